Source: an optimization exercise on an open RTL-to-GDS flow (aim: small area). Production flows keep margins and buffers that such runs may drop.
Where RTL was checked, it was by simulation tests only, not by an equivalence proof against the original.
The runs stand in the order in which they began. Some may have run side by side, so a run need not build on the results above it, and the first need not be the original design.
The series may have gaps, and a smaller design here may also do less where the tests do not look.
For run 3, only the layout was checked, not whether the RTL still works.
Power is estimated from default activity; no workload was simulated.

**flow/design.v**
```verilog
package ex_pkg;
    localparam logic [3:0] ALU_ADD  = 4'd0;
    localparam logic [3:0] ALU_SUB  = 4'd1;
    localparam logic [3:0] ALU_SLL  = 4'd2;
    localparam logic [3:0] ALU_SLT  = 4'd3;
    localparam logic [3:0] ALU_SLTU = 4'd4;
    localparam logic [3:0] ALU_XOR  = 4'd5;
    localparam logic [3:0] ALU_SRL  = 4'd6;
    localparam logic [3:0] ALU_SRA  = 4'd7;
    localparam logic [3:0] ALU_OR   = 4'd8;
    localparam logic [3:0] ALU_AND  = 4'd9;
    localparam logic [5:0] MD_LAST = 6'd33;
endpackage
module muldiv_iter
#(parameter int MD_KIND = 0)
(
    input  logic [2:0]  op,
    input  logic [31:0] a,
    input  logic [31:0] b,
    input  logic        first,      
    input  logic        last_step,  
    input  logic        final_c,    
    input  logic [31:0] hi,
    input  logic [31:0] lo,
    output logic [31:0] hi_d,       
    output logic [31:0] lo_d,       
    output logic [31:0] result_c    
);
    logic        is_div, sgn, a_neg, b_neg, b_zero;
    logic        mul_a_sgn, mul_b_sgn;
    logic [32:0] x, y_raw, y;
    logic        inv;
    logic [33:0] sum;
    logic        ge;
    ex_add #(.W(33), .KIND(MD_KIND)) u_add (.a(x), .b(y), .ci(inv), .s(sum[32:0]), .co(sum[33]));
    always_comb begin
        is_div    = op[2];
        sgn       = ~op[0];
        a_neg     = sgn & a[31];
        b_neg     = sgn & b[31];
        b_zero    = (b == 32'd0);
        mul_a_sgn = op[1] ^ op[0];            
        mul_b_sgn = ~op[1] & op[0];           
        x     = 33'd0;
        y_raw = 33'd0;
        inv   = 1'b0;
        if (first) begin
            y_raw = is_div ? {1'b0, a} : {1'b0, b};
            inv   = is_div & a_neg;
        end else if (final_c) begin
            if (is_div) begin
                y_raw = op[1] ? {1'b0, hi} : {1'b0, lo};
                inv   = op[1] ? a_neg : (sgn & (a[31] ^ b[31]) & ~b_zero);
            end else begin
                y_raw = (op == 3'd0) ? {1'b0, lo} : {1'b0, hi};
            end
        end else if (is_div) begin
            x     = {hi, lo[31]};
            y_raw = {b_neg, b};
            inv   = ~b_neg;
        end else begin
            x     = {mul_a_sgn & hi[31], hi};
            y_raw = lo[0] ? {mul_a_sgn & a[31], a} : 33'd0;
            inv   = last_step & mul_b_sgn & lo[0];
        end
        y   = y_raw ^ {33{inv}};
        ge  = sum[33];
        if (first) begin
            hi_d = 32'd0;
            lo_d = sum[31:0];
        end else if (is_div) begin
            hi_d = ge ? sum[31:0] : {hi[30:0], lo[31]};
            lo_d = {lo[30:0], ge};
        end else begin
            hi_d = sum[32:1];
            lo_d = {sum[0], lo[31:1]};
        end
        result_c = sum[31:0];
    end
endmodule
module ex_add #(
    parameter int W    = 32,
    parameter int KIND = 1
) (
    input  logic [W-1:0] a,
    input  logic [W-1:0] b,
    input  logic         ci,
    output logic [W-1:0] s,
    output logic         co
);
    logic [W-1:0] p, g, gg, pp;
    logic [W:0]   c;
    always_comb begin
        p = a ^ b;
        g = a & b;
        gg = g;
        pp = p;
        gg[0] = g[0] | (p[0] & ci);
        if (KIND == 0) begin
            for (int i = 1; i < W; i++) gg[i] = g[i] | (p[i] & gg[i-1]);
        end else begin
            for (int l = 1; l < W; l = l * 2)
                for (int j = 2 * l - 1; j < W; j = j + 2 * l) begin
                    gg[j] = gg[j] | (pp[j] & gg[j-l]);
                    pp[j] = pp[j] & pp[j-l];
                end
            for (int l = W / 2; l >= 1; l = l / 2)
                for (int j = 3 * l - 1; j < W; j = j + 2 * l) begin
                    gg[j] = gg[j] | (pp[j] & gg[j-l]);
                    pp[j] = pp[j] & pp[j-l];
                end
        end
        c = {gg, ci};
        s = p ^ c[W-1:0];
        co = c[W];
    end
endmodule
module ex_stage
#(parameter int ALU_KIND = 1, parameter int PC_KIND = 1, parameter int INC_KIND = 0, parameter int MD_KIND = 1)
(
    input  logic        clock,
    input  logic        reset,
    input  logic [31:0] d1_in,
    input  logic [31:0] d2_in,
    input  logic [4:0]  rd_in,
    input  logic [31:0] imm_in,
    input  logic [31:0] ctrl_in,
    input  logic [31:0] pc_in,
    output logic        branch,
    output logic [31:0] branch_target,
    output logic        stall,
    output logic [31:0] result_out,
    output logic [31:0] store_data_out,
    output logic [4:0]  rd_out,
    output logic        mem_read_out,
    output logic        mem_write_out,
    output logic        reg_write_out,
    output logic [2:0]  mem_size_out
);
    logic [3:0]  alu_op;
    logic [2:0]  funct3;
    logic        use_imm, br, jal, jalr, lui, auipc, mem_read, mem_write, reg_write;
    logic        muldiv, valid;
    assign alu_op    = ctrl_in[3:0];
    assign funct3    = ctrl_in[6:4];
    assign use_imm   = ctrl_in[7];
    assign br        = ctrl_in[8];
    assign jal       = ctrl_in[9];
    assign jalr      = ctrl_in[10];
    assign lui       = ctrl_in[11];
    assign auipc     = ctrl_in[12];
    assign mem_read  = ctrl_in[13];
    assign mem_write = ctrl_in[14];
    assign reg_write = ctrl_in[15];
    assign muldiv    = ctrl_in[16];
    assign valid     = ctrl_in[31];
    logic [31:0] op_b;
    logic        sub, lt_sgn;
    logic [32:0] add_c;
    logic        lt, eq;
    logic [31:0] xor_c;
    assign op_b   = use_imm ? imm_in : d2_in;
    assign sub    = br | (alu_op == ex_pkg::ALU_SUB) | (alu_op == ex_pkg::ALU_SLT)
                  | (alu_op == ex_pkg::ALU_SLTU);
    assign lt_sgn = br ? ~funct3[1] : (alu_op == ex_pkg::ALU_SLT);
    logic add_co_unused;
    ex_add #(.W(33), .KIND(ALU_KIND)) u_alu_add (
        .a({lt_sgn & d1_in[31], d1_in}), .b({lt_sgn & op_b[31], op_b} ^ {33{sub}}),
        .ci(sub), .s(add_c), .co(add_co_unused));
    assign lt     = add_c[32];
    assign xor_c  = d1_in ^ op_b;
    assign eq     = (xor_c == 32'd0);
    logic        shl;
    logic [31:0] sh_in, sh_r, sh_out;
    logic [4:0]  shamt;
    assign shl   = (alu_op == ex_pkg::ALU_SLL);
    assign shamt = op_b[4:0];
    always_comb begin
        for (int i = 0; i < 32; i++) sh_in[i] = shl ? d1_in[31-i] : d1_in[i];
        sh_r = 32'($signed({(alu_op == ex_pkg::ALU_SRA) & d1_in[31], sh_in}) >>> shamt);
        for (int i = 0; i < 32; i++) sh_out[i] = shl ? sh_r[31-i] : sh_r[i];
    end
    logic [31:0] alu_c;
    always_comb begin
        case (alu_op)
            ex_pkg::ALU_ADD, ex_pkg::ALU_SUB:  alu_c = add_c[31:0];
            ex_pkg::ALU_SLT, ex_pkg::ALU_SLTU: alu_c = {31'd0, lt};
            ex_pkg::ALU_XOR:                   alu_c = xor_c;
            ex_pkg::ALU_OR:                    alu_c = d1_in | op_b;
            ex_pkg::ALU_AND:                   alu_c = d1_in & op_b;
            default:                           alu_c = sh_out;
        endcase
    end
    logic        cond;
    logic [31:0] pc_imm;
    assign cond   = funct3[2] ? (lt ^ funct3[0]) : (~funct3[1] & (eq ^ funct3[0]));
    logic pc_co_unused;
    ex_add #(.W(32), .KIND(PC_KIND)) u_pc_add (.a(pc_in), .b(imm_in), .ci(1'b0), .s(pc_imm), .co(pc_co_unused));
    logic [29:0] pc4_hi; logic pc4_co_unused;
    ex_add #(.W(30), .KIND(INC_KIND)) u_pc4 (.a(pc_in[31:2]), .b(30'd0), .ci(1'b1), .s(pc4_hi), .co(pc4_co_unused));
    assign branch = valid & (jal | jalr | (br & cond));
    assign branch_target = jalr ? {add_c[31:1], 1'b0} : pc_imm;
    logic [5:0]  cnt_q;
    logic [31:0] res_q, st_q;
    logic [31:0] md_hi_d, md_lo_d, md_result;
    assign stall = valid & muldiv & (cnt_q != ex_pkg::MD_LAST);
    muldiv_iter #(.MD_KIND(MD_KIND)) u_muldiv (
        .op        (funct3),
        .a         (d1_in),
        .b         (d2_in),
        .first     (cnt_q == 6'd0),
        .last_step (cnt_q == 6'd32),
        .final_c   (cnt_q == ex_pkg::MD_LAST),
        .hi        (st_q),
        .lo        (res_q),
        .hi_d      (md_hi_d),
        .lo_d      (md_lo_d),
        .result_c  (md_result)
    );
    logic [31:0] result_c;
    always_comb begin
        if (jal | jalr)  result_c = {pc4_hi, pc_in[1:0]};
        else if (lui)    result_c = imm_in;
        else if (auipc)  result_c = pc_imm;
        else if (muldiv) result_c = md_result;
        else             result_c = alu_c;
    end
    logic [4:0] rd_q;
    logic [2:0] sz_q;
    logic       mr_q, mw_q, rw_q;
    always_ff @(posedge clock) begin
        if (reset) begin
            cnt_q <= 6'd0;
            mr_q  <= 1'b0;
            mw_q  <= 1'b0;
            rw_q  <= 1'b0;
        end else begin
            cnt_q <= stall ? cnt_q + 6'd1 : 6'd0;
            mr_q  <= ~stall & valid & mem_read;
            mw_q  <= ~stall & valid & mem_write;
            rw_q  <= ~stall & valid & reg_write;
        end
    end
    always_ff @(posedge clock) begin
        res_q <= stall ? md_lo_d : result_c;
        st_q  <= stall ? md_hi_d : d2_in;
        rd_q  <= rd_in;
        sz_q  <= funct3;
    end
    assign result_out     = res_q;
    assign store_data_out = st_q;
    assign rd_out         = rd_q;
    assign mem_read_out   = mr_q;
    assign mem_write_out  = mw_q;
    assign reg_write_out  = rw_q;
    assign mem_size_out   = sz_q;
endmodule
```
**flow/run.sh**
```bash
#!/bin/bash
# synth_recipe.tcl (not shown) runs the flow's synth.tcl, then flattens the netlist and writes it again
# the make line also repeats each setting of config.mk as NAME=value (left out here)
make -C /OpenROAD-flow-scripts/flow DESIGN_CONFIG=/design/flow/config.mk WORK_HOME=/design/flow/orfs CLKGATE_MAP_FILE= SYNTH_SCRIPT=/design/flow/synth_recipe.tcl finish
```
**flow/config.mk**
```make
export PLATFORM = sky130hd
export DESIGN_NAME = ex_stage
export DESIGN_NICKNAME = ex_stage
export VERILOG_FILES = /design/flow/design.v
export SDC_FILE = /design/flow/constraint.sdc
export NUM_CORES = 4
export LEC_CHECK = 0
export CAP_MARGIN = 20
export CORE_MARGIN = 2
export CORE_UTILIZATION = 40
export SLEW_MARGIN = 20
```
**flow/constraint.sdc**
```tcl
create_clock -name core_clock -period 7.0 [get_ports {clock}]
set_input_delay 1.4000 -clock core_clock [delete_from_list [all_inputs] [get_ports {clock}]]
set_output_delay 1.4000 -clock core_clock [all_outputs]
set_load 0.01 [all_outputs]
```
==> impl_metrics.toml, run 1 <==
[logic_synthesis]
postSynthCellCount = 2235
synth_warnings = 5
synth-compound-area-share_pct = 27.1
synth_top_cell_by_area = "ha_1"
netlist_area_um2 = 17300
ys_seq_area_share_pct = 9.37
synthAdderAreaFrac_pct = 19.1
synth_edf_count = 0
postSynthAreaPerCell_um2 = 7.74
synth_top_area_share_pct = 13.5
synthXorXnorAreaFrac_pct = 6.03
syn_nets = 2637
synthTopCellsByArea = "ha_1 (13%), dfxtp_1 (9.4%), mux2i_1 (7.9%)"
synth_ff_type = "dfxtp_1"
synth_comb_area_leader = "compound AO/OA/AOI/OAI gates"
synth_mux_area_share_pct = 16.4
yosysUniqueCellTypes = 71
synthSimpleGateAreaFrac_pct = 15.6
ys_async_sr_fraction_pct = 0
synth_seq_cells = 81

[cts]
cts_tree = "done"
clkTransAtPathRegs_ps = 60
cts_sinks = 81
cts_buffer_depth = 2
cts_buffers = 9
cts_hold_buf = 0
root_buffer = "clkbuf_16"
clkLatencyLatePin_ps = 370
htree_num_levels = 3

[finish]
fillCellCount = 4071
nets = 3075
drive_above_1_share_pct = 20.3
synthToLayoutAreaGrowth_pct = 36.7
final_cells = 3264
final_core_util_pct = 55.2

[drt]
drc_errors = 0
dr.pass1.iters = 5
wl_um = 94500
vias_per_cell = 6.37
ant_nets = 0
dr_total_vias = 20794
wire_per_inst_um = 28.9
drtIter0Drc = 2133

[power]
leakagePower_nw = 10.3
p_sw_share_pct = 46.0
power.total_mw = 3.70
power_density_nw_per_um2 = 156
internal_power_mw = 2.00
combPwrFrac_pct = 69.4
p_clk_share_pct = 14.9
p_switching_mw = 1.70
seqPwrFrac_pct = 15.6
peakVddDrop_v = 0.0000872

[die]
initial_core_util_pct = 40.3
core_area_um2 = 42900
num_rows = 76
boundaryPins = 276
dieHeight_um = 212
die_x_um = 212
dieArea_um2 = 44900

[global_route]
grt_pass1_wl_um = 133000
grt_max_degree = 104
use_met2_pct = 65.9
grt_use_total_pct = 40.6
grt_util_met1_pct = 50.7
gr-usage-met3_pct = 6.36
grt_antenna_before_repair = 3
grt_overflow_total = 0
busiest_layer = "met2"
grt_pass1_vias = 19715

[worst_setup_path]
worst_setup_path_end_kind = "output pin"
ff2ff_path_depth = 30
critPathMaxFanout = 7
crit_arrival_ps = 5470
reg2reg_to = "st_q[5]"
path_class = "input pin to output pin"
cp-start-kind = "input pin"
r2r_setup_slack_ps = 1130
r2r_start = "cnt_q[2]"
worstPathRequired_ps = 5600

[timing]
maxSlewHeadroom_pct = 29.0
slew_viol_final = 0
fmax_ghz = 0.146
post-route-period-util_pct = 98.1
setup_violations = 0
hold_viol_final = 0
finClkSkew_ps = 4.75
post-route-worst-setup-slack_ps = 132
period_minus_slack_ps = 6870
worstMarginPinSlew_ps = 1060

[min_path]
worst_hold_path.endpoint = "cnt_q[0]"
hp-start = "cnt_q[0]"
hold_depth = 1
hold_path_class = "flip-flop to flip-flop"

[placement]
pre_cts_ws_ps = -673
numPortBuffers = 261
gp_congestion = 1.06
dp_hpwl_um = 75100
dp_cells = 3214

[outcome]
outcome = "complete, no violations"

[job]
max-cap-violations = 0
-- cells by family after synthesis --
family                     Yosys count
AOI/OAI and AO/OA                  697
and+or+nand+nor                    591
buffers and inverters              284
adders and majority gates          235
muxes                              228
xor gates and xnor gates           119
DFF                                 81
-- stage by stage --
stage | setup TNS (ps) | instance area (um2) | hold slack, ps
6_report | 0 | 23700 | 525
3_5_place_dp | -25470 | 22400 | 521
4_1_cts | 0 | 23000 | 530
5_1_grt | -1240 | 23700 | 551
3_3_place_gp | -21720 | 22400 | 513
2_1_floorplan | 0 | 17300 | 475
-- power groups by stage --
stage / clock (mW) / sequential, mW / combinational (mW)
final: 0.552 / 0.579 / 2.57
after global routing: 0.570 / 0.581 / 2.71
after CTS: 0.557 / 0.575 / 2.45
after detailed placement: 0 / 0.585 / 2.41
after global placement: 0 / 0.586 / 2.39
after floorplan: 0 / 0.576 / 1.19
-- area by class of cell --
cell class                 instances  area [um2]  area share (%)
antenna                            1        2.50          0.0106
inverter                         115         434            1.84
multi-input combinational       1870       15100            63.9
tap                              585         732            3.09
clock inverter                     4        75.1           0.317
timing repair buffer             596        5410            22.9
sequential                        81        1620            6.86
clock buffer                      12         256            1.08
-- routing by layer --
metal / part of all wire, % / vias to the layer above / wire [um]
li1: - / 9205 / -
met1: 39 / 10112 / 36600
met2: 45 / 1241 / 42700
met3: 8.9 / 236 / 8370
met4: 7.2 / 0 / 6780
met5: 0 / - / 0
-- cell usage in the layout (no fill, tap or decap), types with 75 or more instances in the layout --
cell / count
a221oi_1: 75
clkdlybuf4s50_1: 230
inv_1: 110
nand2_1: 255
o21ai_0: 132
buf_4: 310
ha_1: 169
mux2i_1: 133
nor2_1: 118
a21oi_1: 155
dfxtp_1: 81
-- what timing repair did --
| item | in CTS | in global routing |
|---|---|---|
| resized for setup | 63 | 89 |
| cloned | 0 | 5 |
| setup buffers | 4 | 24 |
| setup endpoints to repair | 60 | 59 |
| pin swaps | 16 | 41 |
-- worst max path at each step --
stage	start	to	slack, ps	depth (start not counted)
final	ctrl_in[1]	branch_target[22]	130	18
after global routing	d2_in[16]	st_q[11]	-90	31
after CTS	ctrl_in[2]	branch_target[31]	2	20
after detailed placement	ctrl_in[1]	branch_target[31]	-670	18
after global placement	ctrl_in[1]	branch_target[31]	-610	19
after floorplan	ctrl_in[6]	st_q[14]	40	23
-- registers in the layout, summed over array words and instances, names as in the netlist --
signal / count
cnt_q: 6
sz_q: 3
mw_q: 1
st_q: 32
mr_q: 1
rw_q: 1
rd_q: 5
res_q: 32
-- synthesized netlist by cell type (all sizes together) (6+ instances only) --
cell type and n:
a22o 20, a211oi 55, o21a 12, nor3 40, nand2b 9, and3 24, o221ai 7, o22ai 8
or3 11, mux4 35, o21ai 141, buf 44, a22oi 8, mux2i 141, xnor2 69, mux2 52
inv 112, clkbuf 125, nand2 256, a21oi 171, nor4 16, a311oi 11, a31oi 23, o31ai 24
nand3 43, fa 49, o211ai 37, o311ai 6, a2111oi 6, nor2b 29, ha 186, nand3b 9
nand4 9, nor2 120, and2 8, xor2 50, a311o 13, o2111ai 10, a221oi 75, a221o 16
or2 8, a21o 30, dfxtp 81
-- worst max-delay path: stages --
cell,delay (ps)
clkdlybuf4s15_1,260
buf_4,160
nor3_4,50
a211o_4,430
buf_6,160
xnor2_1,200
ha_2,330
a2111oi_4,190
nor3_1,80
buf_4,170
nand3b_1,180
nand2_1,100
nor2b_2,190
nand2b_1,70
a21o_1,190
fa_1,500
mux2_2,300
clkdlybuf4s50_1,480
==> run 2: changes to the inputs <==
--- a/flow/design.v
+++ b/flow/design.v
@@ -14,3 +14,2 @@
 module muldiv_iter
-#(parameter int MD_KIND = 0)
 (
@@ -34,3 +33,2 @@
     logic        ge;
-    ex_add #(.W(33), .KIND(MD_KIND)) u_add (.a(x), .b(y), .ci(inv), .s(sum[32:0]), .co(sum[33]));
     always_comb begin
@@ -66,2 +64,3 @@
         y   = y_raw ^ {33{inv}};
+        sum = {1'b0, x} + {1'b0, y} + {33'd0, inv};
         ge  = sum[33];
@@ -80,41 +79,3 @@
 endmodule
-module ex_add #(
-    parameter int W    = 32,
-    parameter int KIND = 1
-) (
-    input  logic [W-1:0] a,
-    input  logic [W-1:0] b,
-    input  logic         ci,
-    output logic [W-1:0] s,
-    output logic         co
-);
-    logic [W-1:0] p, g, gg, pp;
-    logic [W:0]   c;
-    always_comb begin
-        p = a ^ b;
-        g = a & b;
-        gg = g;
-        pp = p;
-        gg[0] = g[0] | (p[0] & ci);
-        if (KIND == 0) begin
-            for (int i = 1; i < W; i++) gg[i] = g[i] | (p[i] & gg[i-1]);
-        end else begin
-            for (int l = 1; l < W; l = l * 2)
-                for (int j = 2 * l - 1; j < W; j = j + 2 * l) begin
-                    gg[j] = gg[j] | (pp[j] & gg[j-l]);
-                    pp[j] = pp[j] & pp[j-l];
-                end
-            for (int l = W / 2; l >= 1; l = l / 2)
-                for (int j = 3 * l - 1; j < W; j = j + 2 * l) begin
-                    gg[j] = gg[j] | (pp[j] & gg[j-l]);
-                    pp[j] = pp[j] & pp[j-l];
-                end
-        end
-        c = {gg, ci};
-        s = p ^ c[W-1:0];
-        co = c[W];
-    end
-endmodule
 module ex_stage
-#(parameter int ALU_KIND = 1, parameter int PC_KIND = 1, parameter int INC_KIND = 0, parameter int MD_KIND = 1)
 (
@@ -165,6 +126,4 @@
     assign lt_sgn = br ? ~funct3[1] : (alu_op == ex_pkg::ALU_SLT);
-    logic add_co_unused;
-    ex_add #(.W(33), .KIND(ALU_KIND)) u_alu_add (
-        .a({lt_sgn & d1_in[31], d1_in}), .b({lt_sgn & op_b[31], op_b} ^ {33{sub}}),
-        .ci(sub), .s(add_c), .co(add_co_unused));
+    assign add_c  = {lt_sgn & d1_in[31], d1_in}
+                  + ({lt_sgn & op_b[31], op_b} ^ {33{sub}}) + {32'd0, sub};
     assign lt     = add_c[32];
@@ -196,6 +155,3 @@
     assign cond   = funct3[2] ? (lt ^ funct3[0]) : (~funct3[1] & (eq ^ funct3[0]));
-    logic pc_co_unused;
-    ex_add #(.W(32), .KIND(PC_KIND)) u_pc_add (.a(pc_in), .b(imm_in), .ci(1'b0), .s(pc_imm), .co(pc_co_unused));
-    logic [29:0] pc4_hi; logic pc4_co_unused;
-    ex_add #(.W(30), .KIND(INC_KIND)) u_pc4 (.a(pc_in[31:2]), .b(30'd0), .ci(1'b1), .s(pc4_hi), .co(pc4_co_unused));
+    assign pc_imm = pc_in + imm_in;
     assign branch = valid & (jal | jalr | (br & cond));
@@ -206,3 +162,3 @@
     assign stall = valid & muldiv & (cnt_q != ex_pkg::MD_LAST);
-    muldiv_iter #(.MD_KIND(MD_KIND)) u_muldiv (
+    muldiv_iter u_muldiv (
         .op        (funct3),
@@ -221,3 +177,3 @@
     always_comb begin
-        if (jal | jalr)  result_c = {pc4_hi, pc_in[1:0]};
+        if (jal | jalr)  result_c = {pc_in[31:2] + 30'd1, pc_in[1:0]};
         else if (lui)    result_c = imm_in;
==> flow/flow/run.sh (new file) <==
#!/bin/bash
# The standard layout, with the smallest buffer (buf_1) on every port
# instead of the default delay buffer; repair upsizes it where needed.
set -euo pipefail
bash standard.sh "BUFFER_PORTS_ARGS=-buffer_cell sky130_fd_sc_hd__buf_1" finish > make_finish.log 2>&1
==> flow/standard.sh (new file) <==
#!/bin/bash
# synth_recipe.tcl (not shown) runs the flow's synth.tcl, then flattens the netlist and writes it again
# the make line also repeats each setting of config.mk as NAME=value (left out here)
make -C /OpenROAD-flow-scripts/flow DESIGN_CONFIG=/design/flow/config.mk WORK_HOME=/design/flow/orfs CLKGATE_MAP_FILE= SYNTH_SCRIPT=/design/flow/synth_recipe.tcl "${@:-finish}"
removed: flow/run.sh
==> impl_metrics.toml, run 2 <==
[outcome]
outcome = "complete, no violations"

[global_route]
grt_pass1_vias = 21515
grt_use_total_pct = 42.3
grt_antenna_before_repair = 8
grt_max_degree = 123
grt_pass1_wl_um = 147000
grt_overflow_total = 0

[power]
internal_power_mw = 1.74
leakagePower_nw = 9.18
p_clk_share_pct = 16.4
p_switching_mw = 1.80
combPwrFrac_pct = 66.9
seqPwrFrac_pct = 16.7
peakVddDrop_v = 0.000101
power_density_nw_per_um2 = 163
p_sw_share_pct = 50.9

[finish]
drive_above_1_share_pct = 13.1
synthToLayoutAreaGrowth_pct = 17.7
multiInputGateArea_um2 = 15800
seqCellArea_um2 = 1620
fillCellCount = 4658
final_core_util_pct = 47.8
final_common_cell = "nand2_1"
final_cell_mix = "nand2_1 (270), buf_1 (257), buf_4 (226)"
reg_top3 = "res_q x32, st_q x32, cnt_q x6"
nets = 3181

[logic_synthesis]
yosysUniqueCellTypes = 89
synth_top_area_share_pct = 11.1
netlist_area_um2 = 18400
synthTopCellsByArea = "ha_1 (11%), mux2i_1 (9.1%), dfxtp_1 (8.8%)"
postSynthAreaPerCell_um2 = 7.29
synth_edf_count = 0
synth_seq_cells = 81
synth_comb_area_leader = "compound AO/OA/AOI/OAI gates"
synth_warnings = 2
syn_nets = 2860
ys_async_sr_fraction_pct = 0
synth-compound-area-share_pct = 31.3
synthSimpleGateAreaFrac_pct = 18.1
synthAdderAreaFrac_pct = 11.5
ys_seq_area_share_pct = 8.81
synthXorXnorAreaFrac_pct = 8.37
postSynthCellCount = 2526
netlist_top_cells_count = "nand2_1 (270), a21oi_1 (210), nor2_1 (171), mux2i_1 (167), ha_1 (164)"
synth_mux_area_share_pct = 15.7
synth_ff_type = "dfxtp_1"
synthMostInstantiatedCell = "nand2_1"
synth_top_cell_by_area = "ha_1"

[die]
die_x_um = 219
initial_core_util_pct = 40.6
num_rows = 78
dieArea_um2 = 47700
boundaryPins = 276
core_area_um2 = 45400
dieHeight_um = 219

[drt]
wire_per_inst_um = 30.2
ant_nets = 0
drtIter0Drc = 3224
dr_total_vias = 23182
vias_per_cell = 6.71
drc_errors = 0
dr.pass1.iters = 7
wl_um = 104000

[timing]
slew_viol_final = 0
finClkSkew_ps = 11.5
setup_violations = 0
fmax_ghz = 0.144
maxSlewHeadroom_pct = 25.5
worstMarginPinSlew_ps = 1110
post-route-period-util_pct = 98.9
setup_tns_ps = 0
hold_viol_final = 0
rsz0062_at_grt = "yes"
post-route-worst-setup-slack_ps = 79.4
period_minus_slack_ps = 6920

[worst_setup_path]
worst_setup_path_end_kind = "output pin"
path_class = "input pin to output pin"
reg2reg_to = "st_q[22]"
cpPeakStageDelay_ps = 430
ff2ff_path_depth = 22
worstPathRequired_ps = 5600
worstSetupStartpoint = "ctrl_in[0]"
cp-start-kind = "input pin"
r2r_start = "cnt_q[1]"
crit_chain = "buf_1, nor4b_2, nor3_2, buf_4, buf_12, xnor2_1, ha_1, o21ai_0, nor4_2, nor3_2, buf_4, a211oi_2, o21ai_1, a21oi_2, o31a_1, xnor2_2, xnor2_1, a21oi_1, o21ai_0, buf_1"
crit_arrival_ps = 5520
critPathMaxFanout = 20
r2r_setup_slack_ps = 1320
critical-path-slowest-cell = "o31a_1"

[cts]
cts_tree = "done"
htree_num_levels = 3
cts_buffers = 9
clkTransAtPathRegs_ps = 60
cts_sinks = 81
cts_buffer_depth = 2
root_buffer = "clkbuf_16"
clkLatencyLatePin_ps = 370

[min_path]
worst_hold_path.endpoint = "cnt_q[0]"
hp-start = "cnt_q[0]"
hold_depth = 1
hold_path_class = "flip-flop to flip-flop"

[placement]
pre_cts_ws_ps = -198
gp_congestion = 1.06
dp_hpwl_um = 84600
numPortBuffers = 261

[job]
max-cap-violations = 0
==> run 2: cell count changes in the layout (fill, tap and decap cells not counted), sizes merged, moves of 23 or more <==
cell and change:
a311oi +25, o21ai +48, mux2i +27, a22oi +23, xnor2 +49, nor2 +51, a21oi +39, buf +153
clkdlybuf4s50 -230, fa -46
==> run 2: final cells by class <==
cell class                      instances  area share (%)
Timing Repair Buffer                  491            12.8
Clock buffer                            9            1.04
Sequential cell                        81            7.48
Antenna cell                            4          0.0462
Tap cell                              600            3.46
Multi-Input combinational cell       2155            72.8
Inverter                              109            1.89
Clock inverter                          7           0.543
==> run 2: timing repair <==
action | 4_1_cts | 5_1_grt
pin swaps | 2 | 1
resized for setup | 3 | 6
hold buffers | 0 | 0
hold endpoints to repair | 0 | 0
setup buffers | 2 | 0
endpoints found under the setup margin | 1 | 5
==> run 2: worst max path at each step <==
stage	endpoint	cells after the start
after global routing	branch	21
after CTS	branch	20
after global placement	branch	19
after detailed placement	branch	19
final	branch	20
after floorplan	branch	18
==> run 2: per-stage QoR <==
stage / total power [mW] / hold slack [ps] / instances / area, um2
CTS: 3.46 / 565 / 3452 / 21600
floorplan: 1.90 / 468 / 2526 / 18400
finish: 3.53 / 550 / 3456 / 21700
global route: 3.69 / 585 / 3452 / 21700
global placement: 2.86 / 503 / 3434 / 21300
detailed placement: 2.87 / 560 / 3434 / 21300
==> run 2: kinds of logic (layout without fill, tap and decap cells) <==
family	after synthesis	in the layout
muxes	243	243
xor gates and xnor gates	176	176
AOI/OAI and AO/OA	857	857
buffers and inverters	290	616
adders and majority gates	167	167
and+or+nand+nor	712	712
other	0	4
DFF	81	81
==> run 2: power by group through the flow <==
stage / combinational, mW / sequential [mW] / clock (mW)
after floorplan: 1.32 / 0.581 / 0
after global placement: 2.26 / 0.596 / 0
after detailed placement: 2.27 / 0.597 / 0
after CTS: 2.29 / 0.586 / 0.581
after global routing: 2.49 / 0.592 / 0.602
final: 2.36 / 0.590 / 0.579
==> run 2: worst max-delay path, delay by kind of cell <==
family	cells	cell delay (ps)
buffers and inverters	5	830
AND/OR/NAND/NOR	4	880
AO/OA/AOI/OAI	7	1520
adder cells (fa/ha/maj)	1	280
XOR/XNOR	3	580
==> run 2: routing by layer <==
layer | vias to the layer above | wire length [um] | GRT usage [%]
li1 | 10165 | - | -
met1 | 11154 | 42600 | 55.7
met2 | 1583 | 44300 | 63.9
met3 | 274 | 11500 | 11.0
met4 | 6 | 5990 | 20.5
met5 | - | 41 | 0
==> run 3: changes to the inputs <==
==> flow/design.v (replaced) <==
package ex_pkg;
    localparam logic [3:0] ALU_ADD  = 4'd0;
    localparam logic [3:0] ALU_SUB  = 4'd1;
    localparam logic [3:0] ALU_SLL  = 4'd2;
    localparam logic [3:0] ALU_SLT  = 4'd3;
    localparam logic [3:0] ALU_SLTU = 4'd4;
    localparam logic [3:0] ALU_XOR  = 4'd5;
    localparam logic [3:0] ALU_SRL  = 4'd6;
    localparam logic [3:0] ALU_SRA  = 4'd7;
    localparam logic [3:0] ALU_OR   = 4'd8;
    localparam logic [3:0] ALU_AND  = 4'd9;
    localparam logic [5:0] MD_LAST = 6'd33;
endpackage
module muldiv_iter
(
    input  logic [2:0]  op,
    input  logic [31:0] a,
    input  logic [31:0] b,
    input  logic [5:0]  cnt,        
    input  logic [31:0] hi,
    input  logic [31:0] lo,
    output logic [32:0] x,          
    output logic [32:0] y,
    output logic        inv,
    input  logic [32:0] sum,        
    input  logic        co,
    output logic        shift,      
    output logic [31:0] hi_d,       
    output logic [31:0] lo_d        
);
    logic is_div, sgn, a_neg, b_neg, mul_a_sgn, mul_b_sgn;
    logic first, step1, last_step, final_c;
    logic [32:0] y_raw;
    always_comb begin
        first     = (cnt == 6'd0);
        step1     = (cnt == 6'd1);
        last_step = (cnt == 6'd32);
        final_c   = (cnt == ex_pkg::MD_LAST);
        shift     = ~first & ~final_c;
        is_div    = op[2];
        sgn       = ~op[0];
        a_neg     = sgn & a[31];
        b_neg     = sgn & b[31];
        mul_a_sgn = op[1] ^ op[0];            
        mul_b_sgn = ~op[1] & op[0];           
        x     = 33'd0;
        y_raw = 33'd0;
        inv   = 1'b0;
        if (first) begin
            y_raw = is_div ? {1'b0, a} : {1'b0, b};
            inv   = is_div & a_neg;
        end else if (final_c) begin
            if (is_div) begin
                y_raw = op[1] ? {1'b0, hi} : {1'b0, lo};
                inv   = op[1] ? a_neg : (sgn & (a[31] ^ b[31]) & ~(&lo));
            end else begin
                y_raw = (op == 3'd0) ? {1'b0, lo} : {1'b0, hi};
            end
        end else if (is_div) begin
            x     = step1 ? {32'd0, lo[31]} : {hi, lo[31]};
            y_raw = {b_neg, b};
            inv   = ~b_neg;
        end else begin
            x     = step1 ? 33'd0 : {mul_a_sgn & hi[31], hi};
            y_raw = lo[0] ? {mul_a_sgn & a[31], a} : 33'd0;
            inv   = last_step & mul_b_sgn & lo[0];
        end
        y = y_raw ^ {33{inv}};
        if (is_div) begin
            hi_d = co ? sum[31:0] : x[31:0];
            lo_d = {lo[30:0], co};
        end else begin
            hi_d = sum[32:1];
            lo_d = {sum[0], lo[31:1]};
        end
    end
endmodule
module ex_add #(
    parameter int W = 33
) (
    input  logic [W-1:0] a,
    input  logic [W-1:0] b,
    input  logic         ci,
    output logic [W-1:0] s,
    output logic         co,
    output logic [W-1:0] p,
    output logic [W-1:0] g
);
    logic [W-1:0] gg, pp;
    logic [W:0]   c;
    always_comb begin
        p  = a ^ b;
        g  = a & b;
        gg = g;
        pp = p;
        gg[0] = g[0] | (p[0] & ci);
        for (int l = 1; l < W; l = l * 2)
            for (int j = 2 * l - 1; j < W; j = j + 2 * l) begin
                gg[j] = gg[j] | (pp[j] & gg[j-l]);
                pp[j] = pp[j] & pp[j-l];
            end
        for (int l = W / 2; l >= 1; l = l / 2)
            for (int j = 3 * l - 1; j < W; j = j + 2 * l) begin
                gg[j] = gg[j] | (pp[j] & gg[j-l]);
                pp[j] = pp[j] & pp[j-l];
            end
        c  = {gg, ci};
        s  = p ^ c[W-1:0];
        co = c[W];
    end
endmodule
module ex_inc #(
    parameter int W = 30
) (
    input  logic [W-1:0] a,
    output logic [W-1:0] s
);
    logic [W:0] c;
    always_comb begin
        c[0] = 1'b1;
        for (int i = 0; i < W; i++) begin
            s[i]   = a[i] ^ c[i];
            c[i+1] = a[i] & c[i];
        end
    end
endmodule
module ex_cmp (
    input  logic [31:0] a,
    input  logic [31:0] b,
    input  logic        sgn,
    output logic        lt,
    output logic        eq
);
    logic [31:0] l, e;
    always_comb begin
        for (int i = 0; i < 32; i++) begin
            l[i] = ~a[i] & b[i];
            e[i] = ~(a[i] ^ b[i]);
        end
        l[31] = sgn ? (a[31] & ~b[31]) : (~a[31] & b[31]);
        for (int w = 1; w < 32; w = w * 2)
            for (int j = 0; j < 32; j = j + 2 * w) begin
                l[j] = l[j+w] | (e[j+w] & l[j]);
                e[j] = e[j+w] & e[j];
            end
        lt = l[0];
        eq = e[0];
    end
endmodule
module ex_stage
(
    input  logic        clock,
    input  logic        reset,
    input  logic [31:0] d1_in,
    input  logic [31:0] d2_in,
    input  logic [4:0]  rd_in,
    input  logic [31:0] imm_in,
    input  logic [31:0] ctrl_in,
    input  logic [31:0] pc_in,
    output logic        branch,
    output logic [31:0] branch_target,
    output logic        stall,
    output logic [31:0] result_out,
    output logic [31:0] store_data_out,
    output logic [4:0]  rd_out,
    output logic        mem_read_out,
    output logic        mem_write_out,
    output logic        reg_write_out,
    output logic [2:0]  mem_size_out
);
    logic [3:0]  alu_op;
    logic [2:0]  funct3;
    logic        use_imm, br, jal, jalr, lui, auipc, mem_read, mem_write, reg_write;
    logic        muldiv, valid;
    assign alu_op    = ctrl_in[3:0];
    assign funct3    = ctrl_in[6:4];
    assign use_imm   = ctrl_in[7];
    assign br        = ctrl_in[8];
    assign jal       = ctrl_in[9];
    assign jalr      = ctrl_in[10];
    assign lui       = ctrl_in[11];
    assign auipc     = ctrl_in[12];
    assign mem_read  = ctrl_in[13];
    assign mem_write = ctrl_in[14];
    assign reg_write = ctrl_in[15];
    assign muldiv    = ctrl_in[16];
    assign valid     = ctrl_in[31];
    logic [5:0]  cnt_q;
    logic [31:0] res_q, st_q;
    logic [31:0] op_b;
    logic        sub, lt_sgn;
    logic [32:0] ax, ay, sum, p, g;
    logic        ainv, co;
    logic [32:0] md_x, md_y;
    logic        md_inv, md_shift;
    logic [31:0] md_hi_d, md_lo_d;
    assign op_b   = use_imm ? imm_in : d2_in;
    assign sub    = (alu_op == ex_pkg::ALU_SUB) | (alu_op == ex_pkg::ALU_SLT)
                  | (alu_op == ex_pkg::ALU_SLTU);
    assign lt_sgn = (alu_op == ex_pkg::ALU_SLT);
    always_comb begin
        if (muldiv) begin
            ax   = md_x;
            ay   = md_y;
            ainv = md_inv;
        end else begin
            ax   = lui ? 33'd0 : {lt_sgn & d1_in[31], d1_in};
            ay   = {lt_sgn & op_b[31], op_b} ^ {33{sub}};
            ainv = sub;
        end
    end
    ex_add #(.W(33)) u_add (.a(ax), .b(ay), .ci(ainv), .s(sum), .co(co), .p(p), .g(g));
    muldiv_iter u_muldiv (
        .op    (funct3),
        .a     (d1_in),
        .b     (d2_in),
        .cnt   (cnt_q),
        .hi    (st_q),
        .lo    (res_q),
        .x     (md_x),
        .y     (md_y),
        .inv   (md_inv),
        .sum   (sum),
        .co    (co),
        .shift (md_shift),
        .hi_d  (md_hi_d),
        .lo_d  (md_lo_d)
    );
    logic        shl;
    logic [31:0] sh_in, sh_r, sh_out;
    assign shl = (alu_op == ex_pkg::ALU_SLL);
    always_comb begin
        for (int i = 0; i < 32; i++) sh_in[i] = shl ? d1_in[31-i] : d1_in[i];
        sh_r = 32'($signed({(alu_op == ex_pkg::ALU_SRA) & d1_in[31], sh_in}) >>> op_b[4:0]);
        for (int i = 0; i < 32; i++) sh_out[i] = shl ? sh_r[31-i] : sh_r[i];
    end
    logic        lt;
    logic [31:0] alu_c;
    assign lt = sum[32];
    always_comb begin
        case (alu_op)
            ex_pkg::ALU_ADD, ex_pkg::ALU_SUB:  alu_c = sum[31:0];
            ex_pkg::ALU_SLT, ex_pkg::ALU_SLTU: alu_c = {31'd0, lt};
            ex_pkg::ALU_XOR:                   alu_c = p[31:0];
            ex_pkg::ALU_OR:                    alu_c = p[31:0] | g[31:0];
            ex_pkg::ALU_AND:                   alu_c = g[31:0];
            default:                           alu_c = sh_out;
        endcase
    end
    logic        cond, lt_br, eq_br;
    logic [31:0] tgt;
    logic [29:0] pc4_hi;
    logic        tgt_co_unused;
    logic [31:0] tgt_p_unused, tgt_g_unused;
    ex_add #(.W(32)) u_tgt_add (.a(jalr ? d1_in : pc_in), .b(imm_in), .ci(1'b0), .s(tgt),
                                .co(tgt_co_unused), .p(tgt_p_unused), .g(tgt_g_unused));
    ex_inc #(.W(30)) u_pc4 (.a(pc_in[31:2]), .s(pc4_hi));
    ex_cmp u_cmp (.a(d1_in), .b(d2_in), .sgn(~funct3[1]), .lt(lt_br), .eq(eq_br));
    assign cond   = funct3[2] ? (lt_br ^ funct3[0]) : (~funct3[1] & (eq_br ^ funct3[0]));
    assign branch = valid & (jal | jalr | (br & cond));
    assign branch_target = {tgt[31:1], tgt[0] & ~jalr};
    logic [31:0] result_c;
    always_comb begin
        if (jal | jalr)  result_c = {pc4_hi, pc_in[1:0]};
        else if (auipc)  result_c = tgt;
        else             result_c = alu_c;    
    end
    logic [4:0] rd_q;
    logic [2:0] sz_q;
    logic       mr_q, mw_q, rw_q;
    assign stall = valid & muldiv & (cnt_q != ex_pkg::MD_LAST);
    always_ff @(posedge clock) begin
        if (reset) begin
            cnt_q <= 6'd0;
            mr_q  <= 1'b0;
            mw_q  <= 1'b0;
            rw_q  <= 1'b0;
        end else begin
            cnt_q <= stall ? cnt_q + 6'd1 : 6'd0;
            mr_q  <= ~stall & valid & mem_read;
            mw_q  <= ~stall & valid & mem_write;
            rw_q  <= ~stall & valid & reg_write;
        end
    end
    always_ff @(posedge clock) begin
        res_q <= (stall & md_shift) ? md_lo_d : result_c;
        st_q  <= stall ? md_hi_d : d2_in;
        rd_q  <= rd_in;
        sz_q  <= funct3;
    end
    assign result_out     = res_q;
    assign store_data_out = st_q;
    assign rd_out         = rd_q;
    assign mem_read_out   = mr_q;
    assign mem_write_out  = mw_q;
    assign reg_write_out  = rw_q;
    assign mem_size_out   = sz_q;
endmodule
==> impl_metrics.toml, run 3 <==
[outcome]
outcome = "failed layout checks"
so.violations = "setup timing"

[finish]
synthToLayoutAreaGrowth_pct = 23.4
reg_top3 = "res_q x32, st_q x32, cnt_q x6"
nets = 2910
final_core_util_pct = 50.2
final_common_cell = "nand2_1"
fillCellCount = 4076
final_cells = 3088
drive_above_1_share_pct = 20.4
final_area_um2 = 20600
final_cell_mix = "nand2_1 (276), buf_4 (257), buf_1 (254)"

[cts]
root_buffer = "clkbuf_16"
clkLatencyLatePin_ps = 400
cts_hold_buf = 0
cts_buffers = 9
cts_buffer_depth = 2
cts_sinks = 81
htree_num_levels = 3
clkTransAtPathRegs_ps = 80
cts_tree = "done"

[die]
num_rows = 74
dieHeight_um = 208
core_area_um2 = 41000
boundaryPins = 276
die_x_um = 208
dieArea_um2 = 43400
initial_core_util_pct = 40.7

[logic_synthesis]
synth_top_cell_by_area = "ha_1"
ys_seq_area_share_pct = 9.72
synth_seq_cells = 81
ys_async_sr_fraction_pct = 0
yosysUniqueCellTypes = 76
synth_ff_type = "dfxtp_1"
synth_warnings = 6
syn_nets = 2535
netlist_area_um2 = 16700
netlist_top_cells_count = "nand2_1 (276), mux2i_1 (170), o21ai_0 (165), ha_1 (159), nor2_1 (151)"
postSynthAreaPerCell_um2 = 7.67
synth_top_area_share_pct = 11.9
synthMostInstantiatedCell = "nand2_1"
synthTopCellsByArea = "ha_1 (12%), mux2i_1 (10%), dfxtp_1 (9.7%)"
postSynthCellCount = 2175
synth_edf_count = 0

[worst_setup_path]
worstPathRequired_ps = 7320
path_class = "input pin to flip-flop"
ff2ff_path_depth = 27
critPathMaxFanout = 7
worst_setup_path_end_kind = "flip-flop"
crit_arrival_ps = 7340
crit_top_cell = "buf_4"
critical-path-slowest-cell = "fa_2"
r2r_setup_slack_ps = 240
r2r_start = "res_q[17]"
cp-start-kind = "input pin"
reg2reg_to = "st_q[7]"
cpPeakStageDelay_ps = 440

[timing]
period_minus_slack_ps = 7030
whs_ps = 543
post-route-worst-setup-slack_ps = -26.4
setup_violations = 4
finClkSkew_ps = 18.1
hold_viol_final = 0
slew_viol_final = 0
fmax_ghz = 0.142
maxSlewHeadroom_pct = 26.0
post-route-period-util_pct = 100
rsz0062_at_grt = "yes"
worstMarginPinSlew_ps = 1110
setup_tns_ps = -53.3

[min_path]
worst_hold_path.endpoint = "cnt_q[0]"
hold_depth = 1
hold_path_class = "flip-flop to flip-flop"
hp-start = "cnt_q[0]"

[power]
leakagePower_nw = 8.85
power.total_mw = 3.13
peakVddDrop_v = 0.000140
power_density_nw_per_um2 = 152

[drt]
vias_per_cell = 6.38
ant_nets = 0
drtIter0Drc = 2084
dr.pass1.iters = 6
drc_errors = 0
dr_total_vias = 19696
wl_um = 82400
wire_per_inst_um = 26.7

[global_route]
grt_use_total_pct = 36.3
grt_antenna_before_repair = 0
grt_pass1_wl_um = 119000
grt_pass1_vias = 18542
grt_overflow_total = 0
grt_max_degree = 76

[job]
max-cap-violations = 0

[placement]
pre_cts_ws_ps = -675
dp_hpwl_um = 63100
gp_congestion = 1.01
place_area_um2 = 19700
dp_cells = 3050
numPortBuffers = 261
-- run 3: layout make-up --
| cell class | count | area (um2) | area share (%) |
|---|---|---|---|
| Multi-Input combinational cell | 1835 | 14400 | 70.1 |
| Timing Repair Buffer | 535 | 3240 | 15.7 |
| Sequential cell | 81 | 1620 | 7.87 |
| Tap cell | 532 | 666 | 3.23 |
| Inverter | 88 | 340 | 1.65 |
| Clock buffer | 9 | 225 | 1.09 |
| Clock inverter | 7 | 65.1 | 0.316 |
| Antenna cell | 1 | 2.50 | 0.0121 |
-- run 3: report_power, final --
| group | total (mW) | switching, mW | internal (mW) | leakage, nW |
|---|---|---|---|---|
| logic | 2.03 | 1.20 | 0.827 | 8.03 |
| clock network | 0.540 | 0.288 | 0.252 | 0.141 |
| registers | 0.564 | 0.0534 | 0.511 | 0.680 |
-- run 3: how the worst max path moves through the flow --
stage | endpoint | cells past startpoint | startpoint | slack (ps)
finish | st_q[7] | 29 | ctrl_in[4] | -30
global route | st_q[7] | 29 | ctrl_in[4] | -240
CTS | st_q[7] | 30 | ctrl_in[5] | -3
detailed placement | st_q[11] | 29 | ctrl_in[4] | -670
global placement | res_q[30] | 33 | pc_in[2] | -630
floorplan | st_q[4] | 29 | ctrl_in[5] | 30
-- run 3: logic make-up after synthesis --
kind of cell	Yosys count	share of synthesized area, %
adders and majority gates	193	16.0
buffers and inverters	259	6.46
xor gates and xnor gates	103	5.41
DFF	81	9.72
muxes	311	22.2
AOI/OAI and AO/OA	631	24.4
and+or+nand+nor	597	15.9
-- run 3: metal layers --
layer  up-vias  wire length, um  GRT usage [%]  part of all wire [%]
li1       8834                -              -                     -
met1      9489            34300           48.5                    42
met2      1172            36400           56.9                    44
met5         -                0              0                     0
met4         0             3420           13.7                   4.1
met3       201             8320           8.12                    10
-- run 3: critical path, delay by kind of cell --
family | cells | cell delay (ps)
adders and majority gates | 4 | 1380
and+or+nand+nor | 5 | 990
AOI/OAI and AO/OA | 12 | 2160
xor gates and xnor gates | 1 | 90
muxes | 1 | 280
buffers and inverters | 6 | 1030
-- run 3: what timing repair did --
action,CTS,global route
endpoints found under the setup margin,36,40
setup buffers,4,13
pin swaps,14,47
gates cloned,1,3
gates resized for setup,29,114
==> run 4: changes to the inputs <==
--- a/flow/design.v
+++ b/flow/design.v
@@ -21,4 +21,11 @@
     input  logic [31:0] lo,
-    output logic [32:0] x,          
-    output logic [32:0] y,
+    output logic        xs_hi,
+    output logic        xs_hish,
+    output logic        xs_lo31,
+    output logic        x_top,
+    output logic        ys_a,
+    output logic        ys_b,
+    output logic        ys_hi,
+    output logic        ys_lo,
+    output logic        y_top,
     output logic        inv,
@@ -26,2 +33,3 @@
     input  logic        co,
+    input  logic [31:0] x_low,      
     output logic        shift,      
@@ -31,4 +39,3 @@
     logic is_div, sgn, a_neg, b_neg, mul_a_sgn, mul_b_sgn;
-    logic first, step1, last_step, final_c;
-    logic [32:0] y_raw;
+    logic first, step1, last_step, final_c, step;
     always_comb begin
@@ -38,3 +45,4 @@
         final_c   = (cnt == ex_pkg::MD_LAST);
-        shift     = ~first & ~final_c;
+        step      = ~first & ~final_c;
+        shift     = step;
         is_div    = op[2];
@@ -45,27 +53,21 @@
         mul_b_sgn = ~op[1] & op[0];           
-        x     = 33'd0;
-        y_raw = 33'd0;
-        inv   = 1'b0;
-        if (first) begin
-            y_raw = is_div ? {1'b0, a} : {1'b0, b};
-            inv   = is_div & a_neg;
-        end else if (final_c) begin
-            if (is_div) begin
-                y_raw = op[1] ? {1'b0, hi} : {1'b0, lo};
-                inv   = op[1] ? a_neg : (sgn & (a[31] ^ b[31]) & ~(&lo));
-            end else begin
-                y_raw = (op == 3'd0) ? {1'b0, lo} : {1'b0, hi};
-            end
-        end else if (is_div) begin
-            x     = step1 ? {32'd0, lo[31]} : {hi, lo[31]};
-            y_raw = {b_neg, b};
-            inv   = ~b_neg;
-        end else begin
-            x     = step1 ? 33'd0 : {mul_a_sgn & hi[31], hi};
-            y_raw = lo[0] ? {mul_a_sgn & a[31], a} : 33'd0;
-            inv   = last_step & mul_b_sgn & lo[0];
-        end
-        y = y_raw ^ {33{inv}};
+        xs_hi   = step & ~is_div & ~step1;
+        xs_hish = step & is_div & ~step1;
+        xs_lo31 = step & is_div;
+        x_top   = xs_hish ? hi[31] : (xs_hi & mul_a_sgn & hi[31]);
+        ys_a  = (first & is_div) | (step & ~is_div & lo[0]);
+        ys_b  = (first & ~is_div) | (step & is_div);
+        ys_hi = final_c & (is_div ? op[1] : (op[1:0] != 2'd0));
+        ys_lo = final_c & ~(is_div ? op[1] : (op[1:0] != 2'd0));
+        y_top = step & (is_div ? b_neg : (lo[0] & mul_a_sgn & a[31]));
+        if (first)
+            inv = is_div & a_neg;
+        else if (final_c)
+            inv = is_div & (op[1] ? a_neg : (sgn & (a[31] ^ b[31]) & ~(&lo)));
+        else if (is_div)
+            inv = ~b_neg;
+        else
+            inv = last_step & mul_b_sgn & lo[0];
         if (is_div) begin
-            hi_d = co ? sum[31:0] : x[31:0];
+            hi_d = co ? sum[31:0] : x_low;
             lo_d = {lo[30:0], co};
@@ -109,17 +111,2 @@
         co = c[W];
-    end
-endmodule
-module ex_inc #(
-    parameter int W = 30
-) (
-    input  logic [W-1:0] a,
-    output logic [W-1:0] s
-);
-    logic [W:0] c;
-    always_comb begin
-        c[0] = 1'b1;
-        for (int i = 0; i < W; i++) begin
-            s[i]   = a[i] ^ c[i];
-            c[i+1] = a[i] & c[i];
-        end
     end
@@ -190,39 +177,53 @@
     logic [31:0] op_b;
-    logic        sub, lt_sgn;
+    logic        sub, lt_sgn, alu_mode, pc_link, y_alu;
     logic [32:0] ax, ay, sum, p, g;
     logic        ainv, co;
-    logic [32:0] md_x, md_y;
-    logic        md_inv, md_shift;
+    logic        xs_hi, xs_hish, xs_lo31, x_top, ys_a, ys_b, ys_hi, ys_lo, y_top, md_inv;
+    logic        md_shift;
     logic [31:0] md_hi_d, md_lo_d;
-    assign op_b   = use_imm ? imm_in : d2_in;
-    assign sub    = (alu_op == ex_pkg::ALU_SUB) | (alu_op == ex_pkg::ALU_SLT)
-                  | (alu_op == ex_pkg::ALU_SLTU);
-    assign lt_sgn = (alu_op == ex_pkg::ALU_SLT);
-    always_comb begin
-        if (muldiv) begin
-            ax   = md_x;
-            ay   = md_y;
-            ainv = md_inv;
-        end else begin
-            ax   = lui ? 33'd0 : {lt_sgn & d1_in[31], d1_in};
-            ay   = {lt_sgn & op_b[31], op_b} ^ {33{sub}};
-            ainv = sub;
-        end
-    end
-    ex_add #(.W(33)) u_add (.a(ax), .b(ay), .ci(ainv), .s(sum), .co(co), .p(p), .g(g));
+    assign op_b     = use_imm ? imm_in : d2_in;
+    assign sub      = (alu_op == ex_pkg::ALU_SUB) | (alu_op == ex_pkg::ALU_SLT)
+                    | (alu_op == ex_pkg::ALU_SLTU);
+    assign lt_sgn   = (alu_op == ex_pkg::ALU_SLT);
+    assign alu_mode = ~muldiv & ~lui & ~jal & ~jalr;
+    assign pc_link  = ~muldiv & (jal | jalr);      
+    assign y_alu    = ~muldiv & ~jal & ~jalr;      
+    always_comb begin
+        for (int i = 0; i < 32; i++) begin
+            ax[i] = (alu_mode & d1_in[i]) | (pc_link & pc_in[i]) | (muldiv & xs_hi & st_q[i])
+                  | (muldiv & xs_hish & (i == 0 ? res_q[31] & xs_lo31 : st_q[i > 0 ? i-1 : 0]));
+            ay[i] = (y_alu & use_imm & imm_in[i]) | (((y_alu & ~use_imm) | (muldiv & ys_b)) & d2_in[i])
+                  | (muldiv & ys_a & d1_in[i]) | (muldiv & ys_hi & st_q[i]) | (muldiv & ys_lo & res_q[i])
+                  | ((i == 2) & pc_link);
+        end
+        ax[0]  = (alu_mode & d1_in[0]) | (pc_link & pc_in[0]) | (muldiv & xs_hi & st_q[0])
+               | (muldiv & xs_lo31 & res_q[31]);
+        ax[32] = muldiv ? x_top : (alu_mode & lt_sgn & d1_in[31]);
+        ay[32] = muldiv ? y_top : (alu_mode & lt_sgn & op_b[31]);
+        ainv   = muldiv ? md_inv : (alu_mode & sub);
+    end
+    ex_add #(.W(33)) u_add (.a(ax), .b(ay ^ {33{ainv}}), .ci(ainv), .s(sum), .co(co), .p(p), .g(g));
     muldiv_iter u_muldiv (
-        .op    (funct3),
-        .a     (d1_in),
-        .b     (d2_in),
-        .cnt   (cnt_q),
-        .hi    (st_q),
-        .lo    (res_q),
-        .x     (md_x),
-        .y     (md_y),
-        .inv   (md_inv),
-        .sum   (sum),
-        .co    (co),
-        .shift (md_shift),
-        .hi_d  (md_hi_d),
-        .lo_d  (md_lo_d)
+        .op      (funct3),
+        .a       (d1_in),
+        .b       (d2_in),
+        .cnt     (cnt_q),
+        .hi      (st_q),
+        .lo      (res_q),
+        .xs_hi   (xs_hi),
+        .xs_hish (xs_hish),
+        .xs_lo31 (xs_lo31),
+        .x_top   (x_top),
+        .ys_a    (ys_a),
+        .ys_b    (ys_b),
+        .ys_hi   (ys_hi),
+        .ys_lo   (ys_lo),
+        .y_top   (y_top),
+        .inv     (md_inv),
+        .sum     (sum),
+        .co      (co),
+        .x_low   (ax[31:0]),
+        .shift   (md_shift),
+        .hi_d    (md_hi_d),
+        .lo_d    (md_lo_d)
     );
@@ -251,3 +252,2 @@
     logic [31:0] tgt;
-    logic [29:0] pc4_hi;
     logic        tgt_co_unused;
@@ -256,3 +256,2 @@
                                 .co(tgt_co_unused), .p(tgt_p_unused), .g(tgt_g_unused));
-    ex_inc #(.W(30)) u_pc4 (.a(pc_in[31:2]), .s(pc4_hi));
     ex_cmp u_cmp (.a(d1_in), .b(d2_in), .sgn(~funct3[1]), .lt(lt_br), .eq(eq_br));
@@ -263,5 +262,4 @@
     always_comb begin
-        if (jal | jalr)  result_c = {pc4_hi, pc_in[1:0]};
-        else if (auipc)  result_c = tgt;
-        else             result_c = alu_c;    
+        if (auipc) result_c = tgt;
+        else       result_c = alu_c;    
     end
--- a/flow/config.mk
+++ b/flow/config.mk
@@ -11 +11,2 @@
 export SLEW_MARGIN = 20
+export SYNTH_HIERARCHICAL = 1
==> impl_metrics.toml, run 4 <==
[cts]
cts_tree = "done"
cts_resized = 0
htree_num_levels = 3
cts_buffers = 9
cts_setup_buffers = 0
clkLatencyLatePin_ps = 370
cts_sinks = 81
clkTransAtPathRegs_ps = 70
root_buffer = "clkbuf_16"
cts_buffer_depth = 2
cts_hold_buf = 0

[finish]
antenna_cells = 0
final_cells = 2446
reg_top3 = "res_q x32, st_q x32, cnt_q x6"
synthToLayoutAreaGrowth_pct = 14.0
drive_above_1_share_pct = 12.1
final_cell_mix = "nand2_1 (285), buf_1 (258), a21oi_1 (163)"
final_area_um2 = 15700
fillCellCount = 3547
nets = 2286
final_common_cell = "nand2_1"

[timing]
period_minus_slack_ps = 6530
post-route-period-util_pct = 93.2
setup_violations = 0
post-route-worst-setup-slack_ps = 474
hold_viol_final = 0
worstMarginPinSlew_ps = 1120
slew_viol_final = 0
maxSlewHeadroom_pct = 24.9
rsz0062_at_grt = "no"
fmax_ghz = 0.153
whs_ps = 623
setup_tns_ps = 0
finClkSkew_ps = 11.9

[worst_setup_path]
crit_arrival_ps = 6770
crit_top_cell = "a21oi_1"
crit_chain = "buf_1, inv_1, ha_1, mux2_2, nor2b_1, and2_1, buf_4, a221o_1, a21oi_1, xor2_1, fa_1, a211o_1, a211oi_4, nor4_4, nor4_2, o31ai_1, fa_1, a221o_1, a21oi_1, nor3_1, a21oi_1, o41ai_1, or3_1"
critPathMaxFanout = 31
cp-start-kind = "input pin"
critical-path-slowest-cell = "fa_1"
path_class = "input pin to flip-flop"
ff2ff_path_depth = 23
r2r_start = "res_q[14]"
r2r_setup_slack_ps = 550
worst_setup_path_end_kind = "flip-flop"
cpPeakStageDelay_ps = 500
reg2reg_to = "res_q[22]"
worstPathRequired_ps = 7240
worstSetupStartpoint = "ctrl_in[4]"

[die]
die_x_um = 190
core_area_um2 = 34300
initial_core_util_pct = 40.3
dieArea_um2 = 36000
dieHeight_um = 190
num_rows = 68
boundaryPins = 276

[power]
peakVddDrop_v = 0.000127
leakagePower_nw = 6.52
power_density_nw_per_um2 = 167

[global_route]
grt_overflow_total = 0
grt_use_total_pct = 35.9
grt_antenna_before_repair = 0
grt_max_degree = 57
grt_pass1_wl_um = 96500
grt_pass1_vias = 14866

[logic_synthesis]
netlist_area_um2 = 13800
postSynthCellCount = 1775
synth_warnings = 11
postSynthAreaPerCell_um2 = 7.78
syn_nets = 2075

[min_path]
worst_hold_path.endpoint = "cnt_q[2]"
hp-start = "cnt_q[2]"
hold_depth = 2
hold_path_class = "flip-flop to flip-flop"

[placement]
place_area_um2 = 15500
dp_hpwl_um = 51600
dp_cells = 2430
pre_cts_ws_ps = 231
gp_congestion = 1.05
numPortBuffers = 261

[drt]
ant_nets = 0
wl_um = 65900
vias_per_cell = 6.39
drtIter0Drc = 1825
dr.pass1.iters = 8
drc_errors = 0
wire_per_inst_um = 26.9
dr_total_vias = 15626

[job]
max-cap-violations = 0

[outcome]
outcome = "complete, no violations"
-- run 4: area by class of cell --
class / count / area [um2] / area share, %
timing repair buffer: 325 / 1520 / 9.63
multi-input combinational: 1474 / 11400 / 72.5
sequential: 81 / 1620 / 10.3
inverter: 95 / 357 / 2.27
clock buffer: 10 / 239 / 1.52
clock inverter: 6 / 33.8 / 0.215
tap: 455 / 569 / 3.62
-- run 4: how the worst max path moves through the flow --
| stage | endpoint | slack (ps) | cells after the start |
|---|---|---|---|
| after floorplan | res_q[22] | 570 | 24 |
| after global placement | res_q[22] | 260 | 25 |
| after detailed placement | res_q[22] | 230 | 24 |
| after CTS | res_q[22] | 580 | 23 |
| after global routing | res_q[22] | 190 | 24 |
| final | res_q[22] | 470 | 23 |
-- run 4: metrics by stage --
stage | total power, mW | utilization (%)
5_1_grt | 2.76 | 45.9
3_5_place_dp | 2.10 | 45.1
3_3_place_gp | 2.09 | 45.1
4_1_cts | 2.60 | 45.9
6_report | 2.62 | 45.9
2_1_floorplan | 1.53 | -
-- run 4: per-layer routing --
| metal | GRT usage (%) | part of all wire [%] | wire [um] | up-vias |
|---|---|---|---|---|
| met2 | 56.9 | 44 | 29300 | 923 |
| met3 | 5.04 | 8.9 | 5860 | 147 |
| met5 | 0 | 0 | 0 | - |
| li1 | - | - | - | 7025 |
| met4 | 20.1 | 6.2 | 4100 | 0 |
| met1 | 46.9 | 40 | 26600 | 7531 |
-- run 4: critical path, delay by kind of cell --
kind                     cells  cell delay [ps]
XOR/XNOR                     1              130
AND/OR/NAND/NOR              6             1100
multiplexers                 1              280
buffers and inverters        3              540
adder cells (fa/ha/maj)      3             1180
AO/OA/AOI/OAI                9             2140
-- run 4: power breakdown --
| group | internal, mW | switching [mW] | total, mW |
|---|---|---|---|
| combinational | 0.557 | 0.948 | 1.51 |
| sequential | 0.524 | 0.106 | 0.630 |
| clock | 0.249 | 0.240 | 0.489 |
| total | 1.33 | 1.29 | 2.62 |
==> run 5: changes to the inputs <==
--- a/flow/design.v
+++ b/flow/design.v
@@ -184,5 +184,5 @@
     assign op_b     = use_imm ? imm_in : d2_in;
-    assign sub      = (alu_op == ex_pkg::ALU_SUB) | (alu_op == ex_pkg::ALU_SLT)
+    assign sub      = br | (alu_op == ex_pkg::ALU_SUB) | (alu_op == ex_pkg::ALU_SLT)
                     | (alu_op == ex_pkg::ALU_SLTU);
-    assign lt_sgn   = (alu_op == ex_pkg::ALU_SLT);
+    assign lt_sgn   = br ? ~funct3[1] : (alu_op == ex_pkg::ALU_SLT);
     assign alu_mode = ~muldiv & ~lui & ~jal & ~jalr;
@@ -256,3 +256,4 @@
                                 .co(tgt_co_unused), .p(tgt_p_unused), .g(tgt_g_unused));
-    ex_cmp u_cmp (.a(d1_in), .b(d2_in), .sgn(~funct3[1]), .lt(lt_br), .eq(eq_br));
+    assign lt_br = sum[32];
+    assign eq_br = &p[31:0];
     assign cond   = funct3[2] ? (lt_br ^ funct3[0]) : (~funct3[1] & (eq_br ^ funct3[0]));
--- a/flow/config.mk
+++ b/flow/config.mk
@@ -7,2 +7,3 @@
 export LEC_CHECK = 0
+export ABC_AREA = 1
 export CAP_MARGIN = 20
==> impl_metrics.toml, run 5 <==
[outcome]
outcome = "complete, no violations"

[global_route]
grt_antenna_before_repair = 7
grt_overflow_total = 0
grt_pass1_wl_um = 101000
grt_use_total_pct = 39.9
grt_pass1_vias = 16230
grt_max_degree = 70

[worst_setup_path]
path_depth = 30
crit_arrival_ps = 5320
cpPeakStageDelay_ps = 420
critical-path-slowest-cell = "fa_1"
critPathMaxFanout = 27
path_class = "input pin to output pin"
path_delay_family = "compound AO/OA/AOI/OAI gates"
reg2reg_to = "res_q[23]"
ff2ff_path_depth = 38
r2r_setup_slack_ps = 1870
crit_top_cell = "nand2_1"
worst_setup_path_end_kind = "output pin"
endpoint = "branch"
r2r_start = "cnt_q[5]"
worstPathRequired_ps = 5600
cp-start-kind = "input pin"
worstSetupStartpoint = "ctrl_in[5]"
path_buf_inv = 7

[placement]
dp_hpwl_um = 55500
numPortBuffers = 261
dp_cells = 2971
gp_congestion = 1.10

[timing]
hold_viol_final = 0
period_minus_slack_ps = 6720
setup_tns_ps = 0
worstMarginPinSlew_ps = 1100
slew_viol_final = 0
maxSlewHeadroom_pct = 26.7
finClkSkew_ps = 13.6
fmax_ghz = 0.149
setup_violations = 0
rsz0062_at_grt = "no"
whs_ps = 547
post-route-period-util_pct = 96.0

[logic_synthesis]
netlist_area_um2 = 13200
synth_warnings = 10
syn_nets = 2583
postSynthAreaPerCell_um2 = 5.71
postSynthCellCount = 2316

[cts]
htree_num_levels = 3
root_buffer = "clkbuf_16"
cts_buffer_depth = 2
clkLatencyLatePin_ps = 370
clkTransAtPathRegs_ps = 70
cts_sinks = 81
cts_buffers = 9
cts_tree = "done"

[drt]
vias_per_cell = 5.87
drc_errors = 0
wire_per_inst_um = 23.3
dr.pass1.iters = 6
wl_um = 69700
dr_total_vias = 17576
ant_nets = 0
drtIter0Drc = 2187

[finish]
fillCellCount = 3649
synthToLayoutAreaGrowth_pct = 15.4
multiInputGateArea_um2 = 10200
final_cell_mix = "nand2_1 (706), nand3_1 (403), buf_1 (259)"
drive_above_1_share_pct = 6.79
final_cells = 2993
seqCellArea_um2 = 1620
reg_top3 = "res_q x32, st_q x32, cnt_q x6"
nets = 2808
final_common_cell = "nand2_1"

[power]
p_clk_share_pct = 18.8
p_switching_mw = 1.38
p_sw_share_pct = 51.7
internal_power_mw = 1.29
peakVddDrop_v = 0.000104
combPwrFrac_pct = 56.9
seqPwrFrac_pct = 24.3
power_density_nw_per_um2 = 175
leakagePower_nw = 7.05

[min_path]
hold_path_class = "flip-flop to flip-flop"
hp-start = "cnt_q[3]"

[die]
die_x_um = 186
boundaryPins = 276
dieHeight_um = 186
num_rows = 66
core_area_um2 = 32500
dieArea_um2 = 34600
initial_core_util_pct = 40.7

[job]
max-cap-violations = 0
[run 5: repair_timing]
item | 4_1_cts | 5_1_grt
setup buffers | 0 | 0
pin swaps | 0 | 2
hold buffers | 0 | 0
endpoints found under the setup margin | 1 | 1
resized for setup | 2 | 22
[run 5: per-layer routing]
| layer | track usage (%) | part of all wire [%] |
|---|---|---|
| met5 | 0 | 0.039 |
| met4 | 20.5 | 5.5 |
| met3 | 10.3 | 11 |
| met2 | 58.2 | 41 |
| met1 | 53.8 | 42 |
[run 5: worst min-delay path by stage]
stage                     to  slack (ps)  cells past startpoint
global route        cnt_q[3]         590                      2
global placement    cnt_q[3]         520                      2
floorplan           cnt_q[0]         490                      1
detailed placement  cnt_q[3]         540                      2
finish              cnt_q[3]         550                      2
CTS                 cnt_q[3]         550                      2
[run 5: worst reg2reg max path: cells and delay by family (launching register included)]
family                   cells  cell delay (ps)
buffers and inverters        7              880
adder cells (fa/ha/maj)      2              670
flip-flops                   1              390
AO/OA/AOI/OAI                6              930
AND/OR/NAND/NOR             21             1820
XOR/XNOR                     2              360
[run 5: area by class of cell]
class	count	area share [%]
flip-flops and latches	81	10.6
repair buffers	349	11.1
multi-input cells	1851	66.6
inverters	249	6.12
diodes	5	0.0819
clock buffers	13	1.77
clock inverters	3	0.139
well taps	442	3.62
[run 5: power by group through the flow]
| stage | sequential, mW | combinational [mW] | clock (mW) |
|---|---|---|---|
| after floorplan | 0.622 | 0.901 | 0 |
| after global placement | 0.650 | 1.45 | 0 |
| after detailed placement | 0.648 | 1.46 | 0 |
| after CTS | 0.638 | 1.47 | 0.506 |
| after global routing | 0.647 | 1.66 | 0.526 |
| final | 0.650 | 1.52 | 0.504 |
[run 5: through the flow]
| step | total power, mW | utilization (%) | setup WS [ps] | cell area [um2] |
|---|---|---|---|---|
| after floorplan | 1.52 | - | 419 | 13200 |
| final | 2.67 | 46.9 | 279 | 15300 |
| after CTS | 2.61 | 46.6 | 145 | 15200 |
| after global placement | 2.10 | 45.7 | -18.6 | 14900 |
| after global routing | 2.83 | 46.9 | 2.47 | 15300 |
| after detailed placement | 2.11 | 45.7 | -3.09 | 14900 |
==> run 6: changes to the inputs <==
--- a/flow/design.v
+++ b/flow/design.v
@@ -111,25 +111,2 @@
         co = c[W];
-    end
-endmodule
-module ex_cmp (
-    input  logic [31:0] a,
-    input  logic [31:0] b,
-    input  logic        sgn,
-    output logic        lt,
-    output logic        eq
-);
-    logic [31:0] l, e;
-    always_comb begin
-        for (int i = 0; i < 32; i++) begin
-            l[i] = ~a[i] & b[i];
-            e[i] = ~(a[i] ^ b[i]);
-        end
-        l[31] = sgn ? (a[31] & ~b[31]) : (~a[31] & b[31]);
-        for (int w = 1; w < 32; w = w * 2)
-            for (int j = 0; j < 32; j = j + 2 * w) begin
-                l[j] = l[j+w] | (e[j+w] & l[j]);
-                e[j] = e[j+w] & e[j];
-            end
-        lt = l[0];
-        eq = e[0];
     end
@@ -230,3 +207,3 @@
     logic        shl;
-    logic [31:0] sh_in, sh_r, sh_out;
+    logic [31:0] sh_in, sh_r;
     assign shl = (alu_op == ex_pkg::ALU_SLL);
@@ -235,16 +212,2 @@
         sh_r = 32'($signed({(alu_op == ex_pkg::ALU_SRA) & d1_in[31], sh_in}) >>> op_b[4:0]);
-        for (int i = 0; i < 32; i++) sh_out[i] = shl ? sh_r[31-i] : sh_r[i];
-    end
-    logic        lt;
-    logic [31:0] alu_c;
-    assign lt = sum[32];
-    always_comb begin
-        case (alu_op)
-            ex_pkg::ALU_ADD, ex_pkg::ALU_SUB:  alu_c = sum[31:0];
-            ex_pkg::ALU_SLT, ex_pkg::ALU_SLTU: alu_c = {31'd0, lt};
-            ex_pkg::ALU_XOR:                   alu_c = p[31:0];
-            ex_pkg::ALU_OR:                    alu_c = p[31:0] | g[31:0];
-            ex_pkg::ALU_AND:                   alu_c = g[31:0];
-            default:                           alu_c = sh_out;
-        endcase
     end
@@ -256,3 +219,5 @@
                                 .co(tgt_co_unused), .p(tgt_p_unused), .g(tgt_g_unused));
-    assign lt_br = sum[32];
+    logic lt;
+    assign lt    = sum[32];
+    assign lt_br = lt;
     assign eq_br = &p[31:0];
@@ -261,7 +226,2 @@
     assign branch_target = {tgt[31:1], tgt[0] & ~jalr};
-    logic [31:0] result_c;
-    always_comb begin
-        if (auipc) result_c = tgt;
-        else       result_c = alu_c;    
-    end
     logic [4:0] rd_q;
@@ -270,2 +230,18 @@
     assign stall = valid & muldiv & (cnt_q != ex_pkg::MD_LAST);
+    logic        r_md, r_sum, r_lt, r_p, r_g, r_srl, r_sll, r_tgt;
+    logic [31:0] res_d;
+    always_comb begin
+        r_md  = stall & md_shift;
+        r_tgt = ~r_md & auipc;
+        r_sum = ~r_md & ~auipc & (alu_op == ex_pkg::ALU_ADD || alu_op == ex_pkg::ALU_SUB);
+        r_lt  = ~r_md & ~auipc & (alu_op == ex_pkg::ALU_SLT || alu_op == ex_pkg::ALU_SLTU);
+        r_p   = ~r_md & ~auipc & (alu_op == ex_pkg::ALU_XOR || alu_op == ex_pkg::ALU_OR);
+        r_g   = ~r_md & ~auipc & (alu_op == ex_pkg::ALU_AND || alu_op == ex_pkg::ALU_OR);
+        r_srl = ~r_md & ~auipc & (alu_op == ex_pkg::ALU_SRL || alu_op == ex_pkg::ALU_SRA);
+        r_sll = ~r_md & ~auipc & shl;
+        for (int i = 0; i < 32; i++)
+            res_d[i] = (r_md & md_lo_d[i]) | (r_tgt & tgt[i]) | (r_sum & sum[i]) | (r_p & p[i])
+                     | (r_g & g[i]) | (r_srl & sh_r[i]) | (r_sll & sh_r[31-i]);
+        res_d[0] = res_d[0] | (r_lt & lt);
+    end
     always_ff @(posedge clock) begin
@@ -284,3 +260,3 @@
     always_ff @(posedge clock) begin
-        res_q <= (stall & md_shift) ? md_lo_d : result_c;
+        res_q <= res_d;
         st_q  <= stall ? md_hi_d : d2_in;
--- a/flow/config.mk
+++ b/flow/config.mk
@@ -11,2 +11,3 @@
 export CORE_UTILIZATION = 40
+export GPL_TIMING_DRIVEN = 0
 export SLEW_MARGIN = 20
==> impl_metrics.toml, run 6 <==
[worst_setup_path]
cp-start-kind = "input pin"
reg2reg_to = "st_q[30]"
critical-path-slowest-cell = "fa_1"
worstSetupStartpoint = "ctrl_in[2]"
cpPeakStageDelay_ps = 460
worstPathRequired_ps = 5600
path_delay_family = "buffers and inverters"
path_class = "input pin to output pin"
r2r_setup_slack_ps = 1490
worst_setup_path_end_kind = "output pin"
path_buf_inv = 9
r2r_start = "cnt_q[5]"
endpoint = "branch"
path_depth = 29
crit_top_cell = "nand2_2"
critPathMaxFanout = 10
crit_arrival_ps = 5620
ff2ff_path_depth = 33

[cts]
cts_hold_buf = 0
root_buffer = "clkbuf_16"
clkLatencyLatePin_ps = 390
clkTransAtPathRegs_ps = 70
cts_tree = "done"
cts_sinks = 81
cts_buffers = 9
cts_buffer_depth = 2
htree_num_levels = 3

[timing]
worstMarginPinSlew_ps = 1290
maxSlewHeadroom_pct = 13.3
hold_viol_final = 0
setup_violations = 1
fmax_ghz = 0.142
finClkSkew_ps = 15.8
post-route-worst-setup-slack_ps = -21.6
setup_tns_ps = -21.6
period_minus_slack_ps = 7020
rsz0062_at_grt = "yes"
slew_viol_final = 0
post-route-period-util_pct = 100

[die]
dieArea_um2 = 34500
num_rows = 66
initial_core_util_pct = 40.6
dieHeight_um = 186
boundaryPins = 276
die_x_um = 186
core_area_um2 = 32500

[drt]
wire_per_inst_um = 26.5
ant_nets = 0
drtIter0Drc = 2644
drc_errors = 0
dr.pass1.iters = 6
dr_total_vias = 18652
wl_um = 80100
vias_per_cell = 6.17

[finish]
final_common_cell = "nand2_1"
nets = 2841
final_cell_mix = "nand2_1 (648), nand3_1 (463), buf_1 (258)"
reg_top3 = "res_q x32, st_q x32, cnt_q x6"
synthToLayoutAreaGrowth_pct = 18.6
drive_above_1_share_pct = 10.0

[power]
leakagePower_nw = 6.95
peakVddDrop_v = 0.000123
power_density_nw_per_um2 = 180

[outcome]
outcome = "failed layout checks"
so.violations = "setup timing"

[global_route]
grt_pass1_wl_um = 113000
grt_max_degree = 15
grt_overflow_total = 0
grt_antenna_before_repair = 3
grt_pass1_vias = 17558
grt_use_total_pct = 45.8

[logic_synthesis]
postSynthCellCount = 2272
postSynthAreaPerCell_um2 = 5.81
netlist_area_um2 = 13200
synth_warnings = 10
syn_nets = 2539

[min_path]
hold_path_class = "flip-flop to flip-flop"

[placement]
numPortBuffers = 259
pre_cts_ws_ps = -1200
dp_hpwl_um = 65000
gp_congestion = 1.06

[job]
max-cap-violations = 0
## run 6: worst min path at each step
stage | depth (start not counted) | slack [ps] | start | to
finish | 1 | 540 | cnt_q[0] | cnt_q[0]
global route | 1 | 580 | cnt_q[0] | cnt_q[0]
CTS | 1 | 550 | cnt_q[0] | cnt_q[0]
detailed placement | 1 | 530 | cnt_q[0] | cnt_q[0]
global placement | 1 | 500 | cnt_q[0] | cnt_q[0]
floorplan | 1 | 480 | cnt_q[0] | cnt_q[0]
## run 6: worst register-to-register path, delay by kind of cell (launching register included)
kind,cells,cell delay [ps]
AO/OA/AOI/OAI,7,1140
XOR/XNOR,1,150
buffers and inverters,7,1190
flip-flops,1,390
AND/OR/NAND/NOR,15,1640
adder cells (fa/ha/maj),3,980
## run 6: area by class of cell
class,instances,area [um2]
fillers,3693,16900
multi-input cells,1845,10300
flip-flops and latches,81,1620
repair buffers,291,1250
inverters,212,808
plain buffers,134,757
well taps,442,553
clock buffers,10,229
clock inverters,6,90.1
diodes,1,2.50
## run 6: routing by layer
layer / up-vias / routed length [um] / GRT usage (%)
met5: - / 13 / 0
met4: 2 / 7400 / 35.7
met3: 351 / 9540 / 11.0
met2: 1418 / 32300 / 67.3
met1: 8631 / 30900 / 57.4
li1: 8250 / - / -
## run 6: where the power goes
part	leakage, nW	internal, mW	switching [mW]
Combinational	6.11	0.498	1.09
Clock	0.153	0.314	0.246
Sequential	0.678	0.527	0.149
Total	6.95	1.34	1.48
## run 6: metrics by stage
stage	std cells	total power, mW	hold WS, ps	utilization, %	cell area [um2]
3_3_place_gp	2973	2.12	501	45.3	14700
6_report	3022	2.82	539	48.1	15700
2_1_floorplan	2272	1.50	477	-	13200
4_1_cts	3005	2.71	547	47.1	15300
3_5_place_dp	2973	2.13	531	45.3	14700
5_1_grt	3021	2.94	579	48.1	15700
## run 6: timing repair
item | 4_1_cts | 5_1_grt
setup endpoints to repair | 1 | 1
setup buffers | 16 | 16
pin swaps | 6 | 21
resized for setup | 61 | 60
==> run 7: changes to the inputs <==
--- a/flow/design.v
+++ b/flow/design.v
@@ -154,3 +154,3 @@
     logic [31:0] op_b;
-    logic        sub, lt_sgn, alu_mode, pc_link, y_alu;
+    logic        sub, lt_sgn, alu_mode, x_pc, pc_link, y_alu;
     logic [32:0] ax, ay, sum, p, g;
@@ -164,3 +164,4 @@
     assign lt_sgn   = br ? ~funct3[1] : (alu_op == ex_pkg::ALU_SLT);
-    assign alu_mode = ~muldiv & ~lui & ~jal & ~jalr;
+    assign alu_mode = ~muldiv & ~lui & ~jal & ~jalr & ~auipc;
+    assign x_pc     = ~muldiv & (jal | jalr | auipc);
     assign pc_link  = ~muldiv & (jal | jalr);      
@@ -169,3 +170,3 @@
         for (int i = 0; i < 32; i++) begin
-            ax[i] = (alu_mode & d1_in[i]) | (pc_link & pc_in[i]) | (muldiv & xs_hi & st_q[i])
+            ax[i] = (alu_mode & d1_in[i]) | (x_pc & pc_in[i]) | (muldiv & xs_hi & st_q[i])
                   | (muldiv & xs_hish & (i == 0 ? res_q[31] & xs_lo31 : st_q[i > 0 ? i-1 : 0]));
@@ -175,3 +176,3 @@
         end
-        ax[0]  = (alu_mode & d1_in[0]) | (pc_link & pc_in[0]) | (muldiv & xs_hi & st_q[0])
+        ax[0]  = (alu_mode & d1_in[0]) | (x_pc & pc_in[0]) | (muldiv & xs_hi & st_q[0])
                | (muldiv & xs_lo31 & res_q[31]);
@@ -230,3 +231,3 @@
     assign stall = valid & muldiv & (cnt_q != ex_pkg::MD_LAST);
-    logic        r_md, r_sum, r_lt, r_p, r_g, r_srl, r_sll, r_tgt;
+    logic        r_md, r_sum, r_lt, r_p, r_g, r_srl, r_sll;
     logic [31:0] res_d;
@@ -234,11 +235,10 @@
         r_md  = stall & md_shift;
-        r_tgt = ~r_md & auipc;
-        r_sum = ~r_md & ~auipc & (alu_op == ex_pkg::ALU_ADD || alu_op == ex_pkg::ALU_SUB);
-        r_lt  = ~r_md & ~auipc & (alu_op == ex_pkg::ALU_SLT || alu_op == ex_pkg::ALU_SLTU);
-        r_p   = ~r_md & ~auipc & (alu_op == ex_pkg::ALU_XOR || alu_op == ex_pkg::ALU_OR);
-        r_g   = ~r_md & ~auipc & (alu_op == ex_pkg::ALU_AND || alu_op == ex_pkg::ALU_OR);
-        r_srl = ~r_md & ~auipc & (alu_op == ex_pkg::ALU_SRL || alu_op == ex_pkg::ALU_SRA);
-        r_sll = ~r_md & ~auipc & shl;
+        r_sum = ~r_md & (alu_op == ex_pkg::ALU_ADD || alu_op == ex_pkg::ALU_SUB);
+        r_lt  = ~r_md & (alu_op == ex_pkg::ALU_SLT || alu_op == ex_pkg::ALU_SLTU);
+        r_p   = ~r_md & (alu_op == ex_pkg::ALU_XOR || alu_op == ex_pkg::ALU_OR);
+        r_g   = ~r_md & (alu_op == ex_pkg::ALU_AND || alu_op == ex_pkg::ALU_OR);
+        r_srl = ~r_md & (alu_op == ex_pkg::ALU_SRL || alu_op == ex_pkg::ALU_SRA);
+        r_sll = ~r_md & shl;
         for (int i = 0; i < 32; i++)
-            res_d[i] = (r_md & md_lo_d[i]) | (r_tgt & tgt[i]) | (r_sum & sum[i]) | (r_p & p[i])
+            res_d[i] = (r_md & md_lo_d[i]) | (r_sum & sum[i]) | (r_p & p[i])
                      | (r_g & g[i]) | (r_srl & sh_r[i]) | (r_sll & sh_r[31-i]);
--- a/flow/config.mk
+++ b/flow/config.mk
@@ -11,3 +11,2 @@
 export CORE_UTILIZATION = 40
-export GPL_TIMING_DRIVEN = 0
 export SLEW_MARGIN = 20
==> impl_metrics.toml, run 7 <==
[timing]
maxSlewHeadroom_pct = 25.2
setup_violations = 0
period_minus_slack_ps = 6780
finClkSkew_ps = 15.7
slew_viol_final = 0
worstMarginPinSlew_ps = 1120
whs_ps = 529
hold_viol_final = 0
fmax_ghz = 0.147
post-route-period-util_pct = 96.9

[drt]
drtIter0Drc = 2434
dr.pass1.iters = 7
dr_total_vias = 16978
drc_errors = 0
vias_per_cell = 6.00
wl_um = 66300
ant_nets = 0
wire_per_inst_um = 23.5

[min_path]
hold_path_class = "flip-flop to flip-flop"

[logic_synthesis]
syn_nets = 2421
netlist_area_um2 = 12600
postSynthAreaPerCell_um2 = 5.84
postSynthCellCount = 2154
synth_warnings = 10

[cts]
root_buffer = "clkbuf_16"
cts_hold_buf = 0
clkLatencyLatePin_ps = 370
htree_num_levels = 3
cts_sinks = 81
cts_buffer_depth = 2
cts_buffers = 9
cts_tree = "done"
clkTransAtPathRegs_ps = 70

[global_route]
use_met2_pct = 58.3
grt_overflow_total = 0
grt_pass1_wl_um = 97000
grt_use_total_pct = 39.2
grt_antenna_before_repair = 2
gr-usage-met3_pct = 8.49
grt_util_met1_pct = 54.1
grt_max_degree = 66
busiest_layer = "met2"
grt_pass1_vias = 15270

[power]
p_clk_share_pct = 19.7
p_switching_mw = 1.26
combPwrFrac_pct = 56.2
leakagePower_nw = 6.82
power_density_nw_per_um2 = 168
power.total_mw = 2.51
internal_power_mw = 1.25
seqPwrFrac_pct = 24.2
peakVddDrop_v = 0.000117
p_sw_share_pct = 50.3

[placement]
dp_hpwl_um = 53600
place_area_um2 = 14500
numPortBuffers = 261
gp_congestion = 1.00

[finish]
final_area_um2 = 15000
synthToLayoutAreaGrowth_pct = 19.2
drive_above_1_share_pct = 9.21
final_common_cell = "nand2_1"
final_cell_mix = "nand2_1 (655), nand3_1 (424), buf_1 (257)"
final_core_util_pct = 48.7
antenna_cells = 0
nets = 2694
fillCellCount = 3337
reg_top3 = "res_q x32, st_q x32, cnt_q x6"

[worst_setup_path]
path_class = "input pin to output pin"
critPathMaxFanout = 25
path_delay_family = "adder cells"
crit_arrival_ps = 5380
critical-path-slowest-cell = "fa_1"
cpPeakStageDelay_ps = 530
path_buf_inv = 9
worst_setup_path_end_kind = "output pin"
crit_top_cell = "nand2_1"
cp-start-kind = "input pin"
worstPathRequired_ps = 5600

[die]
boundaryPins = 276
core_area_um2 = 30700
dieArea_um2 = 32900
initial_core_util_pct = 40.9
num_rows = 64
dieHeight_um = 181
die_x_um = 181

[outcome]
outcome = "complete, no violations"

[job]
max-cap-violations = 0
-- run 7: area by class of cell --
class,count,area [um2],area share (%)
Timing Repair Buffer,382,2030,13.5
Inverter,195,732,4.88
Clock inverter,7,60.1,0.401
Multi-Input combinational cell,1758,9830,65.6
Sequential cell,81,1620,10.8
Tap cell,396,495,3.31
Clock buffer,9,225,1.50
-- run 7: power groups by stage --
stage	sequential [mW]	combinational, mW	clock [mW]
final	0.607	1.41	0.494
after global routing	0.607	1.52	0.510
after CTS	0.600	1.35	0.497
after detailed placement	0.612	1.35	0
after global placement	0.611	1.34	0
after floorplan	0.593	0.791	0
-- run 7: worst reg2reg max path: cells and delay by family, from the launching register on --
kind	cells	cell delay, ps
buf+inv	5	670
flops	1	390
fa+ha+maj	2	720
simple gates	18	1810
xor+xnor	2	340
compound gates	4	970
-- run 7: per-layer routing --
metal  wire length, um  share of wire, %  vias to the layer above
met1             27300                41                     7862
met5                28             0.042                        -
met2             27500                41                     1123
li1                  -                 -                     7807
met3              8270                12                      182
met4              3240               4.9                        4
-- run 7: timing repair --
action / 4_1_cts / 5_1_grt
setup endpoints to repair: 1 / 1
resized for setup: 2 / 44
pin swaps: 0 / 7
setup buffers: 0 / 4
-- run 7: worst paths after layout --
check / startpoint / endpoint / slack [ps] / cells past startpoint
worst min-delay path: cnt_q[0] / cnt_q[0] / 530 / 1
worst max-delay path: ctrl_in[4] / branch / 220 / 34
worst min register to register: cnt_q[0] / cnt_q[0] / 530 / 1
worst max register to register: cnt_q[5] / res_q[23] / 1990 / 31
-- run 7: metrics by stage --
| step | std cells | setup TNS, ps | worst slack [ps] |
|---|---|---|---|
| 3_5_place_dp | 2807 | -42.5 | -42.5 |
| 5_1_grt | 2828 | -23.7 | -23.7 |
| 6_report | 2828 | 0 | 220 |
| 3_3_place_gp | 2806 | -4.39 | -4.39 |
| 2_1_floorplan | 2154 | 0 | 395 |
| 4_1_cts | 2823 | 0 | 5.42 |
==> run 8: changes to the inputs <==
==> flow/flow/run.sh (replaced) <==
#!/bin/bash
# The standard layout with two changes:
#  - synthesis maps with flow/abc.script (area-oriented mapping) in place of
#    ORFS's abc script; the rest of synth_recipe.tcl is unchanged;
#  - the smallest buffer (buf_1) on every port instead of the default delay
#    buffer; repair upsizes it where needed.
# Each tool's output stays in orfs/logs; make's own output goes to make_finish.log.
set -euo pipefail
here=$(pwd)
{
  head -n 1 synth_recipe.tcl
  cat <<EOT
proc abc {args} {
  set i [lsearch -exact \$args -script]
  if {\$i >= 0} { set args [lreplace \$args \$i [expr {\$i + 1}] -script $here/flow/abc.script] }
  yosys abc {*}\$args
}
EOT
  tail -n +2 synth_recipe.tcl
} > own_synth.tcl
bash standard.sh "SYNTH_SCRIPT=$here/own_synth.tcl" \
  "BUFFER_PORTS_ARGS=-buffer_cell sky130_fd_sc_hd__buf_1" finish > make_finish.log 2>&1
==> flow/flow/abc.script (new file) <==
strash
dch -f
amap
topo
dnsize -c
==> impl_metrics.toml, run 8 <==
[timing]
hold_viol_final = 0
rsz0062_at_grt = "yes"
whs_ps = 506
setup_tns_ps = -1130
worstMarginPinSlew_ps = 1120
finClkSkew_ps = 16.1
fmax_ghz = 0.123
setup_violations = 1
post-route-worst-setup-slack_ps = -1130
slew_viol_final = 0
period_minus_slack_ps = 8130
maxSlewHeadroom_pct = 25.1
post-route-period-util_pct = 116

[logic_synthesis]
postSynthAreaPerCell_um2 = 6.67
syn_nets = 1876
postSynthCellCount = 1609
synth_warnings = 10
netlist_area_um2 = 10700

[worst_setup_path]
path_buf_inv = 7
crit_arrival_ps = 6730
critPathMaxFanout = 5
worstPathRequired_ps = 5600
path_class = "input pin to output pin"
cpPeakStageDelay_ps = 490
worst_setup_path_end_kind = "output pin"
crit_top_cell = "buf_4"
critical-path-slowest-cell = "fa_1"
cp-start-kind = "input pin"
path_delay_family = "compound AO/OA/AOI/OAI gates"

[finish]
drive_above_1_share_pct = 19.1
antenna_cells = 0
final_cell_mix = "buf_4 (329), clkinv_1 (270), buf_1 (258)"
final_cells = 2555
final_common_cell = "buf_4"
reg_top3 = "res_q x32, st_q x32, cnt_q x6"
nets = 2482
synthToLayoutAreaGrowth_pct = 43.2

[global_route]
grt_use_total_pct = 35.4
busiest_layer = "met2"
grt_util_met1_pct = 46.9
grt_overflow_total = 0
grt_pass1_vias = 14399
grt_antenna_before_repair = 0
grt_max_degree = 77
grt_pass1_wl_um = 78900
gr-usage-met3_pct = 8.53
use_met2_pct = 57.0

[placement]
pre_cts_ws_ps = -1150
dp_cells = 2524
gp_congestion = 0.975
numPortBuffers = 261
dp_hpwl_um = 40500

[die]
initial_core_util_pct = 40.9
dieHeight_um = 168
core_area_um2 = 26200
num_rows = 59
dieArea_um2 = 28100
die_x_um = 168
boundaryPins = 276

[power]
peakVddDrop_v = 0.000122
power_density_nw_per_um2 = 162
leakagePower_nw = 5.91

[cts]
root_buffer = "clkbuf_16"
cts_buffers = 9
cts_tree = "done"
clkTransAtPathRegs_ps = 70
cts_buffer_depth = 2
htree_num_levels = 3
cts_hold_buf = 0
clkLatencyLatePin_ps = 370
cts_sinks = 81

[min_path]
hold_path_class = "flip-flop to flip-flop"

[outcome]
so.violations = "setup timing"
outcome = "failed layout checks"

[drt]
wire_per_inst_um = 20.0
wl_um = 51200
drc_errors = 0
dr.pass1.iters = 6
dr_total_vias = 15247
vias_per_cell = 5.97
ant_nets = 0
drtIter0Drc = 1596

[job]
max-cap-violations = 0
[run 8: worst register-to-register path, delay by kind of cell (launching register included)]
family	cells	cell delay, ps
adders and majority gates	2	540
and+or+nand+nor	14	2250
AOI/OAI and AO/OA	13	2350
buffers and inverters	8	950
DFF	1	320
[run 8: stage by stage]
step | util [%] | total power [mW] | area (um2)
after floorplan | - | 1.33 | 10800
after global placement | 56.1 | 1.92 | 14700
after detailed placement | 56.1 | 1.93 | 14700
after CTS | 57.7 | 2.45 | 15100
after global routing | 58.6 | 2.65 | 15400
final | 58.6 | 2.49 | 15400
[run 8: where the power goes]
part	leakage, nW	switching [mW]	internal (mW)
clock	0.139	0.253	0.248
sequential	0.676	0.0283	0.512
combinational	5.10	0.850	0.599
total	5.91	1.13	1.36
[run 8: layer usage]
metal	share of wire [%]	wire length (um)
met2	45	22900
met4	2.7	1390
met5	0	0
met3	10	5310
met1	42	21600
[run 8: layout make-up]
class                   count  area, um2
fillers                  2615      10800
multi-input cells        1248       8390
repair buffers            596       3570
flip-flops and latches     81       1620
inverters                 279       1070
well taps                 335        419
clock buffers               9        225
clock inverters             7       58.8
[run 8: path summary, 6_finish.rpt]
path | startpoint | depth (start not counted) | endpoint | slack (ps)
worst max register to register | cnt_q[2] | 37 | res_q[0] | 490
worst max-delay path | ctrl_in[10] | 32 | branch | -1130
worst min-delay path | cnt_q[3] | 2 | cnt_q[3] | 510
worst min register to register | cnt_q[3] | 2 | cnt_q[3] | 510
[run 8: what timing repair did]
action,4_1_cts,5_1_grt
pin swaps,6,24
cloned,0,0
setup endpoints to repair,4,3
setup buffers,5,11
resized for setup,21,47
==> run 9: changes to the inputs <==
==> flow/flow/abc.script (replaced) <==
strash
&get -n
&fraig -x
&put
scorr
dc2
dch -f
amap
topo
dnsize -c
--- a/flow/config.mk
+++ b/flow/config.mk
@@ -12,2 +12 @@
 export SLEW_MARGIN = 20
-export SYNTH_HIERARCHICAL = 1
==> impl_metrics.toml, run 9 <==
[outcome]
outcome = "failed layout checks"
so.violations = "setup timing"

[global_route]
grt_use_total_pct = 37.4
grt_pass1_vias = 14144
grt_antenna_before_repair = 0
grt_overflow_total = 0
grt_pass1_wl_um = 76900
grt_max_degree = 49

[logic_synthesis]
ys_seq_area_share_pct = 16.2
netlist_area_um2 = 10000
synth_warnings = 4
synthTopCellsByArea = "dfxtp_1 (16%), o22ai_1 (11%), ha_1 (8.2%)"
synth_edf_count = 0
synth_seq_cells = 81
postSynthCellCount = 1363
postSynthAreaPerCell_um2 = 7.36
synthMostInstantiatedCell = "clkinv_1"
yosysUniqueCellTypes = 40
synthSimpleGateAreaFrac_pct = 12.4
synth_comb_area_leader = "compound AO/OA/AOI/OAI gates"
syn_nets = 1629
synthXorXnorAreaFrac_pct = 0
synth_top_cell_by_area = "dfxtp_1"
synth_top_area_share_pct = 16.2
synth_mux_area_share_pct = 0
netlist_top_cells_count = "clkinv_1 (197), o22ai_1 (183), o21ai_0 (129), nand2_1 (114), nor2_1 (98)"
ys_async_sr_fraction_pct = 0
synthAdderAreaFrac_pct = 14.8
synth-compound-area-share_pct = 49.3
synth_ff_type = "dfxtp_1"

[drt]
route.met3.wl_um = 5880
route.met2.wl_um = 22800
drc_errors = 0
drtIter0Drc = 1632
wl_um = 51300
wire_per_inst_um = 21.8
vias_per_cell = 6.31
dr.pass1.iters = 10
dr.max_layer_used = "met4"
dr_total_vias = 14829
wl_met1_um = 20600
ant_nets = 0

[timing]
hold_viol_final = 0
period_minus_slack_ps = 8560
post-route-worst-setup-slack_ps = -1560
maxSlewHeadroom_pct = 24.1
rsz0062_at_grt = "yes"
slew_viol_final = 0
post-route-period-util_pct = 122
worstMarginPinSlew_ps = 1130
fmax_ghz = 0.117
finClkSkew_ps = 11.8
whs_ps = 584
setup_violations = 9

[finish]
final_cell_mix = "buf_4 (375), buf_1 (241), clkinv_1 (180)"
final_cells = 2351
antenna_cells = 0
final_common_cell = "buf_4"
final_area_um2 = 15400
nets = 2289
drive_above_1_share_pct = 26.0
reg_top3 = "res_q x32, st_q x32, cnt_q x6"
synthToLayoutAreaGrowth_pct = 53.0
fillCellCount = 2300

[worst_setup_path]
r2r_setup_slack_ps = 150
critical-path-slowest-cell = "fa_2"
ff2ff_path_depth = 39
cp-start-kind = "input pin"
worst_setup_path_end_kind = "output pin"
cpPeakStageDelay_ps = 440
crit_arrival_ps = 7160
reg2reg_to = "res_q[0]"
path_buf_inv = 11
worstPathRequired_ps = 5600
critPathMaxFanout = 8
r2r_start = "cnt_q[1]"
path_class = "input pin to output pin"
path_delay_family = "compound AO/OA/AOI/OAI gates"

[cts]
htree_num_levels = 3
clkTransAtPathRegs_ps = 60
root_buffer = "clkbuf_16"
clkLatencyLatePin_ps = 350
cts_buffer_depth = 2
cts_sinks = 81
cts_buffers = 9
cts_tree = "done"

[die]
num_rows = 57
initial_core_util_pct = 41.0
core_area_um2 = 24500
dieHeight_um = 162
die_x_um = 162
dieArea_um2 = 26400
boundaryPins = 276

[placement]
place_area_um2 = 14300
dp_hpwl_um = 39300
pre_cts_ws_ps = -1620
numPortBuffers = 261
dp_cells = 2288
gp_congestion = 0.965

[min_path]
worst_hold_path.endpoint = "cnt_q[2]"
hold_path_class = "flip-flop to flip-flop"
hold_depth = 2
hp-start = "cnt_q[2]"

[power]
power_density_nw_per_um2 = 165
leakagePower_nw = 6.01
peakVddDrop_v = 0.000106
power.total_mw = 2.53

[job]
max-cap-violations = 0
[run 9: area by class of cell]
type / instances / area [um2] / area share [%]
Clock buffer: 13 / 260 / 1.70
Sequential cell: 81 / 1620 / 10.6
Inverter: 197 / 793 / 5.17
Multi-Input combinational cell: 1085 / 8160 / 53.1
Timing Repair Buffer: 648 / 4070 / 26.5
Clock inverter: 2 / 37.5 / 0.244
Tap cell: 324 / 405 / 2.64
Timing Repair inverter: 1 / 6.26 / 0.0407
[run 9: through the flow]
stage	TNS, ps	utilization (%)
after floorplan	-21840	-
after global placement	-14150	58.4
after detailed placement	-19050	58.4
after CTS	-7240	61.3
after global routing	-10340	62.8
final	-5500	62.8
[run 9: timing repair]
item	CTS	global route
hold buffers	0	0
setup buffers	39	24
gates resized for setup	48	90
pin swaps	35	46
endpoints found under the setup margin	14	52
cloned	0	1
[run 9: worst reg2reg max path: cells and delay by family, from the launching register on]
kind,cells,cell delay (ps)
adders and majority gates,3,1150
AOI/OAI and AO/OA,18,2540
DFF,1,320
buffers and inverters,12,1330
and+or+nand+nor,6,1380
[run 9: per-layer routing]
layer | GRT usage [%] | up-vias
met5 | 0 | -
met2 | 60.3 | 942
met4 | 15.8 | 0
li1 | - | 6837
met1 | 49.0 | 6893
met3 | 7.36 | 157
[run 9: how the worst max path moves through the flow]
stage | start | to | slack, ps | depth (start not counted)
after floorplan | ctrl_in[9] | branch | -1730 | 29
after global placement | ctrl_in[5] | branch | -1510 | 37
after detailed placement | ctrl_in[5] | branch | -1620 | 37
after CTS | ctrl_in[5] | branch | -1450 | 38
after global routing | ctrl_in[5] | branch | -1810 | 35
final | ctrl_in[5] | branch | -1560 | 35
[run 9: power by group]
part | leakage [nW] | switching, mW | total (mW) | internal, mW
Sequential | 0.675 | 0.0329 | 0.545 | 0.512
Combinational | 5.19 | 0.824 | 1.47 | 0.650
Clock | 0.142 | 0.211 | 0.507 | 0.295
Total | 6.01 | 1.07 | 2.53 | 1.46
[run 9: logic make-up (layout without fill, tap and decap cells)]
kind of cell | after synthesis | count (layout)
buffers and inverters | 197 | 861
AND/OR/NAND/NOR | 287 | 287
flip-flops | 81 | 81
AO/OA/AOI/OAI | 699 | 699
adder cells (fa/ha/maj) | 99 | 99
==> run 10: changes to the inputs <==
--- a/flow/design.v
+++ b/flow/design.v
@@ -113,2 +113,25 @@
 endmodule
+module ex_cmp (
+    input  logic [31:0] a,
+    input  logic [31:0] b,
+    input  logic        sgn,
+    output logic        lt,
+    output logic        eq
+);
+    logic [31:0] l, e;
+    always_comb begin
+        for (int i = 0; i < 32; i++) begin
+            l[i] = ~a[i] & b[i];
+            e[i] = ~(a[i] ^ b[i]);
+        end
+        l[31] = sgn ? (a[31] & ~b[31]) : (~a[31] & b[31]);
+        for (int w = 1; w < 32; w = w * 2)
+            for (int j = 0; j < 32; j = j + 2 * w) begin
+                l[j] = l[j+w] | (e[j+w] & l[j]);
+                e[j] = e[j+w] & e[j];
+            end
+        lt = l[0];
+        eq = e[0];
+    end
+endmodule
 module ex_stage
@@ -161,5 +184,5 @@
     assign op_b     = use_imm ? imm_in : d2_in;
-    assign sub      = br | (alu_op == ex_pkg::ALU_SUB) | (alu_op == ex_pkg::ALU_SLT)
+    assign sub      = (alu_op == ex_pkg::ALU_SUB) | (alu_op == ex_pkg::ALU_SLT)
                     | (alu_op == ex_pkg::ALU_SLTU);
-    assign lt_sgn   = br ? ~funct3[1] : (alu_op == ex_pkg::ALU_SLT);
+    assign lt_sgn   = (alu_op == ex_pkg::ALU_SLT);
     assign alu_mode = ~muldiv & ~lui & ~jal & ~jalr & ~auipc;
@@ -222,4 +245,3 @@
     assign lt    = sum[32];
-    assign lt_br = lt;
-    assign eq_br = &p[31:0];
+    ex_cmp u_cmp (.a(d1_in), .b(d2_in), .sgn(~funct3[1]), .lt(lt_br), .eq(eq_br));
     assign cond   = funct3[2] ? (lt_br ^ funct3[0]) : (~funct3[1] & (eq_br ^ funct3[0]));
==> impl_metrics.toml, run 10 <==
[drt]
ant_nets = 0
wire_per_inst_um = 23.7
dr_total_vias = 15974
drc_errors = 0
vias_per_cell = 6.36
route.met3.wl_um = 6810
wl_um = 59500
drtIter0Drc = 2170
dr.max_layer_used = "met4"
route.met2.wl_um = 25700
wl_met1_um = 24700
dr.pass1.iters = 6

[finish]
synthToLayoutAreaGrowth_pct = 53.4
antenna_cells = 0
final_core_util_pct = 62.0
final_cell_mix = "buf_4 (318), buf_1 (240), nor2_1 (203)"
final_common_cell = "buf_4"
drive_above_1_share_pct = 25.9
fillCellCount = 2555
reg_top3 = "res_q x32, st_q x32, cnt_q x6"
final_area_um2 = 16600
nets = 2465

[placement]
dp_hpwl_um = 44100
numPortBuffers = 261
place_area_um2 = 14700
pre_cts_ws_ps = -1910
gp_congestion = 0.991

[worst_setup_path]
cpPeakStageDelay_ps = 460
crit_arrival_ps = 8330
path_delay_family = "compound AO/OA/AOI/OAI gates"
worst_setup_path_end_kind = "flip-flop"
crit_top_cell = "a211oi_2"
cp-start-kind = "input pin"
path_class = "input pin to flip-flop"
worstPathRequired_ps = 7280
critical-path-slowest-cell = "fa_2"
critPathMaxFanout = 6
path_buf_inv = 7

[outcome]
so.violations = "setup timing"
outcome = "failed layout checks"

[power]
leakagePower_nw = 6.36
power_density_nw_per_um2 = 163
p_clk_share_pct = 18.0
p_switching_mw = 1.23
peakVddDrop_v = 0.000125
combPwrFrac_pct = 61.5
p_sw_share_pct = 45.5
internal_power_mw = 1.47
seqPwrFrac_pct = 20.5

[cts]
root_buffer = "clkbuf_16"
clkTransAtPathRegs_ps = 70
cts_tree = "done"
cts_sinks = 81
cts_hold_buf = 0
clkLatencyLatePin_ps = 360
htree_num_levels = 3
cts_buffer_depth = 2
cts_buffers = 9

[logic_synthesis]
synth_ff_type = "dfxtp_1"
synth_top_area_share_pct = 15.0
synth_top_cell_by_area = "dfxtp_1"
syn_nets = 1841
netlist_top_cells_count = "clkinv_1 (210), nor2_1 (209), o22ai_1 (206), o21ai_0 (126), a21oi_1 (113)"
synth_seq_cells = 81
synthMostInstantiatedCell = "clkinv_1"
synthTopCellsByArea = "dfxtp_1 (15%), o22ai_1 (12%), ha_1 (11%)"
ys_async_sr_fraction_pct = 0
synth_edf_count = 0
yosysUniqueCellTypes = 37
ys_seq_area_share_pct = 15.0
postSynthAreaPerCell_um2 = 7.01
postSynthCellCount = 1542
netlist_area_um2 = 10800
synth_warnings = 5

[global_route]
grt_pass1_vias = 14739
grt_pass1_wl_um = 87800
grt_max_degree = 64
grt_overflow_total = 0
grt_use_total_pct = 40.1
grt_antenna_before_repair = 0

[min_path]
hold_path_class = "flip-flop to flip-flop"

[die]
boundaryPins = 276
dieArea_um2 = 28300
initial_core_util_pct = 40.4
num_rows = 60
die_x_um = 168
core_area_um2 = 26700
dieHeight_um = 168

[timing]
setup_violations = 48
period_minus_slack_ps = 8050
maxSlewHeadroom_pct = 26.8
worstMarginPinSlew_ps = 1100
hold_viol_final = 0
post-route-worst-setup-slack_ps = -1050
slew_viol_final = 0
fmax_ghz = 0.124
rsz0062_at_grt = "yes"
finClkSkew_ps = 14.0
post-route-period-util_pct = 115

[job]
max-cap-violations = 0
-- run 10: logic make-up after synthesis --
family                     Yosys count  share of synthesized area [%]
AOI/OAI and AO/OA                  701                           43.5
DFF                                 81                           15.0
buffers and inverters              210                           7.30
and+or+nand+nor                    418                           16.6
adders and majority gates          132                           17.6
-- run 10: worst register-to-register path, delay by kind of cell, from the launching register on --
family | cells | cell delay, ps
adder cells (fa/ha/maj) | 3 | 1020
flip-flops | 1 | 340
AO/OA/AOI/OAI | 24 | 3110
AND/OR/NAND/NOR | 15 | 2050
buffers and inverters | 9 | 1180
-- run 10: final cells by class --
class                      instances  area, um2  share of cell area, %
tap                              341        427                   2.57
inverter                         210        885                   5.34
clock buffer                      10        239                   1.44
sequential                        81       1620                   9.79
clock inverter                     6       42.5                  0.257
timing repair inverter             3       43.8                  0.264
multi-input combinational       1251       9390                   56.6
timing repair buffer             610       3930                   23.7
-- run 10: layer usage --
| metal | track usage (%) | vias to the layer above |
|---|---|---|
| li1 | - | 7240 |
| met1 | 55.6 | 7531 |
| met2 | 61.6 | 1033 |
| met3 | 7.97 | 170 |
| met4 | 15.1 | 0 |
| met5 | 0 | - |
-- run 10: path summary, 6_finish.rpt --
| check | slack, ps | start | depth (start not counted) | end |
|---|---|---|---|---|
| setup / recovery | -1050 | ctrl_in[16] | 44 | st_q[31] |
| hold / removal | 540 | cnt_q[5] | 1 | cnt_q[5] |
| setup reg to reg | -770 | cnt_q[1] | 51 | st_q[31] |
| hold reg to reg | 540 | cnt_q[5] | 1 | cnt_q[5] |
-- run 10: power groups by stage --
stage	logic, mW	clock network (mW)	registers, mW
after floorplan	0.721	0	0.593
after detailed placement	1.41	0	0.561
after global placement	1.41	0	0.561
final	1.66	0.487	0.554
after global routing	1.78	0.499	0.558
after CTS	1.55	0.484	0.552
-- run 10: per-stage QoR --
stage | power [mW] | hold slack (ps) | setup TNS [ps] | instances
2_1_floorplan | 1.31 | 437 | -50470 | 1542
3_3_place_gp | 1.97 | 495 | -68090 | 2438
3_5_place_dp | 1.97 | 500 | -80330 | 2438
4_1_cts | 2.58 | 515 | -33150 | 2509
5_1_grt | 2.83 | 553 | -55710 | 2512
6_report | 2.71 | 537 | -38920 | 2512
-- run 10: repair_timing --
item / 4_1_cts / 5_1_grt
gates resized for setup: 144 / 120
cloned: 2 / 1
pin swaps: 73 / 91
setup buffers: 60 / 21
endpoints found under the setup margin: 57 / 58
==> run 11: changes to the inputs <==
--- a/flow/design.v
+++ b/flow/design.v
@@ -111,25 +111,2 @@
         co = c[W];
-    end
-endmodule
-module ex_cmp (
-    input  logic [31:0] a,
-    input  logic [31:0] b,
-    input  logic        sgn,
-    output logic        lt,
-    output logic        eq
-);
-    logic [31:0] l, e;
-    always_comb begin
-        for (int i = 0; i < 32; i++) begin
-            l[i] = ~a[i] & b[i];
-            e[i] = ~(a[i] ^ b[i]);
-        end
-        l[31] = sgn ? (a[31] & ~b[31]) : (~a[31] & b[31]);
-        for (int w = 1; w < 32; w = w * 2)
-            for (int j = 0; j < 32; j = j + 2 * w) begin
-                l[j] = l[j+w] | (e[j+w] & l[j]);
-                e[j] = e[j+w] & e[j];
-            end
-        lt = l[0];
-        eq = e[0];
     end
@@ -184,5 +161,5 @@
     assign op_b     = use_imm ? imm_in : d2_in;
-    assign sub      = (alu_op == ex_pkg::ALU_SUB) | (alu_op == ex_pkg::ALU_SLT)
+    assign sub      = br | (alu_op == ex_pkg::ALU_SUB) | (alu_op == ex_pkg::ALU_SLT)
                     | (alu_op == ex_pkg::ALU_SLTU);
-    assign lt_sgn   = (alu_op == ex_pkg::ALU_SLT);
+    assign lt_sgn   = br ? ~funct3[1] : (alu_op == ex_pkg::ALU_SLT);
     assign alu_mode = ~muldiv & ~lui & ~jal & ~jalr & ~auipc;
@@ -245,3 +222,4 @@
     assign lt    = sum[32];
-    ex_cmp u_cmp (.a(d1_in), .b(d2_in), .sgn(~funct3[1]), .lt(lt_br), .eq(eq_br));
+    assign lt_br = lt;
+    assign eq_br = &p[31:0];
     assign cond   = funct3[2] ? (lt_br ^ funct3[0]) : (~funct3[1] & (eq_br ^ funct3[0]));
==> flow/flow/run.sh (replaced) <==
#!/bin/bash
# The standard layout, with the smallest buffer (buf_1) on every port
# instead of the default delay buffer; repair upsizes it where needed.
set -euo pipefail
bash standard.sh "BUFFER_PORTS_ARGS=-buffer_cell sky130_fd_sc_hd__buf_1" GPL_KEEP_OVERFLOW=0 finish > make_finish.log 2>&1
--- a/flow/config.mk
+++ b/flow/config.mk
@@ -12 +12,2 @@
 export SLEW_MARGIN = 20
+export SYNTH_HIERARCHICAL = 1
removed: flow/flow/abc.script
==> impl_metrics.toml, run 11 <==
[worst_setup_path]
r2r_start = "cnt_q[4]"
crit_arrival_ps = 5480
cpPeakStageDelay_ps = 1030
cp-start-kind = "input pin"
path_delay_family = "simple AND/OR/NAND/NOR gates"
reg2reg_to = "st_q[20]"
path_class = "input pin to output pin"
r2r_setup_slack_ps = 750
critPathMaxFanout = 14
crit_chain = "buf_2, inv_2, ha_1, inv_1, o21ai_2, inv_1, nor2_2, nand2_2, inv_8, buf_4, nand2_1, o211ai_1, a221oi_1, xnor2_1, ha_1, nand4_1, nor4_1, nand3_1, nand3_1, nand2_1, nand2_2, a21oi_2, buf_2"
critical-path-slowest-cell = "nor4_1"
path_buf_inv = 7
worst_setup_path_end_kind = "output pin"
ff2ff_path_depth = 26
worstPathRequired_ps = 5600

[die]
dieArea_um2 = 32900
dieHeight_um = 181
boundaryPins = 276
core_area_um2 = 30700
die_x_um = 181
num_rows = 64
initial_core_util_pct = 40.9

[global_route]
grt_antenna_before_repair = 2
grt_use_total_pct = 39.8
grt_pass1_vias = 14981
grt_overflow_total = 0
grt_pass1_wl_um = 97900
grt_max_degree = 65

[cts]
cts_buffers = 9
cts_hold_buf = 0
cts_sinks = 81
clkLatencyLatePin_ps = 370
cts_buffer_depth = 2
clkTransAtPathRegs_ps = 70
htree_num_levels = 3
cts_tree = "done"
root_buffer = "clkbuf_16"

[drt]
drtIter0Drc = 2271
vias_per_cell = 6.21
ant_nets = 0
dr.pass1.iters = 6
dr_total_vias = 17083
drc_errors = 0
wl_um = 68700
wire_per_inst_um = 25.0

[min_path]
hp-start = "cnt_q[0]"
hold_depth = 1
worst_hold_path.endpoint = "cnt_q[0]"
hold_path_class = "flip-flop to flip-flop"

[power]
power.total_mw = 2.45
leakagePower_nw = 6.52
power_density_nw_per_um2 = 167
peakVddDrop_v = 0.0000997

[logic_synthesis]
postSynthCellCount = 2154
syn_nets = 2421
synth_warnings = 10
postSynthAreaPerCell_um2 = 5.84
netlist_area_um2 = 12600

[finish]
final_common_cell = "nand2_1"
final_cell_mix = "nand2_1 (648), nand3_1 (423), buf_1 (252)"
nets = 2617
drive_above_1_share_pct = 7.26
reg_top3 = "res_q x32, st_q x32, cnt_q x6"
final_area_um2 = 14700
final_core_util_pct = 47.8
synthToLayoutAreaGrowth_pct = 16.8

[timing]
worstMarginPinSlew_ps = 1160
hold_viol_final = 0
fmax_ghz = 0.145
period_minus_slack_ps = 6880
maxSlewHeadroom_pct = 22.0
whs_ps = 537
setup_violations = 0
post-route-period-util_pct = 98.2
slew_viol_final = 0
finClkSkew_ps = 18.0

[placement]
gp_congestion = 1.03
place_area_um2 = 13800
dp_hpwl_um = 52700
numPortBuffers = 261

[outcome]
outcome = "complete, no violations"

[job]
max-cap-violations = 0
run 11: report_power, final:
| group | switching (mW) | leakage [nW] | internal, mW |
|---|---|---|---|
| Sequential | 0.120 | 0.675 | 0.514 |
| Combinational | 0.901 | 5.71 | 0.430 |
| Clock | 0.243 | 0.137 | 0.244 |
| Total | 1.26 | 6.52 | 1.19 |
run 11: how the worst max path moves through the flow:
stage                      startpoint  endpoint  slack, ps  depth (start not counted)
after floorplan            ctrl_in[5]    branch        390                         34
after global placement     ctrl_in[6]   st_q[2]      -4700                         29
after detailed placement   ctrl_in[6]   st_q[2]      -1270                         30
after CTS                 ctrl_in[16]    branch          1                         28
after global routing       ctrl_in[4]    branch        -50                         36
final                      ctrl_in[5]    branch        120                         23
run 11: layer usage:
layer  wire, um  global-route usage (%)  part of all wire (%)
met4       3060                    14.0                   4.5
met3       8980                    9.82                    13
met5        197                    2.81                  0.29
met1      27200                    54.0                    40
met2      29300                    61.1                    43
run 11: layout make-up:
class | instances | area, um2
sequential | 81 | 1620
fill | 3330 | 16100
clock buffer | 9 | 225
tap | 396 | 495
timing repair buffer | 298 | 1470
antenna | 1 | 2.50
clock inverter | 6 | 48.8
multi-input combinational | 1762 | 9990
timing repair inverter | 3 | 26.3
inverter | 195 | 807
run 11: repair_timing:
item                                    4_1_cts  5_1_grt
pin swaps                                     7       17
setup buffers                                16       12
endpoints found under the setup margin       33       29
gates resized for setup                      53       52
gates cloned                                  6        2
run 11: through the flow:
step	setup TNS, ps	setup slack [ps]	cells
detailed placement	-39410	-1270	2699
CTS	0	1.05	2736
global route	-47.4	-47.4	2750
global placement	-243480	-4700	2691
floorplan	0	395	2154
finish	0	123	2751
==> run 12: changes to the inputs <==
==> flow/flow/run.sh (replaced) <==
#!/bin/bash
# The standard layout, with the smallest buffer (buf_1) on every port
# instead of the default delay buffer; repair upsizes it where needed.
set -euo pipefail
bash standard.sh "BUFFER_PORTS_ARGS=-buffer_cell sky130_fd_sc_hd__buf_1" finish > make_finish.log 2>&1
--- a/flow/config.mk
+++ b/flow/config.mk
@@ -8,6 +8,6 @@
 export ABC_AREA = 1
-export CAP_MARGIN = 20
+export CAP_MARGIN = 0
 export CORE_MARGIN = 2
 export CORE_UTILIZATION = 40
-export SLEW_MARGIN = 20
+export SLEW_MARGIN = 0
 export SYNTH_HIERARCHICAL = 1
==> impl_metrics.toml, run 12 <==
[placement]
gp_congestion = 1.00
dp_hpwl_um = 53500
numPortBuffers = 261
pre_cts_ws_ps = -21.0

[die]
num_rows = 64
initial_core_util_pct = 40.9
dieHeight_um = 181
core_area_um2 = 30700
boundaryPins = 276
dieArea_um2 = 32900
die_x_um = 181

[drt]
ant_nets = 0
drtIter0Drc = 2515
dr.pass1.iters = 6
vias_per_cell = 6.01
drc_errors = 0
wl_um = 66400
dr_total_vias = 16993
wire_per_inst_um = 23.5

[finish]
synthToLayoutAreaGrowth_pct = 19.0
final_core_util_pct = 48.7
fillCellCount = 3399
seqCellArea_um2 = 1620
final_common_cell = "nand2_1"
final_cell_mix = "nand2_1 (656), nand3_1 (425), buf_1 (257)"
drive_above_1_share_pct = 9.14
multiInputGateArea_um2 = 9840
reg_top3 = "res_q x32, st_q x32, cnt_q x6"
nets = 2691

[timing]
period_minus_slack_ps = 6850
post-route-worst-setup-slack_ps = 152
setup_violations = 0
finClkSkew_ps = 14.4
fmax_ghz = 0.146
hold_viol_final = 0
maxSlewHeadroom_pct = 17.1
post-route-period-util_pct = 97.8
worstMarginPinSlew_ps = 1240
slew_viol_final = 0

[cts]
cts_tree = "done"
cts_buffer_depth = 2
clkLatencyLatePin_ps = 370
cts_sinks = 81
root_buffer = "clkbuf_16"
clkTransAtPathRegs_ps = 70
htree_num_levels = 3
cts_buffers = 9

[global_route]
grt_antenna_before_repair = 1
grt_max_degree = 66
grt_overflow_total = 0
grt_use_total_pct = 39.1
grt_pass1_wl_um = 96700
grt_pass1_vias = 15335

[outcome]
outcome = "complete, no violations"

[power]
power.total_mw = 2.53
leakagePower_nw = 6.81
power_density_nw_per_um2 = 169
peakVddDrop_v = 0.000114

[worst_setup_path]
crit_arrival_ps = 5450
cp-start-kind = "input pin"
worst_setup_path_end_kind = "output pin"
path_class = "input pin to output pin"
worstPathRequired_ps = 5600
critPathMaxFanout = 8

[logic_synthesis]
postSynthAreaPerCell_um2 = 5.84
netlist_area_um2 = 12600
postSynthCellCount = 2154
syn_nets = 2421
synth_warnings = 10

[job]
max-cap-violations = 0

[min_path]
hold_path_class = "flip-flop to flip-flop"
-- run 12: cell type report --
| class | count | share of cell area, % |
|---|---|---|
| antenna | 1 | 0.0167 |
| clock buffer | 9 | 1.51 |
| clock inverter | 7 | 0.452 |
| inverter | 195 | 4.89 |
| multi-input combinational | 1758 | 65.8 |
| sequential | 81 | 10.8 |
| tap | 396 | 3.31 |
| timing repair buffer | 379 | 13.2 |
-- run 12: report_power, final --
group | total [mW] | switching (mW) | internal (mW)
logic | 1.41 | 0.929 | 0.485
clock network | 0.505 | 0.253 | 0.253
registers | 0.607 | 0.0934 | 0.514
total | 2.53 | 1.27 | 1.25
-- run 12: per-stage QoR --
stage	instance area, um2	setup TNS, ps	cells	hold WS (ps)
5_1_grt	15000	-51.5	2825	572
2_1_floorplan	12600	0	2154	477
3_5_place_dp	14500	-21.0	2806	525
6_report	15000	0	2826	528
3_3_place_gp	14500	-4.39	2806	506
4_1_cts	14800	0	2822	539
-- run 12: critical path, stage by stage --
cell and delay, ps:
buf_1 130, nor2_4 210, nand2_2 190, nor3_4 180
inv_2 130, o2111ai_1 460, inv_1 140, fa_2 410
inv_2 70, fa_2 210, nand3_2 100, nand3_4 90
nand2_2 50, nand2_2 80, nand2_1 70, nand2_2 80
nand3_1 70, o211a_1 200, fa_1 540, inv_2 60
a21oi_2 130, o21ai_2 70, nand2_1 60, inv_1 50
nand2_2 80, a21oi_2 50, buf_2 140
-- run 12: timing repair --
action                     in CTS  in global routing
pin swaps                       0                  8
hold buffers                    0                  0
setup buffers                   0                  3
gates resized for setup         1                 46
cloned                          0                  0
setup endpoints to repair       1                  1
-- run 12: path summary, 6_finish.rpt --
check                   start       end  slack, ps  depth (start not counted)
setup reg to reg    res_q[23]   st_q[2]       1660                         30
hold reg to reg      cnt_q[0]  cnt_q[0]        530                          1
hold / removal       cnt_q[0]  cnt_q[0]        530                          1
setup / recovery  ctrl_in[10]    branch        150                         27
-- run 12: per-layer routing --
| layer | part of all wire (%) | wire length [um] | GRT usage [%] | vias to the layer above |
|---|---|---|---|---|
| met3 | 12 | 8200 | 9.57 | 177 |
| met1 | 41 | 27200 | 53.1 | 7897 |
| met2 | 41 | 27200 | 57.3 | 1127 |
| li1 | - | - | - | 7790 |
| met5 | 0.020 | 13 | 0 | - |
| met4 | 5.7 | 3770 | 20.0 | 2 |
==> run 13: changes to the inputs <==
==> flow/flow/run.sh (replaced) <==
#!/bin/bash
# The standard layout with two changes:
#  - synthesis (hierarchical, as config.mk sets) maps the adder modules
#    (ex_add) with ORFS's own abc script, and every other module with
#    flow/abc_small.script (area-oriented amap, then buffering and sizing);
#    the rest of synth_recipe.tcl is unchanged;
#  - the smallest buffer (buf_1) on every port instead of the default delay
#    buffer; repair upsizes it where needed;
#  - timing-driven placement keeps none of its trial repairs
#    (GPL_KEEP_OVERFLOW=0); the later repair steps fix what is needed.
# Each tool's output stays in orfs/logs; make's own output goes to make_finish.log.
set -euo pipefail
here=$(pwd)
{
  head -n 1 synth_recipe.tcl
  cat <<EOT
proc abc {args} {
  set i [lsearch -exact \$args -script]
  yosys abc {*}\$args *ex_add*
  yosys abc {*}[lreplace \$args \$i [expr {\$i + 1}] -script $here/flow/abc_small.script] *ex_add* %n
}
EOT
  tail -n +2 synth_recipe.tcl
} > own_synth.tcl
bash standard.sh "SYNTH_SCRIPT=$here/own_synth.tcl" \
  "BUFFER_PORTS_ARGS=-buffer_cell sky130_fd_sc_hd__buf_1" GPL_KEEP_OVERFLOW=0 finish > make_finish.log 2>&1
==> flow/flow/abc_small.script (new file) <==
strash
&get -n
&fraig -x
&put
scorr
dc2
dch -f
amap
topo
stime -c
buffer -c
upsize -c
dnsize -c
--- a/flow/config.mk
+++ b/flow/config.mk
@@ -8,6 +8,6 @@
 export ABC_AREA = 1
-export CAP_MARGIN = 0
+export CAP_MARGIN = 20
 export CORE_MARGIN = 2
 export CORE_UTILIZATION = 40
-export SLEW_MARGIN = 0
+export SLEW_MARGIN = 20
 export SYNTH_HIERARCHICAL = 1
==> impl_metrics.toml, run 13 <==
[outcome]
outcome = "failed layout checks"
so.violations = "setup timing"

[cts]
clkTransAtPathRegs_ps = 70
htree_num_levels = 3
cts_buffers = 9
cts_sinks = 81
cts_buffer_depth = 2
clkLatencyLatePin_ps = 370
root_buffer = "clkbuf_16"
cts_tree = "done"

[power]
p_sw_share_pct = 46.8
internal_power_mw = 1.38
leakagePower_nw = 6.04
combPwrFrac_pct = 53.3
seqPwrFrac_pct = 23.2
power_density_nw_per_um2 = 180
peakVddDrop_v = 0.000129
p_switching_mw = 1.22
p_clk_share_pct = 23.5

[global_route]
grt_use_total_pct = 39.4
grt_overflow_total = 0
grt_max_degree = 41
grt_pass1_vias = 14399
grt_pass1_wl_um = 90900
grt_antenna_before_repair = 1

[logic_synthesis]
synth_warnings = 10
postSynthAreaPerCell_um2 = 6.76
netlist_area_um2 = 11600
syn_nets = 1982
postSynthCellCount = 1715

[die]
boundaryPins = 276
core_area_um2 = 28600
dieArea_um2 = 30400
num_rows = 62
die_x_um = 174
initial_core_util_pct = 40.5
dieHeight_um = 174

[drt]
dr_total_vias = 15387
drc_errors = 0
drtIter0Drc = 2682
wl_um = 61700
vias_per_cell = 6.54
wire_per_inst_um = 26.3
dr.pass1.iters = 9
ant_nets = 0

[finish]
final_cell_mix = "inv_1 (258), buf_1 (253), nand2_1 (137)"
nets = 2228
final_cells = 2351
drive_above_1_share_pct = 11.7
final_common_cell = "inv_1"
synthToLayoutAreaGrowth_pct = 24.5
reg_top3 = "res_q x32, st_q x32, cnt_q x6"
final_core_util_pct = 50.4

[worst_setup_path]
cp-start-kind = "input pin"
r2r_start = "cnt_q[3]"
worst_setup_path_end_kind = "output pin"
critPathMaxFanout = 8
crit_arrival_ps = 5780
worstPathRequired_ps = 5600
r2r_setup_slack_ps = 850
ff2ff_path_depth = 34
reg2reg_to = "res_q[0]"
path_class = "input pin to output pin"

[timing]
fmax_ghz = 0.139
period_minus_slack_ps = 7180
rsz0062_at_grt = "yes"
setup_tns_ps = -177
post-route-worst-setup-slack_ps = -177
finClkSkew_ps = 18.8
hold_viol_final = 0
maxSlewHeadroom_pct = 27.4
slew_viol_final = 0
whs_ps = 524
post-route-period-util_pct = 103
worstMarginPinSlew_ps = 1090
setup_violations = 1

[min_path]
hold_depth = 1
hold_path_class = "flip-flop to flip-flop"
worst_hold_path.endpoint = "cnt_q[0]"
hp-start = "cnt_q[0]"

[placement]
dp_hpwl_um = 46800
numPortBuffers = 261
dp_cells = 2264
gp_congestion = 1.08

[job]
max-cap-violations = 0
-- run 13: how the worst max path moves through the flow --
| stage | slack, ps | endpoint | start |
|---|---|---|---|
| 3_3_place_gp | -7890 | st_q[13] | ctrl_in[6] |
| 5_1_grt | -220 | branch | cnt_q[3] |
| 6_report | -180 | branch | ctrl_in[6] |
| 2_1_floorplan | 60 | branch | ctrl_in[10] |
| 4_1_cts | 4 | branch | ctrl_in[6] |
| 3_5_place_dp | -2230 | branch | ctrl_in[6] |
-- run 13: what timing repair did --
| action | 4_1_cts | 5_1_grt |
|---|---|---|
| hold buffers | 0 | 0 |
| gates resized for setup | 79 | 48 |
| endpoints found under the setup margin | 53 | 1 |
| cloned | 7 | 1 |
| setup buffers | 50 | 14 |
| endpoints found under the hold margin | 0 | 0 |
| pin swaps | 23 | 37 |
-- run 13: power by group through the flow --
stage               clock network, mW  logic [mW]  registers [mW]
floorplan                           0       0.779           0.584
global placement                    0        1.20           0.608
detailed placement                  0        1.23           0.606
CTS                             0.606        1.30           0.595
global route                    0.623        1.47           0.600
finish                          0.609        1.38           0.602
-- run 13: metal layers --
layer | up-vias | share of wire, % | GRT usage (%)
li1 | 6727 | - | -
met1 | 7187 | 37 | 49.3
met2 | 1207 | 44 | 62.6
met3 | 264 | 10 | 6.52
met4 | 2 | 8.1 | 25.6
met5 | - | 0.021 | 0
-- run 13: final cells by class --
type / instances / area [um2]
tap: 384 / 480
timing repair inverter: 4 / 36.3
antenna: 1 / 2.50
clock buffer: 9 / 225
clock inverter: 7 / 133
inverter: 278 / 1110
timing repair buffer: 355 / 2060
fill: 2961 / 14200
multi-input combinational: 1232 / 8770
sequential: 81 / 1620
-- run 13: through the flow --
stage	power (mW)	instance area, um2	worst slack (ps)
floorplan	1.36	11600	61.9
global placement	1.81	12600	-7890
detailed placement	1.83	13100	-2230
CTS	2.50	14200	4.42
global route	2.69	14400	-216
finish	2.60	14400	-177
-- run 13: critical path, cell delays in order --
cell	delay, ps
buf_16	120
buf_12	130
inv_16	50
o22ai_4	70
nor2b_4	140
nand2_4	130
buf_6	150
clkinvlp_4	230
buf_4	210
a21oi_1	150
o221ai_1	160
o21ai_0	460
ha_1	260
nand4_1	220
nor4_1	780
nand4_1	320
a211oi_1	310
nor2_1	70
a211oi_2	140
o21a_1	130
buf_2	120
==> run 14: changes to the inputs <==
--- a/flow/design.v
+++ b/flow/design.v
@@ -113,2 +113,25 @@
 endmodule
+module ex_cmp (
+    input  logic [31:0] a,
+    input  logic [31:0] b,
+    input  logic        sgn,
+    output logic        lt,
+    output logic        eq
+);
+    logic [31:0] l, e;
+    always_comb begin
+        for (int i = 0; i < 32; i++) begin
+            l[i] = ~a[i] & b[i];
+            e[i] = ~(a[i] ^ b[i]);
+        end
+        l[31] = sgn ? (a[31] & ~b[31]) : (~a[31] & b[31]);
+        for (int w = 1; w < 32; w = w * 2)
+            for (int j = 0; j < 32; j = j + 2 * w) begin
+                l[j] = l[j+w] | (e[j+w] & l[j]);
+                e[j] = e[j+w] & e[j];
+            end
+        lt = l[0];
+        eq = e[0];
+    end
+endmodule
 module ex_stage
@@ -161,5 +184,5 @@
     assign op_b     = use_imm ? imm_in : d2_in;
-    assign sub      = br | (alu_op == ex_pkg::ALU_SUB) | (alu_op == ex_pkg::ALU_SLT)
+    assign sub      = (alu_op == ex_pkg::ALU_SUB) | (alu_op == ex_pkg::ALU_SLT)
                     | (alu_op == ex_pkg::ALU_SLTU);
-    assign lt_sgn   = br ? ~funct3[1] : (alu_op == ex_pkg::ALU_SLT);
+    assign lt_sgn   = (alu_op == ex_pkg::ALU_SLT);
     assign alu_mode = ~muldiv & ~lui & ~jal & ~jalr & ~auipc;
@@ -222,4 +245,3 @@
     assign lt    = sum[32];
-    assign lt_br = lt;
-    assign eq_br = &p[31:0];
+    ex_cmp u_cmp (.a(d1_in), .b(d2_in), .sgn(~funct3[1]), .lt(lt_br), .eq(eq_br));
     assign cond   = funct3[2] ? (lt_br ^ funct3[0]) : (~funct3[1] & (eq_br ^ funct3[0]));
--- a/flow/flow/run.sh
+++ b/flow/flow/run.sh
@@ -1,5 +1,5 @@
 #!/bin/bash
-# The standard layout with two changes:
-#  - synthesis (hierarchical, as config.mk sets) maps the adder modules
-#    (ex_add) with ORFS's own abc script, and every other module with
+# The standard layout with these changes:
+#  - synthesis (hierarchical, as config.mk sets) maps the adder and
+#    comparator modules (ex_add, ex_cmp) with ORFS's own abc script, and every other module with
 #    flow/abc_small.script (area-oriented amap, then buffering and sizing);
@@ -18,4 +18,4 @@
   set i [lsearch -exact \$args -script]
-  yosys abc {*}\$args *ex_add*
-  yosys abc {*}[lreplace \$args \$i [expr {\$i + 1}] -script $here/flow/abc_small.script] *ex_add* %n
+  yosys abc {*}\$args *ex_add* ex_cmp
+  yosys abc {*}[lreplace \$args \$i [expr {\$i + 1}] -script $here/flow/abc_small.script] *ex_add* ex_cmp %u %n
 }
==> impl_metrics.toml, run 14 <==
[power]
power.total_mw = 2.42
peakVddDrop_v = 0.000133
power_density_nw_per_um2 = 166
leakagePower_nw = 6.29

[timing]
setup_violations = 0
period_minus_slack_ps = 6750
fmax_ghz = 0.148
hold_viol_final = 0
setup_tns_ps = 0
maxSlewHeadroom_pct = 30.2
whs_ps = 505
finClkSkew_ps = 10.3
post-route-period-util_pct = 96.5
slew_viol_final = 0
worstMarginPinSlew_ps = 1040

[logic_synthesis]
syn_nets = 2167
postSynthCellCount = 1867
postSynthAreaPerCell_um2 = 6.69
synth_warnings = 11
netlist_area_um2 = 12500

[die]
num_rows = 64
dieHeight_um = 181
boundaryPins = 276
initial_core_util_pct = 40.7
die_x_um = 181
core_area_um2 = 30700
dieArea_um2 = 32600

[worst_setup_path]
cp-start-kind = "input pin"
critPathMaxFanout = 35
r2r_setup_slack_ps = 850
path_delay_family = "buffers and inverters"
path_class = "input pin to flip-flop"
crit_arrival_ps = 6990
critical-path-slowest-cell = "fa_1"
path_buf_inv = 10
worst_setup_path_end_kind = "flip-flop"
worstPathRequired_ps = 7230
cpPeakStageDelay_ps = 400

[finish]
final_cell_mix = "inv_1 (312), buf_1 (258), nand2_1 (168)"
final_area_um2 = 14600
final_common_cell = "inv_1"
nets = 2367
final_core_util_pct = 47.6
fillCellCount = 3232
reg_top3 = "res_q x32, st_q x32, cnt_q x6"
drive_above_1_share_pct = 6.91
synthToLayoutAreaGrowth_pct = 16.9

[drt]
ant_nets = 0
drc_errors = 0
dr_total_vias = 15438
dr.pass1.iters = 9
drtIter0Drc = 1996
vias_per_cell = 6.26
wire_per_inst_um = 23.3
wl_um = 57400

[global_route]
grt_use_total_pct = 33.7
grt_pass1_wl_um = 85800
grt_antenna_before_repair = 0
grt_pass1_vias = 14162
grt_max_degree = 46
grt_overflow_total = 0

[placement]
numPortBuffers = 261
dp_hpwl_um = 44000
gp_congestion = 0.987
place_area_um2 = 14000

[min_path]
hold_path_class = "flip-flop to flip-flop"

[cts]
root_buffer = "clkbuf_16"
cts_sinks = 81
clkLatencyLatePin_ps = 360
cts_tree = "done"
cts_buffer_depth = 2
cts_buffers = 9
clkTransAtPathRegs_ps = 70
htree_num_levels = 3

[outcome]
outcome = "complete, no violations"

[job]
max-cap-violations = 0
[run 14: final timing paths]
check | cells after the start | endpoint | startpoint
max | 32 | st_q[7] | ctrl_in[6]
min | 1 | cnt_q[0] | cnt_q[0]
max reg2reg | 28 | st_q[7] | cnt_q[3]
min reg2reg | 1 | cnt_q[0] | cnt_q[0]
[run 14: power by group]
group	internal, mW	switching (mW)	leakage [nW]
Clock	0.346	0.221	0.158
Sequential	0.512	0.0710	0.675
Combinational	0.457	0.816	5.46
Total	1.31	1.11	6.29
[run 14: metal layers]
metal  track usage, %  vias up  part of all wire (%)
met5                0        -                     0
met1             46.0     7297                    42
met4             11.4        0                   3.6
li1                 -     7090                     -
met3             6.93      124                    11
met2             52.6      927                    44
[run 14: cell type report]
class / count / area, um2 / area share (%)
repair inverters: 5 / 37.5 / 0.257
inverters: 328 / 1260 / 8.65
clock buffers: 9 / 225 / 1.54
clock inverters: 5 / 106 / 0.729
diodes: 2 / 5.00 / 0.0343
repair buffers: 308 / 1580 / 10.8
multi-input cells: 1334 / 9270 / 63.5
well taps: 396 / 495 / 3.40
flip-flops and latches: 81 / 1620 / 11.1
[run 14: timing repair]
action | in CTS | in global routing
setup buffers | 9 | 10
cloned | 5 | 1
pin swaps | 1 | 1
resized for setup | 15 | 7
hold buffers | 0 | 0
endpoints found under the setup margin | 53 | 33
hold endpoints to repair | 0 | 0
[run 14: per-stage QoR]
stage,setup slack [ps],cells
6_report,247,2468
3_5_place_dp,-2590,2426
5_1_grt,-16.1,2466
3_3_place_gp,-8930,2399
4_1_cts,56.7,2454
2_1_floorplan,1160,1867
==> run 15: changes to the inputs <==
--- a/flow/design.v
+++ b/flow/design.v
@@ -136,2 +136,24 @@
 endmodule
+module ex_inc #(
+    parameter int W = 30
+) (
+    input  logic [W-1:0] a,
+    output logic [W-1:0] s
+);
+    localparam int B = 5;
+    localparam int N = (W + B - 1) / B;
+    logic [N:0] bc;
+    logic       c;
+    always_comb begin
+        bc[0] = 1'b1;
+        for (int k = 0; k < N; k++) begin
+            c = bc[k];
+            for (int i = k * B; i < (k + 1) * B && i < W; i++) begin
+                s[i] = a[i] ^ c;
+                c    = a[i] & c;
+            end
+            bc[k+1] = bc[k] & (&a[(k * B) +: B]);
+        end
+    end
+endmodule
 module ex_stage
@@ -177,3 +199,3 @@
     logic [31:0] op_b;
-    logic        sub, lt_sgn, alu_mode, x_pc, pc_link, y_alu;
+    logic        sub, lt_sgn, alu_mode, x_pc, x_d1, y_imm, y_d2;
     logic [32:0] ax, ay, sum, p, g;
@@ -184,22 +206,22 @@
     assign op_b     = use_imm ? imm_in : d2_in;
-    assign sub      = (alu_op == ex_pkg::ALU_SUB) | (alu_op == ex_pkg::ALU_SLT)
-                    | (alu_op == ex_pkg::ALU_SLTU);
-    assign lt_sgn   = (alu_op == ex_pkg::ALU_SLT);
-    assign alu_mode = ~muldiv & ~lui & ~jal & ~jalr & ~auipc;
-    assign x_pc     = ~muldiv & (jal | jalr | auipc);
-    assign pc_link  = ~muldiv & (jal | jalr);      
-    assign y_alu    = ~muldiv & ~jal & ~jalr;      
+    assign alu_mode = ~muldiv & ~br;               
+    assign sub      = alu_mode & ((alu_op == ex_pkg::ALU_SUB) | (alu_op == ex_pkg::ALU_SLT)
+                    | (alu_op == ex_pkg::ALU_SLTU));
+    assign lt_sgn   = alu_mode & (alu_op == ex_pkg::ALU_SLT);
+    assign x_pc     = ~muldiv & (br | jal | auipc);
+    assign x_d1     = ~muldiv & ~br & ~jal & ~auipc & ~lui;
+    assign y_imm    = ~muldiv & (use_imm | br | jal);
+    assign y_d2     = ~muldiv & ~use_imm & ~br & ~jal;
     always_comb begin
         for (int i = 0; i < 32; i++) begin
-            ax[i] = (alu_mode & d1_in[i]) | (x_pc & pc_in[i]) | (muldiv & xs_hi & st_q[i])
+            ax[i] = (x_d1 & d1_in[i]) | (x_pc & pc_in[i]) | (muldiv & xs_hi & st_q[i])
                   | (muldiv & xs_hish & (i == 0 ? res_q[31] & xs_lo31 : st_q[i > 0 ? i-1 : 0]));
-            ay[i] = (y_alu & use_imm & imm_in[i]) | (((y_alu & ~use_imm) | (muldiv & ys_b)) & d2_in[i])
-                  | (muldiv & ys_a & d1_in[i]) | (muldiv & ys_hi & st_q[i]) | (muldiv & ys_lo & res_q[i])
-                  | ((i == 2) & pc_link);
+            ay[i] = (y_imm & imm_in[i]) | ((y_d2 | (muldiv & ys_b)) & d2_in[i])
+                  | (muldiv & ys_a & d1_in[i]) | (muldiv & ys_hi & st_q[i]) | (muldiv & ys_lo & res_q[i]);
         end
-        ax[0]  = (alu_mode & d1_in[0]) | (x_pc & pc_in[0]) | (muldiv & xs_hi & st_q[0])
+        ax[0]  = (x_d1 & d1_in[0]) | (x_pc & pc_in[0]) | (muldiv & xs_hi & st_q[0])
                | (muldiv & xs_lo31 & res_q[31]);
-        ax[32] = muldiv ? x_top : (alu_mode & lt_sgn & d1_in[31]);
-        ay[32] = muldiv ? y_top : (alu_mode & lt_sgn & op_b[31]);
-        ainv   = muldiv ? md_inv : (alu_mode & sub);
+        ax[32] = muldiv ? x_top : (lt_sgn & d1_in[31]);
+        ay[32] = muldiv ? y_top : (lt_sgn & op_b[31]);
+        ainv   = muldiv ? md_inv : sub;
     end
@@ -237,14 +259,10 @@
     end
-    logic        cond, lt_br, eq_br;
-    logic [31:0] tgt;
-    logic        tgt_co_unused;
-    logic [31:0] tgt_p_unused, tgt_g_unused;
-    ex_add #(.W(32)) u_tgt_add (.a(jalr ? d1_in : pc_in), .b(imm_in), .ci(1'b0), .s(tgt),
-                                .co(tgt_co_unused), .p(tgt_p_unused), .g(tgt_g_unused));
-    logic lt;
-    assign lt    = sum[32];
+    logic        cond, lt_br, eq_br, lt;
+    logic [29:0] pc4_hi;
+    assign lt = sum[32];
     ex_cmp u_cmp (.a(d1_in), .b(d2_in), .sgn(~funct3[1]), .lt(lt_br), .eq(eq_br));
+    ex_inc #(.W(30)) u_pc4 (.a(pc_in[31:2]), .s(pc4_hi));
     assign cond   = funct3[2] ? (lt_br ^ funct3[0]) : (~funct3[1] & (eq_br ^ funct3[0]));
     assign branch = valid & (jal | jalr | (br & cond));
-    assign branch_target = {tgt[31:1], tgt[0] & ~jalr};
+    assign branch_target = {sum[31:1], sum[0] & ~jalr};
     logic [4:0] rd_q;
@@ -253,3 +271,3 @@
     assign stall = valid & muldiv & (cnt_q != ex_pkg::MD_LAST);
-    logic        r_md, r_sum, r_lt, r_p, r_g, r_srl, r_sll;
+    logic        r_md, r_link, r_sum, r_lt, r_p, r_g, r_srl, r_sll;
     logic [31:0] res_d;
@@ -257,3 +275,4 @@
         r_md  = stall & md_shift;
-        r_sum = ~r_md & (alu_op == ex_pkg::ALU_ADD || alu_op == ex_pkg::ALU_SUB);
+        r_link = ~r_md & (jal | jalr);
+        r_sum = ~r_md & ~jal & ~jalr & (alu_op == ex_pkg::ALU_ADD || alu_op == ex_pkg::ALU_SUB);
         r_lt  = ~r_md & (alu_op == ex_pkg::ALU_SLT || alu_op == ex_pkg::ALU_SLTU);
@@ -264,3 +283,3 @@
         for (int i = 0; i < 32; i++)
-            res_d[i] = (r_md & md_lo_d[i]) | (r_sum & sum[i]) | (r_p & p[i])
+            res_d[i] = (r_md & md_lo_d[i]) | (r_link & (i < 2 ? pc_in[i] : pc4_hi[i < 2 ? 0 : i-2])) | (r_sum & sum[i]) | (r_p & p[i])
                      | (r_g & g[i]) | (r_srl & sh_r[i]) | (r_sll & sh_r[31-i]);
--- a/flow/flow/run.sh
+++ b/flow/flow/run.sh
@@ -3,3 +3,3 @@
 #  - synthesis (hierarchical, as config.mk sets) maps the adder and
-#    comparator modules (ex_add, ex_cmp) with ORFS's own abc script, and every other module with
+#    incrementer modules (ex_add, ex_inc) with ORFS's own abc script, and every other module with
 #    flow/abc_small.script (area-oriented amap, then buffering and sizing);
@@ -18,4 +18,4 @@
   set i [lsearch -exact \$args -script]
-  yosys abc {*}\$args *ex_add* ex_cmp
-  yosys abc {*}[lreplace \$args \$i [expr {\$i + 1}] -script $here/flow/abc_small.script] *ex_add* ex_cmp %u %n
+  yosys abc {*}\$args *ex_add* *ex_inc*
+  yosys abc {*}[lreplace \$args \$i [expr {\$i + 1}] -script $here/flow/abc_small.script] *ex_add* *ex_inc* %u %n
 }
--- a/flow/config.mk
+++ b/flow/config.mk
@@ -11,2 +11,3 @@
 export CORE_UTILIZATION = 40
+export SETUP_SLACK_MARGIN = 0.1
 export SLEW_MARGIN = 20
==> impl_metrics.toml, run 15 <==
[power]
power_density_nw_per_um2 = 188
leakagePower_nw = 6.04
peakVddDrop_v = 0.000102

[worst_setup_path]
worstPathRequired_ps = 5600
crit_arrival_ps = 5420
crit_chain = "buf_2, o31ai_4, buf_8, clkinvlp_4, buf_12, a222oi_1, o21ai_1, a21oi_1, nand2_1, o21ai_0, ha_1, nand2_1, nand2_1, nand2_1, nand2_1, a21oi_2, nand2_4, buf_6, buf_4, a31o_4, fa_2, xor2_4, buf_2"
cpPeakStageDelay_ps = 420
worst_setup_path_end_kind = "output pin"
path_class = "input pin to output pin"
cp-start-kind = "input pin"
crit_top_cell = "nand2_1"
critical-path-slowest-cell = "fa_2"
ff2ff_path_depth = 27
critPathMaxFanout = 13

[global_route]
grt_antenna_before_repair = 1
grt_use_total_pct = 41.1
grt_overflow_total = 0
grt_pass1_wl_um = 92000
grt_pass1_vias = 14122
grt_max_degree = 52

[min_path]
hold_depth = 1
hold_path_class = "flip-flop to flip-flop"

[finish]
final_core_util_pct = 51.2
nets = 2157
drive_above_1_share_pct = 11.7
final_cell_mix = "buf_1 (248), inv_1 (223), nand2_1 (145)"
final_common_cell = "buf_1"
synthToLayoutAreaGrowth_pct = 25.5
final_cells = 2264
reg_top3 = "res_q x32, st_q x32, cnt_q x6"

[cts]
clkTransAtPathRegs_ps = 80
root_buffer = "clkbuf_16"
clkLatencyLatePin_ps = 370
cts_hold_buf = 0
cts_tree = "done"
cts_buffer_depth = 2
cts_buffers = 9
htree_num_levels = 3
cts_sinks = 81

[timing]
setup_tns_ps = 0
finClkSkew_ps = 18.8
hold_viol_final = 0
post-route-period-util_pct = 97.4
period_minus_slack_ps = 6820
setup_violations = 0
slew_viol_final = 0
fmax_ghz = 0.147
worstMarginPinSlew_ps = 1130
maxSlewHeadroom_pct = 23.9
whs_ps = 517
rsz0062_at_grt = "yes"
post-route-worst-setup-slack_ps = 182

[placement]
numPortBuffers = 261
pre_cts_ws_ps = -1670
gp_congestion = 1.01
dp_cells = 2180
dp_hpwl_um = 48400

[drt]
ant_nets = 0
drtIter0Drc = 2523
dr_total_vias = 15138
dr.pass1.iters = 8
wl_um = 64700
drc_errors = 0
vias_per_cell = 6.69
wire_per_inst_um = 28.6

[logic_synthesis]
synth_warnings = 11
postSynthAreaPerCell_um2 = 6.94
postSynthCellCount = 1637
netlist_area_um2 = 11400
syn_nets = 1914

[die]
num_rows = 61
initial_core_util_pct = 40.8
boundaryPins = 276
core_area_um2 = 27900
die_x_um = 173
dieArea_um2 = 29800
dieHeight_um = 173

[outcome]
outcome = "complete, no violations"

[job]
max-cap-violations = 0
-- run 15: routing by layer --
metal	wire length [um]	track usage, %	vias up
met5	0	0	-
met4	6770	35.0	0
met3	7390	8.93	340
met2	27000	62.6	1206
met1	23600	49.3	7038
li1	-	-	6554
-- run 15: critical path, delay by kind of cell --
kind	cells	cell delay, ps
adders and majority gates	2	770
xor gates and xnor gates	1	180
AOI/OAI and AO/OA	7	1370
buffers and inverters	7	1210
and+or+nand+nor	6	460
-- run 15: repair_timing --
| item | 4_1_cts | 5_1_grt |
|---|---|---|
| gates resized for setup | 72 | 48 |
| setup buffers | 33 | 27 |
| setup endpoints to repair | 70 | 38 |
| cloned | 4 | 2 |
| pin swaps | 9 | 13 |
-- run 15: report_power, final --
| part | internal (mW) | switching, mW |
|---|---|---|
| Combinational | 0.562 | 0.956 |
| Sequential | 0.516 | 0.0995 |
| Clock | 0.284 | 0.260 |
-- run 15: metrics by stage --
step	area, um2	power (mW)
floorplan	11400	1.39
global placement	12400	1.91
detailed placement	13000	1.95
CTS	13900	2.54
global route	14300	2.77
finish	14300	2.68
-- run 15: path summary, 6_finish.rpt --
path	from	end	slack (ps)
min reg2reg	cnt_q[0]	cnt_q[0]	520
max	ctrl_in[7]	branch_target[19]	180
min	cnt_q[0]	cnt_q[0]	520
max reg2reg	cnt_q[3]	res_q[0]	730
-- run 15: layout make-up --
class,count,area (um2)
flip-flops and latches,81,1620
well taps,378,473
clock inverters,7,85.1
repair buffers,347,2100
diodes,1,2.50
fillers,2864,13600
inverters,244,977
multi-input cells,1194,8760
clock buffers,9,225
repair inverters,3,23.8
==> run 16: changes to the inputs <==
--- a/flow/flow/run.sh
+++ b/flow/flow/run.sh
@@ -4,3 +4,4 @@
 #    incrementer modules (ex_add, ex_inc) with ORFS's own abc script, and every other module with
-#    flow/abc_small.script (area-oriented amap, then buffering and sizing);
+#    flow/abc_small.script (resynthesis and area-oriented amap, then
+#    buffering and sizing);
 #    the rest of synth_recipe.tcl is unchanged;
--- a/flow/flow/abc_small.script
+++ b/flow/flow/abc_small.script
@@ -5,2 +5,3 @@
 scorr
+dc2
 dc2
==> impl_metrics.toml, run 16 <==
[worst_setup_path]
critical-path-slowest-cell = "fa_2"
worstSetupStartpoint = "ctrl_in[6]"
r2r_start = "res_q[8]"
path_class = "input pin to output pin"
worstPathRequired_ps = 5600
crit_arrival_ps = 5480
cpPeakStageDelay_ps = 390
reg2reg_to = "st_q[14]"
crit_top_cell = "nand2_2"
worst_setup_path_end_kind = "output pin"
ff2ff_path_depth = 28
cp-start-kind = "input pin"
critPathMaxFanout = 9
r2r_setup_slack_ps = 370

[cts]
clkLatencyLatePin_ps = 360
htree_num_levels = 3
cts_sinks = 81
cts_buffer_depth = 2
clkTransAtPathRegs_ps = 70
cts_buffers = 9
root_buffer = "clkbuf_16"
cts_tree = "done"

[power]
power_density_nw_per_um2 = 187
peakVddDrop_v = 0.0000953
leakagePower_nw = 5.82

[finish]
synthToLayoutAreaGrowth_pct = 24.9
final_common_cell = "buf_1"
final_cell_mix = "buf_1 (251), inv_1 (202), nor2_1 (131)"
reg_top3 = "res_q x32, st_q x32, cnt_q x6"
final_core_util_pct = 51.0
fillCellCount = 2717
nets = 2079
drive_above_1_share_pct = 12.6

[placement]
gp_congestion = 1.01
pre_cts_ws_ps = -2890
numPortBuffers = 261
dp_hpwl_um = 43100

[global_route]
grt_antenna_before_repair = 1
grt_pass1_vias = 13328
grt_pass1_wl_um = 84000
grt_overflow_total = 0
grt_use_total_pct = 38.7
grt_max_degree = 41

[timing]
slew_viol_final = 0
setup_tns_ps = 0
worstMarginPinSlew_ps = 1100
hold_viol_final = 0
post-route-period-util_pct = 98.3
setup_violations = 0
fmax_ghz = 0.145
finClkSkew_ps = 13.2
maxSlewHeadroom_pct = 26.3
period_minus_slack_ps = 6880
rsz0062_at_grt = "yes"
post-route-worst-setup-slack_ps = 119

[drt]
drc_errors = 0
vias_per_cell = 6.78
ant_nets = 0
wl_um = 58900
drtIter0Drc = 2771
wire_per_inst_um = 27.4
dr.pass1.iters = 10
dr_total_vias = 14578

[outcome]
outcome = "complete, no violations"

[job]
max-cap-violations = 0

[die]
num_rows = 60
dieHeight_um = 170
boundaryPins = 276
dieArea_um2 = 28800
initial_core_util_pct = 40.8
die_x_um = 170
core_area_um2 = 27000

[logic_synthesis]
syn_nets = 1845
postSynthCellCount = 1568
synth_warnings = 11
netlist_area_um2 = 11000
postSynthAreaPerCell_um2 = 7.01

[min_path]
hp-start = "cnt_q[3]"
hold_path_class = "flip-flop to flip-flop"
hold_depth = 2
worst_hold_path.endpoint = "cnt_q[3]"
==> run 16: metal layers <==
| layer | share of wire, % | up-vias | GRT usage (%) |
|---|---|---|---|
| met3 | 13 | 233 | 10.5 |
| met2 | 42 | 1181 | 57.8 |
| met5 | 0.014 | - | 0.696 |
| met1 | 39 | 6766 | 50.7 |
| li1 | - | 6396 | - |
| met4 | 6.1 | 2 | 20.6 |
==> run 16: worst max-delay path by stage <==
stage	to	slack (ps)
floorplan	branch_target[31]	380
global placement	res_q[25]	-8880
detailed placement	branch_target[23]	-2890
CTS	branch_target[31]	120
global route	branch_target[31]	-10
finish	branch_target[31]	120
==> run 16: layout make-up <==
cell class | instances | area, um2 | share of cell area [%]
inverters | 225 | 938 | 6.83
clock inverters | 6 | 65.1 | 0.474
clock buffers | 10 | 239 | 1.74
repair inverters | 4 | 38.8 | 0.282
flip-flops and latches | 81 | 1620 | 11.8
repair buffers | 340 | 1980 | 14.4
multi-input cells | 1141 | 8420 | 61.3
diodes | 1 | 2.50 | 0.0182
well taps | 341 | 427 | 3.11
==> run 16: critical path: cells and delay by family <==
kind	cells	cell delay, ps
AO/OA/AOI/OAI	5	760
XOR/XNOR	1	210
adder cells (fa/ha/maj)	3	950
AND/OR/NAND/NOR	15	1460
buffers and inverters	7	670
==> run 16: report_power, final <==
group / leakage [nW] / switching [mW] / internal [mW]
clock network: 0.149 / 0.244 / 0.288
logic: 4.99 / 0.908 / 0.529
registers: 0.681 / 0.0864 / 0.516
==> run 16: per-stage QoR <==
stage,cell area (um2),std cells,power (mW),hold slack (ps)
finish,13700,2149,2.57,524
global route,13700,2148,2.68,557
CTS,13400,2130,2.46,531
detailed placement,12500,2074,1.86,517
global placement,11900,2049,1.82,511
floorplan,11000,1568,1.37,487
==> run 16: repair_timing <==
| action | CTS | global route |
|---|---|---|
| gates resized for setup | 55 | 47 |
| gates cloned | 5 | 2 |
| hold buffers | 0 | 0 |
| setup endpoints to repair | 95 | 52 |
| setup buffers | 35 | 15 |
| endpoints found under the hold margin | 0 | 0 |
| pin swaps | 7 | 21 |
==> run 17: changes to the inputs <==
--- a/flow/config.mk
+++ b/flow/config.mk
@@ -11,2 +11,3 @@
 export CORE_UTILIZATION = 40
+export CTS_BUF_LIST = sky130_fd_sc_hd__clkbuf_4 sky130_fd_sc_hd__clkbuf_8
 export SETUP_SLACK_MARGIN = 0.1
==> impl_metrics.toml, run 17 <==
[outcome]
outcome = "complete, no violations"

[min_path]
hold_depth = 2
hold_path_class = "flip-flop to flip-flop"

[die]
dieArea_um2 = 28800
num_rows = 60
die_x_um = 170
core_area_um2 = 27000
dieHeight_um = 170
initial_core_util_pct = 40.8
boundaryPins = 276

[power]
seqPwrFrac_pct = 24.6
power_density_nw_per_um2 = 180
internal_power_mw = 1.22
p_sw_share_pct = 50.0
p_clk_share_pct = 16.7
combPwrFrac_pct = 58.7
leakagePower_nw = 5.76
peakVddDrop_v = 0.0000863
p_switching_mw = 1.22

[drt]
route.met3.wl_um = 7520
drtIter0Drc = 2834
dr.max_layer_used = "met4"
drc_errors = 0
route.met2.wl_um = 24700
dr.pass1.iters = 9
wl_um = 58600
wl_met1_um = 22800
vias_per_cell = 6.74
dr_total_vias = 14483
wire_per_inst_um = 27.3
ant_nets = 0

[placement]
numPortBuffers = 261
dp_hpwl_um = 43100
gp_congestion = 1.01

[global_route]
grt_max_degree = 41
grt_use_total_pct = 38.7
grt_pass1_wl_um = 84000
grt_antenna_before_repair = 1
grt_pass1_vias = 13346
grt_overflow_total = 0

[cts]
clkLatencyLatePin_ps = 410
root_buffer = "clkbuf_8"
htree_num_levels = 3
cts_buffer_depth = 2
clkTransAtPathRegs_ps = 110
cts_tree = "done"
cts_hold_buf = 0
cts_sinks = 81
cts_buffers = 9

[logic_synthesis]
netlist_area_um2 = 11000
synth_warnings = 11
postSynthCellCount = 1568
syn_nets = 1845
postSynthAreaPerCell_um2 = 7.01

[timing]
finClkSkew_ps = 25.1
worstMarginPinSlew_ps = 1110
hold_viol_final = 0
slew_viol_final = 0
fmax_ghz = 0.147
whs_ps = 529
period_minus_slack_ps = 6830
rsz0062_at_grt = "yes"
setup_tns_ps = 0
setup_violations = 0
maxSlewHeadroom_pct = 26.2
post-route-period-util_pct = 97.5

[worst_setup_path]
critPathMaxFanout = 8
r2r_setup_slack_ps = 540
cp-start-kind = "input pin"
path_class = "input pin to output pin"
worst_setup_path_end_kind = "output pin"
worstPathRequired_ps = 5600
crit_arrival_ps = 5430
ff2ff_path_depth = 28

[finish]
drive_above_1_share_pct = 12.6
antenna_cells = 0
final_common_cell = "buf_1"
nets = 2079
synthToLayoutAreaGrowth_pct = 23.9
final_cell_mix = "buf_1 (250), inv_1 (202), nor2_1 (132)"
reg_top3 = "res_q x32, st_q x32, cnt_q x6"

[job]
max-cap-violations = 0
run 17: what timing repair did:
action,4_1_cts,5_1_grt
gates cloned,5,2
setup buffers,35,15
gates resized for setup,55,43
endpoints found under the setup margin,95,40
endpoints found under the hold margin,0,0
pin swaps,7,13
run 17: through the flow:
step	setup slack, ps	instance area, um2	cells	power [mW]	util (%)
floorplan	380	11000	1568	1.37	-
global placement	-8880	11900	2049	1.82	44.2
detailed placement	-2890	12500	2074	1.86	46.4
CTS	121	13300	2130	2.34	49.5
global route	-1.72	13600	2148	2.55	50.6
finish	175	13600	2148	2.45	50.6
run 17: final cells by class:
| class | instances | area [um2] |
|---|---|---|
| Clock buffer | 10 | 138 |
| Timing Repair Buffer | 340 | 1980 |
| Sequential cell | 81 | 1620 |
| Fill cell | 2744 | 13300 |
| Timing Repair inverter | 4 | 38.8 |
| Multi-Input combinational cell | 1141 | 8420 |
| Clock inverter | 6 | 65.1 |
| Inverter | 225 | 936 |
| Tap cell | 341 | 427 |
run 17: critical path, cell delays in order:
cell and delay, ps:
buf_16 110, buf_4 160, o32ai_1 350, nand2_2 210, clkinvlp_4 130, buf_4 230, buf_4 180, a21oi_2 70
nand2_1 80, o21ai_2 70, inv_2 60, fa_2 190, inv_2 40, fa_2 370, nand3_2 100, nand3_4 90
nand2_2 90, nand2_4 80, inv_1 110, nor2_1 50, nor2_1 240, o21bai_1 150, fa_2 650, buf_1 180
run 17: metal layers:
metal  vias up  GRT usage, %
li1       6398             -
met1      6713          50.6
met2      1145          57.7
met3       227          10.5
met4         0          21.4
met5         -         0.696
run 17: power groups by stage:
stage                     logic (mW)  registers, mW  clock network [mW]
after global placement          1.21          0.607                   0
after CTS                       1.33          0.596               0.411
final                           1.44          0.603               0.409
after detailed placement        1.25          0.607                   0
after global routing            1.53          0.604               0.419
after floorplan                0.774          0.597                   0
run 17: path summary, 6_finish.rpt:
check,start,to
worst max-delay path,ctrl_in[6],branch_target[14]
worst min-delay path,cnt_q[3],cnt_q[3]
worst max register to register,cnt_q[2],st_q[14]
worst min register to register,cnt_q[3],cnt_q[3]
==> run 18: changes to the inputs <==
--- a/flow/config.mk
+++ b/flow/config.mk
@@ -11,3 +11,3 @@
 export CORE_UTILIZATION = 40
-export CTS_BUF_LIST = sky130_fd_sc_hd__clkbuf_4 sky130_fd_sc_hd__clkbuf_8
+export CTS_BUF_LIST = sky130_fd_sc_hd__clkbuf_8
 export SETUP_SLACK_MARGIN = 0.1
==> impl_metrics.toml, run 18 <==
[outcome]
outcome = "complete, no violations"

[die]
dieHeight_um = 170
dieArea_um2 = 28800
core_area_um2 = 27000
die_x_um = 170
num_rows = 60
boundaryPins = 276
initial_core_util_pct = 40.8

[timing]
post-route-period-util_pct = 97.5
period_minus_slack_ps = 6830
maxSlewHeadroom_pct = 26.2
post-route-worst-setup-slack_ps = 175
setup_violations = 0
fmax_ghz = 0.147
rsz0062_at_grt = "yes"
slew_viol_final = 0
whs_ps = 529
finClkSkew_ps = 25.1
hold_viol_final = 0
worstMarginPinSlew_ps = 1110

[logic_synthesis]
netlist_area_um2 = 11000
postSynthAreaPerCell_um2 = 7.01
syn_nets = 1845
synth_warnings = 11
postSynthCellCount = 1568

[cts]
cts_sinks = 81
cts_hold_buf = 0
cts_tree = "done"
clkLatencyLatePin_ps = 410
cts_buffer_depth = 2
root_buffer = "clkbuf_8"
clkTransAtPathRegs_ps = 110
cts_buffers = 9
htree_num_levels = 3

[worst_setup_path]
worstPathRequired_ps = 5600
crit_arrival_ps = 5430
worstSetupStartpoint = "ctrl_in[6]"
path_class = "input pin to output pin"
worst_setup_path_end_kind = "output pin"
critPathMaxFanout = 8
r2r_start = "cnt_q[2]"
cp-start-kind = "input pin"

[finish]
nets = 2079
final_area_um2 = 13600
reg_top3 = "res_q x32, st_q x32, cnt_q x6"
final_cell_mix = "buf_1 (250), inv_1 (202), nor2_1 (132)"
synthToLayoutAreaGrowth_pct = 23.9
drive_above_1_share_pct = 12.6
final_common_cell = "buf_1"
final_core_util_pct = 50.6
antenna_cells = 0
fillCellCount = 2744

[min_path]
hold_path_class = "flip-flop to flip-flop"
hp-start = "cnt_q[3]"

[global_route]
grt_overflow_total = 0
grt_antenna_before_repair = 1
grt_pass1_wl_um = 84000
grt_pass1_vias = 13346
grt_max_degree = 41
grt_use_total_pct = 38.7

[drt]
wire_per_inst_um = 27.3
ant_nets = 0
dr_total_vias = 14483
drc_errors = 0
dr.pass1.iters = 9
wl_um = 58600
vias_per_cell = 6.74
drtIter0Drc = 2834

[placement]
gp_congestion = 1.01
numPortBuffers = 261
place_area_um2 = 12500
dp_hpwl_um = 43100
pre_cts_ws_ps = -2890

[power]
peakVddDrop_v = 0.0000863
leakagePower_nw = 5.76
p_switching_mw = 1.22
p_clk_share_pct = 16.7
power.total_mw = 2.45
internal_power_mw = 1.22
p_sw_share_pct = 50.0
power_density_nw_per_um2 = 180
combPwrFrac_pct = 58.7
seqPwrFrac_pct = 24.6

[job]
max-cap-violations = 0
[run 18: cell counts in the layout (fill, tap and decap cells not counted)]
No cell type changed its count.
[run 18: final cells by class]
cell class | instances | area, um2 | share of cell area (%)
Clock buffer | 10 | 138 | 1.01
Sequential cell | 81 | 1620 | 11.9
Timing Repair Buffer | 340 | 1980 | 14.5
Clock inverter | 6 | 65.1 | 0.478
Timing Repair inverter | 4 | 38.8 | 0.285
Multi-Input combinational cell | 1141 | 8420 | 61.8
Inverter | 225 | 936 | 6.87
Tap cell | 341 | 427 | 3.13
[run 18: layer usage]
layer / up-vias / wire [um] / track usage [%]
met5: - / 0 / 0.696
met4: 0 / 3650 / 21.4
met3: 227 / 7520 / 10.5
met2: 1145 / 24700 / 57.7
met1: 6713 / 22800 / 50.6
li1: 6398 / - / -
[run 18: per-stage QoR]
| step | TNS [ps] | std cells |
|---|---|---|
| 6_report | 0 | 2148 |
| 2_1_floorplan | 0 | 1568 |
| 4_1_cts | 0 | 2130 |
| 5_1_grt | -1.72 | 2148 |
| 3_5_place_dp | -193690 | 2074 |
| 3_3_place_gp | -782760 | 2049 |
[run 18: path summary, 6_finish.rpt]
path                       endpoint  slack, ps  depth (start not counted)
setup / recovery  branch_target[14]        170                         24
hold / removal             cnt_q[3]        530                          2
setup reg to reg           st_q[14]        540                         28
hold reg to reg            cnt_q[3]        530                          2
[run 18: power by group through the flow]
stage                     Sequential (mW)  Clock, mW  Combinational (mW)
after floorplan                     0.597          0               0.774
after global placement              0.607          0                1.21
after global routing                0.604      0.419                1.53
after CTS                           0.596      0.411                1.33
final                               0.603      0.409                1.44
after detailed placement            0.607          0                1.25
[run 18: timing repair]
| action | CTS | global route |
|---|---|---|
| endpoints found under the hold margin | 0 | 0 |
| pin swaps | 7 | 13 |
| setup buffers | 35 | 15 |
| gates resized for setup | 55 | 43 |
| endpoints found under the setup margin | 95 | 40 |
| cloned | 5 | 2 |
[run 18: critical path, cell delays in order]
cell	delay [ps]
buf_16	110
buf_4	160
o32ai_1	350
nand2_2	210
clkinvlp_4	130
buf_4	230
buf_4	180
a21oi_2	70
nand2_1	80
o21ai_2	70
inv_2	60
fa_2	190
inv_2	40
fa_2	370
nand3_2	100
nand3_4	90
nand2_2	90
nand2_4	80
inv_1	110
nor2_1	50
nor2_1	240
o21bai_1	150
fa_2	650
buf_1	180
==> run 19: changes to the inputs <==
--- a/flow/config.mk
+++ b/flow/config.mk
@@ -12,2 +12,3 @@
 export CTS_BUF_LIST = sky130_fd_sc_hd__clkbuf_8
+export CTS_CLUSTER_DIAMETER = 50
 export SETUP_SLACK_MARGIN = 0.1
==> impl_metrics.toml, run 19 <==
[outcome]
outcome = "complete, no violations"

[timing]
slew_viol_final = 0
setup_violations = 0
post-route-period-util_pct = 97.5
worstMarginPinSlew_ps = 1110
finClkSkew_ps = 25.1
post-route-worst-setup-slack_ps = 175
fmax_ghz = 0.147
rsz0062_at_grt = "yes"
hold_viol_final = 0
period_minus_slack_ps = 6830
whs_ps = 529
maxSlewHeadroom_pct = 26.2

[power]
p_clk_share_pct = 16.7
combPwrFrac_pct = 58.7
p_sw_share_pct = 50.0
peakVddDrop_v = 0.0000863
p_switching_mw = 1.22
seqPwrFrac_pct = 24.6
power_density_nw_per_um2 = 180
power.total_mw = 2.45
internal_power_mw = 1.22
leakagePower_nw = 5.76

[cts]
cts_tree = "done"
cts_buffers = 9
root_buffer = "clkbuf_8"
clkLatencyLatePin_ps = 410
clkTransAtPathRegs_ps = 110
cts_hold_buf = 0
cts_buffer_depth = 2
htree_num_levels = 3
cts_sinks = 81

[logic_synthesis]
postSynthAreaPerCell_um2 = 7.01
postSynthCellCount = 1568
synth_warnings = 11
syn_nets = 1845
netlist_area_um2 = 11000

[worst_setup_path]
path_delay_family = "adder cells"
ff2ff_path_depth = 28
path_class = "input pin to output pin"
worstPathRequired_ps = 5600
path_depth = 24
cp-start-kind = "input pin"
critPathMaxFanout = 8
crit_arrival_ps = 5430
r2r_setup_slack_ps = 540
critical-path-slowest-cell = "fa_2"
crit_chain = "buf_16, buf_4, o32ai_1, nand2_2, clkinvlp_4, buf_4, buf_4, a21oi_2, nand2_1, o21ai_2, inv_2, fa_2, inv_2, fa_2, nand3_2, nand3_4, nand2_2, nand2_4, inv_1, nor2_1, nor2_1, o21bai_1, fa_2, buf_1"
cpPeakStageDelay_ps = 650
worst_setup_path_end_kind = "output pin"
path_buf_inv = 9

[finish]
antenna_cells = 0
final_cell_mix = "buf_1 (250), inv_1 (202), nor2_1 (132)"
reg_top3 = "res_q x32, st_q x32, cnt_q x6"
final_common_cell = "buf_1"
final_area_um2 = 13600
synthToLayoutAreaGrowth_pct = 23.9
fillCellCount = 2744
drive_above_1_share_pct = 12.6
nets = 2079

[drt]
drc_errors = 0
vias_per_cell = 6.74
wire_per_inst_um = 27.3
drtIter0Drc = 2834
wl_um = 58600
dr.pass1.iters = 9
dr_total_vias = 14483
ant_nets = 0

[min_path]
hold_depth = 2
hold_path_class = "flip-flop to flip-flop"

[global_route]
grt_pass1_vias = 13346
grt_overflow_total = 0
grt_pass1_wl_um = 84000
grt_antenna_before_repair = 1
busiest_layer = "met2"
grt_max_degree = 41
use_met2_pct = 57.7
grt_use_total_pct = 38.7
gr-usage-met3_pct = 10.5
grt_util_met1_pct = 50.6

[die]
die_x_um = 170
initial_core_util_pct = 40.8
boundaryPins = 276
core_area_um2 = 27000
dieArea_um2 = 28800
num_rows = 60
dieHeight_um = 170

[job]
max-cap-violations = 0

[placement]
place_area_um2 = 12500
gp_congestion = 1.01
pre_cts_ws_ps = -2890
dp_hpwl_um = 43100
numPortBuffers = 261
==> run 19: what timing repair did <==
action	in CTS	in global routing
setup buffers	35	15
pin swaps	7	13
hold endpoints to repair	0	0
setup endpoints to repair	95	40
cloned	5	2
resized for setup	55	43
==> run 19: per-layer routing <==
metal,wire (um),vias up
met5,0,-
li1,-,6398
met1,22800,6713
met4,3650,0
met2,24700,1145
met3,7520,227
==> run 19: stage by stage <==
stage | cells | utilization, % | TNS [ps]
after global placement | 2049 | 44.2 | -782760
after floorplan | 1568 | - | 0
final | 2148 | 50.6 | 0
after detailed placement | 2074 | 46.4 | -193690
after global routing | 2148 | 50.6 | -1.72
after CTS | 2130 | 49.5 | 0
==> run 19: final timing paths <==
check / start / end
setup / recovery: ctrl_in[6] / branch_target[14]
hold reg to reg: cnt_q[3] / cnt_q[3]
hold / removal: cnt_q[3] / cnt_q[3]
setup reg to reg: cnt_q[2] / st_q[14]
==> run 19: final cells by class <==
class / instances / area, um2 / share of cell area [%]
clock buffers: 10 / 138 / 1.01
multi-input cells: 1141 / 8420 / 61.8
repair buffers: 340 / 1980 / 14.5
repair inverters: 4 / 38.8 / 0.285
well taps: 341 / 427 / 3.13
inverters: 225 / 936 / 6.87
flip-flops and latches: 81 / 1620 / 11.9
clock inverters: 6 / 65.1 / 0.478
==> run 19: power groups by stage <==
stage	registers, mW	clock network [mW]	logic [mW]
after floorplan	0.597	0	0.774
after global placement	0.607	0	1.21
after detailed placement	0.607	0	1.25
after CTS	0.596	0.411	1.33
after global routing	0.604	0.419	1.53
final	0.603	0.409	1.44
==> run 19: worst reg2reg max path: cells and delay by family (launching register included) <==
kind                       cells  cell delay, ps
DFF                            1             360
adders and majority gates      2             740
buffers and inverters          8            1940
AOI/OAI and AO/OA              8            1690
and+or+nand+nor               10            1650
==> run 20: changes to the inputs <==
--- a/flow/design.v
+++ b/flow/design.v
@@ -21,4 +21,4 @@
     input  logic [31:0] lo,
+    input  logic        e,          
     output logic        xs_hi,
-    output logic        xs_hish,
     output logic        xs_lo31,
@@ -27,3 +27,3 @@
     output logic        ys_b,
-    output logic        ys_hi,
+    output logic        ys_rem,
     output logic        ys_lo,
@@ -36,6 +36,8 @@
     output logic [31:0] hi_d,       
-    output logic [31:0] lo_d        
+    output logic [31:0] lo_d,       
+    output logic        e_d         
 );
-    logic is_div, sgn, a_neg, b_neg, mul_a_sgn, mul_b_sgn;
+    logic is_div, sgn, a_neg, b_neg, mul_a_sgn, mul_b_sgn, hi_res;
     logic first, step1, last_step, final_c, step;
+    logic [31:0] rem;
     always_comb begin
@@ -53,11 +55,11 @@
         mul_b_sgn = ~op[1] & op[0];           
-        xs_hi   = step & ~is_div & ~step1;
-        xs_hish = step & is_div & ~step1;
-        xs_lo31 = step & is_div;
-        x_top   = xs_hish ? hi[31] : (xs_hi & mul_a_sgn & hi[31]);
-        ys_a  = (first & is_div) | (step & ~is_div & lo[0]);
-        ys_b  = (first & ~is_div) | (step & is_div);
-        ys_hi = final_c & (is_div ? op[1] : (op[1:0] != 2'd0));
-        ys_lo = final_c & ~(is_div ? op[1] : (op[1:0] != 2'd0));
-        y_top = step & (is_div ? b_neg : (lo[0] & mul_a_sgn & a[31]));
+        hi_res    = is_div ? op[1] : (op[1:0] != 2'd0);    
+        xs_hi   = (step & ~step1) | (final_c & ~is_div & hi_res);
+        xs_lo31 = step1 & is_div;
+        x_top   = step & ~step1 & (is_div ? e : (mul_a_sgn & hi[31]));
+        ys_a   = (first & is_div) | (step & ~is_div & lo[0]);
+        ys_b   = (first & ~is_div) | (step & is_div);
+        ys_rem = final_c & is_div & hi_res;
+        ys_lo  = final_c & ~hi_res;
+        y_top  = step & (is_div ? b_neg : (lo[0] & mul_a_sgn & a[31]));
         if (first)
@@ -70,4 +72,6 @@
             inv = last_step & mul_b_sgn & lo[0];
+        rem = co ? sum[31:0] : x_low;
         if (is_div) begin
-            hi_d = co ? sum[31:0] : x_low;
+            hi_d = {rem[30:0], lo[30]};
+            e_d  = rem[31];
             lo_d = {lo[30:0], co};
@@ -75,2 +79,3 @@
             hi_d = sum[32:1];
+            e_d  = 1'b0;
             lo_d = {sum[0], lo[31:1]};
@@ -202,3 +207,4 @@
     logic        ainv, co;
-    logic        xs_hi, xs_hish, xs_lo31, x_top, ys_a, ys_b, ys_hi, ys_lo, y_top, md_inv;
+    logic        xs_hi, xs_lo31, x_top, ys_a, ys_b, ys_rem, ys_lo, y_top, md_inv;
+    logic        e_q, md_e_d;
     logic        md_shift;
@@ -216,6 +222,6 @@
         for (int i = 0; i < 32; i++) begin
-            ax[i] = (x_d1 & d1_in[i]) | (x_pc & pc_in[i]) | (muldiv & xs_hi & st_q[i])
-                  | (muldiv & xs_hish & (i == 0 ? res_q[31] & xs_lo31 : st_q[i > 0 ? i-1 : 0]));
+            ax[i] = (x_d1 & d1_in[i]) | (x_pc & pc_in[i]) | (muldiv & xs_hi & st_q[i]);
             ay[i] = (y_imm & imm_in[i]) | ((y_d2 | (muldiv & ys_b)) & d2_in[i])
-                  | (muldiv & ys_a & d1_in[i]) | (muldiv & ys_hi & st_q[i]) | (muldiv & ys_lo & res_q[i]);
+                  | (muldiv & ys_a & d1_in[i]) | (muldiv & ys_rem & (i == 31 ? e_q : st_q[i < 31 ? i+1 : 0]))
+                  | (muldiv & ys_lo & res_q[i]);
         end
@@ -235,4 +241,4 @@
         .lo      (res_q),
+        .e       (e_q),
         .xs_hi   (xs_hi),
-        .xs_hish (xs_hish),
         .xs_lo31 (xs_lo31),
@@ -241,3 +247,3 @@
         .ys_b    (ys_b),
-        .ys_hi   (ys_hi),
+        .ys_rem  (ys_rem),
         .ys_lo   (ys_lo),
@@ -250,3 +256,4 @@
         .hi_d    (md_hi_d),
-        .lo_d    (md_lo_d)
+        .lo_d    (md_lo_d),
+        .e_d     (md_e_d)
     );
@@ -303,2 +310,3 @@
         st_q  <= stall ? md_hi_d : d2_in;
+        e_q   <= md_e_d;
         rd_q  <= rd_in;
--- a/flow/config.mk
+++ b/flow/config.mk
@@ -11,4 +11,2 @@
 export CORE_UTILIZATION = 40
-export CTS_BUF_LIST = sky130_fd_sc_hd__clkbuf_8
-export CTS_CLUSTER_DIAMETER = 50
 export SETUP_SLACK_MARGIN = 0.1
==> impl_metrics.toml, run 20 <==
[cts]
cts_tree = "done"
clkTransAtPathRegs_ps = 60
cts_buffers = 9
htree_num_levels = 3
cts_hold_buf = 0
clkLatencyLatePin_ps = 380
cts_buffer_depth = 2
root_buffer = "clkbuf_16"
cts_sinks = 82

[worst_setup_path]
path_class = "input pin to output pin"
cp-start-kind = "input pin"
crit_arrival_ps = 5490
critPathMaxFanout = 38
worstPathRequired_ps = 5600
worst_setup_path_end_kind = "output pin"

[die]
dieArea_um2 = 29400
die_x_um = 171
boundaryPins = 276
core_area_um2 = 27700
initial_core_util_pct = 40.5
dieHeight_um = 171
num_rows = 61

[drt]
dr_total_vias = 14461
dr.pass1.iters = 10
drtIter0Drc = 2364
wl_um = 56600
vias_per_cell = 6.54
ant_nets = 0
drc_errors = 0
wire_per_inst_um = 25.6

[logic_synthesis]
synth_warnings = 11
postSynthCellCount = 1600
syn_nets = 1877
netlist_area_um2 = 11200
postSynthAreaPerCell_um2 = 7.01

[timing]
rsz0062_at_grt = "no"
setup_tns_ps = 0
finClkSkew_ps = 16.8
whs_ps = 541
worstMarginPinSlew_ps = 1080
fmax_ghz = 0.145
post-route-period-util_pct = 98.5
slew_viol_final = 0
hold_viol_final = 0
period_minus_slack_ps = 6890
setup_violations = 0
maxSlewHeadroom_pct = 27.7

[finish]
final_cells = 2212
final_cell_mix = "buf_1 (250), inv_1 (211), nor2_1 (157)"
fillCellCount = 2864
seqCellArea_um2 = 1640
final_core_util_pct = 49.9
multiInputGateArea_um2 = 8490
reg_top3 = "res_q x32, st_q x32, cnt_q x6"
synthToLayoutAreaGrowth_pct = 23.4
final_common_cell = "buf_1"
drive_above_1_share_pct = 13.0
nets = 2105

[power]
p_sw_share_pct = 47.6
p_clk_share_pct = 21.4
peakVddDrop_v = 0.000112
seqPwrFrac_pct = 23.1
internal_power_mw = 1.34
p_switching_mw = 1.21
power_density_nw_per_um2 = 184
combPwrFrac_pct = 55.6
leakagePower_nw = 5.81

[global_route]
grt_pass1_vias = 13195
grt_pass1_wl_um = 81800
grt_antenna_before_repair = 1
grt_use_total_pct = 36.9
grt_max_degree = 67
grt_overflow_total = 0

[min_path]
hold_path_class = "flip-flop to flip-flop"

[placement]
dp_hpwl_um = 42000
numPortBuffers = 261
gp_congestion = 0.987
dp_cells = 2140

[outcome]
outcome = "complete, no violations"

[job]
max-cap-violations = 0
run 20: changes by cell type in the layout (fill, tap and decap cells not counted), sizes merged, moves of 6 or more:
cell / change
o22a: -11
inv: +7
o22ai: +6
a222oi: -28
a22o: -9
nand3b: +8
o21ai: +9
nor2: +24
o221ai: -8
buf: -6
a22oi: +42
run 20: metrics by stage:
| stage | area, um2 | setup slack (ps) | power, mW |
|---|---|---|---|
| 2_1_floorplan | 11200 | 304 | 1.38 |
| 3_3_place_gp | 12200 | -9820 | 1.81 |
| 3_5_place_dp | 12700 | -2390 | 1.85 |
| 4_1_cts | 13500 | 97.8 | 2.44 |
| 5_1_grt | 13800 | 57.6 | 2.67 |
| 6_report | 13800 | 106 | 2.55 |
run 20: final cells by class:
cell class,count,share of cell area (%)
sequential,82,11.9
tap,378,3.42
multi-input combinational,1164,61.3
timing repair inverter,4,0.271
antenna,1,0.0181
timing repair buffer,335,14.2
clock buffer,11,1.83
clock inverter,5,0.434
inverter,232,6.67
run 20: final timing paths:
| check | start | end | slack (ps) | depth (start not counted) |
|---|---|---|---|---|
| max | ctrl_in[6] | branch_target[30] | 110 | 26 |
| min | cnt_q[3] | cnt_q[3] | 540 | 2 |
| max reg2reg | cnt_q[1] | st_q[31] | 560 | 24 |
| min reg2reg | cnt_q[3] | cnt_q[3] | 540 | 2 |
run 20: what timing repair did:
item | in CTS | in global routing
pin swaps | 5 | 16
setup endpoints to repair | 90 | 53
gates cloned | 4 | 2
endpoints found under the hold margin | 0 | 0
resized for setup | 37 | 43
setup buffers | 26 | 23
run 20: power groups by stage:
stage                     clock (mW)  combinational, mW  sequential [mW]
final                          0.545               1.42            0.588
after global routing           0.562               1.52            0.590
after CTS                      0.544               1.32            0.583
after detailed placement           0               1.25            0.594
after global placement             0               1.22            0.594
after floorplan                    0              0.787            0.593
run 20: routing by layer:
metal	global-route usage, %	part of all wire [%]	up-vias	routed length [um]
li1	-	-	6399	-
met1	49.2	40	6824	22500
met2	56.1	43	1046	24400
met3	8.03	12	192	6580
met4	18.5	5.4	0	3070
met5	0	0	-	0
run 20: worst max-delay path, stage by stage:
cell and delay (ps):
buf_12 160, buf_16 180, clkinv_16 80, a21oi_1 60, a41oi_1 200, o221ai_2 140, a21oi_4 230, clkbuf_16 210
clkinvlp_4 210, buf_12 210, o21ai_1 270, ha_1 330, nand2_2 90, inv_1 50, nand2_1 60, nand2_1 60
a21oi_2 150, nand2_4 130, nand2_4 90, nand2_4 60, nand2_2 80, nand2_2 70, nand2_1 60, nand2_1 70
fa_2 620, buf_6 140
==> run 21: changes to the inputs <==
--- a/flow/design.v
+++ b/flow/design.v
@@ -15,3 +15,5 @@
 (
-    input  logic [2:0]  op,
+    input  logic        start,      
+    input  logic [2:0]  op,         
+    input  logic [2:0]  op_q,       
     input  logic [31:0] a,
@@ -21,4 +23,4 @@
     input  logic [31:0] lo,
-    input  logic        e,          
     output logic        xs_hi,
+    output logic        xs_hish,
     output logic        xs_lo31,
@@ -27,3 +29,3 @@
     output logic        ys_b,
-    output logic        ys_rem,
+    output logic        ys_hi,
     output logic        ys_lo,
@@ -36,8 +38,7 @@
     output logic [31:0] hi_d,       
-    output logic [31:0] lo_d,       
-    output logic        e_d         
+    output logic [31:0] lo_d        
 );
-    logic is_div, sgn, a_neg, b_neg, mul_a_sgn, mul_b_sgn, hi_res;
+    logic is_div, sgn, a_neg, b_neg, mul_a_sgn, mul_b_sgn;
     logic first, step1, last_step, final_c, step;
-    logic [31:0] rem;
+    logic div0, a_neg0;
     always_comb begin
@@ -49,21 +50,23 @@
         shift     = step;
-        is_div    = op[2];
-        sgn       = ~op[0];
+        div0      = op[2];
+        a_neg0    = ~op[0] & a[31];
+        is_div    = op_q[2];
+        sgn       = ~op_q[0];
         a_neg     = sgn & a[31];
         b_neg     = sgn & b[31];
-        mul_a_sgn = op[1] ^ op[0];            
-        mul_b_sgn = ~op[1] & op[0];           
-        hi_res    = is_div ? op[1] : (op[1:0] != 2'd0);    
-        xs_hi   = (step & ~step1) | (final_c & ~is_div & hi_res);
-        xs_lo31 = step1 & is_div;
-        x_top   = step & ~step1 & (is_div ? e : (mul_a_sgn & hi[31]));
-        ys_a   = (first & is_div) | (step & ~is_div & lo[0]);
-        ys_b   = (first & ~is_div) | (step & is_div);
-        ys_rem = final_c & is_div & hi_res;
-        ys_lo  = final_c & ~hi_res;
-        y_top  = step & (is_div ? b_neg : (lo[0] & mul_a_sgn & a[31]));
+        mul_a_sgn = op_q[1] ^ op_q[0];        
+        mul_b_sgn = ~op_q[1] & op_q[0];       
+        xs_hi   = step & ~is_div & ~step1;
+        xs_hish = step & is_div & ~step1;
+        xs_lo31 = step & is_div;
+        x_top   = xs_hish ? hi[31] : (xs_hi & mul_a_sgn & hi[31]);
+        ys_a  = (first & start & div0) | (step & ~is_div & lo[0]);
+        ys_b  = (first & start & ~div0) | (step & is_div);
+        ys_hi = final_c & (is_div ? op_q[1] : (op_q[1:0] != 2'd0));
+        ys_lo = final_c & ~(is_div ? op_q[1] : (op_q[1:0] != 2'd0));
+        y_top = step & (is_div ? b_neg : (lo[0] & mul_a_sgn & a[31]));
         if (first)
-            inv = is_div & a_neg;
+            inv = start & div0 & a_neg0;
         else if (final_c)
-            inv = is_div & (op[1] ? a_neg : (sgn & (a[31] ^ b[31]) & ~(&lo)));
+            inv = is_div & (op_q[1] ? a_neg : (sgn & (a[31] ^ b[31]) & ~(&lo)));
         else if (is_div)
@@ -72,6 +75,4 @@
             inv = last_step & mul_b_sgn & lo[0];
-        rem = co ? sum[31:0] : x_low;
         if (is_div) begin
-            hi_d = {rem[30:0], lo[30]};
-            e_d  = rem[31];
+            hi_d = co ? sum[31:0] : x_low;
             lo_d = {lo[30:0], co};
@@ -79,3 +80,2 @@
             hi_d = sum[32:1];
-            e_d  = 1'b0;
             lo_d = {sum[0], lo[31:1]};
@@ -203,8 +203,8 @@
     logic [31:0] res_q, st_q;
+    logic [2:0]  sz_q;
     logic [31:0] op_b;
-    logic        sub, lt_sgn, alu_mode, x_pc, x_d1, y_imm, y_d2;
+    logic        sub, lt_sgn, x_pc, x_d1, y_imm, y_d2;
     logic [32:0] ax, ay, sum, p, g;
     logic        ainv, co;
-    logic        xs_hi, xs_lo31, x_top, ys_a, ys_b, ys_rem, ys_lo, y_top, md_inv;
-    logic        e_q, md_e_d;
+    logic        xs_hi, xs_hish, xs_lo31, x_top, ys_a, ys_b, ys_hi, ys_lo, y_top, md_inv;
     logic        md_shift;
@@ -212,9 +212,8 @@
     assign op_b     = use_imm ? imm_in : d2_in;
-    assign alu_mode = ~muldiv & ~br;               
-    assign sub      = alu_mode & ((alu_op == ex_pkg::ALU_SUB) | (alu_op == ex_pkg::ALU_SLT)
+    assign sub      = ~br & ((alu_op == ex_pkg::ALU_SUB) | (alu_op == ex_pkg::ALU_SLT)
                     | (alu_op == ex_pkg::ALU_SLTU));
-    assign lt_sgn   = alu_mode & (alu_op == ex_pkg::ALU_SLT);
-    assign x_pc     = ~muldiv & (br | jal | auipc);
+    assign lt_sgn   = ~br & (alu_op == ex_pkg::ALU_SLT);
+    assign x_pc     = br | jal | auipc;
     assign x_d1     = ~muldiv & ~br & ~jal & ~auipc & ~lui;
-    assign y_imm    = ~muldiv & (use_imm | br | jal);
+    assign y_imm    = use_imm | br | jal;
     assign y_d2     = ~muldiv & ~use_imm & ~br & ~jal;
@@ -222,12 +221,12 @@
         for (int i = 0; i < 32; i++) begin
-            ax[i] = (x_d1 & d1_in[i]) | (x_pc & pc_in[i]) | (muldiv & xs_hi & st_q[i]);
-            ay[i] = (y_imm & imm_in[i]) | ((y_d2 | (muldiv & ys_b)) & d2_in[i])
-                  | (muldiv & ys_a & d1_in[i]) | (muldiv & ys_rem & (i == 31 ? e_q : st_q[i < 31 ? i+1 : 0]))
-                  | (muldiv & ys_lo & res_q[i]);
+            ax[i] = (x_d1 & d1_in[i]) | (x_pc & pc_in[i]) | (xs_hi & st_q[i])
+                  | (xs_hish & (i == 0 ? res_q[31] & xs_lo31 : st_q[i > 0 ? i-1 : 0]));
+            ay[i] = (y_imm & imm_in[i]) | ((y_d2 | ys_b) & d2_in[i])
+                  | (ys_a & d1_in[i]) | (ys_hi & st_q[i]) | (ys_lo & res_q[i]);
         end
-        ax[0]  = (x_d1 & d1_in[0]) | (x_pc & pc_in[0]) | (muldiv & xs_hi & st_q[0])
-               | (muldiv & xs_lo31 & res_q[31]);
-        ax[32] = muldiv ? x_top : (lt_sgn & d1_in[31]);
-        ay[32] = muldiv ? y_top : (lt_sgn & op_b[31]);
-        ainv   = muldiv ? md_inv : sub;
+        ax[0]  = (x_d1 & d1_in[0]) | (x_pc & pc_in[0]) | (xs_hi & st_q[0])
+               | (xs_lo31 & res_q[31]);
+        ax[32] = x_top | (lt_sgn & d1_in[31]);
+        ay[32] = y_top | (lt_sgn & op_b[31]);
+        ainv   = md_inv | sub;
     end
@@ -235,3 +234,5 @@
     muldiv_iter u_muldiv (
+        .start   (muldiv),
         .op      (funct3),
+        .op_q    (sz_q),
         .a       (d1_in),
@@ -241,4 +242,4 @@
         .lo      (res_q),
-        .e       (e_q),
         .xs_hi   (xs_hi),
+        .xs_hish (xs_hish),
         .xs_lo31 (xs_lo31),
@@ -247,3 +248,3 @@
         .ys_b    (ys_b),
-        .ys_rem  (ys_rem),
+        .ys_hi   (ys_hi),
         .ys_lo   (ys_lo),
@@ -256,4 +257,3 @@
         .hi_d    (md_hi_d),
-        .lo_d    (md_lo_d),
-        .e_d     (md_e_d)
+        .lo_d    (md_lo_d)
     );
@@ -275,3 +275,2 @@
     logic [4:0] rd_q;
-    logic [2:0] sz_q;
     logic       mr_q, mw_q, rw_q;
@@ -310,3 +309,2 @@
         st_q  <= stall ? md_hi_d : d2_in;
-        e_q   <= md_e_d;
         rd_q  <= rd_in;
==> impl_metrics.toml, run 21 <==
[cts]
cts_buffers = 9
clkTransAtPathRegs_ps = 80
cts_sinks = 81
htree_num_levels = 3
clkLatencyLatePin_ps = 370
cts_tree = "done"
cts_buffer_depth = 2
root_buffer = "clkbuf_16"

[logic_synthesis]
postSynthCellCount = 1609
synth_warnings = 11
netlist_area_um2 = 11100
postSynthAreaPerCell_um2 = 6.89
syn_nets = 1886

[timing]
finClkSkew_ps = 19.8
period_minus_slack_ps = 6810
post-route-period-util_pct = 97.3
slew_viol_final = 0
rsz0062_at_grt = "yes"
maxSlewHeadroom_pct = 32.5
worstMarginPinSlew_ps = 1000
hold_viol_final = 0
setup_violations = 0
fmax_ghz = 0.147

[placement]
dp_cells = 2150
gp_congestion = 1.06
dp_hpwl_um = 49100
numPortBuffers = 261
place_area_um2 = 12700

[worst_setup_path]
r2r_setup_slack_ps = 290
endpoint = "branch_target[19]"
crit_chain = "buf_16, inv_4, nand2_2, nor2_2, a31oi_2, o41ai_2, nor2_4, clkbuf_16, clkinvlp_4, inv_2, fa_1, inv_2, fa_2, nand3_1, nand3_2, nand2_2, nand2_2, nand2_2, nand2_4, a31o_2, fa_1, xor2_4, buf_1"
path_buf_inv = 7
reg2reg_to = "res_q[0]"
cpPeakStageDelay_ps = 600
ff2ff_path_depth = 24
path_delay_family = "buffers and inverters"
cp-start-kind = "flip-flop"
critPathMaxFanout = 66
worstSetupStartpoint = "sz_q[2]"
worstPathRequired_ps = 5600
worst_setup_path_end_kind = "output pin"
path_depth = 23
critical-path-slowest-cell = "dfxtp_4"
r2r_start = "cnt_q[2]"
crit_arrival_ps = 5410
crit_top_cell = "nand2_2"
path_class = "flip-flop to output pin"

[outcome]
outcome = "complete, no violations"

[drt]
wire_per_inst_um = 29.2
dr_total_vias = 15044
dr.pass1.iters = 10
drtIter0Drc = 2713
vias_per_cell = 6.83
wl_um = 64300
drc_errors = 0
ant_nets = 0

[die]
dieArea_um2 = 29000
core_area_um2 = 27100
num_rows = 60
boundaryPins = 276
dieHeight_um = 170
die_x_um = 170
initial_core_util_pct = 40.9

[finish]
drive_above_1_share_pct = 10.3
reg_top3 = "res_q x32, st_q x32, cnt_q x6"
synthToLayoutAreaGrowth_pct = 23.5
final_cells = 2203
final_common_cell = "buf_1"
nets = 2103
antenna_cells = 0
final_cell_mix = "buf_1 (254), inv_1 (209), nor2_1 (142)"
final_area_um2 = 13700

[global_route]
grt_pass1_vias = 13292
grt_pass1_wl_um = 89300
grt_max_degree = 67
grt_overflow_total = 0
grt_antenna_before_repair = 3
grt_use_total_pct = 41.9

[power]
leakagePower_nw = 5.77
power_density_nw_per_um2 = 207
peakVddDrop_v = 0.000133

[min_path]
hold_path_class = "flip-flop to flip-flop"
hold_depth = 1

[job]
max-cap-violations = 0
## run 21: layer usage
metal  global-route usage, %  vias to the layer above  wire length (um)
li1                        -                     6422                 -
met2                    59.4                     1321             25500
met5                    1.22                        -                71
met4                    17.2                        6              3550
met1                    58.0                     7064             25500
met3                    13.6                      231              9720
## run 21: worst min-delay path by stage
stage,startpoint,end,slack (ps)
after floorplan,cnt_q[0],cnt_q[0],460
after global placement,cnt_q[0],cnt_q[0],480
after detailed placement,cnt_q[0],cnt_q[0],490
after CTS,cnt_q[0],cnt_q[0],510
after global routing,cnt_q[0],cnt_q[0],550
final,cnt_q[0],cnt_q[0],520
## run 21: power by group
group	total (mW)	switching, mW	internal (mW)
clock	0.551	0.259	0.292
combinational	1.66	1.08	0.576
sequential	0.621	0.105	0.516
## run 21: what timing repair did
item,4_1_cts,5_1_grt
hold buffers,0,0
pin swaps,7,16
gates cloned,2,2
setup endpoints to repair,63,53
resized for setup,37,40
setup buffers,14,19
## run 21: area by class of cell
cell class / count / area, um2
Fill cell: 2814 / 13400
Multi-Input combinational cell: 1185 / 8550
Timing Repair Buffer: 327 / 1880
Sequential cell: 81 / 1630
Inverter: 221 / 838
Tap cell: 372 / 465
Clock buffer: 10 / 239
Clock inverter: 6 / 73.8
Timing Repair inverter: 1 / 7.51
## run 21: through the flow
stage	power [mW]	hold slack (ps)	setup TNS [ps]	setup WS, ps	utilization (%)
floorplan	1.47	457	0	761	-
global placement	2.03	484	-683850	-7940	44.4
detailed placement	2.07	487	-63630	-1390	47.0
CTS	2.69	515	0	110	49.3
global route	2.93	549	0	50.3	50.5
finish	2.83	518	0	191	50.5
==> run 22: changes to the inputs <==
--- a/flow/config.mk
+++ b/flow/config.mk
@@ -11,3 +11,3 @@
 export CORE_UTILIZATION = 40
-export SETUP_SLACK_MARGIN = 0.1
+export SETUP_SLACK_MARGIN = 0.15
 export SLEW_MARGIN = 20
==> impl_metrics.toml, run 22 <==
[timing]
setup_violations = 0
period_minus_slack_ps = 6870
maxSlewHeadroom_pct = 35.6
finClkSkew_ps = 18.7
hold_viol_final = 0
rsz0062_at_grt = "yes"
slew_viol_final = 0
worstMarginPinSlew_ps = 955
fmax_ghz = 0.145
post-route-period-util_pct = 98.2

[logic_synthesis]
synth_warnings = 11
postSynthAreaPerCell_um2 = 6.89
netlist_area_um2 = 11100
postSynthCellCount = 1609
syn_nets = 1886

[worst_setup_path]
crit_arrival_ps = 5470
cp-start-kind = "flip-flop"
critical-path-slowest-cell = "dfxtp_4"
r2r_setup_slack_ps = 600
worst_setup_path_end_kind = "output pin"
critPathMaxFanout = 66
worstPathRequired_ps = 5600
cpPeakStageDelay_ps = 600
path_class = "flip-flop to output pin"
crit_top_cell = "nand2_2"

[die]
die_x_um = 170
dieHeight_um = 170
dieArea_um2 = 29000
boundaryPins = 276
core_area_um2 = 27100
num_rows = 60
initial_core_util_pct = 40.9

[drt]
wl_um = 64500
drc_errors = 0
wire_per_inst_um = 29.1
dr_total_vias = 15006
dr.pass1.iters = 9
vias_per_cell = 6.78
ant_nets = 0
drtIter0Drc = 2809

[power]
power_density_nw_per_um2 = 206
internal_power_mw = 1.40
p_clk_share_pct = 19.2
p_sw_share_pct = 51.0
p_switching_mw = 1.46
power.total_mw = 2.86
peakVddDrop_v = 0.000133
seqPwrFrac_pct = 21.7
leakagePower_nw = 5.87
combPwrFrac_pct = 59.1

[global_route]
grt_use_total_pct = 41.9
grt_max_degree = 67
grt_overflow_total = 0
grt_pass1_wl_um = 89300
grt_antenna_before_repair = 3
grt_pass1_vias = 13309

[finish]
final_area_um2 = 13900
final_common_cell = "buf_1"
antenna_cells = 0
synthToLayoutAreaGrowth_pct = 25.2
nets = 2113
reg_top3 = "res_q x32, st_q x32, cnt_q x6"
drive_above_1_share_pct = 11.6
final_cell_mix = "buf_1 (254), inv_1 (209), nor2_1 (141)"

[cts]
cts_buffers = 9
cts_buffer_depth = 2
clkTransAtPathRegs_ps = 80
cts_hold_buf = 0
root_buffer = "clkbuf_16"
clkLatencyLatePin_ps = 370
cts_tree = "done"
htree_num_levels = 3
cts_sinks = 81

[job]
max-cap-violations = 0

[min_path]
hold_path_class = "flip-flop to flip-flop"

[placement]
gp_congestion = 1.06
dp_hpwl_um = 49100
place_area_um2 = 12700
numPortBuffers = 261

[outcome]
outcome = "complete, no violations"
run 22: final timing paths:
| kind | start | to | cells after the start |
|---|---|---|---|
| min reg2reg | cnt_q[0] | cnt_q[0] | 1 |
| max reg2reg | sz_q[2] | res_q[0] | 27 |
| min | cnt_q[0] | cnt_q[0] | 1 |
| max | sz_q[2] | branch_target[31] | 28 |
run 22: final cells by class:
cell class	instances	area, um2
Clock buffer	10	239
Inverter	221	843
Timing Repair Buffer	337	1960
Fill cell	2807	13200
Multi-Input combinational cell	1185	8650
Tap cell	372	465
Clock inverter	6	73.8
Sequential cell	81	1630
Timing Repair inverter	1	7.51
run 22: what timing repair did:
item | in CTS | in global routing
endpoints found under the setup margin | 63 | 53
resized for setup | 41 | 59
pin swaps | 7 | 23
gates cloned | 2 | 3
setup buffers | 14 | 28
run 22: critical path: cells and delay by family (launching register included):
kind	cells	cell delay, ps
flops	1	600
xor+xnor	1	210
compound gates	4	640
buf+inv	7	1430
fa+ha+maj	2	770
simple gates	14	1320
run 22: through the flow:
step	TNS, ps	instances	setup slack [ps]	util (%)	hold WS, ps
detailed placement	-63630	2150	-1390	47.0	487
CTS	0	2182	151	49.4	515
finish	0	2213	127	51.2	516
global placement	-683850	2119	-7940	44.4	484
global route	0	2213	62.4	51.2	548
floorplan	0	1609	761	-	457
run 22: power groups by stage:
stage	Combinational [mW]	Clock, mW	Sequential [mW]
2_1_floorplan	0.877	0	0.597
3_3_place_gp	1.40	0	0.629
3_5_place_dp	1.45	0	0.622
4_1_cts	1.54	0.547	0.610
5_1_grt	1.78	0.563	0.618
6_report	1.69	0.550	0.621
run 22: metal layers:
layer / GRT usage, % / wire [um] / vias up
met2: 59.0 / 25400 / 1339
met5: 1.22 / 63 / -
met4: 17.8 / 3510 / 5
met3: 13.5 / 9940 / 222
met1: 58.2 / 25500 / 6990
li1: - / - / 6450
==> run 23: changes to the inputs <==
--- a/flow/config.mk
+++ b/flow/config.mk
@@ -11,3 +11,4 @@
 export CORE_UTILIZATION = 40
-export SETUP_SLACK_MARGIN = 0.15
+export GPL_ROUTABILITY_DRIVEN = 0
+export SETUP_SLACK_MARGIN = 0.1
 export SLEW_MARGIN = 20
==> impl_metrics.toml, run 23 <==
[outcome]
outcome = "complete, no violations"

[cts]
cts_tree = "done"
clkLatencyLatePin_ps = 370
cts_buffers = 9
root_buffer = "clkbuf_16"
cts_hold_buf = 0
cts_sinks = 81
htree_num_levels = 3
clkTransAtPathRegs_ps = 80
cts_buffer_depth = 2

[worst_setup_path]
worst_setup_path_end_kind = "output pin"
cp-start-kind = "flip-flop"
path_class = "flip-flop to output pin"
worstPathRequired_ps = 5600
critPathMaxFanout = 13
r2r_setup_slack_ps = 230
crit_arrival_ps = 5470

[drt]
drtIter0Drc = 2779
dr.pass1.iters = 11
drc_errors = 0
dr_total_vias = 14849
vias_per_cell = 6.76
wire_per_inst_um = 27.3
wl_um = 60100
ant_nets = 0

[global_route]
busiest_layer = "met2"
grt_pass1_vias = 13075
grt_util_met1_pct = 52.4
gr-usage-met3_pct = 14.2
grt_antenna_before_repair = 0
grt_use_total_pct = 39.3
grt_pass1_wl_um = 84700
grt_overflow_total = 0
grt_max_degree = 69
use_met2_pct = 55.2

[finish]
final_core_util_pct = 49.7
final_common_cell = "buf_1"
drive_above_1_share_pct = 10.0
reg_top3 = "res_q x32, st_q x32, cnt_q x6"
final_cell_mix = "buf_1 (250), inv_1 (212), nor2_1 (141)"
synthToLayoutAreaGrowth_pct = 21.6
nets = 2097

[power]
leakagePower_nw = 5.69
peakVddDrop_v = 0.000134
power_density_nw_per_um2 = 205

[timing]
worstMarginPinSlew_ps = 1130
post-route-worst-setup-slack_ps = 130
fmax_ghz = 0.146
rsz0062_at_grt = "yes"
period_minus_slack_ps = 6870
setup_violations = 0
hold_viol_final = 0
maxSlewHeadroom_pct = 24.7
slew_viol_final = 0
finClkSkew_ps = 11.1
post-route-period-util_pct = 98.1

[placement]
pre_cts_ws_ps = -1270
numPortBuffers = 261
dp_hpwl_um = 45500

[die]
die_x_um = 170
initial_core_util_pct = 40.9
core_area_um2 = 27100
num_rows = 60
dieArea_um2 = 29000
dieHeight_um = 170
boundaryPins = 276

[logic_synthesis]
synth_warnings = 11
postSynthAreaPerCell_um2 = 6.89
netlist_area_um2 = 11100
postSynthCellCount = 1609
syn_nets = 1886

[min_path]
hold_path_class = "flip-flop to flip-flop"

[job]
max-cap-violations = 0
run 23: repair_timing:
| action | 4_1_cts | 5_1_grt |
|---|---|---|
| pin swaps | 6 | 12 |
| gates cloned | 4 | 1 |
| resized for setup | 30 | 32 |
| setup endpoints to repair | 63 | 20 |
| hold endpoints to repair | 0 | 0 |
| setup buffers | 14 | 15 |
run 23: routing by layer:
| layer | vias to the layer above | wire length, um | part of all wire, % |
|---|---|---|---|
| li1 | 6412 | - | - |
| met1 | 6861 | 23200 | 39 |
| met2 | 1304 | 23600 | 39 |
| met3 | 272 | 9530 | 16 |
| met4 | 0 | 3810 | 6.3 |
| met5 | - | 0 | 0 |
run 23: cell type report:
cell class / count / area (um2)
multi-input combinational: 1187 / 8510
inverter: 221 / 836
timing repair buffer: 319 / 1720
tap: 372 / 465
antenna: 1 / 2.50
clock buffer: 11 / 253
sequential: 81 / 1630
timing repair inverter: 1 / 7.51
clock inverter: 4 / 51.3
fill: 2801 / 13600
run 23: path summary, 6_finish.rpt:
check                            to  cells past startpoint       from
hold reg to reg            cnt_q[0]                      1   cnt_q[0]
setup reg to reg           res_q[0]                     21  res_q[31]
hold / removal             cnt_q[0]                      1   cnt_q[0]
setup / recovery  branch_target[23]                     25  res_q[31]
run 23: power breakdown:
part,internal [mW],switching (mW)
Sequential,0.516,0.0998
Combinational,0.561,1.05
Clock,0.296,0.238
run 23: through the flow:
step | cell area (um2) | total power, mW | instances | setup TNS, ps | hold slack (ps)
after floorplan | 11100 | 1.47 | 1609 | 0 | 457
after global placement | 12000 | 2.00 | 2119 | -627830 | 489
after detailed placement | 12700 | 2.04 | 2146 | -54250 | 493
after CTS | 13200 | 2.62 | 2179 | 0 | 510
after global routing | 13500 | 2.86 | 2196 | 0 | 547
final | 13500 | 2.76 | 2197 | 0 | 506
run 23: worst max-delay path: stages (launching register included):
cell        delay (ps)
dfxtp_1            500
nand4_1            310
nor4_2             630
a222oi_1           150
nor2_1             250
o41ai_4            110
nor2_4             170
clkbuf_16          210
clkinvlp_4         190
inv_1              110
fa_1               200
inv_2               50
fa_2               410
nand3_1            120
nand3_2            100
nand2_1             90
nand2_2             80
nand2_2            100
nand2_4             90
nand2_1             80
nand3_1            100
nand3_1            100
nand2_1             70
fa_2               380
xor2_4             290
buf_2              190
==> run 24: changes to the inputs <==
--- a/flow/design.v
+++ b/flow/design.v
@@ -20,2 +20,4 @@
     input  logic [31:0] b,
+    input  logic        a31_q,      
+    input  logic        b31_q,      
     input  logic [5:0]  cnt,        
@@ -54,4 +56,4 @@
         sgn       = ~op_q[0];
-        a_neg     = sgn & a[31];
-        b_neg     = sgn & b[31];
+        a_neg     = sgn & a31_q;
+        b_neg     = sgn & b31_q;
         mul_a_sgn = op_q[1] ^ op_q[0];        
@@ -66,3 +68,3 @@
         ys_lo = final_c & ~(is_div ? op_q[1] : (op_q[1:0] != 2'd0));
-        y_top = step & (is_div ? b_neg : (lo[0] & mul_a_sgn & a[31]));
+        y_top = step & (is_div ? b_neg : (lo[0] & mul_a_sgn & a31_q));
         if (first)
@@ -70,3 +72,3 @@
         else if (final_c)
-            inv = is_div & (op_q[1] ? a_neg : (sgn & (a[31] ^ b[31]) & ~(&lo)));
+            inv = is_div & (op_q[1] ? a_neg : (sgn & (a31_q ^ b31_q) & ~(&lo)));
         else if (is_div)
@@ -204,2 +206,3 @@
     logic [2:0]  sz_q;
+    logic        a31_q, b31_q;     
     logic [31:0] op_b;
@@ -237,2 +240,4 @@
         .op_q    (sz_q),
+        .a31_q   (a31_q),
+        .b31_q   (b31_q),
         .a       (d1_in),
@@ -311,2 +316,4 @@
         sz_q  <= funct3;
+        a31_q <= d1_in[31];
+        b31_q <= d2_in[31];
     end
--- a/flow/config.mk
+++ b/flow/config.mk
@@ -11,4 +11,3 @@
 export CORE_UTILIZATION = 40
-export GPL_ROUTABILITY_DRIVEN = 0
-export SETUP_SLACK_MARGIN = 0.1
+export SETUP_SLACK_MARGIN = 0.13
 export SLEW_MARGIN = 20
==> impl_metrics.toml, run 24 <==
[power]
peakVddDrop_v = 0.000130
power_density_nw_per_um2 = 210
seqPwrFrac_pct = 22.5
p_switching_mw = 1.46
internal_power_mw = 1.42
p_clk_share_pct = 19.2
p_sw_share_pct = 50.7
leakagePower_nw = 5.72
combPwrFrac_pct = 58.2

[cts]
cts_sinks = 83
clkTransAtPathRegs_ps = 90
clkLatencyLatePin_ps = 370
root_buffer = "clkbuf_16"
htree_num_levels = 3
cts_tree = "done"
cts_buffer_depth = 2
cts_buffers = 9

[placement]
numPortBuffers = 261
gp_congestion = 1.02
place_area_um2 = 12700
dp_hpwl_um = 47500

[die]
num_rows = 61
initial_core_util_pct = 40.3
dieHeight_um = 171
boundaryPins = 276
dieArea_um2 = 29100
die_x_um = 171
core_area_um2 = 27600

[global_route]
grt_pass1_wl_um = 88500
grt_antenna_before_repair = 3
grt_max_degree = 65
grt_pass1_vias = 13254
grt_overflow_total = 0
grt_use_total_pct = 41.6

[drt]
wl_um = 62900
vias_per_cell = 6.67
drc_errors = 0
dr.pass1.iters = 10
drtIter0Drc = 2631
wire_per_inst_um = 28.4
dr_total_vias = 14740
ant_nets = 0

[outcome]
outcome = "complete, no violations"

[worst_setup_path]
critPathMaxFanout = 8
crit_arrival_ps = 5470
cp-start-kind = "flip-flop"
worstPathRequired_ps = 5600
path_class = "flip-flop to output pin"
worst_setup_path_end_kind = "output pin"

[timing]
maxSlewHeadroom_pct = 16.7
slew_viol_final = 0
setup_violations = 0
post-route-period-util_pct = 98.2
finClkSkew_ps = 22.1
fmax_ghz = 0.145
worstMarginPinSlew_ps = 1250
hold_viol_final = 0
whs_ps = 522
rsz0062_at_grt = "no"
period_minus_slack_ps = 6870

[logic_synthesis]
postSynthAreaPerCell_um2 = 6.90
postSynthCellCount = 1611
synth_warnings = 11
netlist_area_um2 = 11100
syn_nets = 1888

[finish]
fillCellCount = 2884
reg_top3 = "res_q x32, st_q x32, cnt_q x6"
final_area_um2 = 13600
final_core_util_pct = 49.5
drive_above_1_share_pct = 10.1
final_cell_mix = "buf_1 (252), inv_1 (210), nor2_1 (144)"
final_common_cell = "buf_1"
synthToLayoutAreaGrowth_pct = 22.8
nets = 2102

[job]
max-cap-violations = 0

[min_path]
hold_path_class = "flip-flop to flip-flop"
## run 24: power by group through the flow
stage | Sequential (mW) | Combinational, mW | Clock [mW]
after floorplan | 0.610 | 0.876 | 0
after global placement | 0.650 | 1.41 | 0
after detailed placement | 0.644 | 1.45 | 0
after CTS | 0.632 | 1.54 | 0.554
after global routing | 0.642 | 1.76 | 0.572
final | 0.647 | 1.67 | 0.553
## run 24: metal layers
layer | part of all wire (%) | GRT usage [%] | vias to the layer above
met2 | 39 | 56.2 | 1258
li1 | - | - | 6436
met4 | 6.0 | 21.7 | 2
met1 | 39 | 55.4 | 6815
met5 | 0.011 | 0 | -
met3 | 16 | 17.8 | 229
## run 24: worst max-delay path, stage by stage, from the launching register on
cell and delay (ps):
dfxtp_2 420, nand4_1 380, nor4_4 520, a221oi_2 130
o21a_1 200, a311oi_2 230, o21ai_2 120, nor2_4 150
buf_12 140, clkinvlp_4 230, buf_8 230, nor2_1 100
a21oi_1 60, ha_1 360, nand2_1 100, inv_1 50
nand2_1 60, nand2_1 70, a21oi_2 180, nand2_4 140
nand2_1 110, nand3_2 80, nand3_1 80, nand2_1 70
fa_2 380, xor2_4 280, buf_2 190
## run 24: layout make-up
type	instances	area, um2	area share [%]
inverter	219	828	6.07
antenna	4	10.0	0.0733
timing repair buffer	323	1790	13.1
sequential	83	1680	12.3
multi-input combinational	1188	8550	62.6
clock inverter	5	78.8	0.578
tap	378	473	3.47
timing repair inverter	1	7.51	0.0550
clock buffer	10	229	1.68
## run 24: path summary, 6_finish.rpt
check | from | to | slack [ps] | cells past startpoint
setup / recovery | res_q[30] | branch_target[23] | 130 | 26
hold / removal | cnt_q[0] | cnt_q[0] | 520 | 1
setup reg to reg | res_q[30] | st_q[31] | 250 | 29
hold reg to reg | cnt_q[0] | cnt_q[0] | 520 | 1
## run 24: timing repair
action,4_1_cts,5_1_grt
hold buffers,0,0
hold endpoints to repair,0,0
pin swaps,5,8
endpoints found under the setup margin,63,56
resized for setup,27,47
setup buffers,17,17
cloned,4,0
## run 24: stage by stage
| stage | worst slack (ps) | std cells | power, mW | setup TNS (ps) |
|---|---|---|---|---|
| final | 126 | 2211 | 2.87 | 0 |
| after global routing | 113 | 2208 | 2.98 | 0 |
| after CTS | 150 | 2190 | 2.73 | 0 |
| after detailed placement | -1080 | 2154 | 2.10 | -47740 |
| after global placement | -7740 | 2127 | 2.06 | -634300 |
| after floorplan | 761 | 1611 | 1.49 | 0 |

[what the ideal ports hide]
How much do the figures lean on ideal ports? The routed layouts below were timed once more, with nothing changed but the port constraints.
Step 1 assumes that a clkbuf_16 drives the clock port and a buf_2 every other input.
Step 2, shift: input delay + t, output delay - t, t = (earliest + latest rising clock arrival at the registers) / 2. This alone moves slack from input paths to output paths.
Slacks: ideal / step 1 / step 2; pairs: ideal / step 1.
run | t, ns | setup WS [ns] | slew at the worst register clock pin (ns)
run 1 | 0.413 | 0.132 / 0.046 / -0.228 | 0.07 / 0.07
run 2 | 0.413 | 0.079 / 0.056 / -0.042 | 0.07 / 0.07
run 3 | 0.444 | -0.026 / -0.011 / -0.455 | 0.09 / 0.09
run 4 | 0.412 | 0.474 / 0.495 / 0.083 | 0.08 / 0.08
run 5 | 0.419 | 0.279 / 0.259 / 0.259 | 0.07 / 0.07
run 6 | 0.436 | -0.022 / -0.048 / -0.048 | 0.08 / 0.08
run 7 | 0.410 | 0.220 / 0.197 / 0.197 | 0.08 / 0.08
run 8 | 0.409 | -1.130 / -1.184 / -1.184 | 0.08 / 0.08
run 9 | 0.395 | -1.561 / -1.609 / -1.609 | 0.07 / 0.07
run 10 | 0.407 | -1.048 / -1.037 / -1.444 | 0.08 / 0.08
run 11 | 0.412 | 0.123 / 0.089 / -0.015 | 0.08 / 0.08
run 12 | 0.415 | 0.152 / 0.131 / 0.131 | 0.08 / 0.08
run 13 | 0.405 | -0.177 / -0.340 / -0.340 | 0.08 / 0.08
run 14 | 0.401 | 0.247 / 0.274 / -0.127 | 0.07 / 0.07
run 15 | 0.407 | 0.182 / 0.046 / 0.046 | 0.09 / 0.09
run 16 | 0.405 | 0.119 / -0.043 / -0.289 | 0.08 / 0.08
run 17 | 0.441 | 0.175 / 0.018 / -0.198 | 0.12 / 0.12
run 18 | 0.441 | 0.175 / 0.018 / -0.198 | 0.12 / 0.12
run 19 | 0.441 | 0.175 / 0.018 / -0.198 | 0.12 / 0.12
run 20 | 0.419 | 0.106 / 0.058 / -0.093 | 0.08 / 0.08
run 21 | 0.409 | 0.191 / 0.141 / -0.220 | 0.09 / 0.09
run 22 | 0.412 | 0.127 / 0.074 / 0.138 | 0.08 / 0.08
run 23 | 0.409 | 0.130 / 0.080 / -0.162 | 0.08 / 0.08
run 24 | 0.412 | 0.126 / 0.076 / -0.102 | 0.09 / 0.09
Met with ideal ports but missed after step 2: setup timing in 12 of these runs. The setup slack of run 3, which loses most, moves by +0.015 ns with the drivers and by -0.429 ns with both steps.
